Source: an optimization exercise on an open RTL-to-GDS flow (aim: small area and a short achievable clock period). Production flows keep margins and buffers that such runs may drop.
In this exercise RTL edits were held to simulation tests only and were not proved equivalent to the original.
Runs are listed by start time; runs that overlapped did not see each other's results, and the first one shown may already differ from the original design.
The series may have gaps, and a smaller design here may also do less where the tests do not look.

===== flow/run.sh =====
#!/bin/bash
# synth_recipe.tcl (not shown) runs the flow's synth.tcl, then flattens the netlist and writes it again
# the make line also repeats each setting of config.mk as NAME=value (left out here)
make -C /OpenROAD-flow-scripts/flow DESIGN_CONFIG=/design/flow/config.mk WORK_HOME=/design/flow/orfs CLKGATE_MAP_FILE= SYNTH_SCRIPT=/design/flow/synth_recipe.tcl finish

===== flow/config.mk =====
export PLATFORM = sky130hd
export DESIGN_NAME = dma_csr_queue
export DESIGN_NICKNAME = dma_csr_queue
export VERILOG_FILES = /design/flow/design.v
export SDC_FILE = /design/flow/constraint.sdc
export NUM_CORES = 4
export LEC_CHECK = 0
export CAP_MARGIN = 20
export CORE_MARGIN = 2
export CORE_UTILIZATION = 55
export SETUP_SLACK_MARGIN = 3.2
export SLEW_MARGIN = 20

===== flow/constraint.sdc =====
create_clock -name core_clock -period 8.0 [get_ports {clk}]
set_input_delay 1.6000 -clock core_clock [delete_from_list [all_inputs] [get_ports {clk}]]
set_output_delay 1.6000 -clock core_clock [all_outputs]
set_load 0.01 [all_outputs]

===== flow/design.v =====
package dma_csr_queue_pkg;
    localparam logic [2:0] R_CTRL     = 3'd0;
    localparam logic [2:0] R_ADDR     = 3'd1;
    localparam logic [2:0] R_LEN      = 3'd2;
    localparam logic [2:0] R_PUSH     = 3'd3;
    localparam logic [2:0] R_STATUS   = 3'd4;
    localparam logic [2:0] R_EVENTS   = 3'd5;
    localparam logic [2:0] R_DONE_CNT = 3'd6;
endpackage
module desc_fifo (
    input  logic        clk,
    input  logic        rstn,
    input  logic        clr,
    input  logic        wr_vld,    
    input  logic [95:0] wr_dat,
    input  logic        rd_rdy,    
    output logic [95:0] rd_dat,
    output logic [2:0]  count,
    output logic        empty,
    output logic        full,
    output logic        do_rd
);
    logic [95:0] mem [4];
    logic [1:0]  rd_ptr;
    logic [1:0]  wr_ptr;
    logic        do_wr;
    assign empty  = (count == 3'd0);
    assign full   = count[2];
    assign do_rd  = rd_rdy && !empty && !clr;
    assign do_wr  = wr_vld && (!full || do_rd) && !clr;
    assign wr_ptr = rd_ptr + count[1:0];
    assign rd_dat = mem[rd_ptr];
    always_ff @(posedge clk) begin
        for (int i = 0; i < 4; i++)
            if (do_wr && wr_ptr == 2'(i)) mem[i] <= wr_dat;
    end
    always_ff @(posedge clk) begin
        if (!rstn || clr) begin
            rd_ptr <= '0;
            count  <= '0;
        end else begin
            rd_ptr <= rd_ptr + 2'(do_rd);
            count  <= count + 3'(do_wr) - 3'(do_rd);
        end
    end
endmodule
module dma_csr_queue (
    input  logic               clk,
    input  logic               rstn,
    input  logic [63:0]        addr,
    input  logic [63:0]        wdata,
    input  logic               we,
    output logic [63:0]        rdata,
    output logic [3:0]         ch_start,
    output logic [3:0][63:0]   ch_addr,
    output logic [3:0][31:0]   ch_len,
    input  logic [3:0]         ch_busy,
    input  logic [3:0]         ch_done,
    input  logic [3:0]         ch_err,
    output logic               irq
);
    logic        hit;
    logic        in_ch;
    logic        irq_hit;
    logic [1:0]  cs;
    logic [2:0]  rs;
    logic [63:0] wd_m;        
    logic [3:0]  irq_src;
    logic [63:0] ch_rdata [4];
    assign hit     = (addr[63:12] == 52'h4_0000);
    assign in_ch   = hit && (addr[11:8] == 4'h0) && (addr[2:0] == 3'b000);
    assign irq_hit = hit && (addr[11:0] == 12'hF00);
    assign cs      = addr[7:6];
    assign rs      = addr[5:3];
    assign wd_m    = wdata & {64{rstn}};
    for (genvar g = 0; g < 4; g++) begin : g_ch
        logic        wsel;
        logic        w_ctrl, w_addr, w_len, w_push, w_ev;
        logic        en_q, irq_en_q, flush_q;
        logic [63:0] stg_addr_q;
        logic [31:0] stg_len_q;
        logic [2:0]  ev_q;
        logic [2:0]  ev_set;
        logic [2:0]  ev_clr;
        logic [31:0] done_cnt_q;
        logic [63:0] addr_q;
        logic [31:0] len_q;
        logic        issue_q, run_q, idle;
        logic        pop_req, pop, nz;
        logic        run_done, run_err, inc, ovf;
        logic [95:0] head;
        logic [2:0]  fifo_cnt;
        logic        fifo_empty, fifo_full;
        assign wsel   = in_ch && we && (cs == 2'(g));
        assign w_ctrl = wsel && (rs == dma_csr_queue_pkg::R_CTRL);
        assign w_addr = wsel && (rs == dma_csr_queue_pkg::R_ADDR);
        assign w_len  = wsel && (rs == dma_csr_queue_pkg::R_LEN);
        assign w_push = wsel && (rs == dma_csr_queue_pkg::R_PUSH);
        assign w_ev   = wsel && (rs == dma_csr_queue_pkg::R_EVENTS);
        assign idle    = !issue_q && !run_q;
        assign pop_req = idle && en_q;
        desc_fifo u_fifo (
            .clk    (clk),
            .rstn   (rstn),
            .clr    (flush_q),
            .wr_vld (w_push),
            .wr_dat ({stg_addr_q, stg_len_q}),
            .rd_rdy (pop_req),
            .rd_dat (head),
            .count  (fifo_cnt),
            .empty  (fifo_empty),
            .full   (fifo_full),
            .do_rd  (pop)
        );
        assign nz       = |head[31:0];
        assign run_done = run_q && ch_done[g];
        assign run_err  = run_q && !ch_done[g] && ch_err[g];
        assign inc      = run_done || (pop && !nz);
        assign ovf      = w_push && fifo_full && !pop && !flush_q;
        assign ev_set   = {run_err, ovf, inc};
        assign ev_clr   = w_ev ? wdata[2:0] : 3'b000;
        always_ff @(posedge clk) begin
            if (w_ctrl || !rstn) begin
                en_q     <= wd_m[0];
                irq_en_q <= wd_m[1];
            end
            if (w_addr || !rstn) stg_addr_q <= wd_m;
            if (w_len || !rstn)  stg_len_q  <= wd_m[31:0];
            if (idle) begin
                addr_q <= head[95:32];
                len_q  <= head[31:0];
            end
            flush_q    <= rstn && w_ctrl && wdata[2];
            issue_q    <= rstn && ((pop && nz) || (issue_q && !ch_busy[g]));
            run_q      <= rstn && ((issue_q && ch_busy[g]) || (run_q && !ch_done[g] && !ch_err[g]));
            ev_q       <= {3{rstn}} & ((ev_q & ~ev_clr) | ev_set);
            done_cnt_q <= {32{rstn}} & (done_cnt_q + 32'(inc));
        end
        assign ch_start[g] = issue_q;
        assign ch_addr[g]  = addr_q;
        assign ch_len[g]   = len_q;
        assign irq_src[g]  = irq_en_q && (|ev_q);
        always_comb begin
            ch_rdata[g] = '0;
            case (rs)
                dma_csr_queue_pkg::R_CTRL:     ch_rdata[g][1:0] = {irq_en_q, en_q};
                dma_csr_queue_pkg::R_ADDR:     ch_rdata[g] = stg_addr_q;
                dma_csr_queue_pkg::R_LEN:      ch_rdata[g][31:0] = stg_len_q;
                dma_csr_queue_pkg::R_STATUS:   ch_rdata[g][10:0] = {fifo_cnt, 5'b0, fifo_full, fifo_empty, !idle};
                dma_csr_queue_pkg::R_EVENTS:   ch_rdata[g][2:0] = ev_q;
                dma_csr_queue_pkg::R_DONE_CNT: ch_rdata[g][31:0] = done_cnt_q;
                default:                       ch_rdata[g] = '0;
            endcase
        end
    end
    assign rdata = ({64{in_ch}} & ch_rdata[cs]) | ({64{irq_hit}} & {60'b0, irq_src});
    always_ff @(posedge clk) begin
        irq <= rstn && (|irq_src);
    end
endmodule

==> results of run 1 <==
==> timing repair <==
action,in CTS,in global routing
setup buffers,49,42
endpoints found under the setup margin,1379,89
gates cloned,14,5
resized for setup,515,166
pin swaps,24,24
hold buffers,0,0
==> cells by family after synthesis <==
| group | Yosys count |
|---|---|
| flops | 2485 |
| simple gates | 717 |
| mux | 547 |
| compound gates | 352 |
| buf+inv | 245 |
| xor+xnor | 136 |
| fa+ha+maj | 28 |
==> routing by layer <==
layer  global-route usage (%)  vias to the layer above  share of wire (%)
met2                     50.8                     2617                 48
li1                         -                    20200                  -
met1                     44.4                    26100                 38
met3                     5.25                      491                8.0
met5                        0                        -             0.0091
met4                     15.2                        4                5.4
==> per-stage QoR <==
stage                     setup WS [ps]  cells  instance area (um^2)  hold WS [ps]
after floorplan                    1350   4510                 92600           452
after global placement             1050   7226                102000           466
after detailed placement           1100   7226                102000           483
after CTS                          2440   7736                111000           492
after global routing               2440   7786                112000           521
final                              2490   7797                112000           498
==> registers in the layout, indices dropped and copies added (netlist names) <==
| name | count |
|---|---|
| g_ch.stg_len_q | 128 |
| g_ch.u_fifo.count | 12 |
| g_ch.u_fifo.rd_ptr | 8 |
| g_ch.run_q | 4 |
| g_ch.u_fifo.mem | 1536 |
| irq | 1 |
| g_ch.irq_en_q | 4 |
| g_ch.flush_q | 4 |
| g_ch.stg_addr_q | 256 |
| g_ch.len_q | 128 |
| g_ch.done_cnt_q | 128 |
| g_ch.ev_q | 12 |
| g_ch.addr_q | 256 |
| g_ch.issue_q | 4 |
| g_ch.en_q | 4 |
==> critical path, stage by stage <==
cell	delay [ps]
sky130_fd_sc_hd__dlygate4sd2_1	270
sky130_fd_sc_hd__nor4_4	130
sky130_fd_sc_hd__nand4_1	180
sky130_fd_sc_hd__nor4_4	230
sky130_fd_sc_hd__buf_4	170
sky130_fd_sc_hd__and2_4	220
sky130_fd_sc_hd__o21ai_4	130
sky130_fd_sc_hd__buf_4	160
sky130_fd_sc_hd__buf_6	110
sky130_fd_sc_hd__a2111oi_4	460
sky130_fd_sc_hd__buf_2	240
==> placed cells by master (no fill, tap or decap), types with 52 or more instances in the layout <==
cell type / count
sky130_fd_sc_hd__mux2i_1: 117
sky130_fd_sc_hd__buf_6: 60
sky130_fd_sc_hd__clkinv_2: 53
sky130_fd_sc_hd__nand2_1: 127
sky130_fd_sc_hd__nand3_1: 61
sky130_fd_sc_hd__buf_4: 150
sky130_fd_sc_hd__edfxtp_1: 2312
sky130_fd_sc_hd__dfxtp_1: 165
sky130_fd_sc_hd__o21ai_0: 110
sky130_fd_sc_hd__xnor2_1: 61
sky130_fd_sc_hd__clkbuf_1: 52
sky130_fd_sc_hd__clkdlybuf4s50_1: 470
sky130_fd_sc_hd__and2_1: 93
sky130_fd_sc_hd__nor2_1: 161
sky130_fd_sc_hd__mux4_2: 416
sky130_fd_sc_hd__clkbuf_16: 246
sky130_fd_sc_hd__xor2_1: 75
sky130_fd_sc_hd__a21oi_1: 53
==> area by class of cell <==
cell class | count | share of cell area [%]
inverter | 29 | 0.102
tap | 2204 | 2.47
multi-input combinational | 1783 | 17.6
clock buffer | 297 | 5.63
sequential | 2485 | 65.2
clock inverter | 150 | 1.30
timing repair buffer | 836 | 7.70
antenna | 13 | 0.0291
==> worst max-delay path by stage <==
stage,from,to
floorplan,addr[42],g_ch[1].u_fifo.mem[2][0]$_DFFE_PP_
global route,addr[61],rdata[18]
global placement,addr[50],rdata[10]
finish,addr[48],rdata[29]
CTS,addr[13],rdata[35]
detailed placement,addr[4],rdata[26]
==> impl_metrics.py, run 1 <==
metrics = {
    "outcome": {
        "outcome": "timing/DRC/antenna clean",
    },
    "logic_synthesis": {
        "synthDominantAreaCellType": "sky130_fd_sc_hd__edfxtp_1",
        "multiplexer_area_fraction_after_synthesis_pct": 11.6,
        "synth_ff_type": "sky130_fd_sc_hd__edfxtp_1",
        "synth_cell_type_count": 70,
        "synth_area_leaders": "sky130_fd_sc_hd__edfxtp_1 (75%), sky130_fd_sc_hd__mux4_2 (10%), sky130_fd_sc_hd__dfxtp_1 (3.8%)",
        "instance_count_of_the_mapped_netlist": 4510,
        "share_of_synthesized_registers_carrying_an_async_set_or_reset_pct": 0,
        "synth-edff-count": 2312,
        "yosys_warnings": 4,
        "synth-compound-area-share_pct": 2.43,
        "post_synth_and_or_nand_nor_area_fraction_pct": 4.15,
        "seq_total_area_yosys_pct": 79.0,
        "synth_fa_ha_area_share_pct": 0.412,
        "synthesis.area_per_instance_um2": 20.5,
        "post_synth_xor_area_fraction_pct": 1.29,
        "synthesis.nets": 4681,
        "synthDominantCellAreaShare_pct": 75.2,
        "synth_area_um2": 92300,
        "yosys.cell_count.top_type": "sky130_fd_sc_hd__edfxtp_1",
        "post_synth_most_frequent_cells": "sky130_fd_sc_hd__edfxtp_1 (2312), sky130_fd_sc_hd__mux4_2 (416), sky130_fd_sc_hd__dfxtp_1 (173)",
        "largest_family_of_logic_cells_by_synthesized_area": "multiplexers",
        "ys_ff_latch": 2485,
    },
    "floorplan": {
        "core_area_um2": 167000,
        "io_pins": 596,
        "fp.dieH_um": 414,
        "die_width_um": 414,
        "die_area_um2": 171000,
        "num_rows": 150,
        "initial_core_util_pct": 55.3,
    },
    "cells_and_area": {
        "post-route-util_pct": 67.0,
        "layout-drive-gt1-share_pct": 22.7,
        "nets": 5546,
        "register_area_um2": 72900,
        "area.growth.synth_to_final_pct": 21.1,
        "num-fill-cells": 11100,
        "combined_area_of_the_multi_input_logic_cells_um2": 19600,
    },
    "critical_path": {
        "setup.worst_path.class": "primary input to output port",
        "critical_path_peak_fanout": 5,
        "r2r_cells": 13,
        "timing.rr.end": "g_ch[3].done_cnt_q[23]$_DFF_P_",
        "worst_ep_arrival_time_ps": 3910,
        "rrSetupSlack_ps": 3410,
        "worstSetupEndpointType": "output port",
        "cp-start-kind": "primary input",
        "critPathRequiredTime_ps": 6400,
        "timing.rr.start": "g_ch[3].u_fifo.rd_ptr[0]$_SDFF_PP0_",
    },
    "routing": {
        "detail_route.vias_per_cell": 6.34,
        "drc_errors": 0,
        "avgRoutedWirePerCell_um": 35.4,
        "routed-via-count": 49400,
        "drt-initial-drc-count": 6412,
        "detail_route.wirelength_um": 276000,
        "dr.pass1.iters": 5,
        "drtAntennaViolNets": 0,
    },
    "timing": {
        "min_period_over_period_pct": 68.9,
        "fin_skew_ps": 35.5,
        "worst_slew_pin_slew_ps": 1330,
        "setup_total_negative_slack_ps": 0,
        "finalWorstPathRequiredPeriod_ps": 5510,
        "slew_viol_final": 0,
        "rsz0062_at_grt": "yes",
        "report.final.setup_viol": 0,
        "max_freq_mhz": 181,
        "final-hold-violation-count": 0,
        "max-slew-margin-rel_pct": 11.1,
    },
    "min_path": {
        "hold_crit_path_type": "flop to flop",
        "hold_path.startpoint": "g_ch[1].done_cnt_q[31]$_DFF_P_",
        "min_to": "g_ch[1].done_cnt_q[31]$_DFF_P_",
        "min_delay_path_depth": 2,
    },
    "clock_network": {
        "cts_num_sinks": 2485,
        "clock_tree.buffer_depth": 3,
        "cts_max_level": 4,
        "tritoncts": "done",
        "clock_pin_slew_worst_setup_and_hold_paths_ps": 70,
        "clock_insertion_delay_worst_skew_ps": 880,
        "cts_inserted_buffers": 240,
        "cts-root-buf": "sky130_fd_sc_hd__clkbuf_16",
    },
    "placed_design": {
        "globalplace.congestion": 0.945,
        "dpl.hpwl_um": 180000,
        "port_buffers": 595,
    },
    "global_routing": {
        "grt_overflow": 0,
        "grtUsageTotal_pct": 32.2,
        "first_pass_grt_wire_length_um": 376000,
        "grt_max_degree": 97,
        "via_count_of_the_first_global_routing_pass": 47700,
        "number_of_antenna_violations_at_the_first_check_in_global_routing": 18,
    },
    "run": {
        "number_of_max_capacitance_violations_reported": 0,
    },
}
Power of run 1 is not shown: the default activity estimate is doubtful for this run.
==> run 2, diff against run 1 <==
==> flow/flow/run.sh (new file) <==
#!/bin/bash
# Standard ORFS layout; the only change is the cell used for the port buffers
# (buf_1, which the resizer may upsize, instead of the default delay-cell buffer).
set -euo pipefail
bash standard.sh BUFFER_PORTS_ARGS="-buffer_cell sky130_fd_sc_hd__buf_1" finish > standard_flow.log 2>&1
==> flow/standard.sh (new file) <==
#!/bin/bash
# synth_recipe.tcl (not shown) runs the flow's synth.tcl, then flattens the netlist and writes it again
# the make line also repeats each setting of config.mk as NAME=value (left out here)
make -C /OpenROAD-flow-scripts/flow DESIGN_CONFIG=/design/flow/config.mk WORK_HOME=/design/flow/orfs CLKGATE_MAP_FILE= SYNTH_SCRIPT=/design/flow/synth_recipe.tcl "${@:-finish}"
removed: flow/run.sh
==> impl_metrics.py, run 2 <==
metrics = {
    "timing": {
        "max-slew-margin-rel_pct": 9.79,
        "fin_skew_ps": 29.6,
        "worst_slew_pin_slew_ps": 1350,
        "report.final.setup_viol": 0,
        "final-hold-violation-count": 0,
        "max_freq_mhz": 189,
        "rsz0062_at_grt": "yes",
        "finalWorstPathRequiredPeriod_ps": 5290,
        "min_period_over_period_pct": 66.1,
        "setup_total_negative_slack_ps": 0,
        "slew_viol_final": 0,
    },
    "floorplan": {
        "initial_core_util_pct": 55.3,
        "die_area_um2": 171000,
        "die_width_um": 414,
        "io_pins": 596,
        "fp.dieH_um": 414,
        "core_area_um2": 167000,
        "num_rows": 150,
    },
    "critical_path": {
        "crit_slowest_cell": "sky130_fd_sc_hd__nor4_4",
        "critPathLaunch": "addr[35]",
        "critPathRequiredTime_ps": 6400,
        "worstSetupEndpointType": "output port",
        "timing.critical_path.cells": "buf_1 > nor4_4 > nand4_1 > nor4_4 > and2_4 > o21ai_4 > clkbuf_16 > a2111oi_4 > buf_4 > buf_6",
        "cp-start-kind": "primary input",
        "critical_path_peak_fanout": 5,
        "setup.worst_path.class": "primary input to output port",
        "cpPeakStageDelay_ps": 320,
        "crit_top_cell": "sky130_fd_sc_hd__nor4_4",
        "worst_ep_arrival_time_ps": 3690,
        "timing.rr.start": "g_ch[2].u_fifo.rd_ptr[0]$_SDFF_PP0_",
    },
    "logic_synthesis": {
        "multiplexer_area_fraction_after_synthesis_pct": 11.6,
        "post_synth_xor_area_fraction_pct": 1.29,
        "synth_area_um2": 92300,
        "share_of_synthesized_registers_carrying_an_async_set_or_reset_pct": 0,
        "synth_area_leaders": "sky130_fd_sc_hd__edfxtp_1 (75%), sky130_fd_sc_hd__mux4_2 (10%), sky130_fd_sc_hd__dfxtp_1 (3.8%)",
        "synthDominantCellAreaShare_pct": 75.2,
        "synth-compound-area-share_pct": 2.43,
        "synth_ff_type": "sky130_fd_sc_hd__edfxtp_1",
        "ys_ff_latch": 2485,
        "synthDominantAreaCellType": "sky130_fd_sc_hd__edfxtp_1",
        "synth-edff-count": 2312,
        "post_synth_most_frequent_cells": "sky130_fd_sc_hd__edfxtp_1 (2312), sky130_fd_sc_hd__mux4_2 (416), sky130_fd_sc_hd__dfxtp_1 (173)",
        "seq_total_area_yosys_pct": 79.0,
        "largest_family_of_logic_cells_by_synthesized_area": "multiplexers",
        "synth_fa_ha_area_share_pct": 0.412,
        "yosys_warnings": 4,
        "synthesis.nets": 4681,
        "instance_count_of_the_mapped_netlist": 4510,
        "synth_cell_type_count": 70,
        "post_synth_and_or_nand_nor_area_fraction_pct": 4.15,
        "synthesis.area_per_instance_um2": 20.5,
        "yosys.cell_count.top_type": "sky130_fd_sc_hd__edfxtp_1",
    },
    "cells_and_area": {
        "num-fill-cells": 11400,
        "layout-drive-gt1-share_pct": 21.9,
        "largest_registers": "g_ch.u_fifo.mem (1536), g_ch.addr_q (256), g_ch.stg_addr_q (256)",
        "area.growth.synth_to_final_pct": 17.4,
        "layout_common_cells": "sky130_fd_sc_hd__edfxtp_1 (2312), sky130_fd_sc_hd__buf_1 (524), sky130_fd_sc_hd__mux4_2 (416), sky130_fd_sc_hd__clkbuf_16 (249), sky130_fd_sc_hd__dfxtp_1 (165)",
        "nets": 5503,
        "largest_reg_flops": 1536,
        "max_flop_register": "g_ch.u_fifo.mem",
        "layout_commonest_cell": "sky130_fd_sc_hd__edfxtp_1",
    },
    "global_routing": {
        "gr-usage-met3_pct": 5.26,
        "gr-usage-met1_pct": 43.5,
        "grt_max_degree": 97,
        "grt_overflow": 0,
        "grtUsageTotal_pct": 30.7,
        "gr-max-usage-layer": "met2",
        "number_of_antenna_violations_at_the_first_check_in_global_routing": 20,
        "first_pass_grt_wire_length_um": 361000,
        "gr-usage-met2_pct": 48.3,
        "via_count_of_the_first_global_routing_pass": 46500,
    },
    "run": {
        "number_of_max_capacitance_violations_reported": 0,
    },
    "clock_network": {
        "cts-root-buf": "sky130_fd_sc_hd__clkbuf_16",
        "clock_tree.buffer_depth": 3,
        "cts_max_level": 4,
        "clock_pin_slew_worst_setup_and_hold_paths_ps": 60,
        "tritoncts": "done",
        "hold_buffers": 0,
        "cts_num_sinks": 2485,
        "clock_insertion_delay_worst_skew_ps": 870,
        "cts_inserted_buffers": 237,
    },
    "routing": {
        "drt-initial-drc-count": 6439,
        "detail_route.wirelength_um": 265000,
        "drc_errors": 0,
        "drtAntennaViolNets": 0,
        "avgRoutedWirePerCell_um": 34.2,
        "detail_route.vias_per_cell": 6.30,
        "routed-via-count": 48800,
        "dr.pass1.iters": 5,
    },
    "placed_design": {
        "globalplace.congestion": 0.918,
        "port_buffers": 595,
        "dpl.hpwl_um": 168000,
    },
    "outcome": {
        "outcome": "timing/DRC/antenna clean",
    },
    "min_path": {
        "hold_crit_path_type": "flop to flop",
        "hold_path.startpoint": "g_ch[1].done_cnt_q[31]$_DFF_P_",
    },
}
## run 2: cell type report
cell class / count / area, um^2 / share of cell area [%]
tap: 2204 / 2760 / 2.55
clock buffer: 301 / 6300 / 5.82
timing repair buffer: 795 / 5080 / 4.69
inverter: 29 / 111 / 0.103
antenna: 14 / 35.0 / 0.0323
multi-input combinational: 1784 / 19800 / 18.3
sequential: 2485 / 72900 / 67.3
clock inverter: 135 / 1350 / 1.25
## run 2: worst max-delay path: cells and delay by family
kind / cells / cell delay [ps]
AND/OR/NAND/NOR: 4 / 1050
buffers and inverters: 4 / 670
AO/OA/AOI/OAI: 2 / 360
## run 2: cell families after synthesis
family,Yosys count
adders and majority gates,28
AOI/OAI and AO/OA,352
DFF,2485
xor gates and xnor gates,136
muxes,547
and+or+nand+nor,717
buffers and inverters,245
## run 2: routing by layer
| layer | part of all wire [%] | vias up |
|---|---|---|
| li1 | - | 20100 |
| met1 | 39 | 25700 |
| met2 | 48 | 2600 |
| met3 | 8.6 | 428 |
| met4 | 4.2 | 6 |
| met5 | 0.017 | - |
## run 2: worst paths after layout
check	to	slack, ps	cells past startpoint
max	rdata[27]	2710	10
min	g_ch[1].done_cnt_q[31]$_DFF_P_	500	2
max reg2reg	g_ch[2].done_cnt_q[22]$_DFF_P_	3390	13
min reg2reg	g_ch[1].done_cnt_q[31]$_DFF_P_	500	2
## run 2: what timing repair did
item / CTS / global route
gates resized for setup: 287 / 129
setup endpoints to repair: 112 / 101
pin swaps: 34 / 25
cloned: 15 / 8
setup buffers: 35 / 34
## run 2: stage by stage
stage	setup slack (ps)	utilization [%]	instances	hold slack, ps	instance area, um^2
after global routing	2690	64.9	7736	533	108000
after CTS	2750	64.4	7691	495	107000
final	2710	64.9	7747	504	108000
after global placement	1360	58.6	7205	473	97800
after floorplan	1350	-	4510	452	92600
after detailed placement	1460	58.6	7205	486	97800
Power of run 2 is not shown: the default activity estimate is doubtful for this run.
==> run 3, diff against run 2 <==
--- a/flow/design.v
+++ b/flow/design.v
@@ -63,3 +63,2 @@
     logic        in_ch;
-    logic        irq_hit;
     logic [1:0]  cs;
@@ -69,5 +68,9 @@
     logic [63:0] ch_rdata [4];
-    assign hit     = (addr[63:12] == 52'h4_0000);
-    assign in_ch   = hit && (addr[11:8] == 4'h0) && (addr[2:0] == 3'b000);
-    assign irq_hit = hit && (addr[11:0] == 12'hF00);
+    logic        in_ch_lo;
+    logic        irq_lo;
+    logic [63:0] rd_pre;      
+    dma_csr_hit u_hit (.a(addr[63:12]), .hit(hit));
+    assign in_ch_lo = (addr[11:8] == 4'h0) && (addr[2:0] == 3'b000);
+    assign irq_lo   = (addr[11:0] == 12'hF00);
+    assign in_ch    = hit && in_ch_lo;
     assign cs      = addr[7:6];
@@ -155,3 +158,4 @@
     end
-    assign rdata = ({64{in_ch}} & ch_rdata[cs]) | ({64{irq_hit}} & {60'b0, irq_src});
+    assign rd_pre = ({64{in_ch_lo}} & ch_rdata[cs]) | ({64{irq_lo}} & {60'b0, irq_src});
+    dma_csr_gate u_gate (.d(rd_pre), .en(hit), .q(rdata));
     always_ff @(posedge clk) begin
@@ -160 +164,14 @@
 endmodule
+module dma_csr_hit (
+    input  logic [51:0] a,
+    output logic        hit
+);
+    assign hit = (a == 52'h4_0000);
+endmodule
+module dma_csr_gate (
+    input  logic [63:0] d,
+    input  logic        en,
+    output logic [63:0] q
+);
+    assign q = d & {64{en}};
+endmodule
--- a/flow/config.mk
+++ b/flow/config.mk
@@ -9,4 +9,8 @@
 export CORE_MARGIN = 2
-export CORE_UTILIZATION = 55
-export SETUP_SLACK_MARGIN = 3.2
+export CORE_UTILIZATION = 65
+export CTS_BUF_LIST = sky130_fd_sc_hd__clkbuf_4 sky130_fd_sc_hd__clkbuf_8
+export CTS_CLUSTER_DIAMETER = 60
+export CTS_CLUSTER_SIZE = 20
+export SETUP_SLACK_MARGIN = 3.5
 export SLEW_MARGIN = 20
+export SYNTH_HIERARCHICAL = 1
==> impl_metrics.py, run 3 <==
metrics = {
    "outcome": {
        "outcome": "timing/DRC/antenna clean",
    },
    "floorplan": {
        "die_area_um2": 146000,
        "core_area_um2": 142000,
        "io_pins": 596,
        "num_rows": 138,
        "initial_core_util_pct": 65.7,
        "die_width_um": 383,
        "fp.dieH_um": 383,
    },
    "logic_synthesis": {
        "synth_ff_type": "sky130_fd_sc_hd__edfxtp_1",
        "share_of_synthesized_registers_carrying_an_async_set_or_reset_pct": 0,
        "ys_ff_latch": 2485,
        "yosys.cell_count.top_type": "sky130_fd_sc_hd__edfxtp_1",
        "post_synth_most_frequent_cells": "sky130_fd_sc_hd__edfxtp_1 (2312), sky130_fd_sc_hd__mux4_2 (416), sky130_fd_sc_hd__dfxtp_1 (173)",
        "synth-edff-count": 2312,
        "instance_count_of_the_mapped_netlist": 4581,
        "seq_total_area_yosys_pct": 78.2,
        "synth_area_um2": 93200,
        "synthDominantCellAreaShare_pct": 74.5,
        "synth_cell_type_count": 79,
        "synthesis.area_per_instance_um2": 20.4,
        "multiplexer_area_fraction_after_synthesis_pct": 11.2,
        "yosys_warnings": 10,
        "synth_area_leaders": "sky130_fd_sc_hd__edfxtp_1 (74%), sky130_fd_sc_hd__mux4_2 (10%), sky130_fd_sc_hd__dfxtp_1 (3.7%)",
        "synth-compound-area-share_pct": 2.64,
        "post_synth_xor_area_fraction_pct": 1.28,
        "post_synth_and_or_nand_nor_area_fraction_pct": 4.70,
        "largest_family_of_logic_cells_by_synthesized_area": "multiplexers",
        "synth_fa_ha_area_share_pct": 0.408,
        "synthDominantAreaCellType": "sky130_fd_sc_hd__edfxtp_1",
        "synthesis.nets": 4752,
    },
    "routing": {
        "dr.pass1.iters": 6,
        "drt-initial-drc-count": 7227,
        "detail_route.vias_per_cell": 6.74,
        "avgRoutedWirePerCell_um": 34.9,
        "detail_route.wirelength_um": 257000,
        "drc_errors": 0,
        "routed-via-count": 49700,
        "drtAntennaViolNets": 0,
    },
    "timing": {
        "max_freq_mhz": 194,
        "worst_slew_pin_slew_ps": 1200,
        "max-slew-margin-rel_pct": 20.2,
        "setup_total_negative_slack_ps": 0,
        "report.final.setup_viol": 0,
        "slew_viol_final": 0,
        "rsz0062_at_grt": "yes",
        "fin_skew_ps": 48.4,
        "final-hold-violation-count": 0,
        "min_period_over_period_pct": 64.3,
        "finalWorstPathRequiredPeriod_ps": 5140,
    },
    "cells_and_area": {
        "nets": 5559,
        "layout-drive-gt1-share_pct": 23.7,
        "post-route-util_pct": 74.1,
        "combined_area_of_the_multi_input_logic_cells_um2": 20300,
        "register_area_um2": 72900,
        "largest_reg_flops": 1536,
        "largest_registers": "g_ch.u_fifo.mem (1536), g_ch.addr_q (256), g_ch.stg_addr_q (256)",
        "num-fill-cells": 8221,
        "layout_common_cells": "sky130_fd_sc_hd__edfxtp_1 (2312), sky130_fd_sc_hd__buf_1 (526), sky130_fd_sc_hd__mux4_2 (416), sky130_fd_sc_hd__clkbuf_8 (175), sky130_fd_sc_hd__dfxtp_1 (165)",
        "max_flop_register": "g_ch.u_fifo.mem",
        "layout_commonest_cell": "sky130_fd_sc_hd__edfxtp_1",
        "area.growth.synth_to_final_pct": 12.8,
    },
    "global_routing": {
        "grt_overflow": 0,
        "via_count_of_the_first_global_routing_pass": 47400,
        "first_pass_grt_wire_length_um": 355000,
        "grt_max_degree": 97,
        "grtUsageTotal_pct": 35.0,
        "number_of_antenna_violations_at_the_first_check_in_global_routing": 21,
    },
    "critical_path": {
        "worst_ep_arrival_time_ps": 3540,
        "worstSetupEndpointType": "output port",
        "cp-start-kind": "primary input",
        "setup.worst_path.class": "primary input to output port",
        "critical_path_peak_fanout": 8,
        "critPathRequiredTime_ps": 6400,
    },
    "clock_network": {
        "tritoncts": "done",
        "clock_pin_slew_worst_setup_and_hold_paths_ps": 100,
        "cts_num_sinks": 2485,
        "cts_max_level": 4,
        "cts_inserted_buffers": 158,
        "clock_insertion_delay_worst_skew_ps": 950,
        "clock_tree.buffer_depth": 3,
        "cts-root-buf": "sky130_fd_sc_hd__clkbuf_8",
    },
    "placed_design": {
        "globalplace.congestion": 0.982,
        "dpl.hpwl_um": 163000,
        "port_buffers": 595,
    },
    "min_path": {
        "hold_crit_path_type": "flop to flop",
    },
    "run": {
        "number_of_max_capacitance_violations_reported": 0,
    },
}
run 3: cell count changes after synthesis, sizes merged, moves of 19 or more:
cell | previous run | this run
mux2i | 120 | 71
o22ai | 31 | 4
buf | 105 | 129
a22oi | 14 | 50
nand4 | 40 | 62
nand2 | 128 | 78
and2 | 95 | 145
mux2 | 11 | 30
a21oi | 53 | 116
nand2b | 10 | 30
xor2 | 75 | 49
a2111oi | 26 | 6
run 3: kinds of logic (layout without fill, tap and decap cells):
| group | Yosys count | after routing |
|---|---|---|
| compound gates | 402 | 402 |
| xor+xnor | 117 | 117 |
| fa+ha+maj | 28 | 28 |
| buf+inv | 263 | 1150 |
| flops | 2485 | 2485 |
| mux | 517 | 517 |
| other cells | 0 | 12 |
| simple gates | 769 | 774 |
run 3: per-stage QoR:
step,instances,hold WS [ps],setup slack [ps],area (um^2)
after floorplan,4581,456,1170,93600
after global placement,6944,469,1540,97900
after detailed placement,6945,488,1470,97900
after CTS,7303,502,2940,104000
after global routing,7366,540,2870,105000
final,7375,503,2860,105000
run 3: what timing repair did:
action | CTS | global route
gates cloned | 26 | 6
pin swaps | 95 | 78
endpoints found under the setup margin | 1003 | 424
gates resized for setup | 351 | 268
hold endpoints to repair | 0 | 0
hold buffers | 0 | 0
setup buffers | 87 | 54
run 3: area by class of cell:
| class | instances | share of cell area, % |
|---|---|---|
| clock buffer | 186 | 2.33 |
| antenna | 12 | 0.0286 |
| tap | 1890 | 2.25 |
| sequential | 2485 | 69.4 |
| inverter | 41 | 0.149 |
| multi-input combinational | 1838 | 19.3 |
| timing repair buffer | 864 | 5.85 |
| clock inverter | 59 | 0.700 |
run 3: final timing paths:
kind | startpoint | end | slack, ps | depth (start not counted)
hold reg to reg | g_ch[0].done_cnt_q[31]$_DFF_P_ | g_ch[0].done_cnt_q[31]$_DFF_P_ | 500 | 2
setup reg to reg | g_ch[1].u_fifo.rd_ptr[0]$_SDFF_PP0_ | g_ch[1].done_cnt_q[31]$_DFF_P_ | 3690 | 13
hold / removal | g_ch[0].done_cnt_q[31]$_DFF_P_ | g_ch[0].done_cnt_q[31]$_DFF_P_ | 500 | 2
setup / recovery | addr[5] | rdata[29] | 2860 | 11
run 3: per-layer routing:
| layer | share of wire (%) | GRT usage, % |
|---|---|---|
| met5 | 0.014 | 0 |
| met4 | 4.1 | 12.5 |
| met3 | 11 | 8.14 |
| met2 | 47 | 54.2 |
| met1 | 37 | 49.8 |
run 3: modules after synthesis (local to each module, per instance):
module | cells inside | copies in the design | flops+latches | cell area [um^2]
desc_fifo | 537 | 4 | 389 | 14200
dma_csr_gate | 70 | 1 | 0 | 510
dma_csr_hit | 18 | 1 | 0 | 143
dma_csr_queue | 2345 | 1 | 929 | 35600
run 3: critical path, stage by stage:
cell and delay (ps):
sky130_fd_sc_hd__clkbuf_16 150, sky130_fd_sc_hd__nor3b_4 250, sky130_fd_sc_hd__buf_6 190, sky130_fd_sc_hd__buf_6 120, sky130_fd_sc_hd__buf_12 130, sky130_fd_sc_hd__a21oi_1 90, sky130_fd_sc_hd__o21ai_1 190, sky130_fd_sc_hd__nand4_1 290
sky130_fd_sc_hd__nor2_2 240, sky130_fd_sc_hd__and2_4 180, sky130_fd_sc_hd__buf_6 90
Power of run 3 is not shown: the default activity estimate is doubtful for this run.
==> run 4, diff against run 3 <==
--- a/flow/design.v
+++ b/flow/design.v
@@ -23,14 +23,23 @@
     logic [95:0] mem [4];
-    logic [1:0]  rd_ptr;
-    logic [1:0]  wr_ptr;
+    logic [3:0]  rd_oh;
+    logic [3:0]  wr_oh;
     logic        do_wr;
-    assign empty  = (count == 3'd0);
-    assign full   = count[2];
-    assign do_rd  = rd_rdy && !empty && !clr;
-    assign do_wr  = wr_vld && (!full || do_rd) && !clr;
-    assign wr_ptr = rd_ptr + count[1:0];
-    assign rd_dat = mem[rd_ptr];
+    assign empty = (count == 3'd0);
+    assign full  = count[2];
+    assign do_rd = rd_rdy && !empty && !clr;
+    assign do_wr = wr_vld && (!full || do_rd) && !clr;
+    always_comb begin
+        case (count[1:0])
+            2'd0:    wr_oh = rd_oh;
+            2'd1:    wr_oh = {rd_oh[2:0], rd_oh[3]};
+            2'd2:    wr_oh = {rd_oh[1:0], rd_oh[3:2]};
+            default: wr_oh = {rd_oh[0], rd_oh[3:1]};
+        endcase
+        rd_dat = '0;
+        for (int i = 0; i < 4; i++)
+            rd_dat = rd_dat | ({96{rd_oh[i]}} & mem[i]);
+    end
     always_ff @(posedge clk) begin
         for (int i = 0; i < 4; i++)
-            if (do_wr && wr_ptr == 2'(i)) mem[i] <= wr_dat;
+            if (do_wr && wr_oh[i]) mem[i] <= wr_dat;
     end
@@ -38,7 +47,8 @@
         if (!rstn || clr) begin
-            rd_ptr <= '0;
-            count  <= '0;
+            rd_oh <= 4'b0001;
+            count <= '0;
         end else begin
-            rd_ptr <= rd_ptr + 2'(do_rd);
-            count  <= count + 3'(do_wr) - 3'(do_rd);
+            if (do_rd) rd_oh <= {rd_oh[2:0], rd_oh[3]};
+            if (do_wr && !do_rd)      count <= count + 3'd1;
+            else if (do_rd && !do_wr) count <= count - 3'd1;
         end
@@ -61,3 +71,4 @@
 );
-    logic        hit;
+    logic        hit_ch_n;    
+    logic        hit_irq_n;   
     logic        in_ch;
@@ -67,13 +78,13 @@
     logic [3:0]  irq_src;
-    logic [63:0] ch_rdata [4];
-    logic        in_ch_lo;
-    logic        irq_lo;
-    logic [63:0] rd_pre;      
-    dma_csr_hit u_hit (.a(addr[63:12]), .hit(hit));
-    assign in_ch_lo = (addr[11:8] == 4'h0) && (addr[2:0] == 3'b000);
-    assign irq_lo   = (addr[11:0] == 12'hF00);
-    assign in_ch    = hit && in_ch_lo;
-    assign cs      = addr[7:6];
-    assign rs      = addr[5:3];
-    assign wd_m    = wdata & {64{rstn}};
+    logic [3:0][1:0]  d_ctrl;
+    logic [3:0][63:0] d_addr;
+    logic [3:0][31:0] d_len;
+    logic [3:0][10:0] d_st;
+    logic [3:0][2:0]  d_ev;
+    logic [3:0][31:0] d_cnt;
+    dma_csr_match u_match (.a(addr), .hit_ch_n(hit_ch_n), .hit_irq_n(hit_irq_n));
+    assign in_ch = !hit_ch_n;
+    assign cs    = addr[7:6];
+    assign rs    = addr[5:3];
+    assign wd_m  = wdata & {64{rstn}};
     for (genvar g = 0; g < 4; g++) begin : g_ch
@@ -88,2 +99,3 @@
         logic [31:0] done_cnt_q;
+        logic [31:0] cnt_flip;    
         logic [63:0] addr_q;
@@ -124,2 +136,6 @@
         assign ev_clr   = w_ev ? wdata[2:0] : 3'b000;
+        always_comb begin
+            cnt_flip[0] = 1'b1;
+            for (int i = 1; i < 32; i++) cnt_flip[i] = cnt_flip[i-1] & done_cnt_q[i-1];
+        end
         always_ff @(posedge clk) begin
@@ -139,3 +155,3 @@
             ev_q       <= {3{rstn}} & ((ev_q & ~ev_clr) | ev_set);
-            done_cnt_q <= {32{rstn}} & (done_cnt_q + 32'(inc));
+            done_cnt_q <= {32{rstn}} & (done_cnt_q ^ (cnt_flip & {32{inc}}));
         end
@@ -145,17 +161,9 @@
         assign irq_src[g]  = irq_en_q && (|ev_q);
-        always_comb begin
-            ch_rdata[g] = '0;
-            case (rs)
-                dma_csr_queue_pkg::R_CTRL:     ch_rdata[g][1:0] = {irq_en_q, en_q};
-                dma_csr_queue_pkg::R_ADDR:     ch_rdata[g] = stg_addr_q;
-                dma_csr_queue_pkg::R_LEN:      ch_rdata[g][31:0] = stg_len_q;
-                dma_csr_queue_pkg::R_STATUS:   ch_rdata[g][10:0] = {fifo_cnt, 5'b0, fifo_full, fifo_empty, !idle};
-                dma_csr_queue_pkg::R_EVENTS:   ch_rdata[g][2:0] = ev_q;
-                dma_csr_queue_pkg::R_DONE_CNT: ch_rdata[g][31:0] = done_cnt_q;
-                default:                       ch_rdata[g] = '0;
-            endcase
-        end
-    end
-    assign rd_pre = ({64{in_ch_lo}} & ch_rdata[cs]) | ({64{irq_lo}} & {60'b0, irq_src});
-    dma_csr_gate u_gate (.d(rd_pre), .en(hit), .q(rdata));
+        assign d_ctrl[g] = {irq_en_q, en_q};
+        assign d_addr[g] = stg_addr_q;
+        assign d_len[g]  = stg_len_q;
+        assign d_st[g]   = {fifo_cnt, 5'b0, fifo_full, fifo_empty, !idle};
+        assign d_ev[g]   = ev_q;
+        assign d_cnt[g]  = done_cnt_q;
+    end
     always_ff @(posedge clk) begin
@@ -163,15 +171,175 @@
     end
-endmodule
-module dma_csr_hit (
-    input  logic [51:0] a,
-    output logic        hit
-);
-    assign hit = (a == 52'h4_0000);
-endmodule
-module dma_csr_gate (
-    input  logic [63:0] d,
-    input  logic        en,
-    output logic [63:0] q
-);
-    assign q = d & {64{en}};
-endmodule
+    for (genvar k = 0; k < 2; k++) begin : g_dec
+        logic [3:0] s_ctrl, s_addr, s_len, s_st, s_ev, s_cnt;
+        dma_csr_dec u_dec (
+            .a(addr[7:3]), .s_ctrl(s_ctrl), .s_addr(s_addr), .s_len(s_len),
+            .s_st(s_st), .s_ev(s_ev), .s_cnt(s_cnt)
+        );
+    end
+    for (genvar b = 0; b < 64; b++) begin : g_rd
+        localparam int K = b / 32;
+        logic [1:0] t_addr;
+        rd_ao22n u_ta0 (.a(g_dec[K].s_addr[0]), .b(d_addr[0][b]), .c(g_dec[K].s_addr[1]), .d(d_addr[1][b]), .y(t_addr[0]));
+        rd_ao22n u_ta1 (.a(g_dec[K].s_addr[2]), .b(d_addr[2][b]), .c(g_dec[K].s_addr[3]), .d(d_addr[3][b]), .y(t_addr[1]));
+        if (b >= 32) begin : g_hi
+            rd_fin1 u_fin (.t0(t_addr[0]), .t1(t_addr[1]), .hn(hit_ch_n), .y(rdata[b]));
+        end else begin : g_lo
+            logic [1:0] t_len, t_cnt;
+            rd_ao22n u_tl0 (.a(g_dec[K].s_len[0]), .b(d_len[0][b]), .c(g_dec[K].s_len[1]), .d(d_len[1][b]), .y(t_len[0]));
+            rd_ao22n u_tl1 (.a(g_dec[K].s_len[2]), .b(d_len[2][b]), .c(g_dec[K].s_len[3]), .d(d_len[3][b]), .y(t_len[1]));
+            rd_ao22n u_tc0 (.a(g_dec[K].s_cnt[0]), .b(d_cnt[0][b]), .c(g_dec[K].s_cnt[1]), .d(d_cnt[1][b]), .y(t_cnt[0]));
+            rd_ao22n u_tc1 (.a(g_dec[K].s_cnt[2]), .b(d_cnt[2][b]), .c(g_dec[K].s_cnt[3]), .d(d_cnt[3][b]), .y(t_cnt[1]));
+            if (b >= 11 || (b >= 4 && b <= 7)) begin : g_m
+                logic p0, p1;
+                rd_nand3 u_p0 (.a(t_addr[0]), .b(t_addr[1]), .c(t_len[0]), .y(p0));
+                rd_nand3 u_p1 (.a(t_len[1]), .b(t_cnt[0]), .c(t_cnt[1]), .y(p1));
+                rd_fin2 u_fin (.p0(p0), .p1(p1), .hn(hit_ch_n), .y(rdata[b]));
+            end else if (b == 3) begin : g_m
+                logic p0, p1;
+                rd_nand3 u_p0 (.a(t_addr[0]), .b(t_addr[1]), .c(t_len[0]), .y(p0));
+                rd_nand3 u_p1 (.a(t_len[1]), .b(t_cnt[0]), .c(t_cnt[1]), .y(p1));
+                rd_fin2i u_fin (.p0(p0), .p1(p1), .hn(hit_ch_n), .irq(irq_src[b]), .hin(hit_irq_n), .y(rdata[b]));
+            end else if (b >= 8) begin : g_m
+                logic [1:0] t_st;
+                logic p0, p1;
+                rd_ao22n u_ts0 (.a(g_dec[K].s_st[0]), .b(d_st[0][b]), .c(g_dec[K].s_st[1]), .d(d_st[1][b]), .y(t_st[0]));
+                rd_ao22n u_ts1 (.a(g_dec[K].s_st[2]), .b(d_st[2][b]), .c(g_dec[K].s_st[3]), .d(d_st[3][b]), .y(t_st[1]));
+                rd_nand4 u_p0 (.a(t_addr[0]), .b(t_addr[1]), .c(t_len[0]), .d(t_len[1]), .y(p0));
+                rd_nand4 u_p1 (.a(t_cnt[0]), .b(t_cnt[1]), .c(t_st[0]), .d(t_st[1]), .y(p1));
+                rd_fin2 u_fin (.p0(p0), .p1(p1), .hn(hit_ch_n), .y(rdata[b]));
+            end else if (b == 2) begin : g_m
+                logic [1:0] t_st, t_ev;
+                logic p0, p1, p2;
+                rd_ao22n u_ts0 (.a(g_dec[K].s_st[0]), .b(d_st[0][b]), .c(g_dec[K].s_st[1]), .d(d_st[1][b]), .y(t_st[0]));
+                rd_ao22n u_ts1 (.a(g_dec[K].s_st[2]), .b(d_st[2][b]), .c(g_dec[K].s_st[3]), .d(d_st[3][b]), .y(t_st[1]));
+                rd_ao22n u_te0 (.a(g_dec[K].s_ev[0]), .b(d_ev[0][b]), .c(g_dec[K].s_ev[1]), .d(d_ev[1][b]), .y(t_ev[0]));
+                rd_ao22n u_te1 (.a(g_dec[K].s_ev[2]), .b(d_ev[2][b]), .c(g_dec[K].s_ev[3]), .d(d_ev[3][b]), .y(t_ev[1]));
+                rd_nand4 u_p0 (.a(t_addr[0]), .b(t_addr[1]), .c(t_len[0]), .d(t_len[1]), .y(p0));
+                rd_nand3 u_p1 (.a(t_cnt[0]), .b(t_cnt[1]), .c(t_st[0]), .y(p1));
+                rd_nand3 u_p2 (.a(t_st[1]), .b(t_ev[0]), .c(t_ev[1]), .y(p2));
+                rd_fin3i u_fin (.p0(p0), .p1(p1), .p2(p2), .hn(hit_ch_n), .irq(irq_src[b]), .hin(hit_irq_n), .y(rdata[b]));
+            end else begin : g_m
+                logic [1:0] t_st, t_ev, t_ct;
+                logic p0, p1, p2;
+                rd_ao22n u_ts0 (.a(g_dec[K].s_st[0]), .b(d_st[0][b]), .c(g_dec[K].s_st[1]), .d(d_st[1][b]), .y(t_st[0]));
+                rd_ao22n u_ts1 (.a(g_dec[K].s_st[2]), .b(d_st[2][b]), .c(g_dec[K].s_st[3]), .d(d_st[3][b]), .y(t_st[1]));
+                rd_ao22n u_te0 (.a(g_dec[K].s_ev[0]), .b(d_ev[0][b]), .c(g_dec[K].s_ev[1]), .d(d_ev[1][b]), .y(t_ev[0]));
+                rd_ao22n u_te1 (.a(g_dec[K].s_ev[2]), .b(d_ev[2][b]), .c(g_dec[K].s_ev[3]), .d(d_ev[3][b]), .y(t_ev[1]));
+                rd_ao22n u_tr0 (.a(g_dec[K].s_ctrl[0]), .b(d_ctrl[0][b]), .c(g_dec[K].s_ctrl[1]), .d(d_ctrl[1][b]), .y(t_ct[0]));
+                rd_ao22n u_tr1 (.a(g_dec[K].s_ctrl[2]), .b(d_ctrl[2][b]), .c(g_dec[K].s_ctrl[3]), .d(d_ctrl[3][b]), .y(t_ct[1]));
+                rd_nand4 u_p0 (.a(t_addr[0]), .b(t_addr[1]), .c(t_len[0]), .d(t_len[1]), .y(p0));
+                rd_nand4 u_p1 (.a(t_cnt[0]), .b(t_cnt[1]), .c(t_st[0]), .d(t_st[1]), .y(p1));
+                rd_nand4 u_p2 (.a(t_ev[0]), .b(t_ev[1]), .c(t_ct[0]), .d(t_ct[1]), .y(p2));
+                rd_fin3i u_fin (.p0(p0), .p1(p1), .p2(p2), .hn(hit_ch_n), .irq(irq_src[b]), .hin(hit_irq_n), .y(rdata[b]));
+            end
+        end
+    end
+endmodule
+module dma_csr_match (
+    input  logic [63:0] a,
+    output logic        hit_ch_n,
+    output logic        hit_irq_n
+);
+    logic [50:0] zb;         
+    logic [16:0] z1;         
+    logic [5:0]  z2_n;       
+    logic [1:0]  z3;         
+    logic        oc, of;     
+    assign zb = {a[63:31], a[29:12]};
+    for (genvar i = 0; i < 17; i++) begin : g_l1
+        rd_nor3 u (.a(zb[3*i]), .b(zb[3*i+1]), .c(zb[3*i+2]), .y(z1[i]));
+    end
+    for (genvar i = 0; i < 5; i++) begin : g_l2
+        rd_nand3 u (.a(z1[3*i]), .b(z1[3*i+1]), .c(z1[3*i+2]), .y(z2_n[i]));
+    end
+    rd_nand3 u_l2x (.a(z1[15]), .b(z1[16]), .c(a[30]), .y(z2_n[5]));
+    rd_nor3 u_l3a (.a(z2_n[0]), .b(z2_n[1]), .c(z2_n[2]), .y(z3[0]));
+    rd_nor3 u_l3b (.a(z2_n[3]), .b(z2_n[4]), .c(z2_n[5]), .y(z3[1]));
+    dma_csr_offch u_oc (.a(a[11:0]), .y(oc));
+    dma_csr_offirq u_of (.a(a[11:0]), .y(of));
+    rd_nand3 u_hc (.a(z3[0]), .b(z3[1]), .c(oc), .y(hit_ch_n));
+    rd_nand3 u_hi (.a(z3[0]), .b(z3[1]), .c(of), .y(hit_irq_n));
+endmodule
+module dma_csr_offch (
+    input  logic [11:0] a,
+    output logic        y
+);
+    logic o1, o2, o3, oc_n;
+    rd_nor3  u_o1 (.a(a[0]), .b(a[1]), .c(a[2]), .y(o1));
+    rd_nor2  u_o2 (.a(a[11]), .b(a[10]), .y(o2));
+    rd_nor2  u_o3 (.a(a[9]), .b(a[8]), .y(o3));
+    rd_nand3 u_oc (.a(o1), .b(o2), .c(o3), .y(oc_n));
+    rd_inv   u_y  (.a(oc_n), .y(y));
+endmodule
+module dma_csr_offirq (
+    input  logic [11:0] a,
+    output logic        y
+);
+    logic f1, f2, f3, g1_n, g2_n, fa_n;
+    rd_nor3  u_f1 (.a(a[0]), .b(a[1]), .c(a[2]), .y(f1));
+    rd_nor3  u_f2 (.a(a[3]), .b(a[4]), .c(a[5]), .y(f2));
+    rd_nor2  u_f3 (.a(a[6]), .b(a[7]), .y(f3));
+    rd_nand2 u_g1 (.a(a[11]), .b(a[10]), .y(g1_n));
+    rd_nand2 u_g2 (.a(a[9]), .b(a[8]), .y(g2_n));
+    rd_nand3 u_fa (.a(f1), .b(f2), .c(f3), .y(fa_n));
+    rd_nor3  u_y  (.a(fa_n), .b(g1_n), .c(g2_n), .y(y));
+endmodule
+module dma_csr_dec (
+    input  logic [7:3] a,
+    output logic [3:0] s_ctrl,
+    output logic [3:0] s_addr,
+    output logic [3:0] s_len,
+    output logic [3:0] s_st,
+    output logic [3:0] s_ev,
+    output logic [3:0] s_cnt
+);
+    logic [3:0] c_n;    
+    logic [7:0] r_n;    
+    for (genvar c = 0; c < 4; c++) begin : g_c
+        rd_nand2 u (.a(a[7] == c[1]), .b(a[6] == c[0]), .y(c_n[c]));
+    end
+    for (genvar r = 0; r < 8; r++) begin : g_r
+        rd_nand3 u (.a(a[5] == r[2]), .b(a[4] == r[1]), .c(a[3] == r[0]), .y(r_n[r]));
+    end
+    for (genvar c = 0; c < 4; c++) begin : g_s
+        rd_nor2 u_ctrl (.a(c_n[c]), .b(r_n[0]), .y(s_ctrl[c]));
+        rd_nor2 u_addr (.a(c_n[c]), .b(r_n[1]), .y(s_addr[c]));
+        rd_nor2 u_len  (.a(c_n[c]), .b(r_n[2]), .y(s_len[c]));
+        rd_nor2 u_st   (.a(c_n[c]), .b(r_n[4]), .y(s_st[c]));
+        rd_nor2 u_ev   (.a(c_n[c]), .b(r_n[5]), .y(s_ev[c]));
+        rd_nor2 u_cnt  (.a(c_n[c]), .b(r_n[6]), .y(s_cnt[c]));
+    end
+endmodule
+module rd_inv (input logic a, output logic y);
+    assign y = !a;
+endmodule
+module rd_nor2 (input logic a, b, output logic y);
+    assign y = !(a || b);
+endmodule
+module rd_nand2 (input logic a, b, output logic y);
+    assign y = !(a && b);
+endmodule
+module rd_nor3 (input logic a, b, c, output logic y);
+    assign y = !(a || b || c);
+endmodule
+module rd_nand3 (input logic a, b, c, output logic y);
+    assign y = !(a && b && c);
+endmodule
+module rd_nand4 (input logic a, b, c, d, output logic y);
+    assign y = !(a && b && c && d);
+endmodule
+module rd_ao22n (input logic a, b, c, d, output logic y);
+    assign y = !((a && b) || (c && d));
+endmodule
+module rd_fin1 (input logic t0, t1, hn, output logic y);
+    assign y = !((t0 && t1) || hn);
+endmodule
+module rd_fin2 (input logic p0, p1, hn, output logic y);
+    assign y = (p0 || p1) && !hn;
+endmodule
+module rd_fin2i (input logic p0, p1, hn, irq, hin, output logic y);
+    assign y = ((p0 || p1) && !hn) || (irq && !hin);
+endmodule
+module rd_fin3i (input logic p0, p1, p2, hn, irq, hin, output logic y);
+    assign y = ((p0 || p1 || p2) && !hn) || (irq && !hin);
+endmodule
==> flow/flow/run.sh (replaced) <==
#!/bin/bash
# Standard ORFS layout (standard.sh) with three changes:
#  - port buffers use buf_1 (the resizer may upsize them) instead of the default delay-cell buffer;
#  - addr, we and rdata pins are kept together on the left edge (flow/pins.tcl), next to
#    the combinational read path that joins them;
#  - clock tree: clkbuf_4/clkbuf_8 with sinks clustered by 12, and no dummy balancing loads.
set -euo pipefail
bash standard.sh BUFFER_PORTS_ARGS="-buffer_cell sky130_fd_sc_hd__buf_1" \
  PRE_IO_PLACEMENT_TCL="$PWD/flow/pins.tcl" \
  CTS_ARGS="-sink_clustering_enable -repair_clock_nets -sink_clustering_size 12 -sink_clustering_max_diameter 60 -buf_list {sky130_fd_sc_hd__clkbuf_4 sky130_fd_sc_hd__clkbuf_8} -dont_use_dummy_load" \
  finish > standard_flow.log 2>&1
==> flow/flow/pins.tcl (new file) <==
# Keep the bus address, write enable and read data pins together on one edge,
# next to the combinational read path that joins them.
set_io_pin_constraint -pin_names {addr[*] we rdata[*]} -region left:*
--- a/flow/config.mk
+++ b/flow/config.mk
@@ -10,5 +10,2 @@
 export CORE_UTILIZATION = 65
-export CTS_BUF_LIST = sky130_fd_sc_hd__clkbuf_4 sky130_fd_sc_hd__clkbuf_8
-export CTS_CLUSTER_DIAMETER = 60
-export CTS_CLUSTER_SIZE = 20
 export SETUP_SLACK_MARGIN = 3.5
==> impl_metrics.py, run 4 <==
metrics = {
    "outcome": {
        "outcome": "finished with violations",
        "so_faults": "antenna violations",
    },
    "logic_synthesis": {
        "instance_count_of_the_mapped_netlist": 5282,
        "synthesis.nets": 5437,
        "yosys_warnings": 9,
        "synth_area_um2": 92100,
        "synthesis.area_per_instance_um2": 17.4,
    },
    "critical_path": {
        "worstSetupEndpointType": "output port",
        "critical_path_peak_fanout": 8,
        "cp-start-kind": "primary input",
        "critPathRequiredTime_ps": 6400,
        "worst_ep_arrival_time_ps": 3330,
        "setup.worst_path.class": "primary input to output port",
    },
    "floorplan": {
        "io_pins": 596,
        "core_area_um2": 141000,
        "num_rows": 138,
        "die_area_um2": 145000,
        "die_width_um": 380,
        "fp.dieH_um": 380,
        "initial_core_util_pct": 65.3,
    },
    "timing": {
        "min_period_over_period_pct": 61.7,
        "slew_viol_final": 0,
        "report.final.setup_viol": 0,
        "finalWorstPathRequiredPeriod_ps": 4930,
        "max_freq_mhz": 203,
        "worst_slew_pin_slew_ps": 1190,
        "final-hold-violation-count": 0,
        "fin_skew_ps": 93.9,
        "max-slew-margin-rel_pct": 19.8,
        "setup_total_negative_slack_ps": 0,
        "rsz0062_at_grt": "yes",
    },
    "routing": {
        "avgRoutedWirePerCell_um": 34.9,
        "drt-initial-drc-count": 9125,
        "drtAntennaViolNets": 1,
        "detail_route.vias_per_cell": 6.92,
        "dr.pass1.iters": 8,
        "routed-via-count": 55600,
        "detail_route.wirelength_um": 280000,
        "drc_errors": 0,
    },
    "clock_network": {
        "cts_num_sinks": 2493,
        "tritoncts": "done",
        "hold_buffers": 0,
        "clock_insertion_delay_worst_skew_ps": 1000,
        "cts_inserted_buffers": 228,
        "clock_pin_slew_worst_setup_and_hold_paths_ps": 80,
        "cts_max_level": 4,
        "clock_tree.buffer_depth": 3,
        "cts-root-buf": "sky130_fd_sc_hd__clkbuf_8",
    },
    "cells_and_area": {
        "final-instance-count-excl-fill": 8035,
        "largest_reg_flops": 1536,
        "layout-drive-gt1-share_pct": 17.5,
        "largest_registers": "g_ch.u_fifo.mem (1536), g_ch.addr_q (256), g_ch.stg_addr_q (256)",
        "area.growth.synth_to_final_pct": 12.6,
        "layout_commonest_cell": "sky130_fd_sc_hd__edfxtp_1",
        "nets": 6290,
        "layout_common_cells": "sky130_fd_sc_hd__edfxtp_1 (2312), sky130_fd_sc_hd__a22oi_1 (768), sky130_fd_sc_hd__buf_1 (531), sky130_fd_sc_hd__nand2_1 (462), sky130_fd_sc_hd__a22oi_2 (278)",
        "max_flop_register": "g_ch.u_fifo.mem",
        "finalInstanceArea_um2": 104000,
        "post-route-util_pct": 73.5,
    },
    "placed_design": {
        "globalplace.congestion": 0.939,
        "placed_area_um2": 97100,
        "dpl.hpwl_um": 179000,
        "port_buffers": 595,
        "numPlacedInstances": 7629,
    },
    "global_routing": {
        "first_pass_grt_wire_length_um": 385000,
        "grtUsageTotal_pct": 38.1,
        "grt_max_degree": 118,
        "grt_overflow": 0,
        "via_count_of_the_first_global_routing_pass": 51400,
        "number_of_antenna_violations_at_the_first_check_in_global_routing": 17,
    },
    "run": {
        "number_of_max_capacitance_violations_reported": 0,
    },
    "min_path": {
        "hold_crit_path_type": "flop to flop",
    },
}
run 4: path summary, 6_finish.rpt:
path,from,endpoint,slack (ps),depth (start not counted)
worst min-delay path,g_ch[1].done_cnt_q[31]$_DFF_P_,g_ch[1].done_cnt_q[31]$_DFF_P_,500,2
worst max register to register,g_ch[2].u_fifo.rd_oh[0]$_SDFFE_PP1P_,g_ch[2].done_cnt_q[23]$_DFF_P_,3580,10
worst min register to register,g_ch[1].done_cnt_q[31]$_DFF_P_,g_ch[1].done_cnt_q[31]$_DFF_P_,500,2
worst max-delay path,addr[3],rdata[9],3070,11
run 4: repair_timing:
action	in CTS	in global routing
endpoints found under the setup margin	826	265
cloned	12	9
resized for setup	245	192
endpoints found under the hold margin	0	0
setup buffers	102	42
pin swaps	61	112
run 4: final cells by class:
type | instances | area, um^2
timing repair buffer | 851 | 5700
sequential | 2493 | 73100
fill | 8715 | 37400
clock buffer | 228 | 3140
tap | 1890 | 2360
multi-input combinational | 2506 | 19100
antenna | 12 | 30.0
inverter | 55 | 267
run 4: critical path, cell delays in order:
cell and delay [ps]:
sky130_fd_sc_hd__buf_12 110, sky130_fd_sc_hd__inv_8 40, sky130_fd_sc_hd__nand3_4 130, sky130_fd_sc_hd__nor2_4 60
sky130_fd_sc_hd__buf_12 140, sky130_fd_sc_hd__buf_12 140, sky130_fd_sc_hd__buf_16 150, sky130_fd_sc_hd__a22oi_2 180
sky130_fd_sc_hd__nand4_1 310, sky130_fd_sc_hd__o21ba_4 330, sky130_fd_sc_hd__clkbuf_2 120
run 4: per-stage QoR:
stage	worst slack (ps)	hold slack [ps]
finish	3070	501
detailed placement	1850	491
global route	3060	525
global placement	1920	482
floorplan	2300	460
CTS	3220	502
run 4: per-layer routing:
| layer | vias to the layer above | global-route usage [%] | wire, um |
|---|---|---|---|
| met5 | - | 0 | 57 |
| met3 | 493 | 12.7 | 41300 |
| met1 | 28300 | 55.7 | 105000 |
| met4 | 2 | 12.6 | 10600 |
| met2 | 4196 | 54.6 | 123000 |
| li1 | 22600 | - | - |
Power of run 4 is not shown: the default activity estimate is doubtful for this run.
==> run 5, diff against run 4 <==
--- a/flow/design.v
+++ b/flow/design.v
@@ -71,4 +71,4 @@
 );
-    logic        hit_ch_n;    
-    logic        hit_irq_n;   
+    logic [3:0]  hit_ch_n;    
+    logic        hit_irq;     
     logic        in_ch;
@@ -84,4 +84,4 @@
     logic [3:0][31:0] d_cnt;
-    dma_csr_match u_match (.a(addr), .hit_ch_n(hit_ch_n), .hit_irq_n(hit_irq_n));
-    assign in_ch = !hit_ch_n;
+    dma_csr_match u_match (.a(addr), .hit_ch_n(hit_ch_n), .hit_irq(hit_irq));
+    assign in_ch = !hit_ch_n[0];
     assign cs    = addr[7:6];
@@ -184,3 +184,3 @@
         if (b >= 32) begin : g_hi
-            rd_fin1 u_fin (.t0(t_addr[0]), .t1(t_addr[1]), .hn(hit_ch_n), .y(rdata[b]));
+            rd_fin1 u_fin (.t0(t_addr[0]), .t1(t_addr[1]), .hn(hit_ch_n[b/16]), .y(rdata[b]));
         end else begin : g_lo
@@ -191,3 +191,4 @@
             rd_ao22n u_tc1 (.a(g_dec[K].s_cnt[2]), .b(d_cnt[2][b]), .c(g_dec[K].s_cnt[3]), .d(d_cnt[3][b]), .y(t_cnt[1]));
-            if (b >= 11 || (b >= 4 && b <= 7)) begin : g_m
+            logic any_n;
+            if (b >= 11 || (b >= 3 && b <= 7)) begin : g_m
                 logic p0, p1;
@@ -195,16 +196,12 @@
                 rd_nand3 u_p1 (.a(t_len[1]), .b(t_cnt[0]), .c(t_cnt[1]), .y(p1));
-                rd_fin2 u_fin (.p0(p0), .p1(p1), .hn(hit_ch_n), .y(rdata[b]));
-            end else if (b == 3) begin : g_m
-                logic p0, p1;
-                rd_nand3 u_p0 (.a(t_addr[0]), .b(t_addr[1]), .c(t_len[0]), .y(p0));
-                rd_nand3 u_p1 (.a(t_len[1]), .b(t_cnt[0]), .c(t_cnt[1]), .y(p1));
-                rd_fin2i u_fin (.p0(p0), .p1(p1), .hn(hit_ch_n), .irq(irq_src[b]), .hin(hit_irq_n), .y(rdata[b]));
+                rd_nor2 u_any (.a(p0), .b(p1), .y(any_n));
             end else if (b >= 8) begin : g_m
                 logic [1:0] t_st;
-                logic p0, p1;
+                logic p0, p1, p2;
                 rd_ao22n u_ts0 (.a(g_dec[K].s_st[0]), .b(d_st[0][b]), .c(g_dec[K].s_st[1]), .d(d_st[1][b]), .y(t_st[0]));
                 rd_ao22n u_ts1 (.a(g_dec[K].s_st[2]), .b(d_st[2][b]), .c(g_dec[K].s_st[3]), .d(d_st[3][b]), .y(t_st[1]));
-                rd_nand4 u_p0 (.a(t_addr[0]), .b(t_addr[1]), .c(t_len[0]), .d(t_len[1]), .y(p0));
-                rd_nand4 u_p1 (.a(t_cnt[0]), .b(t_cnt[1]), .c(t_st[0]), .d(t_st[1]), .y(p1));
-                rd_fin2 u_fin (.p0(p0), .p1(p1), .hn(hit_ch_n), .y(rdata[b]));
+                rd_nand3 u_p0 (.a(t_addr[0]), .b(t_addr[1]), .c(t_len[0]), .y(p0));
+                rd_nand3 u_p1 (.a(t_len[1]), .b(t_cnt[0]), .c(t_cnt[1]), .y(p1));
+                rd_nand2 u_p2 (.a(t_st[0]), .b(t_st[1]), .y(p2));
+                rd_nor3 u_any (.a(p0), .b(p1), .c(p2), .y(any_n));
             end else if (b == 2) begin : g_m
@@ -219,3 +216,3 @@
                 rd_nand3 u_p2 (.a(t_st[1]), .b(t_ev[0]), .c(t_ev[1]), .y(p2));
-                rd_fin3i u_fin (.p0(p0), .p1(p1), .p2(p2), .hn(hit_ch_n), .irq(irq_src[b]), .hin(hit_irq_n), .y(rdata[b]));
+                rd_nor3 u_any (.a(p0), .b(p1), .c(p2), .y(any_n));
             end else begin : g_m
@@ -232,3 +229,10 @@
                 rd_nand4 u_p2 (.a(t_ev[0]), .b(t_ev[1]), .c(t_ct[0]), .d(t_ct[1]), .y(p2));
-                rd_fin3i u_fin (.p0(p0), .p1(p1), .p2(p2), .hn(hit_ch_n), .irq(irq_src[b]), .hin(hit_irq_n), .y(rdata[b]));
+                rd_nor3 u_any (.a(p0), .b(p1), .c(p2), .y(any_n));
+            end
+            if (b <= 3) begin : g_f
+                logic v_n;
+                rd_nand2 u_v (.a(irq_src[b]), .b(hit_irq), .y(v_n));
+                rd_o21ai u_fin (.a1(any_n), .a2(hit_ch_n[b/16]), .b1(v_n), .y(rdata[b]));
+            end else begin : g_f
+                rd_nor2 u_fin (.a(any_n), .b(hit_ch_n[b/16]), .y(rdata[b]));
             end
@@ -239,4 +243,4 @@
     input  logic [63:0] a,
-    output logic        hit_ch_n,
-    output logic        hit_irq_n
+    output logic [3:0]  hit_ch_n,
+    output logic        hit_irq
 );
@@ -259,4 +263,8 @@
     dma_csr_offirq u_of (.a(a[11:0]), .y(of));
-    rd_nand3 u_hc (.a(z3[0]), .b(z3[1]), .c(oc), .y(hit_ch_n));
+    for (genvar l = 0; l < 4; l++) begin : g_hc
+        rd_nand3 u (.a(z3[0]), .b(z3[1]), .c(oc), .y(hit_ch_n[l]));
+    end
+    logic        hit_irq_n;
     rd_nand3 u_hi (.a(z3[0]), .b(z3[1]), .c(of), .y(hit_irq_n));
+    rd_inv   u_hiy (.a(hit_irq_n), .y(hit_irq));
 endmodule
@@ -333,2 +341,5 @@
 endmodule
+module rd_o21ai (input logic a1, a2, b1, output logic y);
+    assign y = !((a1 || a2) && b1);
+endmodule
 module rd_fin1 (input logic t0, t1, hn, output logic y);
@@ -336,10 +347 @@
 endmodule
-module rd_fin2 (input logic p0, p1, hn, output logic y);
-    assign y = (p0 || p1) && !hn;
-endmodule
-module rd_fin2i (input logic p0, p1, hn, irq, hin, output logic y);
-    assign y = ((p0 || p1) && !hn) || (irq && !hin);
-endmodule
-module rd_fin3i (input logic p0, p1, p2, hn, irq, hin, output logic y);
-    assign y = ((p0 || p1 || p2) && !hn) || (irq && !hin);
-endmodule
==> impl_metrics.py, run 5 <==
metrics = {
    "logic_synthesis": {
        "synthesis.nets": 5472,
        "synthesis.area_per_instance_um2": 17.3,
        "synth_area_um2": 92100,
        "instance_count_of_the_mapped_netlist": 5317,
        "yosys_warnings": 9,
    },
    "critical_path": {
        "timing.rr.end": "g_ch[1].done_cnt_q[17]$_DFF_P_",
        "critPathLaunch": "addr[4]",
        "critPathRequiredTime_ps": 6400,
        "timing.rr.start": "g_ch[1].u_fifo.rd_oh[0]$_SDFFE_PP1P_",
        "worstSetupEndpointType": "output port",
        "r2r_cells": 10,
        "critical_path_peak_fanout": 8,
        "rrSetupSlack_ps": 3610,
        "setup.worst_path.class": "primary input to output port",
        "cp-start-kind": "primary input",
        "worst_ep_arrival_time_ps": 3310,
    },
    "timing": {
        "rsz0062_at_grt": "yes",
        "setup_total_negative_slack_ps": 0,
        "worst_slew_pin_slew_ps": 1200,
        "final-hold-violation-count": 0,
        "report.final.setup_viol": 0,
        "max_freq_mhz": 203,
        "slew_viol_final": 0,
        "min_period_over_period_pct": 61.4,
        "max-slew-margin-rel_pct": 19.8,
        "finalWorstPathRequiredPeriod_ps": 4910,
        "fin_skew_ps": 84.3,
    },
    "placed_design": {
        "port_buffers": 595,
        "globalplace.congestion": 0.949,
        "dpl.hpwl_um": 179000,
    },
    "floorplan": {
        "io_pins": 596,
        "die_width_um": 380,
        "die_area_um2": 145000,
        "core_area_um2": 141000,
        "fp.dieH_um": 380,
        "initial_core_util_pct": 65.3,
        "num_rows": 138,
    },
    "global_routing": {
        "via_count_of_the_first_global_routing_pass": 51800,
        "grt_overflow": 0,
        "grt_max_degree": 97,
        "number_of_antenna_violations_at_the_first_check_in_global_routing": 20,
        "first_pass_grt_wire_length_um": 385000,
        "grtUsageTotal_pct": 37.9,
    },
    "clock_network": {
        "clock_insertion_delay_worst_skew_ps": 990,
        "tritoncts": "done",
        "cts_max_level": 4,
        "cts-root-buf": "sky130_fd_sc_hd__clkbuf_8",
        "cts_num_sinks": 2493,
        "clock_pin_slew_worst_setup_and_hold_paths_ps": 80,
        "cts_inserted_buffers": 226,
        "clock_tree.buffer_depth": 3,
    },
    "routing": {
        "drc_errors": 0,
        "detail_route.wirelength_um": 276000,
        "dr.pass1.iters": 6,
        "avgRoutedWirePerCell_um": 34.1,
        "drt-initial-drc-count": 8042,
        "detail_route.vias_per_cell": 6.85,
        "routed-via-count": 55600,
        "drtAntennaViolNets": 0,
    },
    "min_path": {
        "min_delay_path_depth": 2,
        "hold_crit_path_type": "flop to flop",
        "min_to": "g_ch[1].addr_q[55]$_DFFE_PP_",
        "hold_path.startpoint": "g_ch[1].u_fifo.mem[1][87]$_DFFE_PP_",
    },
    "cells_and_area": {
        "layout-drive-gt1-share_pct": 18.6,
        "largest_registers": "g_ch.u_fifo.mem (1536), g_ch.addr_q (256), g_ch.stg_addr_q (256)",
        "layout_commonest_cell": "sky130_fd_sc_hd__edfxtp_1",
        "largest_reg_flops": 1536,
        "nets": 6372,
        "max_flop_register": "g_ch.u_fifo.mem",
        "area.growth.synth_to_final_pct": 12.8,
        "layout_common_cells": "sky130_fd_sc_hd__edfxtp_1 (2312), sky130_fd_sc_hd__a22oi_1 (768), sky130_fd_sc_hd__buf_1 (530), sky130_fd_sc_hd__nand2_1 (466), sky130_fd_sc_hd__a22oi_2 (278)",
    },
    "outcome": {
        "outcome": "timing/DRC/antenna clean",
    },
    "run": {
        "number_of_max_capacitance_violations_reported": 0,
    },
}
run 5: worst max-delay path by stage:
stage	endpoint	slack, ps	cells after the start
2_1_floorplan	g_ch[0].u_fifo.mem[1][0]$_DFFE_PP_	2680	9
3_3_place_gp	rdata[16]	1910	9
3_5_place_dp	rdata[14]	1830	9
4_1_cts	rdata[14]	3220	13
5_1_grt	rdata[0]	3120	12
6_report	rdata[1]	3090	12
run 5: timing repair:
item                                    CTS  global route
cloned                                   15             4
setup buffers                           112            49
hold buffers                              0             0
gates resized for setup                 357            62
pin swaps                               152            97
endpoints found under the setup margin  737           693
run 5: routing by layer:
layer	vias up	wire length [um]	track usage, %
met3	521	41400	11.5
met4	2	9880	11.7
met1	28000	105000	56.6
li1	22700	-	-
met2	4299	121000	54.3
met5	-	7	0
run 5: final cells by class:
class	count	area [um^2]
Antenna cell	4	10.0
Clock buffer	226	3110
Fill cell	8650	37200
Inverter	52	246
Multi-Input combinational cell	2548	19200
Sequential cell	2493	73100
Tap cell	1890	2360
Timing Repair Buffer	896	5790
run 5: critical path, cell delays in order:
cell and delay [ps]:
sky130_fd_sc_hd__buf_12 120, sky130_fd_sc_hd__inv_8 30, sky130_fd_sc_hd__nand3_4 100, sky130_fd_sc_hd__buf_12 140
sky130_fd_sc_hd__nor2_4 40, sky130_fd_sc_hd__buf_12 140, sky130_fd_sc_hd__buf_12 150, sky130_fd_sc_hd__a22oi_2 200
sky130_fd_sc_hd__nand4_1 220, sky130_fd_sc_hd__nor3_2 260, sky130_fd_sc_hd__o21ai_2 130, sky130_fd_sc_hd__buf_2 160
run 5: stage by stage:
step	hold slack [ps]	worst slack, ps	cell area (um^2)	instances	util, %
2_1_floorplan	460	2680	92300	5317	-
3_3_place_gp	481	1910	97200	7697	68.9
3_5_place_dp	490	1830	97300	7698	68.9
4_1_cts	468	3220	103000	8051	73.1
5_1_grt	505	3120	104000	8107	73.6
6_report	480	3090	104000	8109	73.6
Power of run 5 is not shown: the default activity estimate is doubtful for this run.
==> run 6, diff against run 5 <==
==> flow/flow/run.sh (replaced) <==
#!/bin/bash
# Standard ORFS layout (standard.sh) with two changes:
#  - port buffers use buf_1 (the resizer may upsize them) instead of the default delay-cell buffer;
#  - clock tree: clkbuf_4/clkbuf_8 with sinks clustered by 12, and no dummy balancing loads.
set -euo pipefail
bash standard.sh BUFFER_PORTS_ARGS="-buffer_cell sky130_fd_sc_hd__buf_1" \
  CTS_ARGS="-sink_clustering_enable -repair_clock_nets -sink_clustering_size 12 -sink_clustering_max_diameter 60 -buf_list {sky130_fd_sc_hd__clkbuf_4 sky130_fd_sc_hd__clkbuf_8} -dont_use_dummy_load" \
  finish > standard_flow.log 2>&1
removed: flow/flow/pins.tcl
==> impl_metrics.py, run 6 <==
metrics = {
    "cells_and_area": {
        "nets": 6311,
        "layout_commonest_cell": "sky130_fd_sc_hd__edfxtp_1",
        "layout-drive-gt1-share_pct": 17.7,
        "largest_registers": "g_ch.u_fifo.mem (1536), g_ch.addr_q (256), g_ch.stg_addr_q (256)",
        "post-route-util_pct": 73.3,
        "area.growth.synth_to_final_pct": 12.3,
        "layout_common_cells": "sky130_fd_sc_hd__edfxtp_1 (2312), sky130_fd_sc_hd__a22oi_1 (768), sky130_fd_sc_hd__buf_1 (528), sky130_fd_sc_hd__nand2_1 (465), sky130_fd_sc_hd__a22oi_2 (278)",
        "max_flop_register": "g_ch.u_fifo.mem",
        "largest_reg_flops": 1536,
    },
    "critical_path": {
        "setup.worst_path.class": "primary input to output port",
        "worstSetupEndpointType": "output port",
        "cp-start-kind": "primary input",
        "cp.buffers_inverters": 7,
        "critical_path_peak_fanout": 8,
        "crit_top_cell": "sky130_fd_sc_hd__buf_12",
        "worst_ep_arrival_time_ps": 3350,
        "critPathRequiredTime_ps": 6400,
        "critPathLaunch": "addr[5]",
        "crit_slowest_cell": "sky130_fd_sc_hd__nand3_2",
        "timing.rr.start": "g_ch[1].u_fifo.rd_oh[2]$_SDFFE_PP0P_",
        "cpPeakStageDelay_ps": 230,
        "timing.critical_path.cells": "buf_1 > buf_6 > inv_4 > nand3_4 > nor2_4 > buf_12 > buf_12 > buf_12 > a22oi_2 > nand3_2 > nor2_4 > nor2_1 > buf_1",
        "critical_path.top_delay_family": "buffers and inverters",
    },
    "clock_network": {
        "clock_tree.buffer_depth": 3,
        "cts_max_level": 4,
        "tritoncts": "done",
        "clock_pin_slew_worst_setup_and_hold_paths_ps": 80,
        "cts_inserted_buffers": 227,
        "clock_insertion_delay_worst_skew_ps": 980,
        "cts-root-buf": "sky130_fd_sc_hd__clkbuf_8",
        "cts_num_sinks": 2493,
    },
    "global_routing": {
        "grt_overflow": 0,
        "grt_max_degree": 97,
        "via_count_of_the_first_global_routing_pass": 51000,
        "grtUsageTotal_pct": 36.7,
        "number_of_antenna_violations_at_the_first_check_in_global_routing": 15,
        "first_pass_grt_wire_length_um": 374000,
    },
    "routing": {
        "drt-initial-drc-count": 8386,
        "avgRoutedWirePerCell_um": 33.4,
        "routed-via-count": 54700,
        "drc_errors": 0,
        "detail_route.vias_per_cell": 6.80,
        "drtAntennaViolNets": 0,
        "detail_route.wirelength_um": 269000,
        "dr.pass1.iters": 6,
    },
    "min_path": {
        "hold_path.startpoint": "g_ch[3].u_fifo.mem[3][87]$_DFFE_PP_",
        "hold_crit_path_type": "flop to flop",
    },
    "timing": {
        "setup_total_negative_slack_ps": 0,
        "worst_slew_pin_slew_ps": 1170,
        "max_freq_mhz": 202,
        "min_period_over_period_pct": 61.9,
        "report.final.setup_viol": 0,
        "finalWorstPathRequiredPeriod_ps": 4950,
        "max-slew-margin-rel_pct": 21.2,
        "rsz0062_at_grt": "yes",
        "slew_viol_final": 0,
        "fin_skew_ps": 78.0,
        "final-hold-violation-count": 0,
    },
    "floorplan": {
        "die_area_um2": 145000,
        "io_pins": 596,
        "num_rows": 138,
        "fp.dieH_um": 380,
        "die_width_um": 380,
        "core_area_um2": 141000,
        "initial_core_util_pct": 65.3,
    },
    "outcome": {
        "outcome": "timing/DRC/antenna clean",
    },
    "placed_design": {
        "globalplace.congestion": 0.940,
        "dpl.hpwl_um": 167000,
        "port_buffers": 595,
    },
    "logic_synthesis": {
        "synthesis.nets": 5472,
        "synth_area_um2": 92100,
        "yosys_warnings": 9,
        "instance_count_of_the_mapped_netlist": 5317,
        "synthesis.area_per_instance_um2": 17.3,
    },
    "run": {
        "number_of_max_capacitance_violations_reported": 0,
    },
}
## run 6: changes by cell type in the layout (fill, tap and decap cells not counted), moves of 4 or more
| cell | previous run | this run |
|---|---|---|
| sky130_fd_sc_hd__a21oi_2 | 13 | 32 |
| sky130_fd_sc_hd__a21oi_4 | 19 | 0 |
| sky130_fd_sc_hd__buf_12 | 61 | 68 |
| sky130_fd_sc_hd__buf_16 | 7 | 20 |
| sky130_fd_sc_hd__buf_2 | 45 | 51 |
| sky130_fd_sc_hd__buf_4 | 198 | 121 |
| sky130_fd_sc_hd__buf_6 | 41 | 24 |
| sky130_fd_sc_hd__clkbuf_2 | 3 | 11 |
| sky130_fd_sc_hd__nand3_2 | 37 | 41 |
| sky130_fd_sc_hd__nand3_4 | 23 | 18 |
| sky130_fd_sc_hd__nor2_1 | 176 | 181 |
| sky130_fd_sc_hd__nor2_4 | 52 | 46 |
## run 6: metal layers
| metal | vias up | part of all wire, % | GRT usage [%] |
|---|---|---|---|
| met4 | 2 | 3.7 | 12.1 |
| met5 | - | 0.0060 | 0 |
| met2 | 3808 | 45 | 53.5 |
| li1 | 22600 | - | - |
| met3 | 466 | 13 | 8.68 |
| met1 | 27800 | 39 | 55.5 |
## run 6: worst register-to-register path: stages, from the launching register on
cell and delay, ps:
sky130_fd_sc_hd__dfxtp_4 490, sky130_fd_sc_hd__buf_4 410, sky130_fd_sc_hd__buf_4 400, sky130_fd_sc_hd__a22oi_1 260
sky130_fd_sc_hd__nand2_1 140, sky130_fd_sc_hd__nor4_1 550, sky130_fd_sc_hd__nand4_1 550, sky130_fd_sc_hd__o31ai_4 380
sky130_fd_sc_hd__buf_4 210, sky130_fd_sc_hd__buf_4 230, sky130_fd_sc_hd__nand3_1 190, sky130_fd_sc_hd__or3_1 380
sky130_fd_sc_hd__a21oi_1 150
## run 6: what timing repair did
| item | in CTS | in global routing |
|---|---|---|
| setup buffers | 87 | 29 |
| pin swaps | 114 | 126 |
| hold endpoints to repair | 0 | 0 |
| hold buffers | 0 | 0 |
| gates resized for setup | 264 | 76 |
| endpoints found under the setup margin | 178 | 164 |
| gates cloned | 27 | 6 |
## run 6: layout make-up
| cell class | count | area, um^2 |
|---|---|---|
| Clock buffer | 227 | 3120 |
| Antenna cell | 4 | 10.0 |
| Inverter | 52 | 236 |
| Fill cell | 8702 | 37700 |
| Multi-Input combinational cell | 2546 | 18900 |
| Tap cell | 1890 | 2360 |
| Timing Repair Buffer | 836 | 5620 |
| Sequential cell | 2493 | 73100 |
## run 6: worst paths after layout
check                                                      end  slack [ps]  depth (start not counted)
worst max-delay path                                 rdata[31]        3050                         13
worst min-delay path              g_ch[3].addr_q[55]$_DFFE_PP_         490                          2
worst max register to register  g_ch[1].done_cnt_q[17]$_DFF_P_        3610                         12
worst min register to register    g_ch[3].addr_q[55]$_DFFE_PP_         490                          2
## run 6: metrics by stage
step,hold slack (ps),instances,cell area [um^2],worst slack [ps]
after floorplan,460,5317,92300,2680
after global placement,483,7668,97000,2150
after detailed placement,485,7668,97000,2080
after CTS,480,8009,103000,3090
after global routing,509,8045,103000,3010
final,488,8048,103000,3050
Power of run 6 is not shown: the default activity estimate is doubtful for this run.
==> run 7, diff against run 6 <==
--- a/flow/config.mk
+++ b/flow/config.mk
@@ -9,3 +9,4 @@
 export CORE_MARGIN = 2
-export CORE_UTILIZATION = 65
+export CORE_UTILIZATION = 75
+export PLACE_DENSITY = 0.85
 export SETUP_SLACK_MARGIN = 3.5
==> impl_metrics.py, run 7 <==
metrics = {
    "critical_path": {
        "setup.worst_path.class": "primary input to output port",
        "critPathRequiredTime_ps": 6400,
        "cpPeakStageDelay_ps": 250,
        "cp-start-kind": "primary input",
        "critical_path_peak_fanout": 7,
        "rrSetupSlack_ps": 3230,
        "worst_ep_arrival_time_ps": 3430,
        "critical_path.top_delay_family": "buffers and inverters",
        "worstSetupEndpointType": "output port",
        "cp.buffers_inverters": 6,
        "crit_slowest_cell": "sky130_fd_sc_hd__nor2_4",
        "r2r_cells": 10,
        "timing.critical_path.cells": "buf_12 > clkinvlp_4 > nand3_4 > nor2_4 > buf_12 > buf_12 > buf_16 > a22oi_2 > nand3_2 > nor2_1 > nor2_1 > buf_2",
        "timing.rr.end": "g_ch[1].done_cnt_q[31]$_DFF_P_",
        "crit_top_cell": "sky130_fd_sc_hd__buf_12",
        "timing.rr.start": "g_ch[1].u_fifo.rd_oh[0]$_SDFFE_PP1P_",
    },
    "global_routing": {
        "first_pass_grt_wire_length_um": 385000,
        "grtUsageTotal_pct": 43.5,
        "via_count_of_the_first_global_routing_pass": 54800,
        "grt_overflow": 0,
        "grt_max_degree": 82,
        "number_of_antenna_violations_at_the_first_check_in_global_routing": 16,
    },
    "placed_design": {
        "globalplace.congestion": 0.997,
        "dpl.hpwl_um": 170000,
        "placed_area_um2": 96700,
        "port_buffers": 595,
    },
    "clock_network": {
        "tritoncts": "done",
        "hold_buffers": 0,
        "cts_num_sinks": 2493,
        "cts_max_level": 4,
        "cts_inserted_buffers": 226,
        "clock_pin_slew_worst_setup_and_hold_paths_ps": 90,
        "clock_tree.buffer_depth": 3,
        "cts-root-buf": "sky130_fd_sc_hd__clkbuf_8",
        "clock_insertion_delay_worst_skew_ps": 1020,
    },
    "timing": {
        "fin_skew_ps": 141,
        "report.final.setup_viol": 0,
        "final-hold-violation-count": 0,
        "min_period_over_period_pct": 62.8,
        "max-slew-margin-rel_pct": 16.2,
        "worst_slew_pin_slew_ps": 1250,
        "rsz0062_at_grt": "yes",
        "slew_viol_final": 0,
        "finalWorstPathRequiredPeriod_ps": 5030,
        "max_freq_mhz": 199,
        "setup_total_negative_slack_ps": 0,
    },
    "routing": {
        "dr.pass1.iters": 9,
        "drtAntennaViolNets": 0,
        "detail_route.vias_per_cell": 7.49,
        "top_signal_layer_used": "met5",
        "detail_route.wirelength_um": 285000,
        "met1_length_um": 86300,
        "drc_errors": 0,
        "wl_met2_um": 125000,
        "avgRoutedWirePerCell_um": 36.7,
        "met3_length_um": 52200,
        "routed-via-count": 58200,
        "drt-initial-drc-count": 10600,
    },
    "logic_synthesis": {
        "instance_count_of_the_mapped_netlist": 5317,
        "synthesis.nets": 5472,
        "synth_area_um2": 92100,
        "synthesis.area_per_instance_um2": 17.3,
        "yosys_warnings": 9,
    },
    "cells_and_area": {
        "largest_registers": "g_ch.u_fifo.mem (1536), g_ch.addr_q (256), g_ch.stg_addr_q (256)",
        "nets": 6298,
        "area.growth.synth_to_final_pct": 11.7,
        "combined_area_of_the_multi_input_logic_cells_um2": 18900,
        "layout_commonest_cell": "sky130_fd_sc_hd__edfxtp_1",
        "register_area_um2": 73100,
        "finalInstanceArea_um2": 103000,
        "largest_reg_flops": 1536,
        "layout-drive-gt1-share_pct": 17.5,
        "num-fill-cells": 5144,
        "layout_common_cells": "sky130_fd_sc_hd__edfxtp_1 (2312), sky130_fd_sc_hd__a22oi_1 (768), sky130_fd_sc_hd__buf_1 (526), sky130_fd_sc_hd__nand2_1 (465), sky130_fd_sc_hd__a22oi_2 (278)",
        "max_flop_register": "g_ch.u_fifo.mem",
        "post-route-util_pct": 84.4,
    },
    "outcome": {
        "outcome": "timing/DRC/antenna clean",
    },
    "floorplan": {
        "die_width_um": 354,
        "initial_core_util_pct": 75.5,
        "die_area_um2": 126000,
        "io_pins": 596,
        "num_rows": 128,
        "fp.dieH_um": 354,
        "core_area_um2": 122000,
    },
    "run": {
        "number_of_max_capacitance_violations_reported": 0,
    },
    "min_path": {
        "min_delay_path_depth": 2,
        "min_to": "g_ch[3].addr_q[3]$_DFFE_PP_",
        "hold_path.startpoint": "g_ch[3].u_fifo.mem[2][35]$_DFFE_PP_",
        "hold_crit_path_type": "flop to flop",
    },
}
run 7: cell types whose count changed in the layout (fill, tap and decap cells not counted), sizes merged, moves of 2 or more:
cell	before	now
clkbuf	244	236
diode	4	6
buf	819	816
nor2	239	234
nor2b	23	26
run 7: repair_timing:
action / CTS / global route
setup endpoints to repair: 667 / 777
setup buffers: 100 / 22
cloned: 12 / 7
pin swaps: 139 / 98
resized for setup: 324 / 52
run 7: through the flow:
stage,setup slack [ps],hold slack (ps),std cells
after global placement,1830,476,7394
after global routing,2990,532,7768
after floorplan,2680,460,5317
final,2970,498,7772
after detailed placement,1920,491,7398
after CTS,3200,503,7736
run 7: worst reg2reg max path: cells and delay by family, from the launching register on:
family | cells | cell delay, ps
DFF | 1 | 510
buffers and inverters | 2 | 860
AOI/OAI and AO/OA | 3 | 970
and+or+nand+nor | 5 | 2350
run 7: how the worst max path moves through the flow:
stage	cells after the start	slack (ps)	to	startpoint
final	12	2970	rdata[13]	addr[3]
after global routing	12	2990	rdata[5]	addr[3]
after CTS	10	3200	rdata[0]	addr[3]
after detailed placement	9	1920	rdata[18]	addr[7]
after global placement	8	1830	rdata[28]	addr[4]
after floorplan	9	2680	g_ch[0].u_fifo.mem[1][0]$_DFFE_PP_	addr[59]
run 7: final cells by class:
class,count,area share (%)
flip-flops and latches,2493,71.1
clock buffers,226,3.03
inverters,52,0.246
diodes,6,0.0146
repair buffers,826,5.23
well taps,1625,1.98
multi-input cells,2544,18.4
run 7: per-layer routing:
layer | vias to the layer above | GRT usage, %
met1 | 27800 | 58.6
met3 | 1401 | 15.6
li1 | 22600 | -
met5 | - | 0.491
met4 | 10 | 23.5
met2 | 6469 | 63.2
Power of run 7 is not shown: the default activity estimate is doubtful for this run.
==> run 8, diff against run 7 <==
--- a/flow/config.mk
+++ b/flow/config.mk
@@ -9,4 +9,4 @@
 export CORE_MARGIN = 2
-export CORE_UTILIZATION = 75
-export PLACE_DENSITY = 0.85
+export CORE_UTILIZATION = 65
+export PLACE_DENSITY = 0.8
 export SETUP_SLACK_MARGIN = 3.5
==> impl_metrics.py, run 8 <==
metrics = {
    "floorplan": {
        "die_area_um2": 145000,
        "core_area_um2": 141000,
        "num_rows": 138,
        "io_pins": 596,
        "fp.dieH_um": 380,
        "initial_core_util_pct": 65.3,
        "die_width_um": 380,
    },
    "logic_synthesis": {
        "yosys_warnings": 9,
        "synth_area_um2": 92100,
        "synthesis.nets": 5472,
        "instance_count_of_the_mapped_netlist": 5317,
        "synthesis.area_per_instance_um2": 17.3,
    },
    "cells_and_area": {
        "max_flop_register": "g_ch.u_fifo.mem",
        "largest_registers": "g_ch.u_fifo.mem (1536), g_ch.addr_q (256), g_ch.stg_addr_q (256)",
        "post-route-util_pct": 73.1,
        "area.growth.synth_to_final_pct": 12.0,
        "largest_reg_flops": 1536,
        "layout_common_cells": "sky130_fd_sc_hd__edfxtp_1 (2312), sky130_fd_sc_hd__a22oi_1 (768), sky130_fd_sc_hd__buf_1 (528), sky130_fd_sc_hd__nand2_1 (470), sky130_fd_sc_hd__a22oi_2 (278)",
        "layout-drive-gt1-share_pct": 17.4,
        "nets": 6308,
        "layout_commonest_cell": "sky130_fd_sc_hd__edfxtp_1",
        "num-fill-cells": 8203,
    },
    "global_routing": {
        "grt_overflow": 0,
        "grt_max_degree": 97,
        "via_count_of_the_first_global_routing_pass": 52800,
        "number_of_antenna_violations_at_the_first_check_in_global_routing": 14,
        "grtUsageTotal_pct": 36.3,
        "first_pass_grt_wire_length_um": 372000,
    },
    "timing": {
        "rsz0062_at_grt": "yes",
        "final-hold-violation-count": 0,
        "max-slew-margin-rel_pct": 20.7,
        "fin_skew_ps": 86.6,
        "setup_total_negative_slack_ps": 0,
        "min_period_over_period_pct": 60.7,
        "report.final.setup_viol": 0,
        "worst_slew_pin_slew_ps": 1180,
        "finalWorstPathRequiredPeriod_ps": 4860,
        "slew_viol_final": 0,
        "max_freq_mhz": 206,
    },
    "critical_path": {
        "setup.worst_path.class": "primary input to output port",
        "crit_top_cell": "sky130_fd_sc_hd__buf_12",
        "crit_slowest_cell": "sky130_fd_sc_hd__a22oi_2",
        "critPathRequiredTime_ps": 6400,
        "worstSetupEndpointType": "output port",
        "timing.critical_path.cells": "buf_12 > inv_8 > nand3_4 > nor2_4 > buf_12 > buf_8 > a22oi_2 > nand4_1 > nor3_2 > o21ai_2 > buf_2",
        "critical_path_peak_fanout": 10,
        "cp-start-kind": "primary input",
        "worst_ep_arrival_time_ps": 3260,
        "cpPeakStageDelay_ps": 290,
    },
    "min_path": {
        "hold_crit_path_type": "flop to flop",
    },
    "routing": {
        "routed-via-count": 55700,
        "drt-initial-drc-count": 9180,
        "drtAntennaViolNets": 0,
        "detail_route.wirelength_um": 266000,
        "drc_errors": 0,
        "avgRoutedWirePerCell_um": 33.0,
        "dr.pass1.iters": 8,
        "detail_route.vias_per_cell": 6.92,
    },
    "clock_network": {
        "cts_num_sinks": 2493,
        "cts_max_level": 4,
        "clock_tree.buffer_depth": 3,
        "clock_pin_slew_worst_setup_and_hold_paths_ps": 80,
        "cts-root-buf": "sky130_fd_sc_hd__clkbuf_8",
        "clock_insertion_delay_worst_skew_ps": 980,
        "hold_buffers": 0,
        "tritoncts": "done",
        "cts_inserted_buffers": 230,
    },
    "outcome": {
        "outcome": "timing/DRC/antenna clean",
    },
    "placed_design": {
        "globalplace.congestion": 0.951,
        "dpl.hpwl_um": 169000,
        "port_buffers": 595,
    },
    "run": {
        "number_of_max_capacitance_violations_reported": 0,
    },
}
==> run 8: routing by layer <==
layer	routed length, um	track usage [%]
met1	91900	50.4
met2	119000	53.2
met3	40800	11.2
met4	14200	17.2
met5	107	0
==> run 8: stage by stage <==
stage	std cells	setup slack (ps)	hold WS, ps	instance area, um^2
floorplan	5317	2680	460	92300
global placement	7663	1860	480	96900
detailed placement	7670	1880	491	97100
CTS	8013	3180	491	102000
global route	8043	3100	517	103000
finish	8054	3140	494	103000
==> run 8: worst paths after layout <==
| check | start | to | slack (ps) | cells past startpoint |
|---|---|---|---|---|
| hold reg to reg | g_ch[1].u_fifo.mem[3][93]$_DFFE_PP_ | g_ch[1].addr_q[61]$_DFFE_PP_ | 490 | 2 |
| setup reg to reg | g_ch[3].u_fifo.rd_oh[1]$_SDFFE_PP0P_ | g_ch[3].done_cnt_q[27]$_DFF_P_ | 3610 | 10 |
| hold / removal | g_ch[1].u_fifo.mem[3][93]$_DFFE_PP_ | g_ch[1].addr_q[61]$_DFFE_PP_ | 490 | 2 |
| setup / recovery | addr[5] | rdata[2] | 3140 | 11 |
==> run 8: area by class of cell <==
type                            instances  area [um^2]  area share (%)
Antenna cell                           13         32.5          0.0315
Clock buffer                          230         3170            3.07
Inverter                               52          249           0.241
Multi-Input combinational cell       2549        19000            18.4
Sequential cell                      2493        73100            70.9
Tap cell                             1890         2360            2.29
Timing Repair Buffer                  827         5210            5.05
==> run 8: what timing repair did <==
item	4_1_cts	5_1_grt
resized for setup	254	95
pin swaps	71	44
gates cloned	16	4
setup buffers	97	24
setup endpoints to repair	690	284
==> run 8: worst max-delay path: cells and delay by family <==
family / cells / cell delay (ps)
compound gates: 2 / 400
simple gates: 4 / 620
buf+inv: 5 / 600
Power of run 8 is not shown: the default activity estimate is doubtful for this run.
==> run 9, diff against run 8 <==
--- a/flow/design.v
+++ b/flow/design.v
@@ -171,7 +171,7 @@
     end
-    for (genvar k = 0; k < 2; k++) begin : g_dec
-        logic [3:0] s_ctrl, s_addr, s_len, s_st, s_ev, s_cnt;
-        dma_csr_dec u_dec (
-            .a(addr[7:3]), .s_ctrl(s_ctrl), .s_addr(s_addr), .s_len(s_len),
-            .s_st(s_st), .s_ev(s_ev), .s_cnt(s_cnt)
+    for (genvar l = 0; l < 4; l++) begin : g_rs
+        logic r_ctrl, r_addr, r_len, r_st, r_ev, r_cnt;
+        dma_csr_rdec u_rdec (
+            .a(addr[5:3]), .r_ctrl(r_ctrl), .r_addr(r_addr), .r_len(r_len),
+            .r_st(r_st), .r_ev(r_ev), .r_cnt(r_cnt)
         );
@@ -179,60 +179,45 @@
     for (genvar b = 0; b < 64; b++) begin : g_rd
-        localparam int K = b / 32;
-        logic [1:0] t_addr;
-        rd_ao22n u_ta0 (.a(g_dec[K].s_addr[0]), .b(d_addr[0][b]), .c(g_dec[K].s_addr[1]), .d(d_addr[1][b]), .y(t_addr[0]));
-        rd_ao22n u_ta1 (.a(g_dec[K].s_addr[2]), .b(d_addr[2][b]), .c(g_dec[K].s_addr[3]), .d(d_addr[3][b]), .y(t_addr[1]));
+        localparam int L = b / 16;
+        logic m_addr;
+        rd_mux4 u_ma (.s(addr[7:6]), .d0(d_addr[0][b]), .d1(d_addr[1][b]), .d2(d_addr[2][b]), .d3(d_addr[3][b]), .y(m_addr));
         if (b >= 32) begin : g_hi
-            rd_fin1 u_fin (.t0(t_addr[0]), .t1(t_addr[1]), .hn(hit_ch_n[b/16]), .y(rdata[b]));
+            rd_and3b u_fin (.an(hit_ch_n[L]), .b(m_addr), .c(g_rs[L].r_addr), .y(rdata[b]));
         end else begin : g_lo
-            logic [1:0] t_len, t_cnt;
-            rd_ao22n u_tl0 (.a(g_dec[K].s_len[0]), .b(d_len[0][b]), .c(g_dec[K].s_len[1]), .d(d_len[1][b]), .y(t_len[0]));
-            rd_ao22n u_tl1 (.a(g_dec[K].s_len[2]), .b(d_len[2][b]), .c(g_dec[K].s_len[3]), .d(d_len[3][b]), .y(t_len[1]));
-            rd_ao22n u_tc0 (.a(g_dec[K].s_cnt[0]), .b(d_cnt[0][b]), .c(g_dec[K].s_cnt[1]), .d(d_cnt[1][b]), .y(t_cnt[0]));
-            rd_ao22n u_tc1 (.a(g_dec[K].s_cnt[2]), .b(d_cnt[2][b]), .c(g_dec[K].s_cnt[3]), .d(d_cnt[3][b]), .y(t_cnt[1]));
-            logic any_n;
+            logic m_len, m_cnt, u0, u1, u2;
+            rd_mux4 u_ml (.s(addr[7:6]), .d0(d_len[0][b]), .d1(d_len[1][b]), .d2(d_len[2][b]), .d3(d_len[3][b]), .y(m_len));
+            rd_mux4 u_mc (.s(addr[7:6]), .d0(d_cnt[0][b]), .d1(d_cnt[1][b]), .d2(d_cnt[2][b]), .d3(d_cnt[3][b]), .y(m_cnt));
+            rd_ao22n u_u0 (.a(m_addr), .b(g_rs[L].r_addr), .c(m_len), .d(g_rs[L].r_len), .y(u0));
             if (b >= 11 || (b >= 3 && b <= 7)) begin : g_m
-                logic p0, p1;
-                rd_nand3 u_p0 (.a(t_addr[0]), .b(t_addr[1]), .c(t_len[0]), .y(p0));
-                rd_nand3 u_p1 (.a(t_len[1]), .b(t_cnt[0]), .c(t_cnt[1]), .y(p1));
-                rd_nor2 u_any (.a(p0), .b(p1), .y(any_n));
-            end else if (b >= 8) begin : g_m
-                logic [1:0] t_st;
-                logic p0, p1, p2;
-                rd_ao22n u_ts0 (.a(g_dec[K].s_st[0]), .b(d_st[0][b]), .c(g_dec[K].s_st[1]), .d(d_st[1][b]), .y(t_st[0]));
-                rd_ao22n u_ts1 (.a(g_dec[K].s_st[2]), .b(d_st[2][b]), .c(g_dec[K].s_st[3]), .d(d_st[3][b]), .y(t_st[1]));
-                rd_nand3 u_p0 (.a(t_addr[0]), .b(t_addr[1]), .c(t_len[0]), .y(p0));
-                rd_nand3 u_p1 (.a(t_len[1]), .b(t_cnt[0]), .c(t_cnt[1]), .y(p1));
-                rd_nand2 u_p2 (.a(t_st[0]), .b(t_st[1]), .y(p2));
-                rd_nor3 u_any (.a(p0), .b(p1), .c(p2), .y(any_n));
-            end else if (b == 2) begin : g_m
-                logic [1:0] t_st, t_ev;
-                logic p0, p1, p2;
-                rd_ao22n u_ts0 (.a(g_dec[K].s_st[0]), .b(d_st[0][b]), .c(g_dec[K].s_st[1]), .d(d_st[1][b]), .y(t_st[0]));
-                rd_ao22n u_ts1 (.a(g_dec[K].s_st[2]), .b(d_st[2][b]), .c(g_dec[K].s_st[3]), .d(d_st[3][b]), .y(t_st[1]));
-                rd_ao22n u_te0 (.a(g_dec[K].s_ev[0]), .b(d_ev[0][b]), .c(g_dec[K].s_ev[1]), .d(d_ev[1][b]), .y(t_ev[0]));
-                rd_ao22n u_te1 (.a(g_dec[K].s_ev[2]), .b(d_ev[2][b]), .c(g_dec[K].s_ev[3]), .d(d_ev[3][b]), .y(t_ev[1]));
-                rd_nand4 u_p0 (.a(t_addr[0]), .b(t_addr[1]), .c(t_len[0]), .d(t_len[1]), .y(p0));
-                rd_nand3 u_p1 (.a(t_cnt[0]), .b(t_cnt[1]), .c(t_st[0]), .y(p1));
-                rd_nand3 u_p2 (.a(t_st[1]), .b(t_ev[0]), .c(t_ev[1]), .y(p2));
-                rd_nor3 u_any (.a(p0), .b(p1), .c(p2), .y(any_n));
+                rd_nand2 u_u1 (.a(m_cnt), .b(g_rs[L].r_cnt), .y(u1));
+                assign u2 = 1'b1;
             end else begin : g_m
-                logic [1:0] t_st, t_ev, t_ct;
-                logic p0, p1, p2;
-                rd_ao22n u_ts0 (.a(g_dec[K].s_st[0]), .b(d_st[0][b]), .c(g_dec[K].s_st[1]), .d(d_st[1][b]), .y(t_st[0]));
-                rd_ao22n u_ts1 (.a(g_dec[K].s_st[2]), .b(d_st[2][b]), .c(g_dec[K].s_st[3]), .d(d_st[3][b]), .y(t_st[1]));
-                rd_ao22n u_te0 (.a(g_dec[K].s_ev[0]), .b(d_ev[0][b]), .c(g_dec[K].s_ev[1]), .d(d_ev[1][b]), .y(t_ev[0]));
-                rd_ao22n u_te1 (.a(g_dec[K].s_ev[2]), .b(d_ev[2][b]), .c(g_dec[K].s_ev[3]), .d(d_ev[3][b]), .y(t_ev[1]));
-                rd_ao22n u_tr0 (.a(g_dec[K].s_ctrl[0]), .b(d_ctrl[0][b]), .c(g_dec[K].s_ctrl[1]), .d(d_ctrl[1][b]), .y(t_ct[0]));
-                rd_ao22n u_tr1 (.a(g_dec[K].s_ctrl[2]), .b(d_ctrl[2][b]), .c(g_dec[K].s_ctrl[3]), .d(d_ctrl[3][b]), .y(t_ct[1]));
-                rd_nand4 u_p0 (.a(t_addr[0]), .b(t_addr[1]), .c(t_len[0]), .d(t_len[1]), .y(p0));
-                rd_nand4 u_p1 (.a(t_cnt[0]), .b(t_cnt[1]), .c(t_st[0]), .d(t_st[1]), .y(p1));
-                rd_nand4 u_p2 (.a(t_ev[0]), .b(t_ev[1]), .c(t_ct[0]), .d(t_ct[1]), .y(p2));
-                rd_nor3 u_any (.a(p0), .b(p1), .c(p2), .y(any_n));
+                logic m_st;
+                rd_mux4 u_ms (.s(addr[7:6]), .d0(d_st[0][b]), .d1(d_st[1][b]), .d2(d_st[2][b]), .d3(d_st[3][b]), .y(m_st));
+                rd_ao22n u_u1 (.a(m_cnt), .b(g_rs[L].r_cnt), .c(m_st), .d(g_rs[L].r_st), .y(u1));
+                if (b <= 1) begin : g_u2
+                    logic m_ev, m_ct;
+                    rd_mux4 u_me (.s(addr[7:6]), .d0(d_ev[0][b]), .d1(d_ev[1][b]), .d2(d_ev[2][b]), .d3(d_ev[3][b]), .y(m_ev));
+                    rd_mux4 u_mr (.s(addr[7:6]), .d0(d_ctrl[0][b]), .d1(d_ctrl[1][b]), .d2(d_ctrl[2][b]), .d3(d_ctrl[3][b]), .y(m_ct));
+                    rd_ao22n u_u2 (.a(m_ev), .b(g_rs[L].r_ev), .c(m_ct), .d(g_rs[L].r_ctrl), .y(u2));
+                end else if (b == 2) begin : g_u2
+                    logic m_ev;
+                    rd_mux4 u_me (.s(addr[7:6]), .d0(d_ev[0][b]), .d1(d_ev[1][b]), .d2(d_ev[2][b]), .d3(d_ev[3][b]), .y(m_ev));
+                    rd_nand2 u_u2 (.a(m_ev), .b(g_rs[L].r_ev), .y(u2));
+                end else begin : g_u2
+                    assign u2 = 1'b1;
+                end
             end
             if (b <= 3) begin : g_f
-                logic v_n;
+                logic v_n, w_n;
                 rd_nand2 u_v (.a(irq_src[b]), .b(hit_irq), .y(v_n));
-                rd_o21ai u_fin (.a1(any_n), .a2(hit_ch_n[b/16]), .b1(v_n), .y(rdata[b]));
+                if (b <= 2) begin : g_w
+                    rd_a31o u_w (.a1(u0), .a2(u1), .a3(u2), .b1(hit_ch_n[L]), .y(w_n));
+                end else begin : g_w
+                    rd_a21o u_w (.a1(u0), .a2(u1), .b1(hit_ch_n[L]), .y(w_n));
+                end
+                rd_nand2 u_fin (.a(w_n), .b(v_n), .y(rdata[b]));
+            end else if (b >= 8 && b <= 10) begin : g_f
+                rd_a21oi u_fin (.a1(u0), .a2(u1), .b1(hit_ch_n[L]), .y(rdata[b]));
             end else begin : g_f
-                rd_nor2 u_fin (.a(any_n), .b(hit_ch_n[b/16]), .y(rdata[b]));
+                rd_a21oi u_fin (.a1(u0), .a2(u1), .b1(hit_ch_n[L]), .y(rdata[b]));
             end
@@ -294,27 +279,17 @@
 endmodule
-module dma_csr_dec (
-    input  logic [7:3] a,
-    output logic [3:0] s_ctrl,
-    output logic [3:0] s_addr,
-    output logic [3:0] s_len,
-    output logic [3:0] s_st,
-    output logic [3:0] s_ev,
-    output logic [3:0] s_cnt
+module dma_csr_rdec (
+    input  logic [5:3] a,
+    output logic       r_ctrl,
+    output logic       r_addr,
+    output logic       r_len,
+    output logic       r_st,
+    output logic       r_ev,
+    output logic       r_cnt
 );
-    logic [3:0] c_n;    
-    logic [7:0] r_n;    
-    for (genvar c = 0; c < 4; c++) begin : g_c
-        rd_nand2 u (.a(a[7] == c[1]), .b(a[6] == c[0]), .y(c_n[c]));
-    end
-    for (genvar r = 0; r < 8; r++) begin : g_r
-        rd_nand3 u (.a(a[5] == r[2]), .b(a[4] == r[1]), .c(a[3] == r[0]), .y(r_n[r]));
-    end
-    for (genvar c = 0; c < 4; c++) begin : g_s
-        rd_nor2 u_ctrl (.a(c_n[c]), .b(r_n[0]), .y(s_ctrl[c]));
-        rd_nor2 u_addr (.a(c_n[c]), .b(r_n[1]), .y(s_addr[c]));
-        rd_nor2 u_len  (.a(c_n[c]), .b(r_n[2]), .y(s_len[c]));
-        rd_nor2 u_st   (.a(c_n[c]), .b(r_n[4]), .y(s_st[c]));
-        rd_nor2 u_ev   (.a(c_n[c]), .b(r_n[5]), .y(s_ev[c]));
-        rd_nor2 u_cnt  (.a(c_n[c]), .b(r_n[6]), .y(s_cnt[c]));
-    end
+    assign r_ctrl = (a == 3'd0);
+    assign r_addr = (a == 3'd1);
+    assign r_len  = (a == 3'd2);
+    assign r_st   = (a == 3'd4);
+    assign r_ev   = (a == 3'd5);
+    assign r_cnt  = (a == 3'd6);
 endmodule
@@ -347 +322,22 @@
 endmodule
+module rd_mux4 (input logic [1:0] s, input logic d0, d1, d2, d3, output logic y);
+    assign y = s[1] ? (s[0] ? d3 : d2) : (s[0] ? d1 : d0);
+endmodule
+module rd_ao222n (input logic a1, a2, b1, b2, c1, c2, output logic y);
+    assign y = !((a1 && a2) || (b1 && b2) || (c1 && c2));
+endmodule
+module rd_and3b (input logic an, b, c, output logic y);
+    assign y = !an && b && c;
+endmodule
+module rd_and2 (input logic a, b, output logic y);
+    assign y = a && b;
+endmodule
+module rd_a21oi (input logic a1, a2, b1, output logic y);
+    assign y = !((a1 && a2) || b1);
+endmodule
+module rd_a21o (input logic a1, a2, b1, output logic y);
+    assign y = (a1 && a2) || b1;
+endmodule
+module rd_a31o (input logic a1, a2, a3, b1, output logic y);
+    assign y = (a1 && a2 && a3) || b1;
+endmodule
==> impl_metrics.py, run 9 <==
metrics = {
    "critical_path": {
        "cp.buffers_inverters": 4,
        "critPathRequiredTime_ps": 6400,
        "setup.worst_path.class": "primary input to output port",
        "cp-start-kind": "primary input",
        "cpPeakStageDelay_ps": 530,
        "timing.rr.start": "g_ch[1].u_fifo.rd_oh[2]$_SDFFE_PP0P_",
        "critPathLaunch": "addr[6]",
        "worst_ep_arrival_time_ps": 3470,
        "crit_top_cell": "sky130_fd_sc_hd__clkbuf_16",
        "crit_slowest_cell": "sky130_fd_sc_hd__mux4_2",
        "critical_path_peak_fanout": 5,
        "worstSetupEndpointType": "output port",
        "timing.critical_path.cells": "clkbuf_16 > buf_4 > clkbuf_16 > mux4_2 > a22oi_2 > a21o_1 > nand2_1 > buf_1",
        "critical_path.top_delay_family": "buffers and inverters",
    },
    "placed_design": {
        "port_buffers": 595,
        "globalplace.congestion": 0.908,
        "dpl.hpwl_um": 165000,
        "detailedPlace.worstSlack_ps": 2060,
    },
    "routing": {
        "drc_errors": 0,
        "routed-via-count": 53900,
        "met1_length_um": 88500,
        "top_signal_layer_used": "met5",
        "met3_length_um": 40900,
        "avgRoutedWirePerCell_um": 33.9,
        "detail_route.wirelength_um": 263000,
        "drtAntennaViolNets": 0,
        "dr.pass1.iters": 8,
        "detail_route.vias_per_cell": 6.95,
        "wl_met2_um": 120000,
        "drt-initial-drc-count": 8836,
    },
    "cells_and_area": {
        "area.growth.synth_to_final_pct": 10.0,
        "largest_registers": "g_ch.u_fifo.mem (1536), g_ch.addr_q (256), g_ch.stg_addr_q (256)",
        "layout_commonest_cell": "sky130_fd_sc_hd__edfxtp_1",
        "layout_common_cells": "sky130_fd_sc_hd__edfxtp_1 (2312), sky130_fd_sc_hd__a22oi_1 (768), sky130_fd_sc_hd__buf_1 (550), sky130_fd_sc_hd__nand2_1 (494), sky130_fd_sc_hd__clkbuf_8 (231)",
        "layout-drive-gt1-share_pct": 13.3,
        "nets": 6031,
        "largest_reg_flops": 1536,
        "max_flop_register": "g_ch.u_fifo.mem",
    },
    "floorplan": {
        "io_pins": 596,
        "initial_core_util_pct": 65.7,
        "die_width_um": 380,
        "num_rows": 137,
        "fp.dieH_um": 380,
        "core_area_um2": 140000,
        "die_area_um2": 144000,
    },
    "clock_network": {
        "cts-root-buf": "sky130_fd_sc_hd__clkbuf_8",
        "clock_tree.buffer_depth": 3,
        "cts_num_sinks": 2493,
        "clock_insertion_delay_worst_skew_ps": 1050,
        "cts_inserted_buffers": 229,
        "clock_pin_slew_worst_setup_and_hold_paths_ps": 80,
        "cts_max_level": 4,
        "tritoncts": "done",
    },
    "logic_synthesis": {
        "synthesis.nets": 5261,
        "synthesis.area_per_instance_um2": 18.0,
        "yosys_warnings": 9,
        "synth_area_um2": 91900,
        "instance_count_of_the_mapped_netlist": 5106,
    },
    "run": {
        "number_of_max_capacitance_violations_reported": 0,
    },
    "timing": {
        "worst_slew_pin_slew_ps": 1210,
        "fin_ws_ps": 2930,
        "final-hold-violation-count": 0,
        "finalWorstPathRequiredPeriod_ps": 5070,
        "slew_viol_final": 0,
        "min_period_over_period_pct": 63.4,
        "fin_skew_ps": 129,
        "rsz0062_at_grt": "yes",
        "report.final.setup_viol": 0,
        "max-slew-margin-rel_pct": 19.5,
        "setup_total_negative_slack_ps": 0,
        "max_freq_mhz": 197,
    },
    "global_routing": {
        "via_count_of_the_first_global_routing_pass": 51000,
        "grt_max_degree": 97,
        "number_of_antenna_violations_at_the_first_check_in_global_routing": 15,
        "first_pass_grt_wire_length_um": 364000,
        "grtUsageTotal_pct": 35.8,
        "grt_overflow": 0,
    },
    "min_path": {
        "hold_crit_path_type": "flop to flop",
        "hold_path.startpoint": "g_ch[0].stg_addr_q[23]$_DFFE_PP_",
    },
    "outcome": {
        "outcome": "timing/DRC/antenna clean",
    },
}
[run 9: routing by layer]
layer | GRT usage (%) | vias to the layer above
met1 | 49.0 | 26800
met4 | 16.2 | 14
met3 | 10.9 | 636
li1 | - | 21700
met2 | 53.6 | 4722
met5 | 0.463 | -
[run 9: timing repair]
action	4_1_cts	5_1_grt
resized for setup	77	41
pin swaps	26	23
hold buffers	0	0
endpoints found under the setup margin	549	193
gates cloned	10	7
setup buffers	25	22
[run 9: metrics by stage]
stage | std cells | cell area, um^2 | hold slack [ps] | utilization (%)
2_1_floorplan | 5106 | 92100 | 446 | -
3_3_place_gp | 7454 | 96800 | 469 | 69.2
3_5_place_dp | 7457 | 96800 | 471 | 69.2
4_1_cts | 7721 | 101000 | 465 | 72.0
5_1_grt | 7753 | 101000 | 492 | 72.3
6_report | 7756 | 101000 | 472 | 72.3
[run 9: area by class of cell]
class                           count  area [um^2]
Antenna cell                        6         15.0
Clock buffer                      229         3150
Fill cell                        8197        38800
Inverter                           43          191
Multi-Input combinational cell   2338        18000
Sequential cell                  2493        73100
Tap cell                         1876         2350
Timing Repair Buffer              771         4280
[run 9: path summary, 6_finish.rpt]
path                            cells after the start  slack (ps)                             endpoint
worst min register to register                      0         470  g_ch[0].u_fifo.mem[1][55]$_DFFE_PP_
worst max-delay path                                8        2930                             rdata[3]
worst max register to register                     10        3520       g_ch[1].done_cnt_q[17]$_DFF_P_
worst min-delay path                                0         470  g_ch[0].u_fifo.mem[1][55]$_DFFE_PP_
Power of run 9 is not shown: the default activity estimate is doubtful for this run.
==> run 10, diff against run 9 <==
==> flow/design.v: back to that of run 5 <==
--- a/flow/config.mk
+++ b/flow/config.mk
@@ -10,3 +10,3 @@
 export CORE_UTILIZATION = 65
-export PLACE_DENSITY = 0.8
+export PLACE_DENSITY = 0.9
 export SETUP_SLACK_MARGIN = 3.5
==> impl_metrics.py, run 10 <==
metrics = {
    "timing": {
        "fin_skew_ps": 123,
        "worst_slew_pin_slew_ps": 1240,
        "final-hold-violation-count": 0,
        "finalWorstPathRequiredPeriod_ps": 5180,
        "fin_ws_ps": 2820,
        "setup_total_negative_slack_ps": 0,
        "min_period_over_period_pct": 64.8,
        "max-slew-margin-rel_pct": 17.2,
        "rsz0062_at_grt": "yes",
        "max_freq_mhz": 193,
        "report.final.setup_viol": 0,
        "slew_viol_final": 0,
    },
    "routing": {
        "dr.pass1.iters": 11,
        "routed-via-count": 60100,
        "drtAntennaViolNets": 0,
        "drc_errors": 0,
        "drt-initial-drc-count": 11700,
        "avgRoutedWirePerCell_um": 37.2,
        "detail_route.wirelength_um": 301000,
        "detail_route.vias_per_cell": 7.42,
    },
    "floorplan": {
        "num_rows": 138,
        "core_area_um2": 141000,
        "die_width_um": 380,
        "initial_core_util_pct": 65.3,
        "io_pins": 596,
        "fp.dieH_um": 380,
        "die_area_um2": 145000,
    },
    "critical_path": {
        "critical_path_peak_fanout": 6,
        "setup.worst_path.class": "primary input to output port",
        "timing.critical_path.cells": "buf_8 > buf_8 > nand3_4 > buf_6 > buf_12 > nor2_4 > buf_12 > a22oi_2 > nand3_4 > nor2_4 > nor2_1 > buf_2",
        "worstSetupEndpointType": "output port",
        "cpPeakStageDelay_ps": 520,
        "critical_path.top_delay_family": "buffers and inverters",
        "critPathRequiredTime_ps": 6400,
        "worst_ep_arrival_time_ps": 3580,
        "crit_slowest_cell": "sky130_fd_sc_hd__a22oi_2",
        "cp-start-kind": "primary input",
        "cp.buffers_inverters": 6,
    },
    "logic_synthesis": {
        "synthesis.area_per_instance_um2": 17.3,
        "yosys_warnings": 9,
        "synth_area_um2": 92100,
        "synthesis.nets": 5472,
        "instance_count_of_the_mapped_netlist": 5317,
    },
    "run": {
        "number_of_max_capacitance_violations_reported": 0,
    },
    "cells_and_area": {
        "max_flop_register": "g_ch.u_fifo.mem",
        "combined_area_of_the_multi_input_logic_cells_um2": 19000,
        "layout-drive-gt1-share_pct": 18.1,
        "register_area_um2": 73100,
        "num-fill-cells": 7507,
        "area.growth.synth_to_final_pct": 12.8,
        "largest_reg_flops": 1536,
        "largest_registers": "g_ch.u_fifo.mem (1536), g_ch.addr_q (256), g_ch.stg_addr_q (256)",
        "layout_commonest_cell": "sky130_fd_sc_hd__edfxtp_1",
        "nets": 6346,
        "layout_common_cells": "sky130_fd_sc_hd__edfxtp_1 (2312), sky130_fd_sc_hd__a22oi_1 (768), sky130_fd_sc_hd__buf_1 (528), sky130_fd_sc_hd__nand2_1 (469), sky130_fd_sc_hd__a22oi_2 (278)",
        "finalInstanceArea_um2": 104000,
    },
    "clock_network": {
        "clock_insertion_delay_worst_skew_ps": 1030,
        "cts_inserted_buffers": 232,
        "cts_num_sinks": 2493,
        "cts_max_level": 4,
        "clock_pin_slew_worst_setup_and_hold_paths_ps": 70,
        "cts-root-buf": "sky130_fd_sc_hd__clkbuf_8",
        "tritoncts": "done",
        "hold_buffers": 0,
        "clock_tree.buffer_depth": 3,
    },
    "global_routing": {
        "number_of_antenna_violations_at_the_first_check_in_global_routing": 28,
        "via_count_of_the_first_global_routing_pass": 56000,
        "gr-usage-met1_pct": 50.2,
        "grt_max_degree": 76,
        "gr-usage-met3_pct": 15.7,
        "grtUsageTotal_pct": 39.6,
        "gr-max-usage-layer": "met2",
        "first_pass_grt_wire_length_um": 404000,
        "gr-usage-met2_pct": 57.9,
        "grt_overflow": 0,
    },
    "min_path": {
        "hold_crit_path_type": "flop to flop",
    },
    "placed_design": {
        "detailedPlace.worstSlack_ps": 1870,
        "globalplace.congestion": 0.953,
        "port_buffers": 595,
        "placed_area_um2": 96900,
        "dpl.hpwl_um": 171000,
    },
    "outcome": {
        "outcome": "timing/DRC/antenna clean",
    },
}
[run 10: worst reg2reg max path: stages, from the launching register on]
cell                      delay [ps]
sky130_fd_sc_hd__dfxtp_4         550
sky130_fd_sc_hd__buf_4           500
sky130_fd_sc_hd__a22oi_1         400
sky130_fd_sc_hd__nand2_1         160
sky130_fd_sc_hd__nor4_1          830
sky130_fd_sc_hd__nand4_1         440
sky130_fd_sc_hd__o31ai_2         340
sky130_fd_sc_hd__buf_4           370
sky130_fd_sc_hd__nand3_1         290
sky130_fd_sc_hd__or3_1           420
sky130_fd_sc_hd__a21oi_1         160
[run 10: routing by layer]
metal	vias to the layer above	part of all wire, %
li1	22700	-
met5	-	0.089
met4	16	8.9
met3	1780	18
met1	28500	30
met2	7064	43
[run 10: timing repair]
item | 4_1_cts | 5_1_grt
setup buffers | 102 | 47
endpoints found under the setup margin | 1181 | 876
pin swaps | 92 | 109
gates resized for setup | 240 | 145
cloned | 30 | 8
[run 10: final cells by class]
cell class | count | share of cell area, %
diodes | 24 | 0.0578
well taps | 1890 | 2.28
multi-input cells | 2553 | 18.3
clock buffers | 232 | 3.07
repair buffers | 859 | 5.69
flip-flops and latches | 2493 | 70.4
inverters | 52 | 0.230
[run 10: path summary, 6_finish.rpt]
check                                       start                              to  slack, ps  cells after the start
min           g_ch[0].u_fifo.mem[0][50]$_DFFE_PP_    g_ch[0].addr_q[18]$_DFFE_PP_        440                      2
max reg2reg  g_ch[1].u_fifo.rd_oh[3]$_SDFFE_PP0P_  g_ch[1].done_cnt_q[17]$_DFF_P_       3420                     10
max                                       addr[3]                       rdata[16]       2820                     12
min reg2reg   g_ch[0].u_fifo.mem[0][50]$_DFFE_PP_    g_ch[0].addr_q[18]$_DFFE_PP_        440                      2
[run 10: metrics by stage]
stage / hold slack (ps) / std cells / util (%)
2_1_floorplan: 460 / 5317 / -
3_3_place_gp: 476 / 7659 / 68.7
3_5_place_dp: 485 / 7659 / 68.7
4_1_cts: 435 / 8023 / 72.7
5_1_grt: 486 / 8084 / 73.6
6_report: 435 / 8103 / 73.7
Power of run 10 is not shown: the default activity estimate is doubtful for this run.
==> run 11, diff against run 10 <==
--- a/flow/design.v
+++ b/flow/design.v
@@ -171,3 +171,7 @@
     end
-    for (genvar k = 0; k < 2; k++) begin : g_dec
+    for (genvar l = 2; l < 4; l++) begin : g_rs
+        logic r_addr;
+        rd_dec1 u_rdec (.a(addr[5:3]), .y(r_addr));
+    end
+    for (genvar k = 0; k < 1; k++) begin : g_dec
         logic [3:0] s_ctrl, s_addr, s_len, s_st, s_ev, s_cnt;
@@ -179,9 +183,11 @@
     for (genvar b = 0; b < 64; b++) begin : g_rd
-        localparam int K = b / 32;
-        logic [1:0] t_addr;
-        rd_ao22n u_ta0 (.a(g_dec[K].s_addr[0]), .b(d_addr[0][b]), .c(g_dec[K].s_addr[1]), .d(d_addr[1][b]), .y(t_addr[0]));
-        rd_ao22n u_ta1 (.a(g_dec[K].s_addr[2]), .b(d_addr[2][b]), .c(g_dec[K].s_addr[3]), .d(d_addr[3][b]), .y(t_addr[1]));
+        localparam int K = 0;
         if (b >= 32) begin : g_hi
-            rd_fin1 u_fin (.t0(t_addr[0]), .t1(t_addr[1]), .hn(hit_ch_n[b/16]), .y(rdata[b]));
+            logic m_addr;
+            rd_mux4 u_ma (.s(addr[7:6]), .d0(d_addr[0][b]), .d1(d_addr[1][b]), .d2(d_addr[2][b]), .d3(d_addr[3][b]), .y(m_addr));
+            rd_and3b u_fin (.an(hit_ch_n[b/16]), .b(m_addr), .c(g_rs[b/16].r_addr), .y(rdata[b]));
         end else begin : g_lo
+            logic [1:0] t_addr;
+            rd_ao22n u_ta0 (.a(g_dec[K].s_addr[0]), .b(d_addr[0][b]), .c(g_dec[K].s_addr[1]), .d(d_addr[1][b]), .y(t_addr[0]));
+            rd_ao22n u_ta1 (.a(g_dec[K].s_addr[2]), .b(d_addr[2][b]), .c(g_dec[K].s_addr[3]), .d(d_addr[3][b]), .y(t_addr[1]));
             logic [1:0] t_len, t_cnt;
@@ -344,4 +350,10 @@
 endmodule
-module rd_fin1 (input logic t0, t1, hn, output logic y);
-    assign y = !((t0 && t1) || hn);
+module rd_dec1 (input logic [5:3] a, output logic y);
+    assign y = (a == 3'd1);
+endmodule
+module rd_mux4 (input logic [1:0] s, input logic d0, d1, d2, d3, output logic y);
+    assign y = s[1] ? (s[0] ? d3 : d2) : (s[0] ? d1 : d0);
+endmodule
+module rd_and3b (input logic an, b, c, output logic y);
+    assign y = !an && b && c;
 endmodule
--- a/flow/config.mk
+++ b/flow/config.mk
@@ -10,3 +10,3 @@
 export CORE_UTILIZATION = 65
-export PLACE_DENSITY = 0.9
+export PLACE_DENSITY = 0.8
 export SETUP_SLACK_MARGIN = 3.5
==> impl_metrics.py, run 11 <==
metrics = {
    "global_routing": {
        "grt_overflow": 0,
        "grt_max_degree": 97,
        "number_of_antenna_violations_at_the_first_check_in_global_routing": 22,
        "first_pass_grt_wire_length_um": 377000,
        "grtUsageTotal_pct": 37.0,
        "via_count_of_the_first_global_routing_pass": 52700,
    },
    "cells_and_area": {
        "nets": 6301,
        "largest_registers": "g_ch.u_fifo.mem (1536), g_ch.addr_q (256), g_ch.stg_addr_q (256)",
        "area.growth.synth_to_final_pct": 12.3,
        "layout-drive-gt1-share_pct": 17.3,
        "max_flop_register": "g_ch.u_fifo.mem",
        "final-instance-count-excl-fill": 8048,
        "layout_common_cells": "sky130_fd_sc_hd__edfxtp_1 (2312), sky130_fd_sc_hd__a22oi_1 (768), sky130_fd_sc_hd__buf_1 (529), sky130_fd_sc_hd__nand2_1 (465), sky130_fd_sc_hd__clkbuf_8 (231)",
        "layout_commonest_cell": "sky130_fd_sc_hd__edfxtp_1",
        "num-fill-cells": 8114,
        "finalInstanceArea_um2": 103000,
        "largest_reg_flops": 1536,
    },
    "floorplan": {
        "num_rows": 138,
        "core_area_um2": 141000,
        "initial_core_util_pct": 65.2,
        "fp.dieH_um": 380,
        "io_pins": 596,
        "die_width_um": 380,
        "die_area_um2": 145000,
    },
    "routing": {
        "detail_route.vias_per_cell": 6.92,
        "drt-initial-drc-count": 9082,
        "drc_errors": 0,
        "routed-via-count": 55700,
        "dr.pass1.iters": 6,
        "detail_route.wirelength_um": 272000,
        "avgRoutedWirePerCell_um": 33.8,
        "drtAntennaViolNets": 0,
    },
    "logic_synthesis": {
        "instance_count_of_the_mapped_netlist": 5274,
        "synth-edff-count": 2312,
        "share_of_synthesized_registers_carrying_an_async_set_or_reset_pct": 0,
        "synth_area_leaders": "sky130_fd_sc_hd__edfxtp_1 (75%), sky130_fd_sc_hd__a22oi_1 (6.3%), sky130_fd_sc_hd__dfxtp_1 (3.9%)",
        "largest_family_of_logic_cells_by_synthesized_area": "compound AO/OA/AOI/OAI gates",
        "synthDominantAreaCellType": "sky130_fd_sc_hd__edfxtp_1",
        "synthesis.nets": 5429,
        "multiplexer_area_fraction_after_synthesis_pct": 1.50,
        "synthesis.area_per_instance_um2": 17.4,
        "synth_fa_ha_area_share_pct": 0.196,
        "synth-compound-area-share_pct": 9.79,
        "synth_ff_type": "sky130_fd_sc_hd__edfxtp_1",
        "post_synth_most_frequent_cells": "sky130_fd_sc_hd__edfxtp_1 (2312), sky130_fd_sc_hd__a22oi_1 (768), sky130_fd_sc_hd__nand2_1 (470)",
        "synth_area_um2": 92000,
        "post_synth_xor_area_fraction_pct": 1.03,
        "yosys.cell_count.top_type": "sky130_fd_sc_hd__edfxtp_1",
        "ys_ff_latch": 2493,
        "synth_cell_type_count": 63,
        "post_synth_and_or_nand_nor_area_fraction_pct": 6.68,
        "yosys_warnings": 9,
        "synthDominantCellAreaShare_pct": 75.5,
        "seq_total_area_yosys_pct": 79.4,
    },
    "clock_network": {
        "cts-root-buf": "sky130_fd_sc_hd__clkbuf_8",
        "cts_inserted_buffers": 230,
        "clock_tree.buffer_depth": 3,
        "clock_insertion_delay_worst_skew_ps": 1030,
        "cts_max_level": 4,
        "hold_buffers": 0,
        "cts_num_sinks": 2493,
        "clock_pin_slew_worst_setup_and_hold_paths_ps": 60,
        "tritoncts": "done",
    },
    "critical_path": {
        "cp-start-kind": "primary input",
        "setup.worst_path.class": "primary input to output port",
        "worst_ep_arrival_time_ps": 3320,
        "critical_path_peak_fanout": 6,
        "r2r_cells": 10,
        "timing.rr.end": "g_ch[2].done_cnt_q[23]$_DFF_P_",
        "worstSetupEndpointType": "output port",
        "timing.rr.start": "g_ch[2].u_fifo.rd_oh[2]$_SDFFE_PP0P_",
        "rrSetupSlack_ps": 3600,
        "critPathRequiredTime_ps": 6400,
    },
    "timing": {
        "max_freq_mhz": 203,
        "hold_ws_ps": 502,
        "slew_viol_final": 0,
        "report.final.setup_viol": 0,
        "min_period_over_period_pct": 61.5,
        "max-slew-margin-rel_pct": 8.27,
        "fin_skew_ps": 144,
        "final-hold-violation-count": 0,
        "setup_total_negative_slack_ps": 0,
        "rsz0062_at_grt": "yes",
        "worst_slew_pin_slew_ps": 1370,
        "finalWorstPathRequiredPeriod_ps": 4920,
    },
    "placed_design": {
        "placed_area_um2": 96800,
        "dpl.hpwl_um": 176000,
        "globalplace.congestion": 0.969,
        "port_buffers": 595,
        "numPlacedInstances": 7617,
    },
    "min_path": {
        "min_delay_path_depth": 2,
        "min_to": "g_ch[1].done_cnt_q[31]$_DFF_P_",
        "hold_crit_path_type": "flop to flop",
        "hold_path.startpoint": "g_ch[1].done_cnt_q[31]$_DFF_P_",
    },
    "run": {
        "number_of_max_capacitance_violations_reported": 0,
    },
    "outcome": {
        "outcome": "timing/DRC/antenna clean",
    },
}
==> run 11: per-layer routing <==
metal / track usage (%) / routed length, um / vias to the layer above
met1: 49.1 / 90000 / 27600
met2: 55.5 / 124000 / 4768
li1: - / - / 22500
met4: 19.3 / 17100 / 10
met3: 11.9 / 40800 / 774
met5: 0 / 69 / -
==> run 11: timing repair <==
item,4_1_cts,5_1_grt
hold endpoints to repair,0,0
endpoints found under the setup margin,707,636
pin swaps,113,76
setup buffers,120,48
resized for setup,264,121
gates cloned,15,4
==> run 11: cells by family (layout without fill, tap and decap cells) <==
group,count (synthesis),count (layout)
buffers and inverters,283,1141
AO/OA/AOI/OAI,1074,1074
multiplexers,73,73
flip-flops,2493,2493
other,0,14
adder cells (fa/ha/maj),12,12
XOR/XNOR,108,108
AND/OR/NAND/NOR,1231,1243
==> run 11: final cells by class <==
class,count,area (um^2),share of cell area (%)
antenna,14,35.0,0.0339
multi-input combinational,2510,18900,18.3
timing repair buffer,863,5480,5.30
clock buffer,230,3170,3.06
sequential,2493,73100,70.8
inverter,48,221,0.214
tap,1890,2360,2.29
==> run 11: worst max-delay path, stage by stage <==
cell	delay [ps]
sky130_fd_sc_hd__buf_12	120
sky130_fd_sc_hd__clkinvlp_4	180
sky130_fd_sc_hd__nand3_4	130
sky130_fd_sc_hd__buf_12	130
sky130_fd_sc_hd__nor2_4	60
sky130_fd_sc_hd__buf_12	140
sky130_fd_sc_hd__a22oi_2	200
sky130_fd_sc_hd__nand4_1	170
sky130_fd_sc_hd__nor3_2	280
sky130_fd_sc_hd__o21ai_4	140
sky130_fd_sc_hd__buf_2	160
==> run 11: worst max-delay path by stage <==
| stage | from | end | slack [ps] | cells after the start |
|---|---|---|---|---|
| final | addr[3] | rdata[0] | 3080 | 11 |
| after global routing | addr[3] | rdata[3] | 3070 | 12 |
| after CTS | addr[4] | rdata[24] | 3110 | 11 |
| after detailed placement | addr[4] | rdata[3] | 1490 | 9 |
| after global placement | addr[4] | rdata[3] | 1600 | 9 |
| after floorplan | addr[59] | g_ch[0].u_fifo.mem[1][0]$_DFFE_PP_ | 2680 | 9 |
==> run 11: metrics by stage <==
stage	utilization (%)	setup slack [ps]
global route	73.2	3070
floorplan	-	2680
finish	73.2	3080
CTS	72.6	3110
global placement	68.6	1600
detailed placement	68.6	1490
==> run 11: per-module statistics from Yosys (local to each module, per instance), a selection <==
| module | cell area [um^2] | cells inside |
|---|---|---|
| rd_nand2 | 3.75 | 1 |
| rd_dec1 | 12.5 | 1 |
| rd_nor2 | 3.75 | 1 |
| rd_inv | 3.75 | 1 |
| desc_fifo | 14000 | 764 |
| dma_csr_dec | 18.8 | 5 |
| rd_mux4 | 22.5 | 1 |
| rd_ao22n | 12.5 | 1 |
| rd_nor3 | 10.0 | 1 |
| rd_nand4 | 6.26 | 1 |
| dma_csr_queue | 31000 | 1718 |
| rd_o21ai | 5.00 | 1 |
Power of run 11 is not shown: the default activity estimate is doubtful for this run.
==> run 12, diff against run 11 <==
--- a/flow/design.v
+++ b/flow/design.v
@@ -171,7 +171,3 @@
     end
-    for (genvar l = 2; l < 4; l++) begin : g_rs
-        logic r_addr;
-        rd_dec1 u_rdec (.a(addr[5:3]), .y(r_addr));
-    end
-    for (genvar k = 0; k < 1; k++) begin : g_dec
+    for (genvar k = 0; k < 3; k++) begin : g_dec
         logic [3:0] s_ctrl, s_addr, s_len, s_st, s_ev, s_cnt;
@@ -183,11 +179,9 @@
     for (genvar b = 0; b < 64; b++) begin : g_rd
-        localparam int K = 0;
+        localparam int K = (b >= 32) ? 1 : ((b <= 10) ? 2 : 0);
+        logic [1:0] t_addr;
+        rd_ao22n u_ta0 (.a(g_dec[K].s_addr[0]), .b(d_addr[0][b]), .c(g_dec[K].s_addr[1]), .d(d_addr[1][b]), .y(t_addr[0]));
+        rd_ao22n u_ta1 (.a(g_dec[K].s_addr[2]), .b(d_addr[2][b]), .c(g_dec[K].s_addr[3]), .d(d_addr[3][b]), .y(t_addr[1]));
         if (b >= 32) begin : g_hi
-            logic m_addr;
-            rd_mux4 u_ma (.s(addr[7:6]), .d0(d_addr[0][b]), .d1(d_addr[1][b]), .d2(d_addr[2][b]), .d3(d_addr[3][b]), .y(m_addr));
-            rd_and3b u_fin (.an(hit_ch_n[b/16]), .b(m_addr), .c(g_rs[b/16].r_addr), .y(rdata[b]));
+            rd_fin1 u_fin (.t0(t_addr[0]), .t1(t_addr[1]), .hn(hit_ch_n[b/16]), .y(rdata[b]));
         end else begin : g_lo
-            logic [1:0] t_addr;
-            rd_ao22n u_ta0 (.a(g_dec[K].s_addr[0]), .b(d_addr[0][b]), .c(g_dec[K].s_addr[1]), .d(d_addr[1][b]), .y(t_addr[0]));
-            rd_ao22n u_ta1 (.a(g_dec[K].s_addr[2]), .b(d_addr[2][b]), .c(g_dec[K].s_addr[3]), .d(d_addr[3][b]), .y(t_addr[1]));
             logic [1:0] t_len, t_cnt;
@@ -350,10 +344,4 @@
 endmodule
-module rd_dec1 (input logic [5:3] a, output logic y);
-    assign y = (a == 3'd1);
-endmodule
-module rd_mux4 (input logic [1:0] s, input logic d0, d1, d2, d3, output logic y);
-    assign y = s[1] ? (s[0] ? d3 : d2) : (s[0] ? d1 : d0);
-endmodule
-module rd_and3b (input logic an, b, c, output logic y);
-    assign y = !an && b && c;
+module rd_fin1 (input logic t0, t1, hn, output logic y);
+    assign y = !((t0 && t1) || hn);
 endmodule
==> impl_metrics.py, run 12 <==
metrics = {
    "logic_synthesis": {
        "yosys_warnings": 9,
        "synth_area_um2": 92200,
        "instance_count_of_the_mapped_netlist": 5341,
        "synthesis.nets": 5496,
        "synthesis.area_per_instance_um2": 17.3,
    },
    "clock_network": {
        "clock_insertion_delay_worst_skew_ps": 990,
        "cts_inserted_buffers": 228,
        "hold_buffers": 0,
        "clock_pin_slew_worst_setup_and_hold_paths_ps": 70,
        "cts-root-buf": "sky130_fd_sc_hd__clkbuf_8",
        "tritoncts": "done",
        "clock_tree.buffer_depth": 3,
        "cts_max_level": 4,
        "cts_num_sinks": 2493,
    },
    "floorplan": {
        "num_rows": 138,
        "fp.dieH_um": 381,
        "die_width_um": 381,
        "die_area_um2": 145000,
        "initial_core_util_pct": 65.3,
        "io_pins": 596,
        "core_area_um2": 141000,
    },
    "routing": {
        "detail_route.vias_per_cell": 6.95,
        "avgRoutedWirePerCell_um": 33.2,
        "drc_errors": 0,
        "dr.pass1.iters": 6,
        "drt-initial-drc-count": 9490,
        "drtAntennaViolNets": 0,
        "routed-via-count": 56000,
        "detail_route.wirelength_um": 267000,
    },
    "timing": {
        "setup_total_negative_slack_ps": 0,
        "report.final.setup_viol": 0,
        "rsz0062_at_grt": "yes",
        "final-hold-violation-count": 0,
        "worst_slew_pin_slew_ps": 1130,
        "fin_skew_ps": 80.0,
        "finalWorstPathRequiredPeriod_ps": 4930,
        "max_freq_mhz": 203,
        "fin_ws_ps": 3070,
        "max-slew-margin-rel_pct": 24.6,
        "slew_viol_final": 0,
        "min_period_over_period_pct": 61.6,
    },
    "min_path": {
        "min_delay_path_depth": 2,
        "hold_crit_path_type": "flop to flop",
    },
    "cells_and_area": {
        "largest_registers": "g_ch.u_fifo.mem (1536), g_ch.addr_q (256), g_ch.stg_addr_q (256)",
        "layout-drive-gt1-share_pct": 17.7,
        "layout_commonest_cell": "sky130_fd_sc_hd__edfxtp_1",
        "layout_common_cells": "sky130_fd_sc_hd__edfxtp_1 (2312), sky130_fd_sc_hd__a22oi_1 (768), sky130_fd_sc_hd__buf_1 (525), sky130_fd_sc_hd__nand2_1 (468), sky130_fd_sc_hd__a22oi_2 (278)",
        "nets": 6312,
        "largest_reg_flops": 1536,
        "final-instance-count-excl-fill": 8051,
        "area.growth.synth_to_final_pct": 12.1,
        "max_flop_register": "g_ch.u_fifo.mem",
    },
    "critical_path": {
        "worstSetupEndpointType": "output port",
        "critical_path_peak_fanout": 7,
        "critical_path.top_delay_family": "simple AND/OR/NAND/NOR gates",
        "cp_num_cells": 10,
        "crit_slowest_cell": "sky130_fd_sc_hd__nor3_4",
        "setup.worst_path.class": "primary input to output port",
        "cp-start-kind": "primary input",
        "r2r_cells": 10,
        "cpPeakStageDelay_ps": 330,
        "timing.critical_path.cells": "buf_16 > clkinvlp_4 > nand3_4 > nor2_4 > buf_4 > a22oi_2 > nand4_1 > nor3_4 > o21ai_1 > buf_2",
        "cp.buffers_inverters": 4,
        "critPathRequiredTime_ps": 6400,
        "worst_ep_arrival_time_ps": 3330,
    },
    "global_routing": {
        "via_count_of_the_first_global_routing_pass": 52400,
        "grt_overflow": 0,
        "grtUsageTotal_pct": 35.8,
        "first_pass_grt_wire_length_um": 369000,
        "number_of_antenna_violations_at_the_first_check_in_global_routing": 10,
        "grt_max_degree": 97,
    },
    "placed_design": {
        "detailedPlace.worstSlack_ps": 1850,
        "globalplace.congestion": 1.01,
        "port_buffers": 595,
        "dpl.hpwl_um": 169000,
        "numPlacedInstances": 7699,
    },
    "run": {
        "number_of_max_capacitance_violations_reported": 0,
    },
    "outcome": {
        "outcome": "timing/DRC/antenna clean",
    },
}
[run 12: tightest hold or removal path, delay by kind of cell, from the launching register on]
kind,cells,cell delay (ps)
compound gates,1,60
flops,1,330
simple gates,1,60
[run 12: through the flow]
step                      hold WS, ps  area [um^2]  utilization, %
after global placement            475        97000            68.8
after detailed placement          485        97100            68.8
after floorplan                   460        92400               -
final                             485       103000            73.2
after global routing              522       103000            73.2
after CTS                         493       102000            72.1
[run 12: final cells by class]
type	count	area, um^2
clock buffers	228	3140
flip-flops and latches	2493	73100
well taps	1890	2360
diodes	6	15.0
inverters	57	263
fillers	8032	37800
multi-input cells	2559	19200
repair buffers	818	5220
[run 12: path summary, 6_finish.rpt]
check / slack (ps) / end / from
setup reg to reg: 3530 / g_ch[1].done_cnt_q[17]$_DFF_P_ / g_ch[1].u_fifo.rd_oh[0]$_SDFFE_PP1P_
setup / recovery: 3070 / rdata[2] / addr[5]
hold reg to reg: 480 / g_ch[0].addr_q[60]$_DFFE_PP_ / g_ch[0].u_fifo.mem[1][92]$_DFFE_PP_
hold / removal: 480 / g_ch[0].addr_q[60]$_DFFE_PP_ / g_ch[0].u_fifo.mem[1][92]$_DFFE_PP_
[run 12: layer usage]
layer / track usage (%) / part of all wire [%] / routed length (um) / vias up
li1: - / - / - / 22700
met1: 49.9 / 35 / 93200 / 27800
met2: 53.1 / 45 / 120000 / 4767
met3: 10.1 / 15 / 39800 / 750
met4: 16.6 / 5.5 / 14800 / 8
met5: 0 / 0.021 / 57 / -
[run 12: what timing repair did]
action | 4_1_cts | 5_1_grt
resized for setup | 249 | 175
pin swaps | 51 | 87
endpoints found under the setup margin | 234 | 265
setup buffers | 50 | 49
cloned | 5 | 14
Power of run 12 is not shown: the default activity estimate is doubtful for this run.

==> static timing again, ports no longer ideal <==
How much do the figures lean on ideal ports? The routed layouts below were timed once more, with nothing changed but the port constraints.
Step 1 assumes that a clkbuf_16 drives the clock port and a buf_2 every other input.
Step 2, shift: input delay + t, output delay - t, t = (earliest + latest rising clock arrival at the registers) / 2. This alone moves slack from input paths to output paths.
Three values: ideal ports, drivers, drivers and shift; two values: the first two.
run	t (ns)	slack for setup (ns)	worst setup path after step 2	slew at the worst register clock pin (ns)	worst slew at a driven data input, ns
run 1	0.955	2.489 / 2.249 / 2.249	input to output	0.07 / 0.07	0.27
run 2	0.947	2.709 / 2.605 / 2.497	input to register	0.07 / 0.07	0.21
run 3	1.012	2.857 / 2.598 / 2.423	input to register	0.12 / 0.12	0.29
run 4	1.046	3.068 / 2.993 / 2.637	input to register	0.09 / 0.09	0.09
run 5	1.033	3.086 / 3.023 / 2.534	input to register	0.10 / 0.10	0.11
run 6	1.027	3.050 / 2.997 / 2.688	input to register	0.09 / 0.09	0.12
run 7	1.032	2.974 / 2.926 / 2.621	input to register	0.10 / 0.10	0.07
run 8	1.032	3.142 / 3.012 / 2.482	input to register	0.09 / 0.09	0.14
run 9	1.059	2.929 / 2.587 / 2.467	input to register	0.10 / 0.10	0.35
run 10	1.069	2.815 / 2.774 / 2.633	input to register	0.12 / 0.12	0.14
run 11	1.040	3.076 / 2.869 / 2.669	input to register	0.09 / 0.09	0.23
run 12	1.040	3.074 / 2.914 / 2.588	input to register	0.09 / 0.09	0.20
For run 8, which loses most, drivers alone change the setup slack by -0.130 ns; drivers and shift together by -0.660 ns.
